Context: an optimization exercise on an open-source flow, tuned for small area and a short achievable clock period. The choices shown serve that exercise and are no tape-out recipe. At most, simulation tests tie the RTL to the original design; equivalence was not proved. Order is by start time. A run may have started before the one above it ended, and the first run may already hold edits. The series may have gaps, and a smaller design here may also do less where the tests do not look. Only the layout flow was run in runs 3 and 15; the RTL was not checked for function there.

**design.v**
```verilog
module qmult #(
   parameter int Q = 15,
   parameter int N = 32
) (
   input  logic [N-1:0] a,
   input  logic [N-1:0] b,
   output logic [N-1:0] c,
   input  logic         clk,
   input  logic         rst,
   output logic [N-1:0] c_reg,
   output logic         ovr
);
   localparam int MW = N - 1;
   localparam int PW = 2 * MW;
   logic [PW-1:0] mag_a;
   logic [PW-1:0] mag_b;
   logic [PW-1:0] prod;
   logic          overflow;
   logic          sign;
   logic [MW-1:0] mag_c;
   assign mag_a = {{MW{1'b0}}, a[N-2:0]};
   assign mag_b = {{MW{1'b0}}, b[N-2:0]};
   assign prod  = mag_a * mag_b;
   assign overflow = |prod[PW-1:Q+N-1];
   assign sign     = a[N-1] ^ b[N-1];
   assign mag_c    = overflow ? {MW{1'b1}} : prod[Q+N-2:Q];
   assign c        = {sign, mag_c};
   always_ff @(posedge clk or posedge rst) begin
      if (rst) begin
         c_reg <= '0;
         ovr   <= 1'b0;
      end else begin
         c_reg <= c;
         ovr   <= overflow;
      end
   end
endmodule
```
**run.sh**
```bash
#!/bin/bash
# synth_recipe.tcl (not shown) runs the flow's synth.tcl, then flattens the netlist and writes it again
# the make line also repeats each setting of config.mk as NAME=value (left out here)
make -C /OpenROAD-flow-scripts/flow DESIGN_CONFIG=/design/flow/config.mk WORK_HOME=/design/flow/orfs CLKGATE_MAP_FILE= SYNTH_SCRIPT=/design/flow/synth_recipe.tcl finish
```
**config.mk**
```make
export PLATFORM = sky130hd
export DESIGN_NAME = qmult
export DESIGN_NICKNAME = qmult
export VERILOG_FILES = /design/flow/design.v
export SDC_FILE = /design/flow/constraint.sdc
export NUM_CORES = 4
export LEC_CHECK = 0
export CAP_MARGIN = 20
export CORE_MARGIN = 2
export CORE_UTILIZATION = 40
export SLEW_MARGIN = 20
```
**constraint.sdc**
```tcl
create_clock -name core_clock -period 15.0 [get_ports {clk}]
set_input_delay 3.0000 -clock core_clock [delete_from_list [all_inputs] [get_ports {clk}]]
set_output_delay 3.0000 -clock core_clock [all_outputs]
set_load 0.01 [all_outputs]
```
==> results of run 1 <==
==> final timing paths <==
path                        from         to  slack [ns]  cells after the start
worst max-delay path       a[11]      c[13]        0.29                     27
worst min-delay path         rst   c_reg[6]        3.01                      2
max in group asynchronous    rst  c_reg[30]       11.30                      3
min in group core_clock    a[31]  c_reg[31]        3.32                      2
==> area by class of cell <==
| cell class | count | area, µm² |
|---|---|---|
| Inverter | 794 | 2980 |
| Tap cell | 1070 | 1339 |
| Clock inverter | 3 | 46.29 |
| Clock buffer | 5 | 125.1 |
| Timing Repair Buffer | 307 | 3201 |
| Multi-Input combinational cell | 2563 | 28250 |
| Sequential cell | 33 | 825.8 |
| Fill cell | 8080 | 44950 |
==> what timing repair did <==
item / 4_1_cts / 5_1_grt
hold endpoints to repair: 0 / 0
resized for setup: 0 / 40
endpoints found under the setup margin: 0 / 31
setup buffers: 0 / 2
==> worst max-delay path: cells and delay by family <==
family | cells | cell delay [ns]
adder cells (fa/ha/maj) | 9 | 4.41
AO/OA/AOI/OAI | 7 | 1.37
buffers and inverters | 7 | 1.76
AND/OR/NAND/NOR | 4 | 1.17
==> through the flow <==
step / setup TNS [ns] / worst slack (ns) / utilization [%] / cells
CTS: 0 / 0.02013 / 44.76 / 4772
finish: 0 / 0.2869 / 44.99 / 4775
floorplan: 0 / 1.573 / - / 3609
detailed placement: 0 / 0.05616 / 44.55 / 4764
global placement: 0 / 0.08618 / 44.55 / 4764
global route: -0.1520 / -0.01904 / 44.99 / 4775
==> synthesized netlist by cell type (15+ instances only) <==
| cell | number |
|---|---|
| fa_1 | 836 |
| inv_1 | 794 |
| and2_1 | 582 |
| nand2_1 | 459 |
| ha_1 | 252 |
| clkbuf_1 | 193 |
| a21oi_1 | 82 |
| o21ai_0 | 48 |
| nor2_1 | 47 |
| dfrtp_1 | 33 |
| nand3_2 | 29 |
| xnor2_1 | 24 |
| nand4_1 | 23 |
| xor2_1 | 18 |
| nor3_1 | 16 |
| nand3_1 | 15 |
==> layer usage <==
layer | track usage, % | vias to the layer above | share of wire, %
li1 | - | 10740 | -
met1 | 29.17 | 12580 | 42
met2 | 38.95 | 561 | 51
met3 | 2.554 | 122 | 4.9
met4 | 5.219 | 2 | 2.6
met5 | 0 | - | 0.013
==> cell families after synthesis <==
family	after synthesis	share of synthesized area, %
AOI/OAI and AO/OA	225	4.326
xor gates and xnor gates	42	1.119
adders and majority gates	1088	60.48
buffers and inverters	1013	11.87
DFF	33	2.511
muxes	2	0.06468
and+or+nand+nor	1206	19.62
==> impl_metrics.ini, run 1 <==
[logic_synthesis]
edff_count_synth = 0
ys_types = 64
yosys_warnings = 1
postSynthRegisterBits = 33
synth_async_sr_flop_share_pct = 100.0
synth_area_leader_cell = fa_1
synth_top_flop_cell = dfrtp_1
syn_area_per_cell_um2 = 9.112
post_synth_top_area_share_pct = 50.89
syn-cell-area_mm2 = 0.03289
netlist_top_cells_area = fa_1 51%, and2_1 11%, ha_1 9.6%
synthCells = 3609
synth.yosys.seq_area_share_pct = 2.511

[placed_design]
dpl.hpwl_mm = 77.30
io_buffers = 130
routabilityCongestion = 0.9379
place_area_mm2 = 0.03641

[global_routing]
grt_antenna_before_repair = 3
grt_pass1_wl_mm = 148.3
grt_pass1_vias = 26750
globalRouteOverflowTotal = 0
grt_use_total_pct = 22.13
pin_count_of_the_biggest_net_entering_global_routing = 33

[final_layout]
design_area_mm2 = 0.03676
final_net_count = 4858
number_of_flip_flops_in_the_largest_register = 32
mostFrequentLayoutCells = 836 x fa_1, 794 x inv_1, 581 x and2_1, 459 x nand2_1, 248 x ha_1
drive_above_1_share_pct = 6.775
area.growth.synth_to_final_pct = 11.79
mostFrequentLayoutCell = fa_1
insertedDiodeCount = 0

[floorplan]
initial_core_util_pct = 40.24
design.die.area_mm2 = 0.08452
io-pin-count = 131
die-width_um = 290.7
num_rows = 105
floorplan.core_area_mm2 = 0.08172
die-height_um = 290.7

[clock_tree]
ctsHoldBuffers = 0
numClockSinks = 33
cts_tree = done
cts_buffer_depth = 2
tritoncts.num_buffers = 5
cts.clk_slew.worst_paths_ns = 0.06
htree_num_levels = 2
ctsRootBufferMaster = clkbuf_16

[setup_path]
cp_max_fo = 11
cpPeakStageDelay_ns = 0.57
nature_of_the_critical_path_startpoint = input pin
critPathKind = in -> out
crit_path_frequent_cell = fa_1
data_required_time_at_the_worst_endpoint_ns = 12.00
slowest_stage = fa_1
worst-endpoint-arrival_ns = 11.71
critPathCaptureType = output port

[sta]
period_needed_ns = 14.71
fin_worst_hold_slack_ns = 3.013
final_min_period_over_clock_period_pct = 98.09
worst-slew-pin-transition_ns = 0.8135
slew_viol_final = 0
timing.fmax_mhz = 67.97
hold_violations = 0
max-slew-margin-rel_pct = 45.60
setup_violating_endpoint_count_in_the_final_report = 0

[route]
viasPerCell = 5.027
total_via_count_in_the_routed_design = 24000
route.final.wire_length_mm = 89.38
wire_per_inst_um = 18.72
postRouteAntennaNets = 0
detail_route.iter0.violations = 1129
detail_route.first_pass.iterations = 5
detail_route.drc_violations = 0

[outcome]
status = no timing/DRC/antenna violations

[run]
timing.max_cap.violations = 0

[worst_hold_path]
holdCritPathClass = in -> async
Power of run 1 is left out: the tool's default activity adds up to more than one toggle a clock period on the data nets, which glitch-free logic cannot reach.
--- run 2: outline of the changes from run 1 ---
design.v: 37 -> 2393 lines; modules unchanged: 0
  qmult: edited, 37 -> 2383 lines, shown in part
  qmult_fa: new, 4 lines
  qmult_xnor: new, 3 lines
  qmult_or: new, 3 lines
==> module qmult, changes in run 2, first 101 of 2379 lines <==
@@ -12,17 +12,2363 @@
 );
-   localparam int MW = N - 1;
-   localparam int PW = 2 * MW;
-   logic [PW-1:0] mag_a;
-   logic [PW-1:0] mag_b;
-   logic [PW-1:0] prod;
-   logic          overflow;
-   logic          sign;
-   logic [MW-1:0] mag_c;
-   assign mag_a = {{MW{1'b0}}, a[N-2:0]};
-   assign mag_b = {{MW{1'b0}}, b[N-2:0]};
-   assign prod  = mag_a * mag_b;
-   assign overflow = |prod[PW-1:Q+N-1];
-   assign sign     = a[N-1] ^ b[N-1];
-   assign mag_c    = overflow ? {MW{1'b1}} : prod[Q+N-2:Q];
-   assign c        = {sign, mag_c};
+   logic s1;
+   logic c2;
+   logic s3;
+   logic c4;
+   logic s5;
+   logic c6;
+   logic s7;
+   logic c8;
+   logic s9;
+   logic c10;
+   logic s11;
+   logic c12;
+   logic s13;
+   logic c14;
+   logic s15;
+   logic c16;
+   logic s17;
+   logic c18;
+   logic s19;
+   logic c20;
+   logic s21;
+   logic c22;
+   logic s23;
+   logic c24;
+   logic s25;
+   logic c26;
+   logic s27;
+   logic c28;
+   logic s29;
+   logic c30;
+   logic s31;
+   logic c32;
+   logic s33;
+   logic c34;
+   logic s35;
+   logic c36;
+   logic s37;
+   logic c38;
+   logic s39;
+   logic c40;
+   logic s41;
+   logic c42;
+   logic s43;
+   logic c44;
+   logic s45;
+   logic c46;
+   logic s47;
+   logic c48;
+   logic s49;
+   logic c50;
+   logic s51;
+   logic c52;
+   logic s53;
+   logic c54;
+   logic s55;
+   logic c56;
+   logic s57;
+   logic c58;
+   logic s59;
+   logic c60;
+   logic s61;
+   logic c62;
+   logic s63;
+   logic c64;
+   logic s65;
+   logic c66;
+   logic s67;
+   logic c68;
+   logic s69;
+   logic c70;
+   logic s71;
+   logic c72;
+   logic s73;
+   logic c74;
+   logic s75;
+   logic c76;
+   logic s77;
+   logic c78;
+   logic s79;
+   logic c80;
+   logic s81;
+   logic c82;
+   logic s83;
+   logic c84;
==> module qmult_fa as of run 2 <==
module qmult_fa (input logic x, input logic y, input logic z, output logic s, output logic c);
   assign s = x ^ y ^ z;
   assign c = (x & y) | (x & z) | (y & z);
endmodule
==> module qmult_xnor as of run 2 <==
module qmult_xnor (input logic x, input logic y, output logic s);
   assign s = ~(x ^ y);
endmodule
==> module qmult_or as of run 2 <==
module qmult_or (input logic x, input logic y, output logic c);
   assign c = x | y;
endmodule
--- a/config.mk
+++ b/config.mk
@@ -11 +11,3 @@
 export SLEW_MARGIN = 20
+export SYNTH_HIERARCHICAL = 1
+export SYNTH_MINIMUM_KEEP_SIZE = 0
==> run 2 against run 1 <==
Compared with the run above: still clean on timing, DRC and antenna; synthesized cell count fell by 39%; clock-buffer cell count unchanged; critical path depth shrank 4; global-route usage increased by 7.3 points; fmax grew 1.7%; via count down 27%; worst setup slack gained 0.25 ns; largest cell class unchanged.
==> impl_metrics.ini, run 2 <==
[outcome]
status = no timing/DRC/antenna violations

[sta]
worst-slew-pin-transition_ns = 0.7166
setup_violating_endpoint_count_in_the_final_report = 0
slew_viol_final = 0
timing.setup.tns_ns = 0
period_needed_ns = 14.46
rsz0062_at_grt = false
timing.fmax_mhz = 69.16
hold_violations = 0
final.setup.worst_slack_ns = 0.5399
max-slew-margin-rel_pct = 51.88
final_min_period_over_clock_period_pct = 96.40

[placed_design]
routabilityCongestion = 1.027
dpl.hpwl_mm = 65.74
placed_cells = 3008
detailedPlace.worstSlack_ns = 0.5952
io_buffers = 130

[floorplan]
floorplan.core_area_mm2 = 0.05499
io-pin-count = 131
design.die.area_mm2 = 0.05750
die-width_um = 239.8
initial_core_util_pct = 40.45
die-height_um = 239.8
num_rows = 86

[setup_path]
nature_of_the_critical_path_startpoint = input pin
critPathBufInv = 4
cp_max_fo = 24
slowest_stage = clkdlybuf4s50_1
crit_chain = clkdlybuf4s50_1 > buf_4 > nand2_1 > fa_1 > fa_1 > fa_1 > fa_1 > fa_1 > fa_1 > fa_1 > fa_1 > ha_1 > nand2_1 > o21ai_0 > o21ai_0 > o21ai_0 > a21oi_1 > a211oi_2 > o21a_1 > o21a_2 > buf_4 > nand4_1 > clkdlybuf4s50_1
data_required_time_at_the_worst_endpoint_ns = 12.00
worst-endpoint-arrival_ns = 11.46
cpPeakStageDelay_ns = 0.74
critPathKind = in -> out
critPathTopFamily = adder cells
critPathCaptureType = output port
crit_path_frequent_cell = fa_1

[final_layout]
sequential_area_um2 = 825.8
drive_above_1_share_pct = 5.996
number_of_flip_flops_in_the_largest_register = 32
n_fill_cell = 5178
final_net_count = 3118
area.growth.synth_to_final_pct = 11.76
mostFrequentLayoutCells = 897 x nand2_1, 741 x fa_1, 130 x clkdlybuf4s50_1, 116 x buf_4, 51 x xnor2_1
mostFrequentLayoutCell = nand2_1
final_util_pct = 45.21
multi_input_comb_area_mm2 = 0.02068
finish.cell_count_without_fillers = 3018

[clock_tree]
numClockSinks = 33
cts_tree = done
cts_setup_buffers = 0
htree_num_levels = 2
tritoncts.num_buffers = 5
cts.clk_slew.worst_paths_ns = 0.08
ctsHoldBuffers = 0
cts_buffer_depth = 2
cts_resized = 0
ctsRootBufferMaster = clkbuf_16

[logic_synthesis]
syn-cell-area_mm2 = 0.02224
synth_area_leader_cell = fa_1
yosys_warnings = 7
synth_top_flop_cell = dfrtp_1
edff_count_synth = 0
netlist_top_cells_area = fa_1 67%, nand2_1 15%, dfrtp_1 3.7%
postSynthRegisterBits = 33
ys_types = 56
ys_top_cells_by_count = 897 x nand2_1, 741 x fa_1, 156 x clkbuf_1
post_synth_top_area_share_pct = 66.70
most_frequent_cell_after_synthesis = nand2_1
syn_area_per_cell_um2 = 10.14
synth_async_sr_flop_share_pct = 100.0
synthCells = 2193
synth.yosys.seq_area_share_pct = 3.713

[route]
postRouteAntennaNets = 0
wire_per_inst_um = 27.16
route.final.wire_length_mm = 81.97
detail_route.drc_violations = 0
detail_route.iter0.violations = 1715
detail_route.first_pass.iterations = 6
viasPerCell = 5.803
total_via_count_in_the_routed_design = 17510

[global_routing]
grt_pass1_vias = 19670
pin_count_of_the_biggest_net_entering_global_routing = 34
grt_use_total_pct = 29.41
globalRouteOverflowTotal = 0
grt_antenna_before_repair = 2
grt_pass1_wl_mm = 122.3

[run]
timing.max_cap.violations = 0

[worst_hold_path]
holdCritPathClass = in -> async
-- run 2: layer usage --
metal  GRT usage (%)  routed length [µm]  vias to the layer above
met4           14.94                4673                        0
met5               0                   0                        -
met2           47.82               39330                     1233
li1                -                   -                     6818
met3           5.578                8311                      233
met1           37.70               29650                     9229
-- run 2: modules after synthesis, one instance, submodules excluded --
module      cells inside  times used  flops+latches
qmult_or               1          30              0
qmult_fa               1         741              0
qmult               1391           1             33
qmult_xnor             1          31              0
-- run 2: how the worst max path moves through the flow --
stage | slack [ns] | from | cells past startpoint | end
2_1_floorplan | 2.44 | b[20] | 22 | c[6]
3_3_place_gp | 0.65 | b[1] | 22 | c[19]
3_5_place_dp | 0.60 | a[4] | 22 | c[19]
4_1_cts | 0.59 | a[4] | 22 | c[19]
5_1_grt | 0.22 | a[4] | 22 | c[19]
6_report | 0.54 | a[14] | 23 | c[19]
-- run 2: tightest hold or removal path, cell delays in order --
cell	delay, ns
clkdlybuf4s50_1	0.40
inv_1	0.05
buf_4	0.42
-- run 2: logic make-up after synthesis --
kind of cell | synth area share [%]
adder cells (fa/ha/maj) | 69.18
XOR/XNOR | 2.402
AND/OR/NAND/NOR | 17.57
buffers and inverters | 3.314
flip-flops | 3.713
AO/OA/AOI/OAI | 3.826
-- run 2: cell type report --
type	instances	share of cell area, %
Antenna cell	2	0.02013
Clock inverter	3	0.1862
Multi-Input combinational cell	1967	83.19
Sequential cell	33	3.322
Tap cell	748	3.765
Inverter	13	0.1963
Timing Repair Buffer	247	8.819
Clock buffer	5	0.5034
-- run 2: stage by stage --
step	instance area, µm²	hold WS (ns)
3_5_place_dp	24680	3.459
2_1_floorplan	22240	3.129
5_1_grt	24850	3.194
6_report	24860	3.113
4_1_cts	24850	3.115
3_3_place_gp	24680	3.451
Power of run 2 is left out for the same reason.
==> inputs of run 3 (changes only) <==
==> design.v (replaced) <==
module qmult #(
   parameter int Q = 15,
   parameter int N = 32
) (
   input  logic [N-1:0] a,
   input  logic [N-1:0] b,
   output logic [N-1:0] c,
   input  logic         clk,
   input  logic         rst,
   output logic [N-1:0] c_reg,
   output logic         ovr
);
   logic [32:0] bx;
   logic [31:0] ax;
   assign bx = {1'b0, b[30:0], 1'b0};
   assign ax = {1'b0, a[30:0]};
   logic [31:0] axm;
   assign axm = {a[30:0], 1'b0};
   logic [15:0] one, two, neg;
   logic [511:0] pp;
   for (genvar i = 0; i < 16; i++) begin : g_row
      assign one[i] = bx[2*i+1] ^ bx[2*i];
      assign two[i] = (bx[2*i+2] & ~bx[2*i+1] & ~bx[2*i]) | (~bx[2*i+2] & bx[2*i+1] & bx[2*i]);
      assign neg[i] = bx[2*i+2];
      for (genvar j = 0; j < 32; j++) begin : g_bit
         if (2*i+j < 47) begin : g_used
         qmult_bsel u_sel (.one(one[i]), .two(two[i]), .neg(neg[i]), .x(ax[j]), .xm(axm[j]), .p(pp[i*32+j]));
         end else begin : g_unused
            assign pp[i*32+j] = 1'b0;
         end
      end
   end
   logic s1;
   logic c2;
   logic s3;
   logic c4;
   logic s5;
   logic c6;
   logic s7;
   logic c8;
   logic s9;
   logic c10;
   logic s11;
   logic c12;
   logic s13;
   logic c14;
   logic s15;
   logic c16;
   logic s17;
   logic c18;
   logic s19;
   logic c20;
   logic s21;
   logic c22;
   logic s23;
   logic c24;
   logic s25;
   logic c26;
   logic s27;
   logic c28;
   logic s29;
   logic c30;
   logic s31;
   logic c32;
   logic s33;
   logic c34;
   logic s35;
   logic c36;
   logic s37;
   logic c38;
   logic s39;
   logic c40;
   logic s41;
   logic c42;
   logic s43;
   logic c44;
   logic s45;
   logic c46;
   logic s47;
   logic c48;
   logic s49;
   logic c50;
   logic s51;
   logic c52;
   logic s53;
   logic c54;
   logic s55;
   logic c56;
   logic s57;
   logic c58;
   logic s59;
   logic c60;
   logic s61;
   logic c62;
   logic s63;
   logic c64;
   logic s65;
   logic c66;
   logic s67;
   logic c68;
   logic s69;
   logic c70;
   logic s71;
   logic c72;
   logic s73;
   logic c74;
   logic s75;
   logic c76;
   logic s77;
   logic c78;
   logic s79;
   logic c80;
   logic s81;
   logic c82;
   logic s83;
   logic c84;
   logic s85;
   logic c86;
   logic s87;
   logic c88;
   logic s89;
   logic c90;
   logic s91;
   logic c92;
   logic s93;
   logic c94;
   logic s95;
   logic c96;
   logic s97;
   logic c98;
   logic s99;
   logic c100;
   logic s101;
   logic c102;
   logic s103;
   logic c104;
   logic s105;
   logic c106;
   logic s107;
   logic c108;
   logic s109;
   logic c110;
   logic s111;
   logic c112;
   logic s113;
   logic c114;
   logic s115;
   logic c116;
   logic s117;
   logic c118;
   logic s119;
   logic c120;
   logic s121;
   logic c122;
   logic s123;
   logic c124;
   logic s125;
   logic c126;
   logic s127;
   logic c128;
   logic s129;
   logic c130;
   logic s131;
   logic c132;
   logic s133;
   logic c134;
   logic s135;
   logic c136;
   logic s137;
   logic c138;
   logic s139;
   logic c140;
   logic s141;
   logic c142;
   logic s143;
   logic c144;
   logic s145;
   logic c146;
   logic s147;
   logic c148;
   logic s149;
   logic c150;
   logic s151;
   logic c152;
   logic s153;
   logic c154;
   logic s155;
   logic c156;
   logic s157;
   logic c158;
   logic s159;
   logic c160;
   logic s161;
   logic c162;
   logic s163;
   logic c164;
   logic s165;
   logic c166;
   logic s167;
   logic c168;
   logic s169;
   logic c170;
   logic s171;
   logic c172;
   logic s173;
   logic c174;
   logic s175;
   logic c176;
   logic s177;
   logic c178;
   logic s179;
   logic c180;
   logic s181;
   logic c182;
   logic s183;
   logic c184;
   logic s185;
   logic c186;
   logic s187;
   logic c188;
   logic s189;
   logic c190;
   logic s191;
   logic c192;
   logic s193;
   logic c194;
   logic s195;
   logic c196;
   logic s197;
   logic c198;
   logic s199;
   logic c200;
   logic s201;
   logic c202;
   logic s203;
   logic c204;
   logic s205;
   logic c206;
   logic s207;
   logic c208;
   logic s209;
   logic c210;
   logic s211;
   logic c212;
   logic s213;
   logic c214;
   logic s215;
   logic c216;
   logic s217;
   logic c218;
   logic s219;
   logic c220;
   logic s221;
   logic c222;
   logic s223;
   logic c224;
   logic s225;
   logic c226;
   logic s227;
   logic c228;
   logic s229;
   logic c230;
   logic s231;
   logic c232;
   logic s233;
   logic c234;
   logic s235;
   logic c236;
   logic s237;
   logic c238;
   logic s239;
   logic c240;
   logic s241;
   logic c242;
   logic s243;
   logic c244;
   logic s245;
   logic c246;
   logic s247;
   logic c248;
   logic s249;
   logic c250;
   logic s251;
   logic c252;
   logic s253;
   logic c254;
   logic s255;
   logic c256;
   logic s257;
   logic c258;
   logic s259;
   logic c260;
   logic s261;
   logic c262;
   logic s263;
   logic c264;
   logic s265;
   logic c266;
   logic s267;
   logic c268;
   logic s269;
   logic c270;
   logic s271;
   logic c272;
   logic s273;
   logic c274;
   logic s275;
   logic c276;
   logic s277;
   logic c278;
   logic s279;
   logic c280;
   logic s281;
   logic c282;
   logic s283;
   logic c284;
   logic s285;
   logic c286;
   logic s287;
   logic c288;
   logic s289;
   logic c290;
   logic s291;
   logic c292;
   logic s293;
   logic c294;
   logic s295;
   logic c296;
   logic s297;
   logic c298;
   logic s299;
   logic c300;
   logic s301;
   logic c302;
   logic s303;
   logic c304;
   logic s305;
   logic c306;
   logic s307;
   logic c308;
   logic s309;
   logic c310;
   logic s311;
   logic c312;
   logic s313;
   logic c314;
   logic s315;
   logic c316;
   logic s317;
   logic c318;
   logic s319;
   logic c320;
   logic s321;
   logic c322;
   logic s323;
   logic c324;
   logic s325;
   logic c326;
   logic s327;
   logic c328;
   logic s329;
   logic c330;
   logic s331;
   logic c332;
   logic s333;
   logic c334;
   logic s335;
   logic c336;
   logic s337;
   logic c338;
   logic s339;
   logic c340;
   logic s341;
   logic c342;
   logic s343;
   logic c344;
   logic s345;
   logic c346;
   logic s347;
   logic c348;
   logic s349;
   logic c350;
   logic s351;
   logic c352;
   logic s353;
   logic c354;
   logic s355;
   logic c356;
   logic s357;
   logic c358;
   logic s359;
   logic c360;
   logic s361;
   logic c362;
   logic s363;
   logic c364;
   logic s365;
   logic c366;
   logic s367;
   logic c368;
   logic s369;
   logic c370;
   logic s371;
   logic c372;
   logic s373;
   logic c374;
   logic s375;
   logic c376;
   logic s377;
   logic c378;
   logic s379;
   logic c380;
   logic s381;
   logic c382;
   logic s383;
   logic c384;
   logic s385;
   logic c386;
   logic s387;
   logic c388;
   logic s389;
   logic c390;
   logic s391;
   logic c392;
   logic s393;
   logic c394;
   logic s395;
   logic c396;
   logic s397;
   logic c398;
   logic s399;
   logic c400;
   logic s401;
   logic c402;
   logic s403;
   logic c404;
   logic s405;
   logic c406;
   logic s407;
   logic c408;
   logic s409;
   logic c410;
   logic s411;
   logic c412;
   logic s413;
   logic c414;
   logic s415;
   logic c416;
   logic s417;
   logic c418;
   logic s419;
   logic c420;
   logic s421;
   logic c422;
   logic s423;
   logic c424;
   logic s425;
   logic c426;
   logic s427;
   logic c428;
   logic s429;
   logic c430;
   logic s431;
   logic c432;
   logic s433;
   logic c434;
   logic s435;
   logic c436;
   logic s437;
   logic c438;
   logic s439;
   logic c440;
   logic s441;
   logic c442;
   logic s443;
   logic c444;
   logic s445;
   logic c446;
   logic s447;
   logic c448;
   logic s449;
   logic c450;
   logic s451;
   logic c452;
   logic s453;
   logic c454;
   logic s455;
   logic c456;
   logic s457;
   logic c458;
   logic s459;
   logic c460;
   logic s461;
   logic c462;
   logic s463;
   logic c464;
   logic s465;
   logic c466;
   logic s467;
   logic c468;
   logic s469;
   logic c470;
   logic s471;
   logic c472;
   logic s473;
   logic c474;
   logic s475;
   logic c476;
   logic s477;
   logic c478;
   logic s479;
   logic c480;
   logic s481;
   logic c482;
   logic s483;
   logic c484;
   logic s485;
   logic c486;
   logic s487;
   logic c488;
   logic s489;
   logic c490;
   logic s491;
   logic c492;
   logic s493;
   logic c494;
   logic s495;
   logic c496;
   logic s497;
   logic c498;
   logic s499;
   logic c500;
   logic s501;
   logic c502;
   logic s503;
   logic c504;
   logic s505;
   logic c506;
   logic s507;
   logic c508;
   logic s509;
   logic c510;
   logic s511;
   logic c512;
   logic s513;
   logic c514;
   logic s515;
   logic c516;
   logic s517;
   logic c518;
   logic s519;
   logic c520;
   logic s521;
   logic c522;
   logic s523;
   logic c524;
   logic s525;
   logic c526;
   logic s527;
   logic c528;
   logic s529;
   logic c530;
   logic s531;
   logic c532;
   logic s533;
   logic c534;
   logic s535;
   logic c536;
   logic s537;
   logic c538;
   logic s539;
   logic c540;
   logic s541;
   logic c542;
   logic s543;
   logic c544;
   logic s545;
   logic c546;
   logic s547;
   logic c548;
   logic s549;
   logic c550;
   logic s551;
   logic c552;
   logic s553;
   logic c554;
   logic s555;
   logic c556;
   logic s557;
   logic c558;
   logic s559;
   logic c560;
   logic s561;
   logic c562;
   logic s563;
   logic c564;
   logic s565;
   logic c566;
   logic s567;
   logic c568;
   logic s569;
   logic c570;
   logic s571;
   logic c572;
   logic s573;
   logic c574;
   logic s575;
   logic c576;
   logic s577;
   logic c578;
   logic s579;
   logic c580;
   logic s581;
   logic c582;
   logic s583;
   logic c584;
   logic s585;
   logic c586;
   logic s587;
   logic c588;
   logic s589;
   logic c590;
   logic s591;
   logic c592;
   logic s593;
   logic c594;
   logic s595;
   logic c596;
   logic s597;
   logic c598;
   logic s599;
   logic c600;
   logic s601;
   logic c602;
   logic s603;
   logic c604;
   logic s605;
   logic c606;
   logic s607;
   logic c608;
   logic s609;
   logic c610;
   logic s611;
   logic c612;
   logic s613;
   logic c614;
   logic s615;
   logic c616;
   logic s617;
   logic c618;
   logic s619;
   logic c620;
   logic s621;
   logic c622;
   logic s623;
   logic c624;
   logic s625;
   logic c626;
   logic s627;
   logic c628;
   logic s629;
   logic c630;
   logic s631;
   logic c632;
   logic s633;
   logic c634;
   logic s635;
   logic c636;
   logic s637;
   logic c638;
   logic s639;
   logic c640;
   logic s641;
   logic c642;
   logic s643;
   logic c644;
   logic s645;
   logic c646;
   logic s647;
   logic c648;
   logic s649;
   logic c650;
   logic s651;
   logic c652;
   logic s653;
   logic c654;
   logic s655;
   logic c656;
   logic s657;
   logic c658;
   logic s659;
   logic c660;
   logic s661;
   logic c662;
   logic s663;
   logic c664;
   logic s665;
   logic c666;
   logic s667;
   logic c668;
   logic s669;
   logic c670;
   logic s671;
   logic c672;
   logic s673;
   logic c674;
   logic s675;
   logic c676;
   logic s677;
   logic c678;
   logic s679;
   logic c680;
   logic s681;
   logic c682;
   logic s683;
   logic c684;
   logic s685;
   logic c686;
   logic s687;
   logic c688;
   logic s689;
   logic c690;
   logic s691;
   logic c692;
   logic s693;
   logic c694;
   logic s695;
   logic c696;
   logic s697;
   logic c698;
   logic s699;
   logic c700;
   logic s701;
   logic c702;
   logic s703;
   logic c704;
   logic s705;
   logic c706;
   logic s707;
   logic c708;
   logic s709;
   logic c710;
   logic s711;
   logic c712;
   logic s713;
   logic c714;
   logic s715;
   logic c716;
   logic s717;
   logic c718;
   logic s719;
   logic c720;
   logic s721;
   logic c722;
   logic s723;
   logic c724;
   logic s725;
   logic c726;
   logic s727;
   logic c728;
   logic s729;
   logic c730;
   logic s731;
   logic c732;
   logic s733;
   logic c734;
   logic s735;
   logic c736;
   logic s737;
   logic c738;
   logic s739;
   logic c740;
   logic s741;
   logic c742;
   logic s743;
   logic c744;
   logic s745;
   logic c746;
   logic s747;
   logic c748;
   logic s749;
   logic c750;
   logic s751;
   logic c752;
   logic s753;
   logic c754;
   logic s755;
   logic c756;
   logic s757;
   logic c758;
   logic s759;
   logic c760;
   logic s761;
   logic c762;
   logic s763;
   logic c764;
   logic s765;
   logic c766;
   logic s767;
   logic c768;
   logic s769;
   logic c770;
   logic s771;
   logic c772;
   logic s773;
   logic c774;
   logic s775;
   logic c776;
   logic s777;
   logic c778;
   logic s779;
   logic c780;
   logic s781;
   logic c782;
   logic s783;
   logic c784;
   logic s785;
   logic c786;
   logic s787;
   logic c788;
   logic s789;
   logic c790;
   logic s791;
   logic c792;
   logic s793;
   logic c794;
   logic s795;
   logic c796;
   logic s797;
   logic c798;
   logic s799;
   logic c800;
   logic s801;
   logic c802;
   logic s803;
   logic c804;
   logic s805;
   logic c806;
   logic s807;
   logic c808;
   logic s809;
   logic c810;
   logic s811;
   logic c812;
   logic s813;
   logic c814;
   logic s815;
   logic c816;
   logic s817;
   logic c818;
   logic s819;
   logic c820;
   logic s821;
   logic c822;
   logic s823;
   logic c824;
   logic s825;
   logic c826;
   logic s827;
   logic c828;
   qmult_ha u_s1 (.x(neg[1]), .y(pp[2]), .s(s1), .c(c2));
   qmult_ha u_s3 (.x(pp[3]), .y(pp[33]), .s(s3), .c(c4));
   qmult_fa u_s5 (.x(neg[2]), .y(pp[4]), .z(pp[34]), .s(s5), .c(c6));
   qmult_ha u_s7 (.x(pp[64]), .y(c4), .s(s7), .c(c8));
   qmult_fa u_s9 (.x(pp[5]), .y(pp[35]), .z(pp[65]), .s(s9), .c(c10));
   qmult_ha u_s11 (.x(c6), .y(c8), .s(s11), .c(c12));
   qmult_fa u_s13 (.x(neg[3]), .y(pp[6]), .z(pp[36]), .s(s13), .c(c14));
   qmult_fa u_s15 (.x(pp[66]), .y(pp[96]), .z(c10), .s(s15), .c(c16));
   qmult_ha u_s17 (.x(s13), .y(c12), .s(s17), .c(c18));
   qmult_fa u_s19 (.x(pp[7]), .y(pp[37]), .z(pp[67]), .s(s19), .c(c20));
   qmult_fa u_s21 (.x(pp[97]), .y(c14), .z(s19), .s(s21), .c(c22));
   qmult_ha u_s23 (.x(c16), .y(c18), .s(s23), .c(c24));
   qmult_fa u_s25 (.x(neg[4]), .y(pp[8]), .z(pp[38]), .s(s25), .c(c26));
   qmult_fa u_s27 (.x(pp[68]), .y(pp[98]), .z(pp[128]), .s(s27), .c(c28));
   qmult_fa u_s29 (.x(c20), .y(s25), .z(s27), .s(s29), .c(c30));
   qmult_ha u_s31 (.x(c22), .y(s29), .s(s31), .c(c32));
   qmult_fa u_s33 (.x(pp[9]), .y(pp[39]), .z(pp[69]), .s(s33), .c(c34));
   qmult_fa u_s35 (.x(pp[99]), .y(pp[129]), .z(c26), .s(s35), .c(c36));
   qmult_fa u_s37 (.x(c28), .y(s33), .z(c30), .s(s37), .c(c38));
   qmult_ha u_s39 (.x(s35), .y(c32), .s(s39), .c(c40));
   qmult_fa u_s41 (.x(neg[5]), .y(pp[10]), .z(pp[40]), .s(s41), .c(c42));
   qmult_fa u_s43 (.x(pp[70]), .y(pp[100]), .z(pp[130]), .s(s43), .c(c44));
   qmult_fa u_s45 (.x(pp[160]), .y(c34), .z(s41), .s(s45), .c(c46));
   qmult_fa u_s47 (.x(s43), .y(c36), .z(s45), .s(s47), .c(c48));
   qmult_ha u_s49 (.x(c38), .y(c40), .s(s49), .c(c50));
   qmult_fa u_s51 (.x(pp[11]), .y(pp[41]), .z(pp[71]), .s(s51), .c(c52));
   qmult_fa u_s53 (.x(pp[101]), .y(pp[131]), .z(pp[161]), .s(s53), .c(c54));
   qmult_fa u_s55 (.x(c42), .y(c44), .z(s51), .s(s55), .c(c56));
   qmult_fa u_s57 (.x(s53), .y(c46), .z(s55), .s(s57), .c(c58));
   qmult_ha u_s59 (.x(c48), .y(s57), .s(s59), .c(c60));
   qmult_fa u_s61 (.x(neg[6]), .y(pp[12]), .z(pp[42]), .s(s61), .c(c62));
   qmult_fa u_s63 (.x(pp[72]), .y(pp[102]), .z(pp[132]), .s(s63), .c(c64));
   qmult_fa u_s65 (.x(pp[162]), .y(pp[192]), .z(c52), .s(s65), .c(c66));
   qmult_fa u_s67 (.x(c54), .y(s61), .z(s63), .s(s67), .c(c68));
   qmult_fa u_s69 (.x(c56), .y(s65), .z(s67), .s(s69), .c(c70));
   qmult_ha u_s71 (.x(c58), .y(s69), .s(s71), .c(c72));
   qmult_fa u_s73 (.x(pp[13]), .y(pp[43]), .z(pp[73]), .s(s73), .c(c74));
   qmult_fa u_s75 (.x(pp[103]), .y(pp[133]), .z(pp[163]), .s(s75), .c(c76));
   qmult_fa u_s77 (.x(pp[193]), .y(c62), .z(c64), .s(s77), .c(c78));
   qmult_fa u_s79 (.x(s73), .y(s75), .z(c66), .s(s79), .c(c80));
   qmult_fa u_s81 (.x(c68), .y(s77), .z(s79), .s(s81), .c(c82));
   qmult_ha u_s83 (.x(c70), .y(c72), .s(s83), .c(c84));
   qmult_fa u_s85 (.x(neg[7]), .y(pp[14]), .z(pp[44]), .s(s85), .c(c86));
   qmult_fa u_s87 (.x(pp[74]), .y(pp[104]), .z(pp[134]), .s(s87), .c(c88));
   qmult_fa u_s89 (.x(pp[164]), .y(pp[194]), .z(pp[224]), .s(s89), .c(c90));
   qmult_fa u_s91 (.x(c74), .y(c76), .z(s85), .s(s91), .c(c92));
   qmult_fa u_s93 (.x(s87), .y(s89), .z(c78), .s(s93), .c(c94));
   qmult_fa u_s95 (.x(s91), .y(c80), .z(s93), .s(s95), .c(c96));
   qmult_ha u_s97 (.x(c82), .y(s95), .s(s97), .c(c98));
   qmult_fa u_s99 (.x(pp[15]), .y(pp[45]), .z(pp[75]), .s(s99), .c(c100));
   qmult_fa u_s101 (.x(pp[105]), .y(pp[135]), .z(pp[165]), .s(s101), .c(c102));
   qmult_fa u_s103 (.x(pp[195]), .y(pp[225]), .z(c86), .s(s103), .c(c104));
   qmult_fa u_s105 (.x(c88), .y(c90), .z(s99), .s(s105), .c(c106));
   qmult_fa u_s107 (.x(s101), .y(c92), .z(s103), .s(s107), .c(c108));
   qmult_fa u_s109 (.x(s105), .y(c94), .z(s107), .s(s109), .c(c110));
   qmult_ha u_s111 (.x(c96), .y(s109), .s(s111), .c(c112));
   qmult_fa u_s113 (.x(neg[8]), .y(pp[16]), .z(pp[46]), .s(s113), .c(c114));
   qmult_fa u_s115 (.x(pp[76]), .y(pp[106]), .z(pp[136]), .s(s115), .c(c116));
   qmult_fa u_s117 (.x(pp[166]), .y(pp[196]), .z(pp[226]), .s(s117), .c(c118));
   qmult_fa u_s119 (.x(pp[256]), .y(c100), .z(c102), .s(s119), .c(c120));
   qmult_fa u_s121 (.x(s113), .y(s115), .z(s117), .s(s121), .c(c122));
   qmult_fa u_s123 (.x(c104), .y(c106), .z(s119), .s(s123), .c(c124));
   qmult_fa u_s125 (.x(s121), .y(c108), .z(s123), .s(s125), .c(c126));
   qmult_ha u_s127 (.x(c110), .y(s125), .s(s127), .c(c128));
   qmult_fa u_s129 (.x(pp[17]), .y(pp[47]), .z(pp[77]), .s(s129), .c(c130));
   qmult_fa u_s131 (.x(pp[107]), .y(pp[137]), .z(pp[167]), .s(s131), .c(c132));
   qmult_fa u_s133 (.x(pp[197]), .y(pp[227]), .z(pp[257]), .s(s133), .c(c134));
   qmult_fa u_s135 (.x(c114), .y(c116), .z(c118), .s(s135), .c(c136));
   qmult_fa u_s137 (.x(s129), .y(s131), .z(s133), .s(s137), .c(c138));
   qmult_fa u_s139 (.x(c120), .y(c122), .z(s135), .s(s139), .c(c140));
   qmult_fa u_s141 (.x(s137), .y(c124), .z(s139), .s(s141), .c(c142));
   qmult_ha u_s143 (.x(c126), .y(s141), .s(s143), .c(c144));
   qmult_fa u_s145 (.x(neg[9]), .y(pp[18]), .z(pp[48]), .s(s145), .c(c146));
   qmult_fa u_s147 (.x(pp[78]), .y(pp[108]), .z(pp[138]), .s(s147), .c(c148));
   qmult_fa u_s149 (.x(pp[168]), .y(pp[198]), .z(pp[228]), .s(s149), .c(c150));
   qmult_fa u_s151 (.x(pp[258]), .y(pp[288]), .z(c130), .s(s151), .c(c152));
   qmult_fa u_s153 (.x(c132), .y(c134), .z(s145), .s(s153), .c(c154));
   qmult_fa u_s155 (.x(s147), .y(s149), .z(c136), .s(s155), .c(c156));
   qmult_fa u_s157 (.x(c138), .y(s151), .z(s153), .s(s157), .c(c158));
   qmult_fa u_s159 (.x(c140), .y(s155), .z(s157), .s(s159), .c(c160));
   qmult_ha u_s161 (.x(c142), .y(s159), .s(s161), .c(c162));
   qmult_fa u_s163 (.x(pp[19]), .y(pp[49]), .z(pp[79]), .s(s163), .c(c164));
   qmult_fa u_s165 (.x(pp[109]), .y(pp[139]), .z(pp[169]), .s(s165), .c(c166));
   qmult_fa u_s167 (.x(pp[199]), .y(pp[229]), .z(pp[259]), .s(s167), .c(c168));
   qmult_fa u_s169 (.x(pp[289]), .y(c146), .z(c148), .s(s169), .c(c170));
   qmult_fa u_s171 (.x(c150), .y(s163), .z(s165), .s(s171), .c(c172));
   qmult_fa u_s173 (.x(s167), .y(c152), .z(c154), .s(s173), .c(c174));
   qmult_fa u_s175 (.x(s169), .y(s171), .z(c156), .s(s175), .c(c176));
   qmult_fa u_s177 (.x(c158), .y(s173), .z(s175), .s(s177), .c(c178));
   qmult_ha u_s179 (.x(c160), .y(c162), .s(s179), .c(c180));
   qmult_fa u_s181 (.x(neg[10]), .y(pp[20]), .z(pp[50]), .s(s181), .c(c182));
   qmult_fa u_s183 (.x(pp[80]), .y(pp[110]), .z(pp[140]), .s(s183), .c(c184));
   qmult_fa u_s185 (.x(pp[170]), .y(pp[200]), .z(pp[230]), .s(s185), .c(c186));
   qmult_fa u_s187 (.x(pp[260]), .y(pp[290]), .z(pp[320]), .s(s187), .c(c188));
   qmult_fa u_s189 (.x(c164), .y(c166), .z(c168), .s(s189), .c(c190));
   qmult_fa u_s191 (.x(s181), .y(s183), .z(s185), .s(s191), .c(c192));
   qmult_fa u_s193 (.x(s187), .y(c170), .z(c172), .s(s193), .c(c194));
   qmult_fa u_s195 (.x(s189), .y(s191), .z(c174), .s(s195), .c(c196));
   qmult_fa u_s197 (.x(s193), .y(c176), .z(s195), .s(s197), .c(c198));
   qmult_ha u_s199 (.x(c178), .y(s197), .s(s199), .c(c200));
   qmult_fa u_s201 (.x(pp[21]), .y(pp[51]), .z(pp[81]), .s(s201), .c(c202));
   qmult_fa u_s203 (.x(pp[111]), .y(pp[141]), .z(pp[171]), .s(s203), .c(c204));
   qmult_fa u_s205 (.x(pp[201]), .y(pp[231]), .z(pp[261]), .s(s205), .c(c206));
   qmult_fa u_s207 (.x(pp[291]), .y(pp[321]), .z(c182), .s(s207), .c(c208));
   qmult_fa u_s209 (.x(c184), .y(c186), .z(c188), .s(s209), .c(c210));
   qmult_fa u_s211 (.x(s201), .y(s203), .z(s205), .s(s211), .c(c212));
   qmult_fa u_s213 (.x(c190), .y(c192), .z(s207), .s(s213), .c(c214));
   qmult_fa u_s215 (.x(s209), .y(s211), .z(c194), .s(s215), .c(c216));
   qmult_fa u_s217 (.x(s213), .y(c196), .z(s215), .s(s217), .c(c218));
   qmult_ha u_s219 (.x(c198), .y(s217), .s(s219), .c(c220));
   qmult_fa u_s221 (.x(neg[11]), .y(pp[22]), .z(pp[52]), .s(s221), .c(c222));
   qmult_fa u_s223 (.x(pp[82]), .y(pp[112]), .z(pp[142]), .s(s223), .c(c224));
   qmult_fa u_s225 (.x(pp[172]), .y(pp[202]), .z(pp[232]), .s(s225), .c(c226));
   qmult_fa u_s227 (.x(pp[262]), .y(pp[292]), .z(pp[322]), .s(s227), .c(c228));
   qmult_fa u_s229 (.x(pp[352]), .y(c202), .z(c204), .s(s229), .c(c230));
   qmult_fa u_s231 (.x(c206), .y(s221), .z(s223), .s(s231), .c(c232));
   qmult_fa u_s233 (.x(s225), .y(s227), .z(c208), .s(s233), .c(c234));
   qmult_fa u_s235 (.x(c210), .y(c212), .z(s229), .s(s235), .c(c236));
   qmult_fa u_s237 (.x(s231), .y(c214), .z(s233), .s(s237), .c(c238));
   qmult_fa u_s239 (.x(s235), .y(c216), .z(s237), .s(s239), .c(c240));
   qmult_ha u_s241 (.x(c218), .y(s239), .s(s241), .c(c242));
   qmult_fa u_s243 (.x(pp[23]), .y(pp[53]), .z(pp[83]), .s(s243), .c(c244));
   qmult_fa u_s245 (.x(pp[113]), .y(pp[143]), .z(pp[173]), .s(s245), .c(c246));
   qmult_fa u_s247 (.x(pp[203]), .y(pp[233]), .z(pp[263]), .s(s247), .c(c248));
   qmult_fa u_s249 (.x(pp[293]), .y(pp[323]), .z(pp[353]), .s(s249), .c(c250));
   qmult_fa u_s251 (.x(c222), .y(c224), .z(c226), .s(s251), .c(c252));
   qmult_fa u_s253 (.x(c228), .y(s243), .z(s245), .s(s253), .c(c254));
   qmult_fa u_s255 (.x(s247), .y(s249), .z(c230), .s(s255), .c(c256));
   qmult_fa u_s257 (.x(c232), .y(s251), .z(s253), .s(s257), .c(c258));
   qmult_fa u_s259 (.x(c234), .y(c236), .z(s255), .s(s259), .c(c260));
   qmult_fa u_s261 (.x(s257), .y(c238), .z(s259), .s(s261), .c(c262));
   qmult_ha u_s263 (.x(c240), .y(s261), .s(s263), .c(c264));
   qmult_fa u_s265 (.x(neg[12]), .y(pp[24]), .z(pp[54]), .s(s265), .c(c266));
   qmult_fa u_s267 (.x(pp[84]), .y(pp[114]), .z(pp[144]), .s(s267), .c(c268));
   qmult_fa u_s269 (.x(pp[174]), .y(pp[204]), .z(pp[234]), .s(s269), .c(c270));
   qmult_fa u_s271 (.x(pp[264]), .y(pp[294]), .z(pp[324]), .s(s271), .c(c272));
   qmult_fa u_s273 (.x(pp[354]), .y(pp[384]), .z(c244), .s(s273), .c(c274));
   qmult_fa u_s275 (.x(c246), .y(c248), .z(c250), .s(s275), .c(c276));
   qmult_fa u_s277 (.x(s265), .y(s267), .z(s269), .s(s277), .c(c278));
   qmult_fa u_s279 (.x(s271), .y(c252), .z(c254), .s(s279), .c(c280));
   qmult_fa u_s281 (.x(s273), .y(s275), .z(s277), .s(s281), .c(c282));
   qmult_fa u_s283 (.x(c256), .y(c258), .z(s279), .s(s283), .c(c284));
   qmult_fa u_s285 (.x(s281), .y(c260), .z(s283), .s(s285), .c(c286));
   qmult_ha u_s287 (.x(c262), .y(s285), .s(s287), .c(c288));
   qmult_fa u_s289 (.x(pp[25]), .y(pp[55]), .z(pp[85]), .s(s289), .c(c290));
   qmult_fa u_s291 (.x(pp[115]), .y(pp[145]), .z(pp[175]), .s(s291), .c(c292));
   qmult_fa u_s293 (.x(pp[205]), .y(pp[235]), .z(pp[265]), .s(s293), .c(c294));
   qmult_fa u_s295 (.x(pp[295]), .y(pp[325]), .z(pp[355]), .s(s295), .c(c296));
   qmult_fa u_s297 (.x(pp[385]), .y(c266), .z(c268), .s(s297), .c(c298));
   qmult_fa u_s299 (.x(c270), .y(c272), .z(s289), .s(s299), .c(c300));
   qmult_fa u_s301 (.x(s291), .y(s293), .z(s295), .s(s301), .c(c302));
   qmult_fa u_s303 (.x(c274), .y(c276), .z(c278), .s(s303), .c(c304));
   qmult_fa u_s305 (.x(s297), .y(s299), .z(s301), .s(s305), .c(c306));
   qmult_fa u_s307 (.x(c280), .y(c282), .z(s303), .s(s307), .c(c308));
   qmult_fa u_s309 (.x(s305), .y(c284), .z(s307), .s(s309), .c(c310));
   qmult_ha u_s311 (.x(c286), .y(s309), .s(s311), .c(c312));
   qmult_fa u_s313 (.x(neg[13]), .y(pp[26]), .z(pp[56]), .s(s313), .c(c314));
   qmult_fa u_s315 (.x(pp[86]), .y(pp[116]), .z(pp[146]), .s(s315), .c(c316));
   qmult_fa u_s317 (.x(pp[176]), .y(pp[206]), .z(pp[236]), .s(s317), .c(c318));
   qmult_fa u_s319 (.x(pp[266]), .y(pp[296]), .z(pp[326]), .s(s319), .c(c320));
   qmult_fa u_s321 (.x(pp[356]), .y(pp[386]), .z(pp[416]), .s(s321), .c(c322));
   qmult_fa u_s323 (.x(c290), .y(c292), .z(c294), .s(s323), .c(c324));
   qmult_fa u_s325 (.x(c296), .y(s313), .z(s315), .s(s325), .c(c326));
   qmult_fa u_s327 (.x(s317), .y(s319), .z(s321), .s(s327), .c(c328));
   qmult_fa u_s329 (.x(c298), .y(c300), .z(c302), .s(s329), .c(c330));
   qmult_fa u_s331 (.x(s323), .y(s325), .z(s327), .s(s331), .c(c332));
   qmult_fa u_s333 (.x(c304), .y(c306), .z(s329), .s(s333), .c(c334));
   qmult_fa u_s335 (.x(s331), .y(c308), .z(s333), .s(s335), .c(c336));
   qmult_ha u_s337 (.x(c310), .y(s335), .s(s337), .c(c338));
   qmult_fa u_s339 (.x(pp[27]), .y(pp[57]), .z(pp[87]), .s(s339), .c(c340));
   qmult_fa u_s341 (.x(pp[117]), .y(pp[147]), .z(pp[177]), .s(s341), .c(c342));
   qmult_fa u_s343 (.x(pp[207]), .y(pp[237]), .z(pp[267]), .s(s343), .c(c344));
   qmult_fa u_s345 (.x(pp[297]), .y(pp[327]), .z(pp[357]), .s(s345), .c(c346));
   qmult_fa u_s347 (.x(pp[387]), .y(pp[417]), .z(c314), .s(s347), .c(c348));
   qmult_fa u_s349 (.x(c316), .y(c318), .z(c320), .s(s349), .c(c350));
   qmult_fa u_s351 (.x(c322), .y(s339), .z(s341), .s(s351), .c(c352));
   qmult_fa u_s353 (.x(s343), .y(s345), .z(c324), .s(s353), .c(c354));
   qmult_fa u_s355 (.x(c326), .y(c328), .z(s347), .s(s355), .c(c356));
   qmult_fa u_s357 (.x(s349), .y(s351), .z(c330), .s(s357), .c(c358));
   qmult_fa u_s359 (.x(s353), .y(c332), .z(s355), .s(s359), .c(c360));
   qmult_fa u_s361 (.x(c334), .y(s357), .z(s359), .s(s361), .c(c362));
   qmult_ha u_s363 (.x(c336), .y(s361), .s(s363), .c(c364));
   qmult_fa u_s365 (.x(neg[14]), .y(pp[28]), .z(pp[58]), .s(s365), .c(c366));
   qmult_fa u_s367 (.x(pp[88]), .y(pp[118]), .z(pp[148]), .s(s367), .c(c368));
   qmult_fa u_s369 (.x(pp[178]), .y(pp[208]), .z(pp[238]), .s(s369), .c(c370));
   qmult_fa u_s371 (.x(pp[268]), .y(pp[298]), .z(pp[328]), .s(s371), .c(c372));
   qmult_fa u_s373 (.x(pp[358]), .y(pp[388]), .z(pp[418]), .s(s373), .c(c374));
   qmult_fa u_s375 (.x(pp[448]), .y(c340), .z(c342), .s(s375), .c(c376));
   qmult_fa u_s377 (.x(c344), .y(c346), .z(s365), .s(s377), .c(c378));
   qmult_fa u_s379 (.x(s367), .y(s369), .z(s371), .s(s379), .c(c380));
   qmult_fa u_s381 (.x(s373), .y(c348), .z(c350), .s(s381), .c(c382));
   qmult_fa u_s383 (.x(c352), .y(s375), .z(s377), .s(s383), .c(c384));
   qmult_fa u_s385 (.x(s379), .y(c354), .z(c356), .s(s385), .c(c386));
   qmult_fa u_s387 (.x(s381), .y(s383), .z(c358), .s(s387), .c(c388));
   qmult_fa u_s389 (.x(c360), .y(s385), .z(s387), .s(s389), .c(c390));
   qmult_ha u_s391 (.x(c362), .y(c364), .s(s391), .c(c392));
   qmult_fa u_s393 (.x(pp[29]), .y(pp[59]), .z(pp[89]), .s(s393), .c(c394));
   qmult_fa u_s395 (.x(pp[119]), .y(pp[149]), .z(pp[179]), .s(s395), .c(c396));
   qmult_fa u_s397 (.x(pp[209]), .y(pp[239]), .z(pp[269]), .s(s397), .c(c398));
   qmult_fa u_s399 (.x(pp[299]), .y(pp[329]), .z(pp[359]), .s(s399), .c(c400));
   qmult_fa u_s401 (.x(pp[389]), .y(pp[419]), .z(pp[449]), .s(s401), .c(c402));
   qmult_fa u_s403 (.x(c366), .y(c368), .z(c370), .s(s403), .c(c404));
   qmult_fa u_s405 (.x(c372), .y(c374), .z(s393), .s(s405), .c(c406));
   qmult_fa u_s407 (.x(s395), .y(s397), .z(s399), .s(s407), .c(c408));
   qmult_fa u_s409 (.x(s401), .y(c376), .z(c378), .s(s409), .c(c410));
   qmult_fa u_s411 (.x(c380), .y(s403), .z(s405), .s(s411), .c(c412));
   qmult_fa u_s413 (.x(s407), .y(c382), .z(c384), .s(s413), .c(c414));
   qmult_fa u_s415 (.x(s409), .y(s411), .z(c386), .s(s415), .c(c416));
   qmult_fa u_s417 (.x(s413), .y(c388), .z(s415), .s(s417), .c(c418));
   qmult_ha u_s419 (.x(c390), .y(s417), .s(s419), .c(c420));
   qmult_fa u_s421 (.x(pp[30]), .y(pp[60]), .z(pp[90]), .s(s421), .c(c422));
   qmult_fa u_s423 (.x(pp[120]), .y(pp[150]), .z(pp[180]), .s(s423), .c(c424));
   qmult_fa u_s425 (.x(pp[210]), .y(pp[240]), .z(pp[270]), .s(s425), .c(c426));
   qmult_fa u_s427 (.x(pp[300]), .y(pp[330]), .z(pp[360]), .s(s427), .c(c428));
   qmult_fa u_s429 (.x(pp[390]), .y(pp[420]), .z(pp[450]), .s(s429), .c(c430));
   qmult_fa u_s431 (.x(pp[480]), .y(c394), .z(c396), .s(s431), .c(c432));
   qmult_fa u_s433 (.x(c398), .y(c400), .z(c402), .s(s433), .c(c434));
   qmult_fa u_s435 (.x(s421), .y(s423), .z(s425), .s(s435), .c(c436));
   qmult_fa u_s437 (.x(s427), .y(s429), .z(c404), .s(s437), .c(c438));
   qmult_fa u_s439 (.x(c406), .y(c408), .z(s431), .s(s439), .c(c440));
   qmult_fa u_s441 (.x(s433), .y(s435), .z(c410), .s(s441), .c(c442));
   qmult_fa u_s443 (.x(s437), .y(c412), .z(s439), .s(s443), .c(c444));
   qmult_fa u_s445 (.x(c414), .y(s441), .z(s443), .s(s445), .c(c446));
   qmult_fa u_s447 (.x(c416), .y(s445), .z(c418), .s(s447), .c(c448));
   qmult_fa u_s449 (.x(pp[31]), .y(pp[61]), .z(pp[91]), .s(s449), .c(c450));
   qmult_fa u_s451 (.x(pp[121]), .y(pp[151]), .z(pp[181]), .s(s451), .c(c452));
   qmult_fa u_s453 (.x(pp[211]), .y(pp[241]), .z(pp[271]), .s(s453), .c(c454));
   qmult_fa u_s455 (.x(pp[301]), .y(pp[331]), .z(pp[361]), .s(s455), .c(c456));
   qmult_fa u_s457 (.x(pp[391]), .y(pp[421]), .z(pp[451]), .s(s457), .c(c458));
   qmult_fa u_s459 (.x(pp[481]), .y(c422), .z(c424), .s(s459), .c(c460));
   qmult_fa u_s461 (.x(c426), .y(c428), .z(c430), .s(s461), .c(c462));
   qmult_fa u_s463 (.x(s449), .y(s451), .z(s453), .s(s463), .c(c464));
   qmult_fa u_s465 (.x(s455), .y(s457), .z(c432), .s(s465), .c(c466));
   qmult_fa u_s467 (.x(c434), .y(c436), .z(s459), .s(s467), .c(c468));
   qmult_fa u_s469 (.x(s461), .y(s463), .z(c438), .s(s469), .c(c470));
   qmult_fa u_s471 (.x(c440), .y(s465), .z(s467), .s(s471), .c(c472));
   qmult_fa u_s473 (.x(c442), .y(s469), .z(c444), .s(s473), .c(c474));
   qmult_fa u_s475 (.x(s471), .y(c446), .z(s473), .s(s475), .c(c476));
   assign s477 = ~(~neg[0] ^ pp[62]);
   assign c478 = ~neg[0] | pp[62];
   qmult_fa u_s479 (.x(pp[92]), .y(pp[122]), .z(pp[152]), .s(s479), .c(c480));
   qmult_fa u_s481 (.x(pp[182]), .y(pp[212]), .z(pp[242]), .s(s481), .c(c482));
   qmult_fa u_s483 (.x(pp[272]), .y(pp[302]), .z(pp[332]), .s(s483), .c(c484));
   qmult_fa u_s485 (.x(pp[362]), .y(pp[392]), .z(pp[422]), .s(s485), .c(c486));
   qmult_fa u_s487 (.x(pp[452]), .y(pp[482]), .z(s477), .s(s487), .c(c488));
   qmult_fa u_s489 (.x(c450), .y(c452), .z(c454), .s(s489), .c(c490));
   qmult_fa u_s491 (.x(c456), .y(c458), .z(s479), .s(s491), .c(c492));
   qmult_fa u_s493 (.x(s481), .y(s483), .z(s485), .s(s493), .c(c494));
   qmult_fa u_s495 (.x(s487), .y(c460), .z(c462), .s(s495), .c(c496));
   qmult_fa u_s497 (.x(c464), .y(s489), .z(s491), .s(s497), .c(c498));
   qmult_fa u_s499 (.x(s493), .y(c466), .z(c468), .s(s499), .c(c500));
   qmult_fa u_s501 (.x(s495), .y(s497), .z(c470), .s(s501), .c(c502));
   qmult_fa u_s503 (.x(c472), .y(s499), .z(s501), .s(s503), .c(c504));
   qmult_ha u_s505 (.x(c474), .y(s503), .s(s505), .c(c506));
   assign s507 = ~(pp[63] ^ pp[93]);
   assign c508 = pp[63] | pp[93];
   qmult_fa u_s509 (.x(pp[123]), .y(pp[153]), .z(pp[183]), .s(s509), .c(c510));
   qmult_fa u_s511 (.x(pp[213]), .y(pp[243]), .z(pp[273]), .s(s511), .c(c512));
   qmult_fa u_s513 (.x(pp[303]), .y(pp[333]), .z(pp[363]), .s(s513), .c(c514));
   qmult_fa u_s515 (.x(pp[393]), .y(pp[423]), .z(pp[453]), .s(s515), .c(c516));
   qmult_fa u_s517 (.x(pp[483]), .y(c478), .z(s507), .s(s517), .c(c518));
   qmult_fa u_s519 (.x(c480), .y(c482), .z(c484), .s(s519), .c(c520));
   qmult_fa u_s521 (.x(c486), .y(s509), .z(s511), .s(s521), .c(c522));
   qmult_fa u_s523 (.x(s513), .y(s515), .z(c488), .s(s523), .c(c524));
   qmult_fa u_s525 (.x(s517), .y(c490), .z(c492), .s(s525), .c(c526));
   qmult_fa u_s527 (.x(c494), .y(s519), .z(s521), .s(s527), .c(c528));
   qmult_fa u_s529 (.x(s523), .y(c496), .z(c498), .s(s529), .c(c530));
   qmult_fa u_s531 (.x(s525), .y(s527), .z(c500), .s(s531), .c(c532));
   qmult_fa u_s533 (.x(s529), .y(c502), .z(s531), .s(s533), .c(c534));
   qmult_ha u_s535 (.x(c504), .y(s533), .s(s535), .c(c536));
   qmult_fa u_s537 (.x(~neg[1]), .y(pp[94]), .z(pp[124]), .s(s537), .c(c538));
   qmult_fa u_s539 (.x(pp[154]), .y(pp[184]), .z(pp[214]), .s(s539), .c(c540));
   qmult_fa u_s541 (.x(pp[244]), .y(pp[274]), .z(pp[304]), .s(s541), .c(c542));
   qmult_fa u_s543 (.x(pp[334]), .y(pp[364]), .z(pp[394]), .s(s543), .c(c544));
   qmult_fa u_s545 (.x(pp[424]), .y(pp[454]), .z(pp[484]), .s(s545), .c(c546));
   qmult_fa u_s547 (.x(c508), .y(c510), .z(c512), .s(s547), .c(c548));
   qmult_fa u_s549 (.x(c514), .y(c516), .z(s537), .s(s549), .c(c550));
   qmult_fa u_s551 (.x(s539), .y(s541), .z(s543), .s(s551), .c(c552));
   qmult_fa u_s553 (.x(s545), .y(c518), .z(c520), .s(s553), .c(c554));
   qmult_fa u_s555 (.x(c522), .y(s547), .z(s549), .s(s555), .c(c556));
   qmult_fa u_s557 (.x(s551), .y(c524), .z(c526), .s(s557), .c(c558));
   qmult_fa u_s559 (.x(s553), .y(c528), .z(s555), .s(s559), .c(c560));
   qmult_fa u_s561 (.x(c530), .y(s557), .z(s559), .s(s561), .c(c562));
   qmult_fa u_s563 (.x(c532), .y(s561), .z(c534), .s(s563), .c(c564));
   assign s565 = ~(pp[95] ^ pp[125]);
   assign c566 = pp[95] | pp[125];
   qmult_fa u_s567 (.x(pp[155]), .y(pp[185]), .z(pp[215]), .s(s567), .c(c568));
   qmult_fa u_s569 (.x(pp[245]), .y(pp[275]), .z(pp[305]), .s(s569), .c(c570));
   qmult_fa u_s571 (.x(pp[335]), .y(pp[365]), .z(pp[395]), .s(s571), .c(c572));
   qmult_fa u_s573 (.x(pp[425]), .y(pp[455]), .z(pp[485]), .s(s573), .c(c574));
   qmult_fa u_s575 (.x(s565), .y(c538), .z(c540), .s(s575), .c(c576));
   qmult_fa u_s577 (.x(c542), .y(c544), .z(c546), .s(s577), .c(c578));
   qmult_fa u_s579 (.x(s567), .y(s569), .z(s571), .s(s579), .c(c580));
   qmult_fa u_s581 (.x(s573), .y(c548), .z(c550), .s(s581), .c(c582));
   qmult_fa u_s583 (.x(c552), .y(s575), .z(s577), .s(s583), .c(c584));
   qmult_fa u_s585 (.x(s579), .y(c554), .z(c556), .s(s585), .c(c586));
   qmult_fa u_s587 (.x(s581), .y(s583), .z(c558), .s(s587), .c(c588));
   qmult_fa u_s589 (.x(c560), .y(s585), .z(s587), .s(s589), .c(c590));
   qmult_ha u_s591 (.x(c562), .y(s589), .s(s591), .c(c592));
   qmult_fa u_s593 (.x(~neg[2]), .y(pp[126]), .z(pp[156]), .s(s593), .c(c594));
   qmult_fa u_s595 (.x(pp[186]), .y(pp[216]), .z(pp[246]), .s(s595), .c(c596));
   qmult_fa u_s597 (.x(pp[276]), .y(pp[306]), .z(pp[336]), .s(s597), .c(c598));
   qmult_fa u_s599 (.x(pp[366]), .y(pp[396]), .z(pp[426]), .s(s599), .c(c600));
   qmult_fa u_s601 (.x(pp[456]), .y(pp[486]), .z(c566), .s(s601), .c(c602));
   qmult_fa u_s603 (.x(c568), .y(c570), .z(c572), .s(s603), .c(c604));
   qmult_fa u_s605 (.x(c574), .y(s593), .z(s595), .s(s605), .c(c606));
   qmult_fa u_s607 (.x(s597), .y(s599), .z(s601), .s(s607), .c(c608));
   qmult_fa u_s609 (.x(c576), .y(c578), .z(c580), .s(s609), .c(c610));
   qmult_fa u_s611 (.x(s603), .y(s605), .z(s607), .s(s611), .c(c612));
   qmult_fa u_s613 (.x(c582), .y(c584), .z(s609), .s(s613), .c(c614));
   qmult_fa u_s615 (.x(s611), .y(c586), .z(s613), .s(s615), .c(c616));
   qmult_fa u_s617 (.x(c588), .y(s615), .z(c590), .s(s617), .c(c618));
   assign s619 = ~(pp[127] ^ pp[157]);
   assign c620 = pp[127] | pp[157];
   qmult_fa u_s621 (.x(pp[187]), .y(pp[217]), .z(pp[247]), .s(s621), .c(c622));
   qmult_fa u_s623 (.x(pp[277]), .y(pp[307]), .z(pp[337]), .s(s623), .c(c624));
   qmult_fa u_s625 (.x(pp[367]), .y(pp[397]), .z(pp[427]), .s(s625), .c(c626));
   qmult_fa u_s627 (.x(pp[457]), .y(pp[487]), .z(s619), .s(s627), .c(c628));
   qmult_fa u_s629 (.x(c594), .y(c596), .z(c598), .s(s629), .c(c630));
   qmult_fa u_s631 (.x(c600), .y(s621), .z(s623), .s(s631), .c(c632));
   qmult_fa u_s633 (.x(s625), .y(c602), .z(s627), .s(s633), .c(c634));
   qmult_fa u_s635 (.x(c604), .y(c606), .z(s629), .s(s635), .c(c636));
   qmult_fa u_s637 (.x(s631), .y(c608), .z(s633), .s(s637), .c(c638));
   qmult_fa u_s639 (.x(c610), .y(s635), .z(c612), .s(s639), .c(c640));
   qmult_fa u_s641 (.x(s637), .y(c614), .z(s639), .s(s641), .c(c642));
   qmult_ha u_s643 (.x(c616), .y(s641), .s(s643), .c(c644));
   qmult_fa u_s645 (.x(~neg[3]), .y(pp[158]), .z(pp[188]), .s(s645), .c(c646));
   qmult_fa u_s647 (.x(pp[218]), .y(pp[248]), .z(pp[278]), .s(s647), .c(c648));
   qmult_fa u_s649 (.x(pp[308]), .y(pp[338]), .z(pp[368]), .s(s649), .c(c650));
   qmult_fa u_s651 (.x(pp[398]), .y(pp[428]), .z(pp[458]), .s(s651), .c(c652));
   qmult_fa u_s653 (.x(pp[488]), .y(c620), .z(c622), .s(s653), .c(c654));
   qmult_fa u_s655 (.x(c624), .y(c626), .z(s645), .s(s655), .c(c656));
   qmult_fa u_s657 (.x(s647), .y(s649), .z(s651), .s(s657), .c(c658));
   qmult_fa u_s659 (.x(c628), .y(c630), .z(c632), .s(s659), .c(c660));
   qmult_fa u_s661 (.x(s653), .y(s655), .z(s657), .s(s661), .c(c662));
   qmult_fa u_s663 (.x(c634), .y(c636), .z(s659), .s(s663), .c(c664));
   qmult_fa u_s665 (.x(s661), .y(c638), .z(s663), .s(s665), .c(c666));
   qmult_fa u_s667 (.x(c640), .y(s665), .z(c642), .s(s667), .c(c668));
   assign s669 = ~(pp[159] ^ pp[189]);
   assign c670 = pp[159] | pp[189];
   qmult_fa u_s671 (.x(pp[219]), .y(pp[249]), .z(pp[279]), .s(s671), .c(c672));
   qmult_fa u_s673 (.x(pp[309]), .y(pp[339]), .z(pp[369]), .s(s673), .c(c674));
   qmult_fa u_s675 (.x(pp[399]), .y(pp[429]), .z(pp[459]), .s(s675), .c(c676));
   qmult_fa u_s677 (.x(pp[489]), .y(s669), .z(c646), .s(s677), .c(c678));
   qmult_fa u_s679 (.x(c648), .y(c650), .z(c652), .s(s679), .c(c680));
   qmult_fa u_s681 (.x(s671), .y(s673), .z(s675), .s(s681), .c(c682));
   qmult_fa u_s683 (.x(c654), .y(c656), .z(c658), .s(s683), .c(c684));
   qmult_fa u_s685 (.x(s677), .y(s679), .z(s681), .s(s685), .c(c686));
   qmult_fa u_s687 (.x(c660), .y(c662), .z(s683), .s(s687), .c(c688));
   qmult_fa u_s689 (.x(s685), .y(c664), .z(s687), .s(s689), .c(c690));
   qmult_ha u_s691 (.x(c666), .y(s689), .s(s691), .c(c692));
   qmult_fa u_s693 (.x(~neg[4]), .y(pp[190]), .z(pp[220]), .s(s693), .c(c694));
   qmult_fa u_s695 (.x(pp[250]), .y(pp[280]), .z(pp[310]), .s(s695), .c(c696));
   qmult_fa u_s697 (.x(pp[340]), .y(pp[370]), .z(pp[400]), .s(s697), .c(c698));
   qmult_fa u_s699 (.x(pp[430]), .y(pp[460]), .z(pp[490]), .s(s699), .c(c700));
   qmult_fa u_s701 (.x(c670), .y(c672), .z(c674), .s(s701), .c(c702));
   qmult_fa u_s703 (.x(c676), .y(s693), .z(s695), .s(s703), .c(c704));
   qmult_fa u_s705 (.x(s697), .y(s699), .z(c678), .s(s705), .c(c706));
   qmult_fa u_s707 (.x(c680), .y(c682), .z(s701), .s(s707), .c(c708));
   qmult_fa u_s709 (.x(s703), .y(c684), .z(s705), .s(s709), .c(c710));
   qmult_fa u_s711 (.x(c686), .y(s707), .z(c688), .s(s711), .c(c712));
   qmult_fa u_s713 (.x(s709), .y(c690), .z(s711), .s(s713), .c(c714));
   assign s715 = ~(pp[191] ^ pp[221]);
   assign c716 = pp[191] | pp[221];
   qmult_fa u_s717 (.x(pp[251]), .y(pp[281]), .z(pp[311]), .s(s717), .c(c718));
   qmult_fa u_s719 (.x(pp[341]), .y(pp[371]), .z(pp[401]), .s(s719), .c(c720));
   qmult_fa u_s721 (.x(pp[431]), .y(pp[461]), .z(pp[491]), .s(s721), .c(c722));
   qmult_fa u_s723 (.x(s715), .y(c694), .z(c696), .s(s723), .c(c724));
   qmult_fa u_s725 (.x(c698), .y(c700), .z(s717), .s(s725), .c(c726));
   qmult_fa u_s727 (.x(s719), .y(s721), .z(c702), .s(s727), .c(c728));
   qmult_fa u_s729 (.x(c704), .y(s723), .z(s725), .s(s729), .c(c730));
   qmult_fa u_s731 (.x(c706), .y(c708), .z(s727), .s(s731), .c(c732));
   qmult_fa u_s733 (.x(s729), .y(c710), .z(s731), .s(s733), .c(c734));
   qmult_ha u_s735 (.x(c712), .y(s733), .s(s735), .c(c736));
   qmult_fa u_s737 (.x(~neg[5]), .y(pp[222]), .z(pp[252]), .s(s737), .c(c738));
   qmult_fa u_s739 (.x(pp[282]), .y(pp[312]), .z(pp[342]), .s(s739), .c(c740));
   qmult_fa u_s741 (.x(pp[372]), .y(pp[402]), .z(pp[432]), .s(s741), .c(c742));
   qmult_fa u_s743 (.x(pp[462]), .y(pp[492]), .z(c716), .s(s743), .c(c744));
   qmult_fa u_s745 (.x(c718), .y(c720), .z(c722), .s(s745), .c(c746));
   qmult_fa u_s747 (.x(s737), .y(s739), .z(s741), .s(s747), .c(c748));
   qmult_fa u_s749 (.x(s743), .y(c724), .z(c726), .s(s749), .c(c750));
   qmult_fa u_s751 (.x(s745), .y(s747), .z(c728), .s(s751), .c(c752));
   qmult_fa u_s753 (.x(c730), .y(s749), .z(c732), .s(s753), .c(c754));
   qmult_fa u_s755 (.x(s751), .y(c734), .z(s753), .s(s755), .c(c756));
   assign s757 = ~(pp[223] ^ pp[253]);
   assign c758 = pp[223] | pp[253];
   qmult_fa u_s759 (.x(pp[283]), .y(pp[313]), .z(pp[343]), .s(s759), .c(c760));
   qmult_fa u_s761 (.x(pp[373]), .y(pp[403]), .z(pp[433]), .s(s761), .c(c762));
   qmult_fa u_s763 (.x(pp[463]), .y(pp[493]), .z(s757), .s(s763), .c(c764));
   qmult_fa u_s765 (.x(c738), .y(c740), .z(c742), .s(s765), .c(c766));
   qmult_fa u_s767 (.x(s759), .y(s761), .z(c744), .s(s767), .c(c768));
   qmult_fa u_s769 (.x(s763), .y(c746), .z(c748), .s(s769), .c(c770));
   qmult_fa u_s771 (.x(s765), .y(s767), .z(c750), .s(s771), .c(c772));
   qmult_fa u_s773 (.x(s769), .y(c752), .z(s771), .s(s773), .c(c774));
   qmult_ha u_s775 (.x(c754), .y(s773), .s(s775), .c(c776));
   qmult_fa u_s777 (.x(~neg[6]), .y(pp[254]), .z(pp[284]), .s(s777), .c(c778));
   qmult_fa u_s779 (.x(pp[314]), .y(pp[344]), .z(pp[374]), .s(s779), .c(c780));
   qmult_fa u_s781 (.x(pp[404]), .y(pp[434]), .z(pp[464]), .s(s781), .c(c782));
   qmult_fa u_s783 (.x(pp[494]), .y(c758), .z(c760), .s(s783), .c(c784));
   qmult_fa u_s785 (.x(c762), .y(s777), .z(s779), .s(s785), .c(c786));
   qmult_fa u_s787 (.x(s781), .y(c764), .z(c766), .s(s787), .c(c788));
   qmult_fa u_s789 (.x(s783), .y(s785), .z(c768), .s(s789), .c(c790));
   qmult_fa u_s791 (.x(c770), .y(s787), .z(s789), .s(s791), .c(c792));
   qmult_fa u_s793 (.x(c772), .y(s791), .z(c774), .s(s793), .c(c794));
   assign s795 = ~(pp[255] ^ pp[285]);
   assign c796 = pp[255] | pp[285];
   qmult_fa u_s797 (.x(pp[315]), .y(pp[345]), .z(pp[375]), .s(s797), .c(c798));
   qmult_fa u_s799 (.x(pp[405]), .y(pp[435]), .z(pp[465]), .s(s799), .c(c800));
   qmult_fa u_s801 (.x(pp[495]), .y(s795), .z(c778), .s(s801), .c(c802));
   qmult_fa u_s803 (.x(c780), .y(c782), .z(s797), .s(s803), .c(c804));
   qmult_fa u_s805 (.x(s799), .y(c784), .z(c786), .s(s805), .c(c806));
   qmult_fa u_s807 (.x(s801), .y(s803), .z(c788), .s(s807), .c(c808));
   qmult_fa u_s809 (.x(s805), .y(c790), .z(s807), .s(s809), .c(c810));
   qmult_ha u_s811 (.x(c792), .y(s809), .s(s811), .c(c812));
   qmult_fa u_s813 (.x(~neg[7]), .y(pp[286]), .z(pp[316]), .s(s813), .c(c814));
   qmult_fa u_s815 (.x(pp[346]), .y(pp[376]), .z(pp[406]), .s(s815), .c(c816));
   qmult_fa u_s817 (.x(pp[436]), .y(pp[466]), .z(pp[496]), .s(s817), .c(c818));
   qmult_fa u_s819 (.x(c796), .y(c798), .z(c800), .s(s819), .c(c820));
   qmult_fa u_s821 (.x(s813), .y(s815), .z(s817), .s(s821), .c(c822));
   qmult_fa u_s823 (.x(c802), .y(c804), .z(s819), .s(s823), .c(c824));
   qmult_fa u_s825 (.x(s821), .y(c806), .z(s823), .s(s825), .c(c826));
   qmult_fa u_s827 (.x(c808), .y(s825), .z(c810), .s(s827), .c(c828));
   logic [46:0] xr, yr, sum;
   assign xr = {c812, c794, c776, c756, c736, c714, c692, c668, c644, c618, c592, c564, c536, c506, c476, c448, c420, c392, s389, c338, c312, c288, c264, c242, c220, c200, c180, s177, c144, c128, c112, c98, c84, s81, c60, c50, s47, s37, c24, s21, s15, s9, s5, c2, pp[32], pp[1], pp[0]};
   assign yr = {s827, s811, s793, s775, s755, s735, s713, s691, s667, s643, s617, s591, s563, s535, s505, s475, s447, s419, s391, s363, s337, s311, s287, s263, s241, s219, s199, s179, s161, s143, s127, s111, s97, s83, s71, s59, s49, s39, s31, s23, s17, s11, s7, s3, s1, 1'b0, neg[0]};
   assign sum = xr + yr;
   logic [30:0] bhi;    
   logic        big;
   logic        overflow;
   assign bhi[30] = b[30];
   for (genvar k = 0; k < 30; k++) begin : g_bhi
      assign bhi[k] = b[k] | bhi[k+1];
   end
   assign big = (a[16] & bhi[30]) | (a[17] & bhi[29]) | (a[18] & bhi[28]) | (a[19] & bhi[27]) | (a[20] & bhi[26]) | (a[21] & bhi[25]) | (a[22] & bhi[24]) | (a[23] & bhi[23]) | (a[24] & bhi[22]) | (a[25] & bhi[21]) | (a[26] & bhi[20]) | (a[27] & bhi[19]) | (a[28] & bhi[18]) | (a[29] & bhi[17]) | (a[30] & bhi[16]);
   assign overflow = big | sum[46];
   assign c = {a[N-1] ^ b[N-1], overflow ? {(N-1){1'b1}} : sum[Q+N-2:Q]};
   always_ff @(posedge clk or posedge rst) begin
      if (rst) begin
         c_reg <= '0;
         ovr   <= 1'b0;
      end else begin
         c_reg <= c;
         ovr   <= overflow;
      end
   end
endmodule
module qmult_fa (input logic x, input logic y, input logic z, output logic s, output logic c);
   assign s = x ^ y ^ z;
   assign c = (x & y) | (x & z) | (y & z);
endmodule
module qmult_bsel (input logic one, input logic two, input logic neg, input logic x, input logic xm, output logic p);
   assign p = ((one & x) | (two & xm)) ^ neg;
endmodule
module qmult_ha (input logic x, input logic y, output logic s, output logic c);
   assign s = x ^ y;
   assign c = x & y;
endmodule
--- a/config.mk
+++ b/config.mk
@@ -10,2 +10,3 @@
 export CORE_UTILIZATION = 40
+export SETUP_SLACK_MARGIN = 5
 export SLEW_MARGIN = 20
==> run 3 against run 2 <==
Compared with the run above: first-iteration DRC count is 4.8% lower; worst setup slack better by 2.0 ns; highest routed layer unchanged; still clean on timing, DRC and antenna; wire length is 6.3% higher.
==> impl_metrics.ini, run 3 <==
[outcome]
status = no timing/DRC/antenna violations

[logic_synthesis]
most_frequent_cell_after_synthesis = xnor2_1
postSynthRegisterBits = 33
yosys_warnings = 7
syn-cell-area_mm2 = 0.02145
main_combinational_cell_family_by_area_after_synthesis = adder cells
share_of_the_synthesized_area_in_compound_gates_ao_oa_aoi_oai_pct = 31.17
edff_count_synth = 0
post_synth_top_area_share_pct = 34.53
yosys-mux-area-fraction_pct = 0.1575
synth_area_leader_cell = fa_1
synthXorXnorAreaFrac_pct = 20.01
synth_async_sr_flop_share_pct = 100.0
synth.yosys.seq_area_share_pct = 3.850
netlist_top_cells_area = fa_1 35%, a22oi_2 26%, xnor2_1 19%
synthCells = 1830
synth_top_flop_cell = dfrtp_1
syn_area_per_cell_um2 = 11.72
synth_adder_area_share_pct = 39.78
ys_top_cells_by_count = 465 x xnor2_1, 448 x a22oi_2, 370 x fa_1
share_of_synthesized_cell_area_in_and_or_nand_and_nor_gates_pct = 3.780
ys_types = 61

[route]
detail_route.iter0.violations = 1633
route.final.wire_length_mm = 87.14
detail_route.drc_violations = 0
total_via_count_in_the_routed_design = 18450
viasPerCell = 6.139
postRouteAntennaNets = 0
detail_route.first_pass.iterations = 5
wire_per_inst_um = 28.99

[final_layout]
insertedDiodeCount = 0
final_net_count = 2843
multi_input_comb_area_mm2 = 0.02245
drive_above_1_share_pct = 51.60
sequential_area_um2 = 825.8
mostFrequentLayoutCell = a22oi_2
n_fill_cell = 4453
area.growth.synth_to_final_pct = 36.76
number_of_flip_flops_in_the_largest_register = 32
mostFrequentLayoutCells = 448 x a22oi_2, 413 x xnor2_1, 259 x fa_1, 235 x buf_4, 111 x fa_2

[floorplan]
num_rows = 84
die-height_um = 235.6
die-width_um = 235.6
floorplan.core_area_mm2 = 0.05276
io-pin-count = 131
initial_core_util_pct = 40.66
design.die.area_mm2 = 0.05550

[placed_design]
routabilityCongestion = 0.9085
io_buffers = 130
dpl.hpwl_mm = 62.16

[setup_path]
worst-endpoint-arrival_ns = 9.44
critPathKind = in -> out
critPathCaptureType = output port
data_required_time_at_the_worst_endpoint_ns = 12.00
cp_max_fo = 22
nature_of_the_critical_path_startpoint = input pin

[global_routing]
pin_count_of_the_biggest_net_entering_global_routing = 34
grt_use_total_pct = 31.42
global_route.peak_usage_layer = met2
grt_pass1_vias = 19590
grt_pass1_wl_mm = 129.8
globalRouteOverflowTotal = 0
gr-usage-met3_pct = 7.129
grtUsageMet1_pct = 41.09
grt_antenna_before_repair = 0
met2_usage_pct = 48.43

[sta]
setup_violating_endpoint_count_in_the_final_report = 0
period_needed_ns = 12.44
rsz0062_at_grt = true
hold_violations = 0
max-slew-margin-rel_pct = 21.89
slew_viol_final = 0
final_min_period_over_clock_period_pct = 82.90
timing.fmax_mhz = 80.41
timing.setup.tns_ns = 0
worst-slew-pin-transition_ns = 1.172

[clock_tree]
tritoncts.num_buffers = 5
htree_num_levels = 2
cts.clk_slew.worst_paths_ns = 0.06
cts_buffer_depth = 2
ctsRootBufferMaster = clkbuf_16
ctsHoldBuffers = 0
cts_tree = done
numClockSinks = 33

[run]
timing.max_cap.violations = 0

[worst_hold_path]
holdCritPathClass = in -> async
## run 3: per-stage QoR
stage	worst slack [ns]	utilization (%)	hold WS [ns]	instances	cell area [µm²]
2_1_floorplan	3.083	-	3.129	1870	22430
3_3_place_gp	0.7722	47.84	3.451	2786	25240
3_5_place_dp	0.7550	47.84	3.477	2786	25240
4_1_cts	2.594	54.29	3.148	2973	28650
5_1_grt	2.440	55.60	3.180	3006	29340
6_report	2.564	55.60	3.120	3006	29340
## run 3: cell type report
cell class | instances | area share [%]
sequential | 33 | 2.815
timing repair buffer | 455 | 16.56
clock inverter | 2 | 0.03412
multi-input combinational | 1770 | 76.54
tap | 688 | 2.934
clock buffer | 6 | 0.4393
inverter | 52 | 0.6782
## run 3: final timing paths
check,from,endpoint,slack [ns],depth (start not counted)
min in group core_clock,b[31],c_reg[31],3.29,2
max in group asynchronous,rst,c_reg[7],11.52,3
hold / removal,rst,c_reg[31],3.12,3
setup / recovery,a[12],c[4],2.56,26
## run 3: modules after synthesis (local to each module, per instance)
module | flops+latches | cells inside | times used | area, µm²
qmult_bsel | 0 | 2 | 448 | 21.27
qmult | 33 | 528 | 1 | 4064
qmult_ha | 0 | 1 | 36 | 12.51
qmult_fa | 0 | 1 | 370 | 20.02
## run 3: what timing repair did
action | in CTS | in global routing
setup endpoints to repair | 63 | 31
cloned | 11 | 0
gates resized for setup | 564 | 103
pin swaps | 137 | 32
setup buffers | 168 | 33
## run 3: logic make-up (layout without fill, tap and decap cells)
family	after synthesis	after routing
compound gates	608	610
xor+xnor	490	490
fa+ha+maj	460	460
buf+inv	69	515
flops	33	33
mux	3	3
other cells	1	41
simple gates	166	166
## run 3: per-layer routing
layer | vias to the layer above | part of all wire [%]
li1 | 7663 | -
met1 | 9598 | 40
met2 | 975 | 45
met3 | 218 | 9.3
met4 | 0 | 5.8
met5 | - | 0
## run 3: critical path: stages
cell and delay [ns]:
buf_6 0.34, buf_4 0.35, a22oi_2 0.11, xnor2_2 0.26
fa_1 0.49, fa_2 0.40, fa_2 0.39, fa_2 0.37
fa_2 0.38, fa_2 0.60, ha_4 0.22, ha_4 0.21
a21o_1 0.20, o21bai_4 0.22, a41oi_2 0.19, o21ai_2 0.09
a21oi_2 0.21, a21oi_2 0.10, a211oi_4 0.28, mux2i_4 0.29
buf_12 0.16, buf_16 0.14, buf_4 0.11, buf_6 0.10
nand2_1 0.06, buf_2 0.15
Power of run 3 is left out for the same reason.
==> inputs of run 4 (changes only) <==
==> design.v: back to that of run 2 <==
==> run 4 against run 3 <==
Compared with the run above: sequential share of layout area is 0.079 points higher; wire length grew 6.6%; clock-buffer cell count fell by 1; worst setup slack worse by 0.017 ns; global-route usage increased by 1.3 points; via count increased by 3.3%; final area down 2.7%; synthesized cell count rose by 20%; cell count is 5.3% higher; critical path type unchanged; die area rose by 3.6%; first-iteration DRC count grew 32%.
==> impl_metrics.ini, run 4 <==
[outcome]
status = no timing/DRC/antenna violations

[logic_synthesis]
synthCells = 2193
most_frequent_cell_after_synthesis = nand2_1
postSynthRegisterBits = 33
synth_area_leader_cell = fa_1
synth_async_sr_flop_share_pct = 100.0
syn_area_per_cell_um2 = 10.14
syn-cell-area_mm2 = 0.02224
edff_count_synth = 0
ys_top_cells_by_count = 897 x nand2_1, 741 x fa_1, 156 x clkbuf_1
synth.yosys.seq_area_share_pct = 3.713
ys_types = 56
yosys_warnings = 7
netlist_top_cells_area = fa_1 67%, nand2_1 15%, dfrtp_1 3.7%
synth_top_flop_cell = dfrtp_1
post_synth_top_area_share_pct = 66.70

[clock_tree]
ctsHoldBuffers = 0
cts.clk_slew.worst_paths_ns = 0.09
cts_buffer_depth = 2
tritoncts.num_buffers = 5
cts_tree = done
ctsRootBufferMaster = clkbuf_16
numClockSinks = 33
htree_num_levels = 2

[floorplan]
floorplan.core_area_mm2 = 0.05499
io-pin-count = 131
num_rows = 86
die-width_um = 239.8
design.die.area_mm2 = 0.05750
initial_core_util_pct = 40.45
die-height_um = 239.8

[route]
viasPerCell = 6.020
postRouteAntennaNets = 0
wire_per_inst_um = 29.34
detail_route.iter0.violations = 2156
total_via_count_in_the_routed_design = 19050
detail_route.drc_violations = 0
route.final.wire_length_mm = 92.85
detail_route.first_pass.iterations = 7

[setup_path]
critPathCaptureType = output port
cp_max_fo = 5
data_required_time_at_the_worst_endpoint_ns = 12.00
critPathKind = in -> out
nature_of_the_critical_path_startpoint = input pin
worst-endpoint-arrival_ns = 9.45

[sta]
slew_viol_final = 0
final_min_period_over_clock_period_pct = 83.02
max-slew-margin-rel_pct = 39.78
timing.fmax_mhz = 80.30
hold_violations = 0
period_needed_ns = 12.45
worst-slew-pin-transition_ns = 0.8968
timing.setup.tns_ns = 0
setup_violating_endpoint_count_in_the_final_report = 0
rsz0062_at_grt = true

[global_routing]
globalRouteOverflowTotal = 0
grt_pass1_wl_mm = 134.7
grt_pass1_vias = 21100
grt_antenna_before_repair = 1
pin_count_of_the_biggest_net_entering_global_routing = 34
grt_use_total_pct = 32.71

[worst_hold_path]
holdCritPathClass = in -> async

[final_layout]
drive_above_1_share_pct = 26.93
finish.cell_count_without_fillers = 3165
mostFrequentLayoutCells = 849 x nand2_1, 570 x fa_1, 171 x fa_2, 150 x buf_4, 85 x buf_6
area.growth.synth_to_final_pct = 28.29
final_util_pct = 51.89
final_net_count = 3264
mostFrequentLayoutCell = nand2_1
number_of_flip_flops_in_the_largest_register = 32
n_fill_cell = 4776

[placed_design]
placed_cells = 2999
dpl.hpwl_mm = 63.90
routabilityCongestion = 0.9777
io_buffers = 130

[run]
timing.max_cap.violations = 0
==> run 4: stage by stage <==
stage / area [µm²] / setup WS (ns) / hold WS [ns]
after floorplan: 23470 / 3.283 / 3.129
after global placement: 25270 / 1.032 / 3.451
after detailed placement: 25270 / 0.9353 / 3.470
after CTS: 27130 / 2.362 / 3.123
after global routing: 28520 / 2.434 / 3.165
final: 28530 / 2.547 / 3.102
==> run 4: logic make-up (layout without fill, tap and decap cells) <==
group,after synthesis,after routing,share of synthesized area [%]
AND/OR/NAND/NOR,995,995,17.57
adder cells (fa/ha/maj),785,785,69.18
buffers and inverters,193,414,3.314
AO/OA/AOI/OAI,126,126,3.826
XOR/XNOR,61,61,2.402
flip-flops,33,33,3.713
other,0,3,0
==> run 4: timing repair <==
item | CTS | global route
setup buffers | 82 | 50
gates cloned | 16 | 7
gates resized for setup | 619 | 254
setup endpoints to repair | 62 | 31
hold endpoints to repair | 0 | 0
pin swaps | 31 | 127
==> run 4: critical path: stages <==
cell and delay [ns]:
buf_6 0.10, buf_12 0.13, buf_12 0.13, buf_4 0.13
nand2_4 0.06, fa_2 0.43, fa_2 0.37, fa_2 0.40
fa_2 0.60, fa_2 0.44, fa_2 0.40, fa_2 0.56
fa_2 0.50, ha_4 0.30, buf_6 0.10, nand2_4 0.06
o21ai_4 0.22, a211oi_2 0.06, o21ai_1 0.17, a21oi_2 0.08
a211oi_2 0.27, o21a_1 0.16, o21a_4 0.20, inv_6 0.07
or3_4 0.39, buf_6 0.13
==> run 4: modules after synthesis (local to each module, per instance) <==
module | cell area, µm² | flops+latches
qmult_fa | 20.02 | 0
qmult | 6947 | 33
qmult_xnor | 8.758 | 0
qmult_or | 6.256 | 0
==> run 4: worst max path at each step <==
stage	end	cells after the start	start	slack, ns
finish	c[6]	26	b[11]	2.55
global route	c[6]	25	a[8]	2.43
CTS	c[6]	24	b[11]	2.36
detailed placement	c[19]	21	b[15]	0.94
global placement	c[19]	22	b[7]	1.03
floorplan	c[6]	22	b[30]	3.28
==> run 4: final cells by class <==
cell class                      instances  area (µm²)  share of cell area [%]
Inverter                               13       53.80                  0.1886
Sequential cell                        33       825.8                   2.894
Tap cell                              748       935.9                   3.280
Clock buffer                            5       125.1                  0.4385
Multi-Input combinational cell       1967       21830                   76.53
Antenna cell                            3       7.507                 0.02631
Timing Repair Buffer                  393        4731                   16.58
Clock inverter                          3       17.52                 0.06140
==> run 4: layer usage <==
metal	routed length, µm	vias up	global-route usage (%)
li1	-	7130	-
met1	31280	9856	39.51
met2	41940	1596	50.29
met3	11650	472	9.715
met4	7984	0	23.05
met5	0	-	0
Power of run 4 is left out for the same reason.
==> inputs of run 5 (changes only) <==
==> design.v (replaced) <==
module qmult #(
   parameter int Q = 15,
   parameter int N = 32
) (
   input  logic [N-1:0] a,
   input  logic [N-1:0] b,
   output logic [N-1:0] c,
   input  logic         clk,
   input  logic         rst,
   output logic [N-1:0] c_reg,
   output logic         ovr
);
   logic [32:0] bx;
   logic [31:0] ax;
   assign bx = {1'b0, b[30:0], 1'b0};
   assign ax = {1'b0, a[30:0]};
   logic [31:0] axm;
   assign axm = {a[30:0], 1'b0};
   logic [15:0] one, two, neg;
   logic [511:0] pp;
   for (genvar i = 0; i < 16; i++) begin : g_row
      assign one[i] = bx[2*i+1] ^ bx[2*i];
      assign two[i] = (bx[2*i+2] & ~bx[2*i+1] & ~bx[2*i]) | (~bx[2*i+2] & bx[2*i+1] & bx[2*i]);
      assign neg[i] = bx[2*i+2];
      for (genvar j = 0; j < 32; j++) begin : g_bit
         if (j == 0) begin : g_lsb
            assign pp[i*32+j] = (one[i] & ax[0]) ^ neg[i];
         end else if (j == 31) begin : g_msb
            assign pp[i*32+j] = (two[i] & ax[30]) ^ neg[i];
         end else if (2*i+j < 47) begin : g_used
            if (i == 15) begin : g_pos
               qmult_bsel_pos u_sel (.one(one[i]), .two(two[i]), .x(ax[j]), .xm(axm[j]), .p(pp[i*32+j]));
            end else begin : g_sel
         qmult_bsel u_sel (.one(one[i]), .two(two[i]), .neg(neg[i]), .x(ax[j]), .xm(axm[j]), .p(pp[i*32+j]));
            end
         end else begin : g_unused
            assign pp[i*32+j] = 1'b0;
         end
      end
   end
   logic s1;
   logic c2;
   logic s3;
   logic c4;
   logic s5;
   logic c6;
   logic s7;
   logic c8;
   logic s9;
   logic c10;
   logic s11;
   logic c12;
   logic s13;
   logic c14;
   logic s15;
   logic c16;
   logic s17;
   logic c18;
   logic s19;
   logic c20;
   logic s21;
   logic c22;
   logic s23;
   logic c24;
   logic s25;
   logic c26;
   logic s27;
   logic c28;
   logic s29;
   logic c30;
   logic s31;
   logic c32;
   logic s33;
   logic c34;
   logic s35;
   logic c36;
   logic s37;
   logic c38;
   logic s39;
   logic c40;
   logic s41;
   logic c42;
   logic s43;
   logic c44;
   logic s45;
   logic c46;
   logic s47;
   logic c48;
   logic s49;
   logic c50;
   logic s51;
   logic c52;
   logic s53;
   logic c54;
   logic s55;
   logic c56;
   logic s57;
   logic c58;
   logic s59;
   logic c60;
   logic s61;
   logic c62;
   logic s63;
   logic c64;
   logic s65;
   logic c66;
   logic s67;
   logic c68;
   logic s69;
   logic c70;
   logic s71;
   logic c72;
   logic s73;
   logic c74;
   logic s75;
   logic c76;
   logic s77;
   logic c78;
   logic s79;
   logic c80;
   logic s81;
   logic c82;
   logic s83;
   logic c84;
   logic s85;
   logic c86;
   logic s87;
   logic c88;
   logic s89;
   logic c90;
   logic s91;
   logic c92;
   logic s93;
   logic c94;
   logic s95;
   logic c96;
   logic s97;
   logic c98;
   logic s99;
   logic c100;
   logic s101;
   logic c102;
   logic s103;
   logic c104;
   logic s105;
   logic c106;
   logic s107;
   logic c108;
   logic s109;
   logic c110;
   logic s111;
   logic c112;
   logic s113;
   logic c114;
   logic s115;
   logic c116;
   logic s117;
   logic c118;
   logic s119;
   logic c120;
   logic s121;
   logic c122;
   logic s123;
   logic c124;
   logic s125;
   logic c126;
   logic s127;
   logic c128;
   logic s129;
   logic c130;
   logic s131;
   logic c132;
   logic s133;
   logic c134;
   logic s135;
   logic c136;
   logic s137;
   logic c138;
   logic s139;
   logic c140;
   logic s141;
   logic c142;
   logic s143;
   logic c144;
   logic s145;
   logic c146;
   logic s147;
   logic c148;
   logic s149;
   logic c150;
   logic s151;
   logic c152;
   logic s153;
   logic c154;
   logic s155;
   logic c156;
   logic s157;
   logic c158;
   logic s159;
   logic c160;
   logic s161;
   logic c162;
   logic s163;
   logic c164;
   logic s165;
   logic c166;
   logic s167;
   logic c168;
   logic s169;
   logic c170;
   logic s171;
   logic c172;
   logic s173;
   logic c174;
   logic s175;
   logic c176;
   logic s177;
   logic c178;
   logic s179;
   logic c180;
   logic s181;
   logic c182;
   logic s183;
   logic c184;
   logic s185;
   logic c186;
   logic s187;
   logic c188;
   logic s189;
   logic c190;
   logic s191;
   logic c192;
   logic s193;
   logic c194;
   logic s195;
   logic c196;
   logic s197;
   logic c198;
   logic s199;
   logic c200;
   logic s201;
   logic c202;
   logic s203;
   logic c204;
   logic s205;
   logic c206;
   logic s207;
   logic c208;
   logic s209;
   logic c210;
   logic s211;
   logic c212;
   logic s213;
   logic c214;
   logic s215;
   logic c216;
   logic s217;
   logic c218;
   logic s219;
   logic c220;
   logic s221;
   logic c222;
   logic s223;
   logic c224;
   logic s225;
   logic c226;
   logic s227;
   logic c228;
   logic s229;
   logic c230;
   logic s231;
   logic c232;
   logic s233;
   logic c234;
   logic s235;
   logic c236;
   logic s237;
   logic c238;
   logic s239;
   logic c240;
   logic s241;
   logic c242;
   logic s243;
   logic c244;
   logic s245;
   logic c246;
   logic s247;
   logic c248;
   logic s249;
   logic c250;
   logic s251;
   logic c252;
   logic s253;
   logic c254;
   logic s255;
   logic c256;
   logic s257;
   logic c258;
   logic s259;
   logic c260;
   logic s261;
   logic c262;
   logic s263;
   logic c264;
   logic s265;
   logic c266;
   logic s267;
   logic c268;
   logic s269;
   logic c270;
   logic s271;
   logic c272;
   logic s273;
   logic c274;
   logic s275;
   logic c276;
   logic s277;
   logic c278;
   logic s279;
   logic c280;
   logic s281;
   logic c282;
   logic s283;
   logic c284;
   logic s285;
   logic c286;
   logic s287;
   logic c288;
   logic s289;
   logic c290;
   logic s291;
   logic c292;
   logic s293;
   logic c294;
   logic s295;
   logic c296;
   logic s297;
   logic c298;
   logic s299;
   logic c300;
   logic s301;
   logic c302;
   logic s303;
   logic c304;
   logic s305;
   logic c306;
   logic s307;
   logic c308;
   logic s309;
   logic c310;
   logic s311;
   logic c312;
   logic s313;
   logic c314;
   logic s315;
   logic c316;
   logic s317;
   logic c318;
   logic s319;
   logic c320;
   logic s321;
   logic c322;
   logic s323;
   logic c324;
   logic s325;
   logic c326;
   logic s327;
   logic c328;
   logic s329;
   logic c330;
   logic s331;
   logic c332;
   logic s333;
   logic c334;
   logic s335;
   logic c336;
   logic s337;
   logic c338;
   logic s339;
   logic c340;
   logic s341;
   logic c342;
   logic s343;
   logic c344;
   logic s345;
   logic c346;
   logic s347;
   logic c348;
   logic s349;
   logic c350;
   logic s351;
   logic c352;
   logic s353;
   logic c354;
   logic s355;
   logic c356;
   logic s357;
   logic c358;
   logic s359;
   logic c360;
   logic s361;
   logic c362;
   logic s363;
   logic c364;
   logic s365;
   logic c366;
   logic s367;
   logic c368;
   logic s369;
   logic c370;
   logic s371;
   logic c372;
   logic s373;
   logic c374;
   logic s375;
   logic c376;
   logic s377;
   logic c378;
   logic s379;
   logic c380;
   logic s381;
   logic c382;
   logic s383;
   logic c384;
   logic s385;
   logic c386;
   logic s387;
   logic c388;
   logic s389;
   logic c390;
   logic s391;
   logic c392;
   logic s393;
   logic c394;
   logic s395;
   logic c396;
   logic s397;
   logic c398;
   logic s399;
   logic c400;
   logic s401;
   logic c402;
   logic s403;
   logic c404;
   logic s405;
   logic c406;
   logic s407;
   logic c408;
   logic s409;
   logic c410;
   logic s411;
   logic c412;
   logic s413;
   logic c414;
   logic s415;
   logic c416;
   logic s417;
   logic c418;
   logic s419;
   logic c420;
   logic s421;
   logic c422;
   logic s423;
   logic c424;
   logic s425;
   logic c426;
   logic s427;
   logic c428;
   logic s429;
   logic c430;
   logic s431;
   logic c432;
   logic s433;
   logic c434;
   logic s435;
   logic c436;
   logic s437;
   logic c438;
   logic s439;
   logic c440;
   logic s441;
   logic c442;
   logic s443;
   logic c444;
   logic s445;
   logic c446;
   logic s447;
   logic c448;
   logic s449;
   logic c450;
   logic s451;
   logic c452;
   logic s453;
   logic c454;
   logic s455;
   logic c456;
   logic s457;
   logic c458;
   logic s459;
   logic c460;
   logic s461;
   logic c462;
   logic s463;
   logic c464;
   logic s465;
   logic c466;
   logic s467;
   logic c468;
   logic s469;
   logic c470;
   logic s471;
   logic c472;
   logic s473;
   logic c474;
   logic s475;
   logic c476;
   logic s477;
   logic c478;
   logic s479;
   logic c480;
   logic s481;
   logic c482;
   logic s483;
   logic c484;
   logic s485;
   logic c486;
   logic s487;
   logic c488;
   logic s489;
   logic c490;
   logic s491;
   logic c492;
   logic s493;
   logic c494;
   logic s495;
   logic c496;
   logic s497;
   logic c498;
   logic s499;
   logic c500;
   logic s501;
   logic c502;
   logic s503;
   logic c504;
   logic s505;
   logic c506;
   logic s507;
   logic c508;
   logic s509;
   logic c510;
   logic s511;
   logic c512;
   logic s513;
   logic c514;
   logic s515;
   logic c516;
   logic s517;
   logic c518;
   logic s519;
   logic c520;
   logic s521;
   logic c522;
   logic s523;
   logic c524;
   logic s525;
   logic c526;
   logic s527;
   logic c528;
   logic s529;
   logic c530;
   logic s531;
   logic c532;
   logic s533;
   logic c534;
   logic s535;
   logic c536;
   logic s537;
   logic c538;
   logic s539;
   logic c540;
   logic s541;
   logic c542;
   logic s543;
   logic c544;
   logic s545;
   logic c546;
   logic s547;
   logic c548;
   logic s549;
   logic c550;
   logic s551;
   logic c552;
   logic s553;
   logic c554;
   logic s555;
   logic c556;
   logic s557;
   logic c558;
   logic s559;
   logic c560;
   logic s561;
   logic c562;
   logic s563;
   logic c564;
   logic s565;
   logic c566;
   logic s567;
   logic c568;
   logic s569;
   logic c570;
   logic s571;
   logic c572;
   logic s573;
   logic c574;
   logic s575;
   logic c576;
   logic s577;
   logic c578;
   logic s579;
   logic c580;
   logic s581;
   logic c582;
   logic s583;
   logic c584;
   logic s585;
   logic c586;
   logic s587;
   logic c588;
   logic s589;
   logic c590;
   logic s591;
   logic c592;
   logic s593;
   logic c594;
   logic s595;
   logic c596;
   logic s597;
   logic c598;
   logic s599;
   logic c600;
   logic s601;
   logic c602;
   logic s603;
   logic c604;
   logic s605;
   logic c606;
   logic s607;
   logic c608;
   logic s609;
   logic c610;
   logic s611;
   logic c612;
   logic s613;
   logic c614;
   logic s615;
   logic c616;
   logic s617;
   logic c618;
   logic s619;
   logic c620;
   logic s621;
   logic c622;
   logic s623;
   logic c624;
   logic s625;
   logic c626;
   logic s627;
   logic c628;
   logic s629;
   logic c630;
   logic s631;
   logic c632;
   logic s633;
   logic c634;
   logic s635;
   logic c636;
   logic s637;
   logic c638;
   logic s639;
   logic c640;
   logic s641;
   logic c642;
   logic s643;
   logic c644;
   logic s645;
   logic c646;
   logic s647;
   logic c648;
   logic s649;
   logic c650;
   logic s651;
   logic c652;
   logic s653;
   logic c654;
   logic s655;
   logic c656;
   logic s657;
   logic c658;
   logic s659;
   logic c660;
   logic s661;
   logic c662;
   logic s663;
   logic c664;
   logic s665;
   logic c666;
   logic s667;
   logic c668;
   logic s669;
   logic c670;
   logic s671;
   logic c672;
   logic s673;
   logic c674;
   logic s675;
   logic c676;
   logic s677;
   logic c678;
   logic s679;
   logic c680;
   logic s681;
   logic c682;
   logic s683;
   logic c684;
   logic s685;
   logic c686;
   logic s687;
   logic c688;
   logic s689;
   logic c690;
   logic s691;
   logic c692;
   logic s693;
   logic c694;
   logic s695;
   logic c696;
   logic s697;
   logic c698;
   logic s699;
   logic c700;
   logic s701;
   logic c702;
   logic s703;
   logic c704;
   logic s705;
   logic c706;
   logic s707;
   logic c708;
   logic s709;
   logic c710;
   logic s711;
   logic c712;
   logic s713;
   logic c714;
   logic s715;
   logic c716;
   logic s717;
   logic c718;
   logic s719;
   logic c720;
   logic s721;
   logic c722;
   logic s723;
   logic c724;
   logic s725;
   logic c726;
   logic s727;
   logic c728;
   logic s729;
   logic c730;
   logic s731;
   logic c732;
   logic s733;
   logic c734;
   logic s735;
   logic c736;
   logic s737;
   logic c738;
   logic s739;
   logic c740;
   logic s741;
   logic c742;
   logic s743;
   logic c744;
   logic s745;
   logic c746;
   logic s747;
   logic c748;
   logic s749;
   logic c750;
   logic s751;
   logic c752;
   logic s753;
   logic c754;
   logic s755;
   logic c756;
   logic s757;
   logic c758;
   logic s759;
   logic c760;
   logic s761;
   logic c762;
   logic s763;
   logic c764;
   logic s765;
   logic c766;
   logic s767;
   logic c768;
   logic s769;
   logic c770;
   logic s771;
   logic c772;
   logic s773;
   logic c774;
   logic s775;
   logic c776;
   logic s777;
   logic c778;
   logic s779;
   logic c780;
   logic s781;
   logic c782;
   logic s783;
   logic c784;
   logic s785;
   logic c786;
   logic s787;
   logic c788;
   logic s789;
   logic c790;
   logic s791;
   logic c792;
   logic s793;
   logic c794;
   logic s795;
   logic c796;
   logic s797;
   logic c798;
   logic s799;
   logic c800;
   logic s801;
   logic c802;
   logic s803;
   logic c804;
   logic s805;
   logic c806;
   logic s807;
   logic c808;
   logic s809;
   logic c810;
   logic s811;
   logic c812;
   logic s813;
   logic c814;
   logic s815;
   logic c816;
   logic s817;
   logic c818;
   logic s819;
   logic c820;
   logic s821;
   logic c822;
   logic s823;
   logic c824;
   logic s825;
   logic c826;
   logic s827;
   logic c828;
   qmult_ha u_s1 (.x(neg[1]), .y(pp[2]), .s(s1), .c(c2));
   qmult_ha u_s3 (.x(pp[3]), .y(pp[33]), .s(s3), .c(c4));
   qmult_fa u_s5 (.x(neg[2]), .y(pp[4]), .z(pp[34]), .s(s5), .c(c6));
   qmult_ha u_s7 (.x(pp[64]), .y(c4), .s(s7), .c(c8));
   qmult_fa u_s9 (.x(pp[5]), .y(pp[35]), .z(pp[65]), .s(s9), .c(c10));
   qmult_ha u_s11 (.x(c6), .y(c8), .s(s11), .c(c12));
   qmult_fa u_s13 (.x(neg[3]), .y(pp[6]), .z(pp[36]), .s(s13), .c(c14));
   qmult_fa u_s15 (.x(pp[66]), .y(pp[96]), .z(c10), .s(s15), .c(c16));
   qmult_ha u_s17 (.x(s13), .y(c12), .s(s17), .c(c18));
   qmult_fa u_s19 (.x(pp[7]), .y(pp[37]), .z(pp[67]), .s(s19), .c(c20));
   qmult_fa u_s21 (.x(pp[97]), .y(c14), .z(s19), .s(s21), .c(c22));
   qmult_ha u_s23 (.x(c16), .y(c18), .s(s23), .c(c24));
   qmult_fa u_s25 (.x(neg[4]), .y(pp[8]), .z(pp[38]), .s(s25), .c(c26));
   qmult_fa u_s27 (.x(pp[68]), .y(pp[98]), .z(pp[128]), .s(s27), .c(c28));
   qmult_fa u_s29 (.x(c20), .y(s25), .z(s27), .s(s29), .c(c30));
   qmult_ha u_s31 (.x(c22), .y(s29), .s(s31), .c(c32));
   qmult_fa u_s33 (.x(pp[9]), .y(pp[39]), .z(pp[69]), .s(s33), .c(c34));
   qmult_fa u_s35 (.x(pp[99]), .y(pp[129]), .z(c26), .s(s35), .c(c36));
   qmult_fa u_s37 (.x(c28), .y(s33), .z(c30), .s(s37), .c(c38));
   qmult_ha u_s39 (.x(s35), .y(c32), .s(s39), .c(c40));
   qmult_fa u_s41 (.x(neg[5]), .y(pp[10]), .z(pp[40]), .s(s41), .c(c42));
   qmult_fa u_s43 (.x(pp[70]), .y(pp[100]), .z(pp[130]), .s(s43), .c(c44));
   qmult_fa u_s45 (.x(pp[160]), .y(c34), .z(s41), .s(s45), .c(c46));
   qmult_fa u_s47 (.x(s43), .y(c36), .z(s45), .s(s47), .c(c48));
   qmult_ha u_s49 (.x(c38), .y(c40), .s(s49), .c(c50));
   qmult_fa u_s51 (.x(pp[11]), .y(pp[41]), .z(pp[71]), .s(s51), .c(c52));
   qmult_fa u_s53 (.x(pp[101]), .y(pp[131]), .z(pp[161]), .s(s53), .c(c54));
   qmult_fa u_s55 (.x(c42), .y(c44), .z(s51), .s(s55), .c(c56));
   qmult_fa u_s57 (.x(s53), .y(c46), .z(s55), .s(s57), .c(c58));
   qmult_ha u_s59 (.x(c48), .y(s57), .s(s59), .c(c60));
   qmult_fa u_s61 (.x(neg[6]), .y(pp[12]), .z(pp[42]), .s(s61), .c(c62));
   qmult_fa u_s63 (.x(pp[72]), .y(pp[102]), .z(pp[132]), .s(s63), .c(c64));
   qmult_fa u_s65 (.x(pp[162]), .y(pp[192]), .z(c52), .s(s65), .c(c66));
   qmult_fa u_s67 (.x(c54), .y(s61), .z(s63), .s(s67), .c(c68));
   qmult_fa u_s69 (.x(c56), .y(s65), .z(s67), .s(s69), .c(c70));
   qmult_ha u_s71 (.x(c58), .y(s69), .s(s71), .c(c72));
   qmult_fa u_s73 (.x(pp[13]), .y(pp[43]), .z(pp[73]), .s(s73), .c(c74));
   qmult_fa u_s75 (.x(pp[103]), .y(pp[133]), .z(pp[163]), .s(s75), .c(c76));
   qmult_fa u_s77 (.x(pp[193]), .y(c62), .z(c64), .s(s77), .c(c78));
   qmult_fa u_s79 (.x(s73), .y(s75), .z(c66), .s(s79), .c(c80));
   qmult_fa u_s81 (.x(c68), .y(s77), .z(s79), .s(s81), .c(c82));
   qmult_ha u_s83 (.x(c70), .y(c72), .s(s83), .c(c84));
   qmult_fa u_s85 (.x(neg[7]), .y(pp[14]), .z(pp[44]), .s(s85), .c(c86));
   qmult_fa u_s87 (.x(pp[74]), .y(pp[104]), .z(pp[134]), .s(s87), .c(c88));
   qmult_fa u_s89 (.x(pp[164]), .y(pp[194]), .z(pp[224]), .s(s89), .c(c90));
   qmult_fa u_s91 (.x(c74), .y(c76), .z(s85), .s(s91), .c(c92));
   qmult_fa u_s93 (.x(s87), .y(s89), .z(c78), .s(s93), .c(c94));
   qmult_fa u_s95 (.x(s91), .y(c80), .z(s93), .s(s95), .c(c96));
   qmult_ha u_s97 (.x(c82), .y(s95), .s(s97), .c(c98));
   qmult_fa u_s99 (.x(pp[15]), .y(pp[45]), .z(pp[75]), .s(s99), .c(c100));
   qmult_fa u_s101 (.x(pp[105]), .y(pp[135]), .z(pp[165]), .s(s101), .c(c102));
   qmult_fa u_s103 (.x(pp[195]), .y(pp[225]), .z(c86), .s(s103), .c(c104));
   qmult_fa u_s105 (.x(c88), .y(c90), .z(s99), .s(s105), .c(c106));
   qmult_fa u_s107 (.x(s101), .y(c92), .z(s103), .s(s107), .c(c108));
   qmult_fa u_s109 (.x(s105), .y(c94), .z(s107), .s(s109), .c(c110));
   qmult_ha u_s111 (.x(c96), .y(s109), .s(s111), .c(c112));
   qmult_fa u_s113 (.x(neg[8]), .y(pp[16]), .z(pp[46]), .s(s113), .c(c114));
   qmult_fa u_s115 (.x(pp[76]), .y(pp[106]), .z(pp[136]), .s(s115), .c(c116));
   qmult_fa u_s117 (.x(pp[166]), .y(pp[196]), .z(pp[226]), .s(s117), .c(c118));
   qmult_fa u_s119 (.x(pp[256]), .y(c100), .z(c102), .s(s119), .c(c120));
   qmult_fa u_s121 (.x(s113), .y(s115), .z(s117), .s(s121), .c(c122));
   qmult_fa u_s123 (.x(c104), .y(c106), .z(s119), .s(s123), .c(c124));
   qmult_fa u_s125 (.x(s121), .y(c108), .z(s123), .s(s125), .c(c126));
   qmult_ha u_s127 (.x(c110), .y(s125), .s(s127), .c(c128));
   qmult_fa u_s129 (.x(pp[17]), .y(pp[47]), .z(pp[77]), .s(s129), .c(c130));
   qmult_fa u_s131 (.x(pp[107]), .y(pp[137]), .z(pp[167]), .s(s131), .c(c132));
   qmult_fa u_s133 (.x(pp[197]), .y(pp[227]), .z(pp[257]), .s(s133), .c(c134));
   qmult_fa u_s135 (.x(c114), .y(c116), .z(c118), .s(s135), .c(c136));
   qmult_fa u_s137 (.x(s129), .y(s131), .z(s133), .s(s137), .c(c138));
   qmult_fa u_s139 (.x(c120), .y(c122), .z(s135), .s(s139), .c(c140));
   qmult_fa u_s141 (.x(s137), .y(c124), .z(s139), .s(s141), .c(c142));
   qmult_ha u_s143 (.x(c126), .y(s141), .s(s143), .c(c144));
   qmult_fa u_s145 (.x(neg[9]), .y(pp[18]), .z(pp[48]), .s(s145), .c(c146));
   qmult_fa u_s147 (.x(pp[78]), .y(pp[108]), .z(pp[138]), .s(s147), .c(c148));
   qmult_fa u_s149 (.x(pp[168]), .y(pp[198]), .z(pp[228]), .s(s149), .c(c150));
   qmult_fa u_s151 (.x(pp[258]), .y(pp[288]), .z(c130), .s(s151), .c(c152));
   qmult_fa u_s153 (.x(c132), .y(c134), .z(s145), .s(s153), .c(c154));
   qmult_fa u_s155 (.x(s147), .y(s149), .z(c136), .s(s155), .c(c156));
   qmult_fa u_s157 (.x(c138), .y(s151), .z(s153), .s(s157), .c(c158));
   qmult_fa u_s159 (.x(c140), .y(s155), .z(s157), .s(s159), .c(c160));
   qmult_ha u_s161 (.x(c142), .y(s159), .s(s161), .c(c162));
   qmult_fa u_s163 (.x(pp[19]), .y(pp[49]), .z(pp[79]), .s(s163), .c(c164));
   qmult_fa u_s165 (.x(pp[109]), .y(pp[139]), .z(pp[169]), .s(s165), .c(c166));
   qmult_fa u_s167 (.x(pp[199]), .y(pp[229]), .z(pp[259]), .s(s167), .c(c168));
   qmult_fa u_s169 (.x(pp[289]), .y(c146), .z(c148), .s(s169), .c(c170));
   qmult_fa u_s171 (.x(c150), .y(s163), .z(s165), .s(s171), .c(c172));
   qmult_fa u_s173 (.x(s167), .y(c152), .z(c154), .s(s173), .c(c174));
   qmult_fa u_s175 (.x(s169), .y(s171), .z(c156), .s(s175), .c(c176));
   qmult_fa u_s177 (.x(c158), .y(s173), .z(s175), .s(s177), .c(c178));
   qmult_ha u_s179 (.x(c160), .y(c162), .s(s179), .c(c180));
   qmult_fa u_s181 (.x(neg[10]), .y(pp[20]), .z(pp[50]), .s(s181), .c(c182));
   qmult_fa u_s183 (.x(pp[80]), .y(pp[110]), .z(pp[140]), .s(s183), .c(c184));
   qmult_fa u_s185 (.x(pp[170]), .y(pp[200]), .z(pp[230]), .s(s185), .c(c186));
   qmult_fa u_s187 (.x(pp[260]), .y(pp[290]), .z(pp[320]), .s(s187), .c(c188));
   qmult_fa u_s189 (.x(c164), .y(c166), .z(c168), .s(s189), .c(c190));
   qmult_fa u_s191 (.x(s181), .y(s183), .z(s185), .s(s191), .c(c192));
   qmult_fa u_s193 (.x(s187), .y(c170), .z(c172), .s(s193), .c(c194));
   qmult_fa u_s195 (.x(s189), .y(s191), .z(c174), .s(s195), .c(c196));
   qmult_fa u_s197 (.x(s193), .y(c176), .z(s195), .s(s197), .c(c198));
   qmult_ha u_s199 (.x(c178), .y(s197), .s(s199), .c(c200));
   qmult_fa u_s201 (.x(pp[21]), .y(pp[51]), .z(pp[81]), .s(s201), .c(c202));
   qmult_fa u_s203 (.x(pp[111]), .y(pp[141]), .z(pp[171]), .s(s203), .c(c204));
   qmult_fa u_s205 (.x(pp[201]), .y(pp[231]), .z(pp[261]), .s(s205), .c(c206));
   qmult_fa u_s207 (.x(pp[291]), .y(pp[321]), .z(c182), .s(s207), .c(c208));
   qmult_fa u_s209 (.x(c184), .y(c186), .z(c188), .s(s209), .c(c210));
   qmult_fa u_s211 (.x(s201), .y(s203), .z(s205), .s(s211), .c(c212));
   qmult_fa u_s213 (.x(c190), .y(c192), .z(s207), .s(s213), .c(c214));
   qmult_fa u_s215 (.x(s209), .y(s211), .z(c194), .s(s215), .c(c216));
   qmult_fa u_s217 (.x(s213), .y(c196), .z(s215), .s(s217), .c(c218));
   qmult_ha u_s219 (.x(c198), .y(s217), .s(s219), .c(c220));
   qmult_fa u_s221 (.x(neg[11]), .y(pp[22]), .z(pp[52]), .s(s221), .c(c222));
   qmult_fa u_s223 (.x(pp[82]), .y(pp[112]), .z(pp[142]), .s(s223), .c(c224));
   qmult_fa u_s225 (.x(pp[172]), .y(pp[202]), .z(pp[232]), .s(s225), .c(c226));
   qmult_fa u_s227 (.x(pp[262]), .y(pp[292]), .z(pp[322]), .s(s227), .c(c228));
   qmult_fa u_s229 (.x(pp[352]), .y(c202), .z(c204), .s(s229), .c(c230));
   qmult_fa u_s231 (.x(c206), .y(s221), .z(s223), .s(s231), .c(c232));
   qmult_fa u_s233 (.x(s225), .y(s227), .z(c208), .s(s233), .c(c234));
   qmult_fa u_s235 (.x(c210), .y(c212), .z(s229), .s(s235), .c(c236));
   qmult_fa u_s237 (.x(s231), .y(c214), .z(s233), .s(s237), .c(c238));
   qmult_fa u_s239 (.x(s235), .y(c216), .z(s237), .s(s239), .c(c240));
   qmult_ha u_s241 (.x(c218), .y(s239), .s(s241), .c(c242));
   qmult_fa u_s243 (.x(pp[23]), .y(pp[53]), .z(pp[83]), .s(s243), .c(c244));
   qmult_fa u_s245 (.x(pp[113]), .y(pp[143]), .z(pp[173]), .s(s245), .c(c246));
   qmult_fa u_s247 (.x(pp[203]), .y(pp[233]), .z(pp[263]), .s(s247), .c(c248));
   qmult_fa u_s249 (.x(pp[293]), .y(pp[323]), .z(pp[353]), .s(s249), .c(c250));
   qmult_fa u_s251 (.x(c222), .y(c224), .z(c226), .s(s251), .c(c252));
   qmult_fa u_s253 (.x(c228), .y(s243), .z(s245), .s(s253), .c(c254));
   qmult_fa u_s255 (.x(s247), .y(s249), .z(c230), .s(s255), .c(c256));
   qmult_fa u_s257 (.x(c232), .y(s251), .z(s253), .s(s257), .c(c258));
   qmult_fa u_s259 (.x(c234), .y(c236), .z(s255), .s(s259), .c(c260));
   qmult_fa u_s261 (.x(s257), .y(c238), .z(s259), .s(s261), .c(c262));
   qmult_ha u_s263 (.x(c240), .y(s261), .s(s263), .c(c264));
   qmult_fa u_s265 (.x(neg[12]), .y(pp[24]), .z(pp[54]), .s(s265), .c(c266));
   qmult_fa u_s267 (.x(pp[84]), .y(pp[114]), .z(pp[144]), .s(s267), .c(c268));
   qmult_fa u_s269 (.x(pp[174]), .y(pp[204]), .z(pp[234]), .s(s269), .c(c270));
   qmult_fa u_s271 (.x(pp[264]), .y(pp[294]), .z(pp[324]), .s(s271), .c(c272));
   qmult_fa u_s273 (.x(pp[354]), .y(pp[384]), .z(c244), .s(s273), .c(c274));
   qmult_fa u_s275 (.x(c246), .y(c248), .z(c250), .s(s275), .c(c276));
   qmult_fa u_s277 (.x(s265), .y(s267), .z(s269), .s(s277), .c(c278));
   qmult_fa u_s279 (.x(s271), .y(c252), .z(c254), .s(s279), .c(c280));
   qmult_fa u_s281 (.x(s273), .y(s275), .z(s277), .s(s281), .c(c282));
   qmult_fa u_s283 (.x(c256), .y(c258), .z(s279), .s(s283), .c(c284));
   qmult_fa u_s285 (.x(s281), .y(c260), .z(s283), .s(s285), .c(c286));
   qmult_ha u_s287 (.x(c262), .y(s285), .s(s287), .c(c288));
   qmult_fa u_s289 (.x(pp[25]), .y(pp[55]), .z(pp[85]), .s(s289), .c(c290));
   qmult_fa u_s291 (.x(pp[115]), .y(pp[145]), .z(pp[175]), .s(s291), .c(c292));
   qmult_fa u_s293 (.x(pp[205]), .y(pp[235]), .z(pp[265]), .s(s293), .c(c294));
   qmult_fa u_s295 (.x(pp[295]), .y(pp[325]), .z(pp[355]), .s(s295), .c(c296));
   qmult_fa u_s297 (.x(pp[385]), .y(c266), .z(c268), .s(s297), .c(c298));
   qmult_fa u_s299 (.x(c270), .y(c272), .z(s289), .s(s299), .c(c300));
   qmult_fa u_s301 (.x(s291), .y(s293), .z(s295), .s(s301), .c(c302));
   qmult_fa u_s303 (.x(c274), .y(c276), .z(c278), .s(s303), .c(c304));
   qmult_fa u_s305 (.x(s297), .y(s299), .z(s301), .s(s305), .c(c306));
   qmult_fa u_s307 (.x(c280), .y(c282), .z(s303), .s(s307), .c(c308));
   qmult_fa u_s309 (.x(s305), .y(c284), .z(s307), .s(s309), .c(c310));
   qmult_ha u_s311 (.x(c286), .y(s309), .s(s311), .c(c312));
   qmult_fa u_s313 (.x(neg[13]), .y(pp[26]), .z(pp[56]), .s(s313), .c(c314));
   qmult_fa u_s315 (.x(pp[86]), .y(pp[116]), .z(pp[146]), .s(s315), .c(c316));
   qmult_fa u_s317 (.x(pp[176]), .y(pp[206]), .z(pp[236]), .s(s317), .c(c318));
   qmult_fa u_s319 (.x(pp[266]), .y(pp[296]), .z(pp[326]), .s(s319), .c(c320));
   qmult_fa u_s321 (.x(pp[356]), .y(pp[386]), .z(pp[416]), .s(s321), .c(c322));
   qmult_fa u_s323 (.x(c290), .y(c292), .z(c294), .s(s323), .c(c324));
   qmult_fa u_s325 (.x(c296), .y(s313), .z(s315), .s(s325), .c(c326));
   qmult_fa u_s327 (.x(s317), .y(s319), .z(s321), .s(s327), .c(c328));
   qmult_fa u_s329 (.x(c298), .y(c300), .z(c302), .s(s329), .c(c330));
   qmult_fa u_s331 (.x(s323), .y(s325), .z(s327), .s(s331), .c(c332));
   qmult_fa u_s333 (.x(c304), .y(c306), .z(s329), .s(s333), .c(c334));
   qmult_fa u_s335 (.x(s331), .y(c308), .z(s333), .s(s335), .c(c336));
   qmult_ha u_s337 (.x(c310), .y(s335), .s(s337), .c(c338));
   qmult_fa u_s339 (.x(pp[27]), .y(pp[57]), .z(pp[87]), .s(s339), .c(c340));
   qmult_fa u_s341 (.x(pp[117]), .y(pp[147]), .z(pp[177]), .s(s341), .c(c342));
   qmult_fa u_s343 (.x(pp[207]), .y(pp[237]), .z(pp[267]), .s(s343), .c(c344));
   qmult_fa u_s345 (.x(pp[297]), .y(pp[327]), .z(pp[357]), .s(s345), .c(c346));
   qmult_fa u_s347 (.x(pp[387]), .y(pp[417]), .z(c314), .s(s347), .c(c348));
   qmult_fa u_s349 (.x(c316), .y(c318), .z(c320), .s(s349), .c(c350));
   qmult_fa u_s351 (.x(c322), .y(s339), .z(s341), .s(s351), .c(c352));
   qmult_fa u_s353 (.x(s343), .y(s345), .z(c324), .s(s353), .c(c354));
   qmult_fa u_s355 (.x(c326), .y(c328), .z(s347), .s(s355), .c(c356));
   qmult_fa u_s357 (.x(s349), .y(s351), .z(c330), .s(s357), .c(c358));
   qmult_fa u_s359 (.x(s353), .y(c332), .z(s355), .s(s359), .c(c360));
   qmult_fa u_s361 (.x(c334), .y(s357), .z(s359), .s(s361), .c(c362));
   qmult_ha u_s363 (.x(c336), .y(s361), .s(s363), .c(c364));
   qmult_fa u_s365 (.x(neg[14]), .y(pp[28]), .z(pp[58]), .s(s365), .c(c366));
   qmult_fa u_s367 (.x(pp[88]), .y(pp[118]), .z(pp[148]), .s(s367), .c(c368));
   qmult_fa u_s369 (.x(pp[178]), .y(pp[208]), .z(pp[238]), .s(s369), .c(c370));
   qmult_fa u_s371 (.x(pp[268]), .y(pp[298]), .z(pp[328]), .s(s371), .c(c372));
   qmult_fa u_s373 (.x(pp[358]), .y(pp[388]), .z(pp[418]), .s(s373), .c(c374));
   qmult_fa u_s375 (.x(pp[448]), .y(c340), .z(c342), .s(s375), .c(c376));
   qmult_fa u_s377 (.x(c344), .y(c346), .z(s365), .s(s377), .c(c378));
   qmult_fa u_s379 (.x(s367), .y(s369), .z(s371), .s(s379), .c(c380));
   qmult_fa u_s381 (.x(s373), .y(c348), .z(c350), .s(s381), .c(c382));
   qmult_fa u_s383 (.x(c352), .y(s375), .z(s377), .s(s383), .c(c384));
   qmult_fa u_s385 (.x(s379), .y(c354), .z(c356), .s(s385), .c(c386));
   qmult_fa u_s387 (.x(s381), .y(s383), .z(c358), .s(s387), .c(c388));
   qmult_fa u_s389 (.x(c360), .y(s385), .z(s387), .s(s389), .c(c390));
   qmult_ha u_s391 (.x(c362), .y(c364), .s(s391), .c(c392));
   qmult_fa u_s393 (.x(pp[29]), .y(pp[59]), .z(pp[89]), .s(s393), .c(c394));
   qmult_fa u_s395 (.x(pp[119]), .y(pp[149]), .z(pp[179]), .s(s395), .c(c396));
   qmult_fa u_s397 (.x(pp[209]), .y(pp[239]), .z(pp[269]), .s(s397), .c(c398));
   qmult_fa u_s399 (.x(pp[299]), .y(pp[329]), .z(pp[359]), .s(s399), .c(c400));
   qmult_fa u_s401 (.x(pp[389]), .y(pp[419]), .z(pp[449]), .s(s401), .c(c402));
   qmult_fa u_s403 (.x(c366), .y(c368), .z(c370), .s(s403), .c(c404));
   qmult_fa u_s405 (.x(c372), .y(c374), .z(s393), .s(s405), .c(c406));
   qmult_fa u_s407 (.x(s395), .y(s397), .z(s399), .s(s407), .c(c408));
   qmult_fa u_s409 (.x(s401), .y(c376), .z(c378), .s(s409), .c(c410));
   qmult_fa u_s411 (.x(c380), .y(s403), .z(s405), .s(s411), .c(c412));
   qmult_fa u_s413 (.x(s407), .y(c382), .z(c384), .s(s413), .c(c414));
   qmult_fa u_s415 (.x(s409), .y(s411), .z(c386), .s(s415), .c(c416));
   qmult_fa u_s417 (.x(s413), .y(c388), .z(s415), .s(s417), .c(c418));
   qmult_ha u_s419 (.x(c390), .y(s417), .s(s419), .c(c420));
   qmult_fa u_s421 (.x(pp[30]), .y(pp[60]), .z(pp[90]), .s(s421), .c(c422));
   qmult_fa u_s423 (.x(pp[120]), .y(pp[150]), .z(pp[180]), .s(s423), .c(c424));
   qmult_fa u_s425 (.x(pp[210]), .y(pp[240]), .z(pp[270]), .s(s425), .c(c426));
   qmult_fa u_s427 (.x(pp[300]), .y(pp[330]), .z(pp[360]), .s(s427), .c(c428));
   qmult_fa u_s429 (.x(pp[390]), .y(pp[420]), .z(pp[450]), .s(s429), .c(c430));
   qmult_fa u_s431 (.x(pp[480]), .y(c394), .z(c396), .s(s431), .c(c432));
   qmult_fa u_s433 (.x(c398), .y(c400), .z(c402), .s(s433), .c(c434));
   qmult_fa u_s435 (.x(s421), .y(s423), .z(s425), .s(s435), .c(c436));
   qmult_fa u_s437 (.x(s427), .y(s429), .z(c404), .s(s437), .c(c438));
   qmult_fa u_s439 (.x(c406), .y(c408), .z(s431), .s(s439), .c(c440));
   qmult_fa u_s441 (.x(s433), .y(s435), .z(c410), .s(s441), .c(c442));
   qmult_fa u_s443 (.x(s437), .y(c412), .z(s439), .s(s443), .c(c444));
   qmult_fa u_s445 (.x(c414), .y(s441), .z(s443), .s(s445), .c(c446));
   qmult_fa u_s447 (.x(c416), .y(s445), .z(c418), .s(s447), .c(c448));
   qmult_fa u_s449 (.x(pp[31]), .y(pp[61]), .z(pp[91]), .s(s449), .c(c450));
   qmult_fa u_s451 (.x(pp[121]), .y(pp[151]), .z(pp[181]), .s(s451), .c(c452));
   qmult_fa u_s453 (.x(pp[211]), .y(pp[241]), .z(pp[271]), .s(s453), .c(c454));
   qmult_fa u_s455 (.x(pp[301]), .y(pp[331]), .z(pp[361]), .s(s455), .c(c456));
   qmult_fa u_s457 (.x(pp[391]), .y(pp[421]), .z(pp[451]), .s(s457), .c(c458));
   qmult_fa u_s459 (.x(pp[481]), .y(c422), .z(c424), .s(s459), .c(c460));
   qmult_fa u_s461 (.x(c426), .y(c428), .z(c430), .s(s461), .c(c462));
   qmult_fa u_s463 (.x(s449), .y(s451), .z(s453), .s(s463), .c(c464));
   qmult_fa u_s465 (.x(s455), .y(s457), .z(c432), .s(s465), .c(c466));
   qmult_fa u_s467 (.x(c434), .y(c436), .z(s459), .s(s467), .c(c468));
   qmult_fa u_s469 (.x(s461), .y(s463), .z(c438), .s(s469), .c(c470));
   qmult_fa u_s471 (.x(c440), .y(s465), .z(s467), .s(s471), .c(c472));
   qmult_fa u_s473 (.x(c442), .y(s469), .z(c444), .s(s473), .c(c474));
   qmult_fa u_s475 (.x(s471), .y(c446), .z(s473), .s(s475), .c(c476));
   assign s477 = ~(~neg[0] ^ pp[62]);
   assign c478 = ~neg[0] | pp[62];
   qmult_fa u_s479 (.x(pp[92]), .y(pp[122]), .z(pp[152]), .s(s479), .c(c480));
   qmult_fa u_s481 (.x(pp[182]), .y(pp[212]), .z(pp[242]), .s(s481), .c(c482));
   qmult_fa u_s483 (.x(pp[272]), .y(pp[302]), .z(pp[332]), .s(s483), .c(c484));
   qmult_fa u_s485 (.x(pp[362]), .y(pp[392]), .z(pp[422]), .s(s485), .c(c486));
   qmult_fa u_s487 (.x(pp[452]), .y(pp[482]), .z(s477), .s(s487), .c(c488));
   qmult_fa u_s489 (.x(c450), .y(c452), .z(c454), .s(s489), .c(c490));
   qmult_fa u_s491 (.x(c456), .y(c458), .z(s479), .s(s491), .c(c492));
   qmult_fa u_s493 (.x(s481), .y(s483), .z(s485), .s(s493), .c(c494));
   qmult_fa u_s495 (.x(s487), .y(c460), .z(c462), .s(s495), .c(c496));
   qmult_fa u_s497 (.x(c464), .y(s489), .z(s491), .s(s497), .c(c498));
   qmult_fa u_s499 (.x(s493), .y(c466), .z(c468), .s(s499), .c(c500));
   qmult_fa u_s501 (.x(s495), .y(s497), .z(c470), .s(s501), .c(c502));
   qmult_fa u_s503 (.x(c472), .y(s499), .z(s501), .s(s503), .c(c504));
   qmult_ha u_s505 (.x(c474), .y(s503), .s(s505), .c(c506));
   assign s507 = ~(pp[63] ^ pp[93]);
   assign c508 = pp[63] | pp[93];
   qmult_fa u_s509 (.x(pp[123]), .y(pp[153]), .z(pp[183]), .s(s509), .c(c510));
   qmult_fa u_s511 (.x(pp[213]), .y(pp[243]), .z(pp[273]), .s(s511), .c(c512));
   qmult_fa u_s513 (.x(pp[303]), .y(pp[333]), .z(pp[363]), .s(s513), .c(c514));
   qmult_fa u_s515 (.x(pp[393]), .y(pp[423]), .z(pp[453]), .s(s515), .c(c516));
   qmult_fa u_s517 (.x(pp[483]), .y(c478), .z(s507), .s(s517), .c(c518));
   qmult_fa u_s519 (.x(c480), .y(c482), .z(c484), .s(s519), .c(c520));
   qmult_fa u_s521 (.x(c486), .y(s509), .z(s511), .s(s521), .c(c522));
   qmult_fa u_s523 (.x(s513), .y(s515), .z(c488), .s(s523), .c(c524));
   qmult_fa u_s525 (.x(s517), .y(c490), .z(c492), .s(s525), .c(c526));
   qmult_fa u_s527 (.x(c494), .y(s519), .z(s521), .s(s527), .c(c528));
   qmult_fa u_s529 (.x(s523), .y(c496), .z(c498), .s(s529), .c(c530));
   qmult_fa u_s531 (.x(s525), .y(s527), .z(c500), .s(s531), .c(c532));
   qmult_fa u_s533 (.x(s529), .y(c502), .z(s531), .s(s533), .c(c534));
   qmult_ha u_s535 (.x(c504), .y(s533), .s(s535), .c(c536));
   qmult_fa u_s537 (.x(~neg[1]), .y(pp[94]), .z(pp[124]), .s(s537), .c(c538));
   qmult_fa u_s539 (.x(pp[154]), .y(pp[184]), .z(pp[214]), .s(s539), .c(c540));
   qmult_fa u_s541 (.x(pp[244]), .y(pp[274]), .z(pp[304]), .s(s541), .c(c542));
   qmult_fa u_s543 (.x(pp[334]), .y(pp[364]), .z(pp[394]), .s(s543), .c(c544));
   qmult_fa u_s545 (.x(pp[424]), .y(pp[454]), .z(pp[484]), .s(s545), .c(c546));
   qmult_fa u_s547 (.x(c508), .y(c510), .z(c512), .s(s547), .c(c548));
   qmult_fa u_s549 (.x(c514), .y(c516), .z(s537), .s(s549), .c(c550));
   qmult_fa u_s551 (.x(s539), .y(s541), .z(s543), .s(s551), .c(c552));
   qmult_fa u_s553 (.x(s545), .y(c518), .z(c520), .s(s553), .c(c554));
   qmult_fa u_s555 (.x(c522), .y(s547), .z(s549), .s(s555), .c(c556));
   qmult_fa u_s557 (.x(s551), .y(c524), .z(c526), .s(s557), .c(c558));
   qmult_fa u_s559 (.x(s553), .y(c528), .z(s555), .s(s559), .c(c560));
   qmult_fa u_s561 (.x(c530), .y(s557), .z(s559), .s(s561), .c(c562));
   qmult_fa u_s563 (.x(c532), .y(s561), .z(c534), .s(s563), .c(c564));
   assign s565 = ~(pp[95] ^ pp[125]);
   assign c566 = pp[95] | pp[125];
   qmult_fa u_s567 (.x(pp[155]), .y(pp[185]), .z(pp[215]), .s(s567), .c(c568));
   qmult_fa u_s569 (.x(pp[245]), .y(pp[275]), .z(pp[305]), .s(s569), .c(c570));
   qmult_fa u_s571 (.x(pp[335]), .y(pp[365]), .z(pp[395]), .s(s571), .c(c572));
   qmult_fa u_s573 (.x(pp[425]), .y(pp[455]), .z(pp[485]), .s(s573), .c(c574));
   qmult_fa u_s575 (.x(s565), .y(c538), .z(c540), .s(s575), .c(c576));
   qmult_fa u_s577 (.x(c542), .y(c544), .z(c546), .s(s577), .c(c578));
   qmult_fa u_s579 (.x(s567), .y(s569), .z(s571), .s(s579), .c(c580));
   qmult_fa u_s581 (.x(s573), .y(c548), .z(c550), .s(s581), .c(c582));
   qmult_fa u_s583 (.x(c552), .y(s575), .z(s577), .s(s583), .c(c584));
   qmult_fa u_s585 (.x(s579), .y(c554), .z(c556), .s(s585), .c(c586));
   qmult_fa u_s587 (.x(s581), .y(s583), .z(c558), .s(s587), .c(c588));
   qmult_fa u_s589 (.x(c560), .y(s585), .z(s587), .s(s589), .c(c590));
   qmult_ha u_s591 (.x(c562), .y(s589), .s(s591), .c(c592));
   qmult_fa u_s593 (.x(~neg[2]), .y(pp[126]), .z(pp[156]), .s(s593), .c(c594));
   qmult_fa u_s595 (.x(pp[186]), .y(pp[216]), .z(pp[246]), .s(s595), .c(c596));
   qmult_fa u_s597 (.x(pp[276]), .y(pp[306]), .z(pp[336]), .s(s597), .c(c598));
   qmult_fa u_s599 (.x(pp[366]), .y(pp[396]), .z(pp[426]), .s(s599), .c(c600));
   qmult_fa u_s601 (.x(pp[456]), .y(pp[486]), .z(c566), .s(s601), .c(c602));
   qmult_fa u_s603 (.x(c568), .y(c570), .z(c572), .s(s603), .c(c604));
   qmult_fa u_s605 (.x(c574), .y(s593), .z(s595), .s(s605), .c(c606));
   qmult_fa u_s607 (.x(s597), .y(s599), .z(s601), .s(s607), .c(c608));
   qmult_fa u_s609 (.x(c576), .y(c578), .z(c580), .s(s609), .c(c610));
   qmult_fa u_s611 (.x(s603), .y(s605), .z(s607), .s(s611), .c(c612));
   qmult_fa u_s613 (.x(c582), .y(c584), .z(s609), .s(s613), .c(c614));
   qmult_fa u_s615 (.x(s611), .y(c586), .z(s613), .s(s615), .c(c616));
   qmult_fa u_s617 (.x(c588), .y(s615), .z(c590), .s(s617), .c(c618));
   assign s619 = ~(pp[127] ^ pp[157]);
   assign c620 = pp[127] | pp[157];
   qmult_fa u_s621 (.x(pp[187]), .y(pp[217]), .z(pp[247]), .s(s621), .c(c622));
   qmult_fa u_s623 (.x(pp[277]), .y(pp[307]), .z(pp[337]), .s(s623), .c(c624));
   qmult_fa u_s625 (.x(pp[367]), .y(pp[397]), .z(pp[427]), .s(s625), .c(c626));
   qmult_fa u_s627 (.x(pp[457]), .y(pp[487]), .z(s619), .s(s627), .c(c628));
   qmult_fa u_s629 (.x(c594), .y(c596), .z(c598), .s(s629), .c(c630));
   qmult_fa u_s631 (.x(c600), .y(s621), .z(s623), .s(s631), .c(c632));
   qmult_fa u_s633 (.x(s625), .y(c602), .z(s627), .s(s633), .c(c634));
   qmult_fa u_s635 (.x(c604), .y(c606), .z(s629), .s(s635), .c(c636));
   qmult_fa u_s637 (.x(s631), .y(c608), .z(s633), .s(s637), .c(c638));
   qmult_fa u_s639 (.x(c610), .y(s635), .z(c612), .s(s639), .c(c640));
   qmult_fa u_s641 (.x(s637), .y(c614), .z(s639), .s(s641), .c(c642));
   qmult_ha u_s643 (.x(c616), .y(s641), .s(s643), .c(c644));
   qmult_fa u_s645 (.x(~neg[3]), .y(pp[158]), .z(pp[188]), .s(s645), .c(c646));
   qmult_fa u_s647 (.x(pp[218]), .y(pp[248]), .z(pp[278]), .s(s647), .c(c648));
   qmult_fa u_s649 (.x(pp[308]), .y(pp[338]), .z(pp[368]), .s(s649), .c(c650));
   qmult_fa u_s651 (.x(pp[398]), .y(pp[428]), .z(pp[458]), .s(s651), .c(c652));
   qmult_fa u_s653 (.x(pp[488]), .y(c620), .z(c622), .s(s653), .c(c654));
   qmult_fa u_s655 (.x(c624), .y(c626), .z(s645), .s(s655), .c(c656));
   qmult_fa u_s657 (.x(s647), .y(s649), .z(s651), .s(s657), .c(c658));
   qmult_fa u_s659 (.x(c628), .y(c630), .z(c632), .s(s659), .c(c660));
   qmult_fa u_s661 (.x(s653), .y(s655), .z(s657), .s(s661), .c(c662));
   qmult_fa u_s663 (.x(c634), .y(c636), .z(s659), .s(s663), .c(c664));
   qmult_fa u_s665 (.x(s661), .y(c638), .z(s663), .s(s665), .c(c666));
   qmult_fa u_s667 (.x(c640), .y(s665), .z(c642), .s(s667), .c(c668));
   assign s669 = ~(pp[159] ^ pp[189]);
   assign c670 = pp[159] | pp[189];
   qmult_fa u_s671 (.x(pp[219]), .y(pp[249]), .z(pp[279]), .s(s671), .c(c672));
   qmult_fa u_s673 (.x(pp[309]), .y(pp[339]), .z(pp[369]), .s(s673), .c(c674));
   qmult_fa u_s675 (.x(pp[399]), .y(pp[429]), .z(pp[459]), .s(s675), .c(c676));
   qmult_fa u_s677 (.x(pp[489]), .y(s669), .z(c646), .s(s677), .c(c678));
   qmult_fa u_s679 (.x(c648), .y(c650), .z(c652), .s(s679), .c(c680));
   qmult_fa u_s681 (.x(s671), .y(s673), .z(s675), .s(s681), .c(c682));
   qmult_fa u_s683 (.x(c654), .y(c656), .z(c658), .s(s683), .c(c684));
   qmult_fa u_s685 (.x(s677), .y(s679), .z(s681), .s(s685), .c(c686));
   qmult_fa u_s687 (.x(c660), .y(c662), .z(s683), .s(s687), .c(c688));
   qmult_fa u_s689 (.x(s685), .y(c664), .z(s687), .s(s689), .c(c690));
   qmult_ha u_s691 (.x(c666), .y(s689), .s(s691), .c(c692));
   qmult_fa u_s693 (.x(~neg[4]), .y(pp[190]), .z(pp[220]), .s(s693), .c(c694));
   qmult_fa u_s695 (.x(pp[250]), .y(pp[280]), .z(pp[310]), .s(s695), .c(c696));
   qmult_fa u_s697 (.x(pp[340]), .y(pp[370]), .z(pp[400]), .s(s697), .c(c698));
   qmult_fa u_s699 (.x(pp[430]), .y(pp[460]), .z(pp[490]), .s(s699), .c(c700));
   qmult_fa u_s701 (.x(c670), .y(c672), .z(c674), .s(s701), .c(c702));
   qmult_fa u_s703 (.x(c676), .y(s693), .z(s695), .s(s703), .c(c704));
   qmult_fa u_s705 (.x(s697), .y(s699), .z(c678), .s(s705), .c(c706));
   qmult_fa u_s707 (.x(c680), .y(c682), .z(s701), .s(s707), .c(c708));
   qmult_fa u_s709 (.x(s703), .y(c684), .z(s705), .s(s709), .c(c710));
   qmult_fa u_s711 (.x(c686), .y(s707), .z(c688), .s(s711), .c(c712));
   qmult_fa u_s713 (.x(s709), .y(c690), .z(s711), .s(s713), .c(c714));
   assign s715 = ~(pp[191] ^ pp[221]);
   assign c716 = pp[191] | pp[221];
   qmult_fa u_s717 (.x(pp[251]), .y(pp[281]), .z(pp[311]), .s(s717), .c(c718));
   qmult_fa u_s719 (.x(pp[341]), .y(pp[371]), .z(pp[401]), .s(s719), .c(c720));
   qmult_fa u_s721 (.x(pp[431]), .y(pp[461]), .z(pp[491]), .s(s721), .c(c722));
   qmult_fa u_s723 (.x(s715), .y(c694), .z(c696), .s(s723), .c(c724));
   qmult_fa u_s725 (.x(c698), .y(c700), .z(s717), .s(s725), .c(c726));
   qmult_fa u_s727 (.x(s719), .y(s721), .z(c702), .s(s727), .c(c728));
   qmult_fa u_s729 (.x(c704), .y(s723), .z(s725), .s(s729), .c(c730));
   qmult_fa u_s731 (.x(c706), .y(c708), .z(s727), .s(s731), .c(c732));
   qmult_fa u_s733 (.x(s729), .y(c710), .z(s731), .s(s733), .c(c734));
   qmult_ha u_s735 (.x(c712), .y(s733), .s(s735), .c(c736));
   qmult_fa u_s737 (.x(~neg[5]), .y(pp[222]), .z(pp[252]), .s(s737), .c(c738));
   qmult_fa u_s739 (.x(pp[282]), .y(pp[312]), .z(pp[342]), .s(s739), .c(c740));
   qmult_fa u_s741 (.x(pp[372]), .y(pp[402]), .z(pp[432]), .s(s741), .c(c742));
   qmult_fa u_s743 (.x(pp[462]), .y(pp[492]), .z(c716), .s(s743), .c(c744));
   qmult_fa u_s745 (.x(c718), .y(c720), .z(c722), .s(s745), .c(c746));
   qmult_fa u_s747 (.x(s737), .y(s739), .z(s741), .s(s747), .c(c748));
   qmult_fa u_s749 (.x(s743), .y(c724), .z(c726), .s(s749), .c(c750));
   qmult_fa u_s751 (.x(s745), .y(s747), .z(c728), .s(s751), .c(c752));
   qmult_fa u_s753 (.x(c730), .y(s749), .z(c732), .s(s753), .c(c754));
   qmult_fa u_s755 (.x(s751), .y(c734), .z(s753), .s(s755), .c(c756));
   assign s757 = ~(pp[223] ^ pp[253]);
   assign c758 = pp[223] | pp[253];
   qmult_fa u_s759 (.x(pp[283]), .y(pp[313]), .z(pp[343]), .s(s759), .c(c760));
   qmult_fa u_s761 (.x(pp[373]), .y(pp[403]), .z(pp[433]), .s(s761), .c(c762));
   qmult_fa u_s763 (.x(pp[463]), .y(pp[493]), .z(s757), .s(s763), .c(c764));
   qmult_fa u_s765 (.x(c738), .y(c740), .z(c742), .s(s765), .c(c766));
   qmult_fa u_s767 (.x(s759), .y(s761), .z(c744), .s(s767), .c(c768));
   qmult_fa u_s769 (.x(s763), .y(c746), .z(c748), .s(s769), .c(c770));
   qmult_fa u_s771 (.x(s765), .y(s767), .z(c750), .s(s771), .c(c772));
   qmult_fa u_s773 (.x(s769), .y(c752), .z(s771), .s(s773), .c(c774));
   qmult_ha u_s775 (.x(c754), .y(s773), .s(s775), .c(c776));
   qmult_fa u_s777 (.x(~neg[6]), .y(pp[254]), .z(pp[284]), .s(s777), .c(c778));
   qmult_fa u_s779 (.x(pp[314]), .y(pp[344]), .z(pp[374]), .s(s779), .c(c780));
   qmult_fa u_s781 (.x(pp[404]), .y(pp[434]), .z(pp[464]), .s(s781), .c(c782));
   qmult_fa u_s783 (.x(pp[494]), .y(c758), .z(c760), .s(s783), .c(c784));
   qmult_fa u_s785 (.x(c762), .y(s777), .z(s779), .s(s785), .c(c786));
   qmult_fa u_s787 (.x(s781), .y(c764), .z(c766), .s(s787), .c(c788));
   qmult_fa u_s789 (.x(s783), .y(s785), .z(c768), .s(s789), .c(c790));
   qmult_fa u_s791 (.x(c770), .y(s787), .z(s789), .s(s791), .c(c792));
   qmult_fa u_s793 (.x(c772), .y(s791), .z(c774), .s(s793), .c(c794));
   assign s795 = ~(pp[255] ^ pp[285]);
   assign c796 = pp[255] | pp[285];
   qmult_fa u_s797 (.x(pp[315]), .y(pp[345]), .z(pp[375]), .s(s797), .c(c798));
   qmult_fa u_s799 (.x(pp[405]), .y(pp[435]), .z(pp[465]), .s(s799), .c(c800));
   qmult_fa u_s801 (.x(pp[495]), .y(s795), .z(c778), .s(s801), .c(c802));
   qmult_fa u_s803 (.x(c780), .y(c782), .z(s797), .s(s803), .c(c804));
   qmult_fa u_s805 (.x(s799), .y(c784), .z(c786), .s(s805), .c(c806));
   qmult_fa u_s807 (.x(s801), .y(s803), .z(c788), .s(s807), .c(c808));
   qmult_fa u_s809 (.x(s805), .y(c790), .z(s807), .s(s809), .c(c810));
   qmult_ha u_s811 (.x(c792), .y(s809), .s(s811), .c(c812));
   qmult_fa u_s813 (.x(~neg[7]), .y(pp[286]), .z(pp[316]), .s(s813), .c(c814));
   qmult_fa u_s815 (.x(pp[346]), .y(pp[376]), .z(pp[406]), .s(s815), .c(c816));
   qmult_fa u_s817 (.x(pp[436]), .y(pp[466]), .z(pp[496]), .s(s817), .c(c818));
   qmult_fa u_s819 (.x(c796), .y(c798), .z(c800), .s(s819), .c(c820));
   qmult_fa u_s821 (.x(s813), .y(s815), .z(s817), .s(s821), .c(c822));
   qmult_fa u_s823 (.x(c802), .y(c804), .z(s819), .s(s823), .c(c824));
   qmult_fa u_s825 (.x(s821), .y(c806), .z(s823), .s(s825), .c(c826));
   qmult_fa u_s827 (.x(c808), .y(s825), .z(c810), .s(s827), .c(c828));
   logic [46:0] xr, yr, sum;
   assign xr = {c812, c794, c776, c756, c736, c714, c692, c668, c644, c618, c592, c564, c536, c506, c476, c448, c420, c392, s389, c338, c312, c288, c264, c242, c220, c200, c180, s177, c144, c128, c112, c98, c84, s81, c60, c50, s47, s37, c24, s21, s15, s9, s5, c2, pp[32], pp[1], pp[0]};
   assign yr = {s827, s811, s793, s775, s755, s735, s713, s691, s667, s643, s617, s591, s563, s535, s505, s475, s447, s419, s391, s363, s337, s311, s287, s263, s241, s219, s199, s179, s161, s143, s127, s111, s97, s83, s71, s59, s49, s39, s31, s23, s17, s11, s7, s3, s1, 1'b0, neg[0]};
   assign sum = xr + yr;
   logic [30:0] bhi;    
   logic        big;
   logic        overflow;
   assign bhi[30] = b[30];
   for (genvar k = 0; k < 30; k++) begin : g_bhi
      assign bhi[k] = b[k] | bhi[k+1];
   end
   assign big = (a[16] & bhi[30]) | (a[17] & bhi[29]) | (a[18] & bhi[28]) | (a[19] & bhi[27]) | (a[20] & bhi[26]) | (a[21] & bhi[25]) | (a[22] & bhi[24]) | (a[23] & bhi[23]) | (a[24] & bhi[22]) | (a[25] & bhi[21]) | (a[26] & bhi[20]) | (a[27] & bhi[19]) | (a[28] & bhi[18]) | (a[29] & bhi[17]) | (a[30] & bhi[16]);
   assign overflow = big | sum[46];
   assign c = {a[N-1] ^ b[N-1], overflow ? {(N-1){1'b1}} : sum[Q+N-2:Q]};
   always_ff @(posedge clk or posedge rst) begin
      if (rst) begin
         c_reg <= '0;
         ovr   <= 1'b0;
      end else begin
         c_reg <= c;
         ovr   <= overflow;
      end
   end
endmodule
module qmult_fa (input logic x, input logic y, input logic z, output logic s, output logic c);
   assign s = x ^ y ^ z;
   assign c = (x & y) | (x & z) | (y & z);
endmodule
module qmult_bsel (input logic one, input logic two, input logic neg, input logic x, input logic xm, output logic p);
   logic n;
   qmult_aoi u_aoi (.one(one), .two(two), .x(x), .xm(xm), .n(n));
   assign p = ~(n ^ neg);
endmodule
module qmult_aoi (input logic one, input logic two, input logic x, input logic xm, output logic n);
   assign n = ~((one & x) | (two & xm));
endmodule
module qmult_bsel_pos (input logic one, input logic two, input logic x, input logic xm, output logic p);
   assign p = (one & x) | (two & xm);
endmodule
module qmult_ha (input logic x, input logic y, output logic s, output logic c);
   assign s = x ^ y;
   assign c = x & y;
endmodule
--- a/config.mk
+++ b/config.mk
@@ -10,3 +10,2 @@
 export CORE_UTILIZATION = 40
-export SETUP_SLACK_MARGIN = 5
 export SLEW_MARGIN = 20
==> run 5 against run 4 <==
Compared with the run above: clock-buffer cell count grew 2; sequential share of layout area grew 0.47 points; hold slack gained 0.0038 ns; worst setup slack lost 2.4 ns; sequential cell count is the same; final area shrank 14%; via count shrank 7.0%; first-iteration DRC count shrank 12%; largest cell class unchanged; still clean.
==> impl_metrics.ini, run 5 <==
[route]
route.final.wire_length_mm = 84.89
total_via_count_in_the_routed_design = 17720
viasPerCell = 6.419
detail_route.first_pass.iterations = 5
wire_per_inst_um = 30.76
detail_route.drc_violations = 0
detail_route.iter0.violations = 1888
postRouteAntennaNets = 0

[logic_synthesis]
yosys_warnings = 7
synthCells = 1831
syn_area_per_cell_um2 = 11.57
synth_async_sr_flop_share_pct = 100.0
synth_top_flop_cell = dfrtp_1
ys_types = 71
post_synth_top_area_share_pct = 34.96
most_frequent_cell_after_synthesis = xnor2_1
syn-cell-area_mm2 = 0.02119
edff_count_synth = 0
synth_area_leader_cell = fa_1
ys_top_cells_by_count = 434 x xnor2_1, 408 x a22oi_2, 370 x fa_1
postSynthRegisterBits = 33
netlist_top_cells_area = fa_1 35%, a22oi_2 24%, xnor2_1 18%
synth.yosys.seq_area_share_pct = 3.898

[outcome]
status = no timing/DRC/antenna violations

[placed_design]
routabilityCongestion = 0.9473
io_buffers = 130
placed_cells = 2741
dpl.hpwl_mm = 64.12

[clock_tree]
cts.clk_slew.worst_paths_ns = 0.06
tritoncts.num_buffers = 5
numClockSinks = 33
cts_tree = done
ctsRootBufferMaster = clkbuf_16
htree_num_levels = 2
cts_buffer_depth = 2

[sta]
worst-slew-pin-transition_ns = 1.102
rsz0062_at_grt = false
setup_violating_endpoint_count_in_the_final_report = 0
period_needed_ns = 14.85
max-slew-margin-rel_pct = 26.30
hold_violations = 0
timing.fmax_mhz = 67.33
final_min_period_over_clock_period_pct = 99.02
timing.setup.tns_ns = 0
slew_viol_final = 0
fin_worst_hold_slack_ns = 3.105

[floorplan]
io-pin-count = 131
num_rows = 84
die-height_um = 234.1
initial_core_util_pct = 40.40
floorplan.core_area_mm2 = 0.05245
design.die.area_mm2 = 0.05482
die-width_um = 234.1

[setup_path]
critPathKind = in -> out
critPathBufInv = 4
slowest_stage = xor2_4
cpPeakStageDelay_ns = 0.86
critPathTopFamily = adder cells
cp_max_fo = 29
nature_of_the_critical_path_startpoint = input pin
worst-endpoint-arrival_ns = 11.85
critPathCaptureType = output port
data_required_time_at_the_worst_endpoint_ns = 12.00
crit_chain = clkdlybuf4s50_1 > xor2_4 > buf_4 > a22oi_2 > xnor2_1 > fa_1 > fa_1 > fa_1 > fa_1 > fa_1 > fa_1 > ha_1 > and3_1 > nand2_1 > nor3_1 > o2111ai_1 > a211o_1 > nand3_2 > buf_4 > o2111ai_1 > clkdlybuf4s50_1
crit_path_frequent_cell = fa_1

[final_layout]
multi_input_comb_area_mm2 = 0.02043
mostFrequentLayoutCells = 434 x xnor2_1, 408 x a22oi_2, 370 x fa_1, 124 x buf_4, 93 x clkdlybuf4s50_1
final_net_count = 2595
sequential_area_um2 = 825.8
number_of_flip_flops_in_the_largest_register = 32
drive_above_1_share_pct = 30.14
final_util_pct = 46.81
n_fill_cell = 4821
finish.cell_count_without_fillers = 2760
mostFrequentLayoutCell = xnor2_1
area.growth.synth_to_final_pct = 15.88

[global_routing]
pin_count_of_the_biggest_net_entering_global_routing = 35
grtUsageMet1_pct = 43.14
grt_use_total_pct = 31.27
global_route.peak_usage_layer = met2
grt_pass1_wl_mm = 125.4
grt_antenna_before_repair = 2
globalRouteOverflowTotal = 0
met2_usage_pct = 48.41
gr-usage-met3_pct = 6.639
grt_pass1_vias = 18560

[worst_hold_path]
holdCritPathClass = in -> async

[run]
timing.max_cap.violations = 0
run 5: cell count changes in the layout (fill, tap and decap cells not counted), moves of 56 or more:
cell | previous run | this run
xnor2_1 | 47 | 434
nand2_1 | 849 | 74
ha_1 | 27 | 90
fa_2 | 171 | 0
fa_1 | 570 | 370
a22oi_2 | 0 | 408
clkdlybuf4s50_1 | 37 | 93
buf_12 | 61 | 1
buf_6 | 85 | 0
run 5: final timing paths:
path	slack, ns	endpoint	cells after the start	startpoint
setup / recovery	0.15	c[14]	21	b[18]
hold / removal	3.11	c_reg[31]	3	rst
max in group asynchronous	11.54	c_reg[7]	3	rst
min in group core_clock	3.31	c_reg[31]	2	a[31]
run 5: modules after synthesis, one instance, submodules excluded:
module,area [µm²],cells,copies in the design,flip-flops and latches
qmult_aoi,12.51,1,408,0
qmult_ha,12.51,1,36,0
qmult_bsel_pos,8.758,1,16,0
qmult_bsel,8.758,1,408,0
qmult_fa,20.02,1,370,0
qmult,4509,593,1,33
run 5: logic make-up (layout without fill, tap and decap cells):
kind of cell	count (synthesis)	in the layout	share of synthesized area, %
AO/OA/AOI/OAI	614	614	30.81
XOR/XNOR	458	458	18.93
adder cells (fa/ha/maj)	460	460	40.28
buffers and inverters	75	314	1.406
flip-flops	33	33	3.898
other	0	2	0
AND/OR/NAND/NOR	191	191	4.672
run 5: layout make-up:
type,instances,share of cell area [%]
Clock inverter,1,0.1223
Sequential cell,33,3.364
Clock buffer,7,0.5810
Timing Repair Buffer,255,8.420
Multi-Input combinational cell,1723,83.21
Inverter,51,0.7798
Antenna cell,2,0.02039
Tap cell,688,3.507
run 5: what timing repair did:
| item | 4_1_cts | 5_1_grt |
|---|---|---|
| setup endpoints to repair | 0 | 1 |
| setup buffers | 0 | 9 |
| resized for setup | 0 | 0 |
| hold buffers | 0 | 0 |
| endpoints found under the hold margin | 0 | 0 |
run 5: layer usage:
| layer | part of all wire [%] | up-vias |
|---|---|---|
| met5 | 0 | - |
| met4 | 3.8 | 0 |
| met3 | 10 | 192 |
| met2 | 44 | 1057 |
| li1 | - | 7207 |
| met1 | 42 | 9260 |
run 5: metrics by stage:
stage	instance area (µm²)	worst slack (ns)
finish	24550	0.1474
global route	24550	0.01921
CTS	24460	0.2692
detailed placement	24290	0.3170
global placement	24290	0.3728
floorplan	21190	0.2198
Power of run 5 is left out for the same reason.
==> inputs of run 6 (changes only) <==
==> flow/run.sh (new file) <==
#!/bin/bash
# Standard synthesis, then the standard ORFS layout with a few extra settings:
# Booth selectors downsized after synthesis, port buffers of a set type, and
# timing repair aimed at a setup margin.
set -euo pipefail
here=$(pwd)
bash standard.sh synth > synth.log 2>&1
export DOWNSIZE_CELLS="${DOWNSIZE_CELLS:-sky130_fd_sc_hd__a22oi}"
bash standard.sh \
  PRE_FLOORPLAN_TCL="$here/flow/downsize.tcl" \
  finish > layout.log 2>&1
==> flow/downsize.tcl (new file) <==
# Downsize combinational cells that synthesis mapped above drive strength 1 (the
# Booth selectors come out of ABC as a22oi_2); timing repair later upsizes what
# the critical paths need. Registers are left as they are.
set n 0
foreach inst [[ord::get_db_block] getInsts] {
  set m [[$inst getMaster] getName]
  if {[regexp {^(sky130_fd_sc_hd__[a-z0-9]+)_([0-9]+)$} $m -> base drv]} {
    if {$drv > 1 && ![string match "*df*" $base] && ![string match "*dl*" $base] \
          && [lsearch -exact $::env(DOWNSIZE_CELLS) $base] >= 0} {
      set lc [get_lib_cells ${base}_1]
      if {$lc ne ""} {
        replace_cell [$inst getName] ${base}_1
        incr n
      }
    }
  }
}
puts "downsize: downsized $n cells"
==> standard.sh (new file) <==
#!/bin/bash
# synth_recipe.tcl (not shown) runs the flow's synth.tcl, then flattens the netlist and writes it again
# the make line also repeats each setting of config.mk as NAME=value (left out here)
make -C /OpenROAD-flow-scripts/flow DESIGN_CONFIG=/design/flow/config.mk WORK_HOME=/design/flow/orfs CLKGATE_MAP_FILE= SYNTH_SCRIPT=/design/flow/synth_recipe.tcl "${@:-finish}"
removed: run.sh
==> run 6 against run 5 <==
Compared with the run above: fmax up 3.8%; sequential share of layout area up 0.35 points; clock-buffer cell count down 2; hold slack better by 0.0075 ns; final area down 9.5%; worst setup slack better by 0.54 ns; via count down 2.5%; critical path depth up 3; non-clock buffer count down 11; synthesized cell count unchanged; first-iteration DRC count up 19%; largest cell class unchanged.
==> impl_metrics.ini, run 6 <==
[floorplan]
design.die.area_mm2 = 0.04962
die-width_um = 222.8
io-pin-count = 131
num_rows = 80
initial_core_util_pct = 40.35
floorplan.core_area_mm2 = 0.04745
die-height_um = 222.8

[clock_tree]
ctsHoldBuffers = 0
htree_num_levels = 2
numClockSinks = 33
cts_setup_buffers = 0
tritoncts.num_buffers = 5
cts_resized = 0
cts_tree = done
cts_buffer_depth = 2
ctsRootBufferMaster = clkbuf_16
cts.clk_slew.worst_paths_ns = 0.05

[placed_design]
dpl.hpwl_mm = 58.18
io_buffers = 130
routabilityCongestion = 1.010

[setup_path]
nature_of_the_critical_path_startpoint = input pin
critPathKind = in -> out
data_required_time_at_the_worst_endpoint_ns = 12.00
worst-endpoint-arrival_ns = 11.31
critPathCaptureType = output port
cp_max_fo = 32

[final_layout]
n_fill_cell = 4540
multi_input_comb_area_mm2 = 0.01814
final_util_pct = 46.82
mostFrequentLayoutCells = 434 x xnor2_1, 408 x a22oi_1, 370 x fa_1, 117 x clkdlybuf4s50_1, 114 x buf_4
mostFrequentLayoutCell = xnor2_1
number_of_flip_flops_in_the_largest_register = 32
sequential_area_um2 = 825.8
drive_above_1_share_pct = 8.499
final_net_count = 2584

[sta]
slew_viol_final = 0
worst-slew-pin-transition_ns = 1.191
final_min_period_over_clock_period_pct = 95.42
rsz0062_at_grt = false
timing.fmax_mhz = 69.87
period_needed_ns = 14.31
max-slew-margin-rel_pct = 20.34
setup_violating_endpoint_count_in_the_final_report = 0
timing.setup.tns_ns = 0
hold_violations = 0

[global_routing]
grt_pass1_vias = 17780
grt_use_total_pct = 30.10
globalRouteOverflowTotal = 0
pin_count_of_the_biggest_net_entering_global_routing = 35
grt_antenna_before_repair = 1
grt_pass1_wl_mm = 113.2

[outcome]
status = no timing/DRC/antenna violations

[route]
viasPerCell = 6.460
postRouteAntennaNets = 0
wire_per_inst_um = 28.11
detail_route.iter0.violations = 2251
total_via_count_in_the_routed_design = 17280
detail_route.drc_violations = 0
route.final.wire_length_mm = 75.19
detail_route.first_pass.iterations = 7

[logic_synthesis]
yosys_warnings = 7
synthCells = 1831

[worst_hold_path]
holdCritPathClass = in -> async

[run]
timing.max_cap.violations = 0
==> run 6: worst paths after layout <==
path	slack, ns	from	end	depth (start not counted)
worst min-delay path	3.11	rst	c_reg[25]	3
worst max-delay path	0.69	b[2]	c[29]	24
min in group core_clock	3.33	a[31]	c_reg[31]	2
max in group asynchronous	11.58	rst	c_reg[8]	3
==> run 6: final cells by class <==
| type | count | share of cell area [%] |
|---|---|---|
| diodes | 1 | 0.01127 |
| clock buffers | 5 | 0.5633 |
| clock inverters | 3 | 0.2929 |
| inverters | 51 | 0.8618 |
| multi-input cells | 1723 | 81.67 |
| flip-flops and latches | 33 | 3.717 |
| well taps | 615 | 3.464 |
| repair buffers | 244 | 9.418 |
==> run 6: stage by stage <==
step | instances | hold WS (ns) | cell area [µm²] | worst slack (ns)
finish | 2675 | 3.113 | 22210 | 0.6872
floorplan | 1831 | 3.129 | 19140 | 1.432
global placement | 2666 | 3.411 | 22020 | 0.7547
detailed placement | 2666 | 3.433 | 22020 | 0.6771
global route | 2675 | 3.161 | 22210 | 0.2229
CTS | 2674 | 3.131 | 22210 | 0.6317
==> run 6: per-layer routing <==
metal,wire [µm],part of all wire [%],track usage [%]
met3,8663,12,7.088
met4,2378,3.2,9.742
met2,33430,44,46.55
met5,0,0,0
met1,30720,41,41.63
==> run 6: critical path, stage by stage <==
cell,delay (ns)
clkdlybuf4s50_1,0.57
or3_1,0.42
o21ai_2,0.12
buf_4,0.31
a22oi_1,0.12
xnor2_1,0.20
fa_1,0.48
fa_1,0.52
fa_1,0.45
fa_1,0.45
fa_1,0.50
fa_1,0.44
fa_1,0.47
ha_1,0.37
or2_2,0.31
a21oi_1,0.14
o21ai_0,0.10
buf_4,0.17
a311oi_1,0.41
nand3b_1,0.17
a31o_2,0.17
nand3_2,0.50
o21ai_1,0.33
clkdlybuf4s50_1,0.59
Power of run 6 is left out for the same reason.
==> inputs of run 7 (changes only) <==
==> flow/run.sh (replaced) <==
#!/bin/bash
# Standard synthesis (unchanged), then the standard ORFS layout with extra settings:
#  - the Booth selectors, which ABC maps at drive strength 2, are downsized to
#    strength 1 before floorplanning (downsize.tcl); timing repair upsizes any
#    that the critical paths need;
#  - the delay cells (clkdlybuf4s*, dlygate*, dlymetal*) are kept out of the
#    port and fanout buffering, which otherwise picks them.
# Each make run logs to its own file in this folder.
set -euo pipefail
here=$(pwd)
PLATFORM_DONT_USE="sky130_fd_sc_hd__probe_p_8 sky130_fd_sc_hd__probec_p_8 sky130_fd_sc_hd__lpflow_bleeder_1 sky130_fd_sc_hd__lpflow_clkbufkapwr_1 sky130_fd_sc_hd__lpflow_clkbufkapwr_16 sky130_fd_sc_hd__lpflow_clkbufkapwr_2 sky130_fd_sc_hd__lpflow_clkbufkapwr_4 sky130_fd_sc_hd__lpflow_clkbufkapwr_8 sky130_fd_sc_hd__lpflow_clkinvkapwr_1 sky130_fd_sc_hd__lpflow_clkinvkapwr_16 sky130_fd_sc_hd__lpflow_clkinvkapwr_2 sky130_fd_sc_hd__lpflow_clkinvkapwr_4 sky130_fd_sc_hd__lpflow_clkinvkapwr_8 sky130_fd_sc_hd__lpflow_decapkapwr_12 sky130_fd_sc_hd__lpflow_decapkapwr_3 sky130_fd_sc_hd__lpflow_decapkapwr_4 sky130_fd_sc_hd__lpflow_decapkapwr_6 sky130_fd_sc_hd__lpflow_decapkapwr_8 sky130_fd_sc_hd__lpflow_inputiso0n_1 sky130_fd_sc_hd__lpflow_inputiso0p_1 sky130_fd_sc_hd__lpflow_inputiso1n_1 sky130_fd_sc_hd__lpflow_inputiso1p_1 sky130_fd_sc_hd__lpflow_inputisolatch_1 sky130_fd_sc_hd__lpflow_isobufsrc_1 sky130_fd_sc_hd__lpflow_isobufsrc_16 sky130_fd_sc_hd__lpflow_isobufsrc_2 sky130_fd_sc_hd__lpflow_isobufsrc_4 sky130_fd_sc_hd__lpflow_isobufsrc_8 sky130_fd_sc_hd__lpflow_isobufsrckapwr_16 sky130_fd_sc_hd__lpflow_lsbuf_lh_hl_isowell_tap_1 sky130_fd_sc_hd__lpflow_lsbuf_lh_hl_isowell_tap_2 sky130_fd_sc_hd__lpflow_lsbuf_lh_hl_isowell_tap_4 sky130_fd_sc_hd__lpflow_lsbuf_lh_isowell_4 sky130_fd_sc_hd__lpflow_lsbuf_lh_isowell_tap_1 sky130_fd_sc_hd__lpflow_lsbuf_lh_isowell_tap_2 sky130_fd_sc_hd__lpflow_lsbuf_lh_isowell_tap_4"
DELAY_CELLS="sky130_fd_sc_hd__clkdlybuf4s15_1 sky130_fd_sc_hd__clkdlybuf4s15_2 sky130_fd_sc_hd__clkdlybuf4s18_1 sky130_fd_sc_hd__clkdlybuf4s18_2 sky130_fd_sc_hd__clkdlybuf4s25_1 sky130_fd_sc_hd__clkdlybuf4s25_2 sky130_fd_sc_hd__clkdlybuf4s50_1 sky130_fd_sc_hd__clkdlybuf4s50_2 sky130_fd_sc_hd__dlygate4sd1_1 sky130_fd_sc_hd__dlygate4sd2_1 sky130_fd_sc_hd__dlygate4sd3_1 sky130_fd_sc_hd__dlymetal6s2s_1 sky130_fd_sc_hd__dlymetal6s4s_1 sky130_fd_sc_hd__dlymetal6s6s_1"
export DOWNSIZE_CELLS="sky130_fd_sc_hd__a22oi"

bash standard.sh synth > synth.log 2>&1
bash standard.sh \
  PRE_FLOORPLAN_TCL="$here/flow/downsize.tcl" \
  DONT_USE_CELLS="$PLATFORM_DONT_USE $DELAY_CELLS" \
  finish > layout.log 2>&1
==> run 7 against run 6 <==
Compared with the run above: wire length increased by 0.27%; cell count hardly changed; global-route usage fell by 0.085 points; critical path depth shrank 1; die area unchanged; worst setup slack improved by 0.36 ns; critical path type unchanged; largest cell class unchanged.
==> impl_metrics.ini, run 7 <==
[outcome]
status = no timing/DRC/antenna violations

[setup_path]
critPathTopFamily = adder cells
slowest_stage = fa_1
data_required_time_at_the_worst_endpoint_ns = 12.00
crit_path_frequent_cell = fa_1
cpPeakStageDelay_ns = 0.54
critPathKind = in -> out
cp_max_fo = 32
worst-endpoint-arrival_ns = 10.95
nature_of_the_critical_path_startpoint = input pin
cp_num_cells = 23
critPathBufInv = 3
critPathCaptureType = output port
crit_chain = clkbuf_2 > inv_1 > or3_1 > o21ai_2 > a22oi_1 > xnor2_1 > fa_1 > fa_1 > fa_1 > fa_1 > fa_1 > fa_1 > fa_1 > ha_1 > or2_2 > a21oi_1 > o21ai_0 > a311oi_1 > nand3b_1 > a31o_2 > nand3_2 > o21ai_1 > buf_1

[worst_hold_path]
holdCritPathClass = in -> async

[placed_design]
placed_cells = 2664
routabilityCongestion = 0.9699
dpl.hpwl_mm = 59.06
io_buffers = 130
place_area_mm2 = 0.02102

[global_routing]
globalRouteOverflowTotal = 0
met2_usage_pct = 45.09
grt_antenna_before_repair = 2
global_route.peak_usage_layer = met2
grt_pass1_vias = 17380
grtUsageMet1_pct = 41.65
grt_pass1_wl_mm = 112.1
pin_count_of_the_biggest_net_entering_global_routing = 33
grt_use_total_pct = 30.02
gr-usage-met3_pct = 9.151

[sta]
worst-slew-pin-transition_ns = 1.262
period_needed_ns = 13.95
slew_viol_final = 0
final_min_period_over_clock_period_pct = 93.01
max-slew-margin-rel_pct = 15.88
setup_violating_endpoint_count_in_the_final_report = 0
hold_violations = 0
timing.setup.tns_ns = 0
timing.fmax_mhz = 71.67
rsz0062_at_grt = false

[floorplan]
die-height_um = 222.8
design.die.area_mm2 = 0.04962
io-pin-count = 131
num_rows = 80
die-width_um = 222.8
initial_core_util_pct = 40.35
floorplan.core_area_mm2 = 0.04745

[clock_tree]
ctsHoldBuffers = 0
cts_tree = done
cts.clk_slew.worst_paths_ns = 0.05
htree_num_levels = 2
ctsRootBufferMaster = clkbuf_16
cts_buffer_depth = 2
tritoncts.num_buffers = 5
cts_setup_buffers = 0
numClockSinks = 33
cts_resized = 0

[final_layout]
design_area_mm2 = 0.02116
final_util_pct = 44.60
number_of_flip_flops_in_the_largest_register = 32
mostFrequentLayoutCells = 434 x xnor2_1, 408 x a22oi_1, 370 x fa_1, 151 x buf_1, 90 x ha_1
finish.cell_count_without_fillers = 2673
drive_above_1_share_pct = 6.757
mostFrequentLayoutCell = xnor2_1
final_net_count = 2582

[route]
detail_route.drc_violations = 0
postRouteAntennaNets = 0
detail_route.iter0.violations = 2542
detail_route.first_pass.iterations = 8
route.final.wire_length_mm = 75.40
wire_per_inst_um = 28.21
total_via_count_in_the_routed_design = 17420
viasPerCell = 6.516

[logic_synthesis]
yosys_warnings = 7
synthCells = 1831

[run]
timing.max_cap.violations = 0
==> run 7: metrics by stage <==
step	setup slack, ns	hold WS [ns]
6_report	1.048	2.721
5_1_grt	0.6239	2.769
4_1_cts	1.070	2.735
3_5_place_dp	1.029	3.040
3_3_place_gp	1.250	3.023
2_1_floorplan	1.432	3.129
==> run 7: final cells by class <==
class                   count  area, µm²
clock inverters             3      17.52
flip-flops and latches     33      825.8
clock buffers               5      125.1
diodes                      1      2.502
well taps                 615      769.5
repair buffers            242       1087
multi-input cells        1723      18140
fillers                  4679      26280
inverters                  51      191.4
==> run 7: final timing paths <==
| kind | slack (ns) | from | endpoint |
|---|---|---|---|
| worst max-delay path | 1.05 | b[3] | c[28] |
| worst min-delay path | 2.72 | rst | c_reg[25] |
| max in group asynchronous | 11.44 | rst | c_reg[0] |
| min in group core_clock | 2.94 | a[31] | c_reg[31] |
==> run 7: layer usage <==
metal | vias up | share of wire [%]
li1 | 7172 | -
met1 | 8839 | 40
met2 | 1242 | 43
met3 | 163 | 14
met4 | 2 | 3.3
met5 | - | 0.013
Power of run 7 is left out for the same reason.
==> inputs of run 8 (changes only) <==
--- a/config.mk
+++ b/config.mk
@@ -10,2 +10,3 @@
 export CORE_UTILIZATION = 40
+export SETUP_SLACK_MARGIN = 2
 export SLEW_MARGIN = 20
==> run 8 against run 7 <==
Compared with the run above: wire length rose by 3.2%; synthesized cell count unchanged; final area increased by 5.0%; non-clock buffer count increased by 66; clock-buffer cell count is the same; utilization up 2.2 points; critical path depth fell by 3; first-iteration DRC count up 6.7%; cell count is 2.5% higher.
==> impl_metrics.ini, run 8 <==
[outcome]
status = no timing/DRC/antenna violations

[setup_path]
cp_max_fo = 15
critPathCaptureType = output port
data_required_time_at_the_worst_endpoint_ns = 12.00
nature_of_the_critical_path_startpoint = input pin
worst-endpoint-arrival_ns = 9.82
critPathKind = in -> out

[route]
total_via_count_in_the_routed_design = 17660
route.final.wire_length_mm = 77.80
viasPerCell = 6.444
wire_per_inst_um = 28.38
postRouteAntennaNets = 0
detail_route.drc_violations = 0
detail_route.iter0.violations = 2713
detail_route.first_pass.iterations = 9

[final_layout]
drive_above_1_share_pct = 12.05
final_net_count = 2649
sequential_area_um2 = 825.8
mostFrequentLayoutCell = xnor2_1
mostFrequentLayoutCells = 433 x xnor2_1, 408 x a22oi_1, 356 x fa_1, 141 x buf_1, 86 x ha_1
multi_input_comb_area_mm2 = 0.01858
n_fill_cell = 4571
number_of_flip_flops_in_the_largest_register = 32
design_area_mm2 = 0.02223

[sta]
timing.setup.tns_ns = 0
worst-slew-pin-transition_ns = 1.008
setup_violating_endpoint_count_in_the_final_report = 0
rsz0062_at_grt = false
slew_viol_final = 0
max-slew-margin-rel_pct = 32.56
final_min_period_over_clock_period_pct = 85.44
hold_violations = 0
period_needed_ns = 12.82
timing.fmax_mhz = 78.02
fin_worst_hold_slack_ns = 2.698

[run]
timing.max_cap.violations = 0

[placed_design]
dpl.hpwl_mm = 59.68
routabilityCongestion = 0.9505
place_area_mm2 = 0.02094
io_buffers = 130

[floorplan]
floorplan.core_area_mm2 = 0.04745
die-height_um = 222.8
num_rows = 80
initial_core_util_pct = 40.35
io-pin-count = 131
design.die.area_mm2 = 0.04962
die-width_um = 222.8

[worst_hold_path]
holdCritPathClass = in -> async

[clock_tree]
ctsRootBufferMaster = clkbuf_16
numClockSinks = 33
htree_num_levels = 2
cts_tree = done
cts.clk_slew.worst_paths_ns = 0.06
cts_buffer_depth = 2
tritoncts.num_buffers = 5

[global_routing]
grt_pass1_vias = 17990
grt_pass1_wl_mm = 115.9
pin_count_of_the_biggest_net_entering_global_routing = 33
grt_antenna_before_repair = 3
grt_use_total_pct = 31.00
globalRouteOverflowTotal = 0

[logic_synthesis]
synthCells = 1831
yosys_warnings = 7
[run 8: cell count changes in the layout (fill, tap and decap cells not counted), sizes merged]
| cell | before | now |
|---|---|---|
| clkbuf | 20 | 43 |
| diode | 1 | 2 |
| buf | 227 | 270 |
| clkinv | 2 | 1 |
| bufinv | 0 | 1 |
| nand3 | 14 | 15 |
[run 8: layout make-up]
type | count | area share (%)
multi-input combinational | 1724 | 83.56
timing repair buffer | 308 | 7.604
sequential | 33 | 3.715
tap | 615 | 3.462
inverter | 51 | 0.8612
clock buffer | 5 | 0.5629
clock inverter | 3 | 0.2083
antenna | 2 | 0.02251
[run 8: critical path, cell delays in order]
cell      delay, ns
buf_1          0.43
buf_2          0.42
a22oi_1        0.14
xnor2_1        0.27
fa_2           0.55
fa_1           0.43
fa_1           0.47
fa_1           0.47
fa_1           0.55
fa_1           0.42
ha_1           0.31
ha_1           0.34
inv_1          0.13
o21ai_0        0.13
o41a_1         0.46
or3_4          0.39
o21a_1         0.23
and3_1         0.22
o31ai_2        0.29
clkbuf_2       0.18
[run 8: layer usage]
layer  track usage (%)  routed length, µm
met1             43.72              30970
met2             45.97              33190
met3             8.199              10410
met4             10.69               3223
met5                 0                  0
[run 8: worst max path at each step]
stage / from / endpoint / slack (ns) / depth (start not counted)
global placement: b[5] / c[30] / 1.10 / 22
global route: b[10] / c[26] / 1.98 / 23
finish: a[13] / c[25] / 2.18 / 20
floorplan: b[11] / c[12] / 2.00 / 21
detailed placement: b[5] / c[3] / 0.96 / 22
CTS: b[11] / c[14] / 2.00 / 23
[run 8: metrics by stage]
step | util (%) | cells | setup WS (ns)
3_3_place_gp | 44.13 | 2655 | 1.098
5_1_grt | 46.85 | 2741 | 1.977
2_1_floorplan | - | 1831 | 2.001
3_5_place_dp | 44.14 | 2655 | 0.9605
6_report | 46.85 | 2741 | 2.183
4_1_cts | 45.97 | 2713 | 2.001
[run 8: timing repair]
item | CTS | global route
endpoints found under the setup margin | 31 | 31
hold endpoints to repair | 0 | 0
cloned | 1 | 0
setup buffers | 49 | 26
pin swaps | 16 | 17
hold buffers | 0 | 0
resized for setup | 84 | 108
Power of run 8 is left out for the same reason.
==> inputs of run 9 (changes only) <==
--- a/flow/run.sh
+++ b/flow/run.sh
@@ -2,4 +2,4 @@
 # Standard synthesis (unchanged), then the standard ORFS layout with extra settings:
-#  - the Booth selectors, which ABC maps at drive strength 2, are downsized to
-#    strength 1 before floorplanning (downsize.tcl); timing repair upsizes any
+#  - combinational cells that ABC maps above drive strength 1 are downsized to
+#    strength 1 before floorplanning (downsize.tcl); timing repair upsizes those
 #    that the critical paths need;
@@ -12,3 +12,3 @@
 DELAY_CELLS="sky130_fd_sc_hd__clkdlybuf4s15_1 sky130_fd_sc_hd__clkdlybuf4s15_2 sky130_fd_sc_hd__clkdlybuf4s18_1 sky130_fd_sc_hd__clkdlybuf4s18_2 sky130_fd_sc_hd__clkdlybuf4s25_1 sky130_fd_sc_hd__clkdlybuf4s25_2 sky130_fd_sc_hd__clkdlybuf4s50_1 sky130_fd_sc_hd__clkdlybuf4s50_2 sky130_fd_sc_hd__dlygate4sd1_1 sky130_fd_sc_hd__dlygate4sd2_1 sky130_fd_sc_hd__dlygate4sd3_1 sky130_fd_sc_hd__dlymetal6s2s_1 sky130_fd_sc_hd__dlymetal6s4s_1 sky130_fd_sc_hd__dlymetal6s6s_1"
-export DOWNSIZE_CELLS="sky130_fd_sc_hd__a22oi"
+export DOWNSIZE_CELLS="all"
 
==> flow/downsize.tcl (replaced) <==
# Downsize combinational cells that synthesis mapped above drive strength 1 (ABC
# maps for speed with no timing context, e.g. the Booth selectors as a22oi_2); timing repair later upsizes what
# the critical paths need. Registers are left as they are.
set n 0
foreach inst [[ord::get_db_block] getInsts] {
  set m [[$inst getMaster] getName]
  if {[regexp {^(sky130_fd_sc_hd__[a-z0-9]+)_([0-9]+)$} $m -> base drv]} {
    if {$drv > 1 && ![string match "*df*" $base] && ![string match "*dl*" $base] \
          && ($::env(DOWNSIZE_CELLS) eq "all" || [lsearch -exact $::env(DOWNSIZE_CELLS) $base] >= 0)} {
      set lc [get_lib_cells ${base}_1]
      if {$lc ne ""} {
        replace_cell [$inst getName] ${base}_1
        incr n
      }
    }
  }
}
puts "downsize: downsized $n cells"
==> run 9 against run 8 <==
Compared with the run above: worst setup slack worse by 0.023 ns; sequential cell count did not move; global-route usage is 1.1 points lower; hold slack gained 0.025 ns; via count grew 1.2%; wire length shrank 2.4%; first-iteration DRC count shrank 14%.
==> impl_metrics.ini, run 9 <==
[sta]
hold_violations = 0
timing.fmax_mhz = 77.88
rsz0062_at_grt = true
slew_viol_final = 0
worst-slew-pin-transition_ns = 1.074
period_needed_ns = 12.84
max-slew-margin-rel_pct = 28.41
setup_violating_endpoint_count_in_the_final_report = 0
timing.setup.tns_ns = 0
final_min_period_over_clock_period_pct = 85.60

[worst_hold_path]
holdCritPathClass = in -> async

[global_routing]
grt_use_total_pct = 29.86
pin_count_of_the_biggest_net_entering_global_routing = 34
globalRouteOverflowTotal = 0
grt_antenna_before_repair = 2
grt_pass1_wl_mm = 112.3
grt_pass1_vias = 17830

[floorplan]
die-width_um = 222.2
initial_core_util_pct = 40.74
die-height_um = 222.2
num_rows = 79
design.die.area_mm2 = 0.04938
floorplan.core_area_mm2 = 0.04675
io-pin-count = 131

[setup_path]
cp_max_fo = 11
cp_num_cells = 20
critPathTopFamily = adder cells
critPathBufInv = 3
crit_chain = buf_1 > buf_2 > a22oi_1 > xnor2_1 > fa_1 > fa_1 > fa_1 > fa_1 > fa_1 > ha_1 > ha_1 > a21o_1 > a21o_1 > nor2b_1 > o41a_1 > or3_4 > o21a_1 > and3_1 > o31ai_4 > buf_1
nature_of_the_critical_path_startpoint = input pin
worst-endpoint-arrival_ns = 9.84
critPathKind = in -> out
critPathCaptureType = output port
crit_path_frequent_cell = fa_1
cpPeakStageDelay_ns = 0.77
data_required_time_at_the_worst_endpoint_ns = 12.00
slowest_stage = buf_1
crit_start = a[1]

[clock_tree]
cts_buffer_depth = 2
cts_tree = done
htree_num_levels = 2
ctsHoldBuffers = 0
cts.clk_slew.worst_paths_ns = 0.05
tritoncts.num_buffers = 5
ctsRootBufferMaster = clkbuf_16
numClockSinks = 33

[placed_design]
routabilityCongestion = 1.039
dpl.hpwl_mm = 58.10
io_buffers = 130

[route]
total_via_count_in_the_routed_design = 17870
postRouteAntennaNets = 0
route.final.wire_length_mm = 75.93
wire_per_inst_um = 27.45
viasPerCell = 6.462
detail_route.iter0.violations = 2325
detail_route.drc_violations = 0
detail_route.first_pass.iterations = 7

[final_layout]
number_of_flip_flops_in_the_largest_register = 32
drive_above_1_share_pct = 11.60
mostFrequentLayoutCells = 433 x xnor2_1, 407 x a22oi_1, 366 x fa_1, 155 x buf_1, 83 x ha_1
final_net_count = 2681
n_fill_cell = 4474
mostFrequentLayoutCell = xnor2_1

[run]
timing.max_cap.violations = 0

[outcome]
status = no timing/DRC/antenna violations

[logic_synthesis]
synthCells = 1831
yosys_warnings = 7
## run 9: layout make-up
type / count / area [µm²] / area share [%]
diodes: 3 / 7.507 / 0.03361
clock buffers: 5 / 125.1 / 0.5601
clock inverters: 3 / 17.52 / 0.07841
inverters: 51 / 191.4 / 0.8570
multi-input cells: 1724 / 18500 / 82.83
flip-flops and latches: 33 / 825.8 / 3.697
well taps: 607 / 759.5 / 3.400
repair buffers: 340 / 1908 / 8.542
## run 9: what timing repair did
item                       4_1_cts  5_1_grt
setup buffers                   41       44
pin swaps                       10       21
resized for setup               63       98
gates cloned                     1        1
setup endpoints to repair       31       31
## run 9: worst max path at each step
stage | slack [ns] | end
2_1_floorplan | 2.07 | c[25]
3_3_place_gp | 1.31 | c[25]
3_5_place_dp | 1.17 | c[16]
4_1_cts | 1.99 | c[16]
5_1_grt | 1.98 | c[16]
6_report | 2.16 | c[25]
## run 9: metal layers
metal / up-vias / track usage [%] / part of all wire [%]
met5: - / 0 / 0
met4: 0 / 10.94 / 4.1
met3: 201 / 8.503 / 14
met2: 1282 / 44.49 / 42
met1: 9005 / 41.27 / 40
li1: 7386 / - / -
## run 9: metrics by stage
step	setup slack (ns)	hold slack [ns]	area (µm²)	utilization (%)	instances
finish	2.160	2.722	22340	47.78	2766
CTS	1.995	2.750	21760	46.55	2718
detailed placement	1.168	3.051	20980	44.87	2668
global placement	1.309	3.041	20970	44.86	2668
global route	1.980	2.781	22340	47.77	2765
floorplan	2.071	3.129	19120	-	1831
Power of run 9 is left out for the same reason.
==> inputs of run 10 (changes only) <==
--- a/flow/run.sh
+++ b/flow/run.sh
@@ -2,4 +2,4 @@
 # Standard synthesis (unchanged), then the standard ORFS layout with extra settings:
-#  - combinational cells that ABC maps above drive strength 1 are downsized to
-#    strength 1 before floorplanning (downsize.tcl); timing repair upsizes those
+#  - the Booth selectors, which ABC maps at drive strength 2, are downsized to
+#    strength 1 before floorplanning (downsize.tcl); timing repair upsizes any
 #    that the critical paths need;
@@ -12,3 +12,3 @@
 DELAY_CELLS="sky130_fd_sc_hd__clkdlybuf4s15_1 sky130_fd_sc_hd__clkdlybuf4s15_2 sky130_fd_sc_hd__clkdlybuf4s18_1 sky130_fd_sc_hd__clkdlybuf4s18_2 sky130_fd_sc_hd__clkdlybuf4s25_1 sky130_fd_sc_hd__clkdlybuf4s25_2 sky130_fd_sc_hd__clkdlybuf4s50_1 sky130_fd_sc_hd__clkdlybuf4s50_2 sky130_fd_sc_hd__dlygate4sd1_1 sky130_fd_sc_hd__dlygate4sd2_1 sky130_fd_sc_hd__dlygate4sd3_1 sky130_fd_sc_hd__dlymetal6s2s_1 sky130_fd_sc_hd__dlymetal6s4s_1 sky130_fd_sc_hd__dlymetal6s6s_1"
-export DOWNSIZE_CELLS="all"
+export DOWNSIZE_CELLS="sky130_fd_sc_hd__a22oi"
 
==> flow/downsize.tcl (replaced) <==
# Downsize combinational cells that synthesis mapped above drive strength 1 (the
# Booth selectors come out of ABC as a22oi_2); timing repair later upsizes what
# the critical paths need. Registers are left as they are.
set n 0
foreach inst [[ord::get_db_block] getInsts] {
  set m [[$inst getMaster] getName]
  if {[regexp {^(sky130_fd_sc_hd__[a-z0-9]+)_([0-9]+)$} $m -> base drv]} {
    if {$drv > 1 && ![string match "*df*" $base] && ![string match "*dl*" $base] \
          && [lsearch -exact $::env(DOWNSIZE_CELLS) $base] >= 0} {
      set lc [get_lib_cells ${base}_1]
      if {$lc ne ""} {
        replace_cell [$inst getName] ${base}_1
        incr n
      }
    }
  }
}
puts "downsize: downsized $n cells"
--- a/config.mk
+++ b/config.mk
@@ -9,3 +9,3 @@
 export CORE_MARGIN = 2
-export CORE_UTILIZATION = 40
+export CORE_UTILIZATION = 60
 export SETUP_SLACK_MARGIN = 2
==> run 10 against run 9 <==
Compared with the run above: fmax fell by 0.75%; critical path depth did not move; via count rose by 1.3%; utilization rose by 22 points; non-clock buffer count fell by 23; synthesized cell count did not move; clock-buffer cell count rose by 2; cell count fell by 8.2%; global-route usage rose by 15 points; sequential cell count did not move; critical endpoint is now c[28].
==> impl_metrics.ini, run 10 <==
[setup_path]
worst-endpoint-arrival_ns = 9.94
critPathCaptureType = output port
nature_of_the_critical_path_startpoint = input pin
slowest_stage = fa_1
crit_chain = buf_1 > buf_4 > a22oi_1 > xnor2_1 > fa_1 > fa_1 > fa_1 > fa_1 > fa_1 > fa_1 > ha_1 > ha_1 > inv_1 > o21ai_0 > o41a_1 > or3_4 > o2111a_1 > o31a_1 > o21ai_1 > buf_1
cpPeakStageDelay_ns = 0.55
cp_max_fo = 20
critPathKind = in -> out
data_required_time_at_the_worst_endpoint_ns = 12.00
crit_path_frequent_cell = fa_1

[sta]
rsz0062_at_grt = false
timing.setup.tns_ns = 0
timing.fmax_mhz = 77.30
slew_viol_final = 0
worst-slew-pin-transition_ns = 1.007
period_needed_ns = 12.94
hold_violations = 0
setup_violating_endpoint_count_in_the_final_report = 0
max-slew-margin-rel_pct = 32.66
final_min_period_over_clock_period_pct = 86.24

[final_layout]
number_of_flip_flops_in_the_largest_register = 32
mostFrequentLayoutCell = xnor2_1
final_net_count = 2660
drive_above_1_share_pct = 11.81
mostFrequentLayoutCells = 432 x xnor2_1, 407 x a22oi_1, 369 x fa_1, 141 x buf_1, 84 x ha_1
design_area_mm2 = 0.02199

[placed_design]
place_area_mm2 = 0.02078
io_buffers = 130
dpl.hpwl_mm = 55.92
routabilityCongestion = 1.029

[clock_tree]
cts_buffer_depth = 2
htree_num_levels = 2
ctsRootBufferMaster = clkbuf_16
ctsHoldBuffers = 0
tritoncts.num_buffers = 5
numClockSinks = 33
cts_tree = done
cts.clk_slew.worst_paths_ns = 0.05

[route]
detail_route.drc_violations = 0
route.final.wire_length_mm = 74.82
detail_route.first_pass.iterations = 9
wire_per_inst_um = 29.48
detail_route.iter0.violations = 2531
total_via_count_in_the_routed_design = 18100
viasPerCell = 7.133
postRouteAntennaNets = 0

[global_routing]
grt_use_total_pct = 44.78
grt_pass1_wl_mm = 111.0
met2_usage_pct = 64.91
pin_count_of_the_biggest_net_entering_global_routing = 34
grt_pass1_vias = 18020
grtUsageMet1_pct = 59.00
globalRouteOverflowTotal = 0
grt_antenna_before_repair = 2
global_route.peak_usage_layer = met2
gr-usage-met3_pct = 19.38

[floorplan]
die-width_um = 182.6
die-height_um = 182.6
num_rows = 65
floorplan.core_area_mm2 = 0.03147
design.die.area_mm2 = 0.03335
io-pin-count = 131
initial_core_util_pct = 60.82

[run]
timing.max_cap.violations = 0

[worst_hold_path]
holdCritPathClass = in -> async

[outcome]
status = no timing/DRC/antenna violations

[logic_synthesis]
synthCells = 1831
yosys_warnings = 7
## run 10: repair_timing
| action | CTS | global route |
|---|---|---|
| endpoints found under the setup margin | 31 | 31 |
| pin swaps | 10 | 16 |
| gates resized for setup | 59 | 103 |
| gates cloned | 2 | 2 |
| setup buffers | 20 | 47 |
## run 10: per-layer routing
metal  vias to the layer above  part of all wire [%]
met3                       287                    16
met4                         2                   5.2
met1                      8923                    37
met2                      1538                    42
met5                         -                 0.017
li1                       7354                     -
## run 10: worst max path at each step
stage	startpoint	endpoint	cells after the start	slack, ns
2_1_floorplan	b[11]	c[12]	21	2.00
3_3_place_gp	b[23]	c[3]	24	1.22
3_5_place_dp	b[23]	c[30]	24	1.00
4_1_cts	a[15]	c[30]	21	2.01
5_1_grt	a[11]	c[28]	20	1.98
6_report	a[10]	c[28]	20	2.06
## run 10: per-stage QoR
step	std cells	worst slack, ns	util, %	hold slack (ns)
floorplan	1831	2.001	-	3.129
global placement	2457	1.216	66.03	2.988
detailed placement	2457	1.002	66.03	2.993
CTS	2486	2.011	67.87	2.699
global route	2537	1.978	69.85	2.755
finish	2538	2.063	69.86	2.687
## run 10: worst max-delay path, delay by kind of cell
kind	cells	cell delay, ns
buffers and inverters	4	1.18
xor gates and xnor gates	1	0.25
and+or+nand+nor	1	0.39
AOI/OAI and AO/OA	6	1.48
adders and majority gates	8	3.60
## run 10: cell type report
type / instances / area, µm²
inverters: 51 / 191.4
multi-input cells: 1726 / 18550
flip-flops and latches: 33 / 825.8
well taps: 402 / 503.0
repair buffers: 317 / 1774
diodes: 2 / 5.005
fillers: 2519 / 9487
clock buffers: 7 / 142.6
Power of run 10 is left out for the same reason.
==> inputs of run 11 (changes only) <==
--- a/config.mk
+++ b/config.mk
@@ -9,4 +9,4 @@
 export CORE_MARGIN = 2
-export CORE_UTILIZATION = 60
-export SETUP_SLACK_MARGIN = 2
+export CORE_UTILIZATION = 40
+export SETUP_SLACK_MARGIN = 2.5
 export SLEW_MARGIN = 20
==> run 11 against run 10 <==
Compared with the run above: cell count increased by 12%; sequential share of layout area decreased by 0.34 points; utilization decreased by 19 points; final area increased by 9.9%; via count increased by 1.4%; fmax increased by 4.5%.
==> impl_metrics.ini, run 11 <==
[sta]
slew_viol_final = 0
hold_violations = 0
final_min_period_over_clock_period_pct = 82.57
setup_violating_endpoint_count_in_the_final_report = 0
final.setup.worst_slack_ns = 2.615
timing.setup.tns_ns = 0
timing.fmax_mhz = 80.74
period_needed_ns = 12.38
fin_worst_hold_slack_ns = 2.785
worst-slew-pin-transition_ns = 0.8898
rsz0062_at_grt = true
max-slew-margin-rel_pct = 40.68

[worst_hold_path]
holdCritPathClass = in -> async

[placed_design]
routabilityCongestion = 0.9507
io_buffers = 130
place_area_mm2 = 0.02117
dpl.hpwl_mm = 59.34
detailedPlace.worstSlack_ns = 0.9837

[final_layout]
design_area_mm2 = 0.02416
insertedDiodeCount = 0
drive_above_1_share_pct = 23.32
final_net_count = 2746
mostFrequentLayoutCells = 423 x xnor2_1, 388 x a22oi_1, 297 x fa_1, 130 x buf_1, 104 x buf_2
n_fill_cell = 4341
mostFrequentLayoutCell = xnor2_1
number_of_flip_flops_in_the_largest_register = 32

[floorplan]
die-height_um = 222.8
design.die.area_mm2 = 0.04962
initial_core_util_pct = 40.35
floorplan.core_area_mm2 = 0.04745
die-width_um = 222.8
num_rows = 80
io-pin-count = 131

[setup_path]
cpPeakStageDelay_ns = 0.59
crit_chain = buf_2 > buf_2 > a22oi_1 > xnor2_1 > fa_1 > fa_1 > fa_1 > fa_1 > fa_1 > fa_2 > ha_4 > buf_4 > and3_4 > nand2_1 > nor3_2 > o2111ai_2 > buf_2 > nand4b_1 > buf_6 > nand3_4 > buf_6 > o21ai_1 > buf_2
critPathBufInv = 7
slowest_stage = fa_1
critPathKind = in -> out
cp_max_fo = 16
data_required_time_at_the_worst_endpoint_ns = 12.00
critPathCaptureType = output port
worst-endpoint-arrival_ns = 9.38
crit_path_frequent_cell = fa_1
nature_of_the_critical_path_startpoint = input pin
cp_num_cells = 23
critPathTopFamily = adder cells

[clock_tree]
cts.clk_slew.worst_paths_ns = 0.06
cts_buffer_depth = 2
htree_num_levels = 2
tritoncts.num_buffers = 5
numClockSinks = 33
ctsRootBufferMaster = clkbuf_16
cts_tree = done

[global_routing]
pin_count_of_the_biggest_net_entering_global_routing = 35
grt_use_total_pct = 31.59
grt_antenna_before_repair = 0
grt_pass1_vias = 18170
grt_pass1_wl_mm = 117.8
globalRouteOverflowTotal = 0

[route]
detail_route.first_pass.iterations = 7
viasPerCell = 6.474
detail_route.drc_violations = 0
wire_per_inst_um = 28.38
postRouteAntennaNets = 0
detail_route.iter0.violations = 2486
route.final.wire_length_mm = 80.49
total_via_count_in_the_routed_design = 18360

[outcome]
status = no timing/DRC/antenna violations

[logic_synthesis]
yosys_warnings = 7
synthCells = 1831

[run]
timing.max_cap.violations = 0
==> run 11: how the worst max path moves through the flow <==
stage,end,startpoint
4_1_cts,c[17],b[25]
6_report,c[30],a[22]
3_3_place_gp,c[12],b[7]
2_1_floorplan,c[12],b[7]
5_1_grt,c[3],b[12]
3_5_place_dp,c[29],b[7]
==> run 11: area by class of cell <==
type / instances / area (µm²) / share of cell area (%)
Multi-Input combinational cell: 1734 / 19620 / 81.20
Tap cell: 615 / 769.5 / 3.185
Timing Repair Buffer: 395 / 2566 / 10.62
Clock buffer: 6 / 138.9 / 0.5748
Sequential cell: 33 / 825.8 / 3.418
Inverter: 51 / 205.2 / 0.8492
Clock inverter: 2 / 37.54 / 0.1553
==> run 11: repair_timing <==
action | CTS | global route
setup endpoints to repair | 31 | 31
gates resized for setup | 224 | 237
cloned | 11 | 0
pin swaps | 58 | 122
hold buffers | 0 | 0
setup buffers | 102 | 49
==> run 11: metrics by stage <==
| step | cells | util, % |
|---|---|---|
| after floorplan | 1831 | - |
| after global placement | 2666 | 44.61 |
| after detailed placement | 2666 | 44.61 |
| after CTS | 2787 | 48.50 |
| after global routing | 2836 | 50.93 |
| final | 2836 | 50.93 |
==> run 11: routing by layer <==
metal	global-route usage, %	wire length [µm]	vias up
met5	0	0	-
met2	47.32	34730	1302
met1	43.13	31450	9267
li1	-	-	7542
met3	5.832	8697	249
met4	17.54	5615	0
Power of run 11 is left out for the same reason.
==> inputs of run 12 (changes only) <==
--- a/design.v
+++ b/design.v
@@ -868,14 +868,14 @@
    logic c828;
-   qmult_ha u_s1 (.x(neg[1]), .y(pp[2]), .s(s1), .c(c2));
-   qmult_ha u_s3 (.x(pp[3]), .y(pp[33]), .s(s3), .c(c4));
+   qmult_fa u_s1 (.x(neg[1]), .y(pp[2]), .z(pp[32]), .s(s1), .c(c2));
+   qmult_fa u_s3 (.x(pp[3]), .y(pp[33]), .z(c2), .s(s3), .c(c4));
    qmult_fa u_s5 (.x(neg[2]), .y(pp[4]), .z(pp[34]), .s(s5), .c(c6));
-   qmult_ha u_s7 (.x(pp[64]), .y(c4), .s(s7), .c(c8));
+   qmult_fa u_s7 (.x(pp[64]), .y(s5), .z(c4), .s(s7), .c(c8));
    qmult_fa u_s9 (.x(pp[5]), .y(pp[35]), .z(pp[65]), .s(s9), .c(c10));
-   qmult_ha u_s11 (.x(c6), .y(c8), .s(s11), .c(c12));
+   qmult_ha u_s11 (.x(c6), .y(s9), .s(s11), .c(c12));
    qmult_fa u_s13 (.x(neg[3]), .y(pp[6]), .z(pp[36]), .s(s13), .c(c14));
    qmult_fa u_s15 (.x(pp[66]), .y(pp[96]), .z(c10), .s(s15), .c(c16));
-   qmult_ha u_s17 (.x(s13), .y(c12), .s(s17), .c(c18));
+   qmult_fa u_s17 (.x(s13), .y(c12), .z(s15), .s(s17), .c(c18));
    qmult_fa u_s19 (.x(pp[7]), .y(pp[37]), .z(pp[67]), .s(s19), .c(c20));
    qmult_fa u_s21 (.x(pp[97]), .y(c14), .z(s19), .s(s21), .c(c22));
-   qmult_ha u_s23 (.x(c16), .y(c18), .s(s23), .c(c24));
+   qmult_fa u_s23 (.x(c16), .y(s21), .z(c18), .s(s23), .c(c24));
    qmult_fa u_s25 (.x(neg[4]), .y(pp[8]), .z(pp[38]), .s(s25), .c(c26));
@@ -887,3 +887,3 @@
    qmult_fa u_s37 (.x(c28), .y(s33), .z(c30), .s(s37), .c(c38));
-   qmult_ha u_s39 (.x(s35), .y(c32), .s(s39), .c(c40));
+   qmult_fa u_s39 (.x(s35), .y(c32), .z(s37), .s(s39), .c(c40));
    qmult_fa u_s41 (.x(neg[5]), .y(pp[10]), .z(pp[40]), .s(s41), .c(c42));
@@ -892,3 +892,3 @@
    qmult_fa u_s47 (.x(s43), .y(c36), .z(s45), .s(s47), .c(c48));
-   qmult_ha u_s49 (.x(c38), .y(c40), .s(s49), .c(c50));
+   qmult_fa u_s49 (.x(c38), .y(s47), .z(c40), .s(s49), .c(c50));
    qmult_fa u_s51 (.x(pp[11]), .y(pp[41]), .z(pp[71]), .s(s51), .c(c52));
@@ -903,3 +903,3 @@
    qmult_fa u_s69 (.x(c56), .y(s65), .z(s67), .s(s69), .c(c70));
-   qmult_ha u_s71 (.x(c58), .y(s69), .s(s71), .c(c72));
+   qmult_fa u_s71 (.x(c58), .y(s69), .z(c60), .s(s71), .c(c72));
    qmult_fa u_s73 (.x(pp[13]), .y(pp[43]), .z(pp[73]), .s(s73), .c(c74));
@@ -909,3 +909,3 @@
    qmult_fa u_s81 (.x(c68), .y(s77), .z(s79), .s(s81), .c(c82));
-   qmult_ha u_s83 (.x(c70), .y(c72), .s(s83), .c(c84));
+   qmult_fa u_s83 (.x(c70), .y(s81), .z(c72), .s(s83), .c(c84));
    qmult_fa u_s85 (.x(neg[7]), .y(pp[14]), .z(pp[44]), .s(s85), .c(c86));
@@ -923,3 +923,3 @@
    qmult_fa u_s109 (.x(s105), .y(c94), .z(s107), .s(s109), .c(c110));
-   qmult_ha u_s111 (.x(c96), .y(s109), .s(s111), .c(c112));
+   qmult_fa u_s111 (.x(c96), .y(s109), .z(c98), .s(s111), .c(c112));
    qmult_fa u_s113 (.x(neg[8]), .y(pp[16]), .z(pp[46]), .s(s113), .c(c114));
@@ -939,3 +939,3 @@
    qmult_fa u_s141 (.x(s137), .y(c124), .z(s139), .s(s141), .c(c142));
-   qmult_ha u_s143 (.x(c126), .y(s141), .s(s143), .c(c144));
+   qmult_fa u_s143 (.x(c126), .y(s141), .z(c128), .s(s143), .c(c144));
    qmult_fa u_s145 (.x(neg[9]), .y(pp[18]), .z(pp[48]), .s(s145), .c(c146));
@@ -957,3 +957,3 @@
    qmult_fa u_s177 (.x(c158), .y(s173), .z(s175), .s(s177), .c(c178));
-   qmult_ha u_s179 (.x(c160), .y(c162), .s(s179), .c(c180));
+   qmult_fa u_s179 (.x(c160), .y(c162), .z(s177), .s(s179), .c(c180));
    qmult_fa u_s181 (.x(neg[10]), .y(pp[20]), .z(pp[50]), .s(s181), .c(c182));
@@ -967,3 +967,3 @@
    qmult_fa u_s197 (.x(s193), .y(c176), .z(s195), .s(s197), .c(c198));
-   qmult_ha u_s199 (.x(c178), .y(s197), .s(s199), .c(c200));
+   qmult_fa u_s199 (.x(c178), .y(s197), .z(c180), .s(s199), .c(c200));
    qmult_fa u_s201 (.x(pp[21]), .y(pp[51]), .z(pp[81]), .s(s201), .c(c202));
@@ -988,3 +988,3 @@
    qmult_fa u_s239 (.x(s235), .y(c216), .z(s237), .s(s239), .c(c240));
-   qmult_ha u_s241 (.x(c218), .y(s239), .s(s241), .c(c242));
+   qmult_fa u_s241 (.x(c218), .y(s239), .z(c220), .s(s241), .c(c242));
    qmult_fa u_s243 (.x(pp[23]), .y(pp[53]), .z(pp[83]), .s(s243), .c(c244));
@@ -1011,3 +1011,3 @@
    qmult_fa u_s285 (.x(s281), .y(c260), .z(s283), .s(s285), .c(c286));
-   qmult_ha u_s287 (.x(c262), .y(s285), .s(s287), .c(c288));
+   qmult_fa u_s287 (.x(c262), .y(s285), .z(c264), .s(s287), .c(c288));
    qmult_fa u_s289 (.x(pp[25]), .y(pp[55]), .z(pp[85]), .s(s289), .c(c290));
@@ -1036,3 +1036,3 @@
    qmult_fa u_s335 (.x(s331), .y(c308), .z(s333), .s(s335), .c(c336));
-   qmult_ha u_s337 (.x(c310), .y(s335), .s(s337), .c(c338));
+   qmult_fa u_s337 (.x(c310), .y(s335), .z(c312), .s(s337), .c(c338));
    qmult_fa u_s339 (.x(pp[27]), .y(pp[57]), .z(pp[87]), .s(s339), .c(c340));
@@ -1063,3 +1063,3 @@
    qmult_fa u_s389 (.x(c360), .y(s385), .z(s387), .s(s389), .c(c390));
-   qmult_ha u_s391 (.x(c362), .y(c364), .s(s391), .c(c392));
+   qmult_fa u_s391 (.x(c362), .y(c364), .z(s389), .s(s391), .c(c392));
    qmult_fa u_s393 (.x(pp[29]), .y(pp[59]), .z(pp[89]), .s(s393), .c(c394));
@@ -1077,3 +1077,3 @@
    qmult_fa u_s417 (.x(s413), .y(c388), .z(s415), .s(s417), .c(c418));
-   qmult_ha u_s419 (.x(c390), .y(s417), .s(s419), .c(c420));
+   qmult_fa u_s419 (.x(c390), .y(s417), .z(c392), .s(s419), .c(c420));
    qmult_fa u_s421 (.x(pp[30]), .y(pp[60]), .z(pp[90]), .s(s421), .c(c422));
@@ -1121,3 +1121,3 @@
    qmult_fa u_s503 (.x(c472), .y(s499), .z(s501), .s(s503), .c(c504));
-   qmult_ha u_s505 (.x(c474), .y(s503), .s(s505), .c(c506));
+   qmult_fa u_s505 (.x(c474), .y(s503), .z(c476), .s(s505), .c(c506));
    assign s507 = ~(pp[63] ^ pp[93]);
@@ -1137,3 +1137,3 @@
    qmult_fa u_s533 (.x(s529), .y(c502), .z(s531), .s(s533), .c(c534));
-   qmult_ha u_s535 (.x(c504), .y(s533), .s(s535), .c(c536));
+   qmult_fa u_s535 (.x(c504), .y(s533), .z(c506), .s(s535), .c(c536));
    qmult_fa u_s537 (.x(~neg[1]), .y(pp[94]), .z(pp[124]), .s(s537), .c(c538));
@@ -1166,3 +1166,3 @@
    qmult_fa u_s589 (.x(c560), .y(s585), .z(s587), .s(s589), .c(c590));
-   qmult_ha u_s591 (.x(c562), .y(s589), .s(s591), .c(c592));
+   qmult_fa u_s591 (.x(c562), .y(s589), .z(c564), .s(s591), .c(c592));
    qmult_fa u_s593 (.x(~neg[2]), .y(pp[126]), .z(pp[156]), .s(s593), .c(c594));
@@ -1193,3 +1193,3 @@
    qmult_fa u_s641 (.x(s637), .y(c614), .z(s639), .s(s641), .c(c642));
-   qmult_ha u_s643 (.x(c616), .y(s641), .s(s643), .c(c644));
+   qmult_fa u_s643 (.x(c616), .y(s641), .z(c618), .s(s643), .c(c644));
    qmult_fa u_s645 (.x(~neg[3]), .y(pp[158]), .z(pp[188]), .s(s645), .c(c646));
@@ -1241,3 +1241,3 @@
    qmult_fa u_s733 (.x(s729), .y(c710), .z(s731), .s(s733), .c(c734));
-   qmult_ha u_s735 (.x(c712), .y(s733), .s(s735), .c(c736));
+   qmult_fa u_s735 (.x(c712), .y(s733), .z(c714), .s(s735), .c(c736));
    qmult_fa u_s737 (.x(~neg[5]), .y(pp[222]), .z(pp[252]), .s(s737), .c(c738));
@@ -1262,3 +1262,3 @@
    qmult_fa u_s773 (.x(s769), .y(c752), .z(s771), .s(s773), .c(c774));
-   qmult_ha u_s775 (.x(c754), .y(s773), .s(s775), .c(c776));
+   qmult_fa u_s775 (.x(c754), .y(s773), .z(c756), .s(s775), .c(c776));
    qmult_fa u_s777 (.x(~neg[6]), .y(pp[254]), .z(pp[284]), .s(s777), .c(c778));
@@ -1281,3 +1281,3 @@
    qmult_fa u_s809 (.x(s805), .y(c790), .z(s807), .s(s809), .c(c810));
-   qmult_ha u_s811 (.x(c792), .y(s809), .s(s811), .c(c812));
+   qmult_fa u_s811 (.x(c792), .y(s809), .z(c794), .s(s811), .c(c812));
    qmult_fa u_s813 (.x(~neg[7]), .y(pp[286]), .z(pp[316]), .s(s813), .c(c814));
@@ -1291,4 +1291,4 @@
    logic [46:0] xr, yr, sum;
-   assign xr = {c812, c794, c776, c756, c736, c714, c692, c668, c644, c618, c592, c564, c536, c506, c476, c448, c420, c392, s389, c338, c312, c288, c264, c242, c220, c200, c180, s177, c144, c128, c112, c98, c84, s81, c60, c50, s47, s37, c24, s21, s15, s9, s5, c2, pp[32], pp[1], pp[0]};
-   assign yr = {s827, s811, s793, s775, s755, s735, s713, s691, s667, s643, s617, s591, s563, s535, s505, s475, s447, s419, s391, s363, s337, s311, s287, s263, s241, s219, s199, s179, s161, s143, s127, s111, s97, s83, s71, s59, s49, s39, s31, s23, s17, s11, s7, s3, s1, 1'b0, neg[0]};
+   assign xr = {c812, s811, c776, s775, c736, s735, c692, c668, c644, s643, c592, s591, c536, s535, s505, c448, c420, s419, s391, c338, s337, c288, s287, c242, s241, c200, s199, s179, c144, s143, c112, s111, c84, s83, s71, c50, s49, s39, c24, s23, s17, c8, s7, s3, s1, pp[1], pp[0]};
+   assign yr = {s827, 1'b0, s793, 1'b0, s755, 1'b0, s713, s691, s667, 1'b0, s617, 1'b0, s563, 1'b0, 1'b0, s475, s447, 1'b0, 1'b0, s363, 1'b0, s311, 1'b0, s263, 1'b0, s219, 1'b0, 1'b0, s161, 1'b0, s127, 1'b0, s97, 1'b0, 1'b0, s59, 1'b0, 1'b0, s31, 1'b0, 1'b0, s11, 1'b0, 1'b0, 1'b0, 1'b0, neg[0]};
    assign sum = xr + yr;
--- a/config.mk
+++ b/config.mk
@@ -10,3 +10,3 @@
 export CORE_UTILIZATION = 40
-export SETUP_SLACK_MARGIN = 2.5
+export SETUP_SLACK_MARGIN = 2
 export SLEW_MARGIN = 20
==> run 12 against run 11 <==
Compared with the run above: fmax down 3.8%; first-iteration DRC count down 2.1%; non-clock buffer count up 4; utilization down 0.99 points; sequential cell count unchanged; clock-buffer cell count unchanged; cell count down 6.7%; hold slack worse by 0.025 ns; worst setup slack worse by 0.49 ns; via count down 8.0%; highest routed layer is now met5.
==> impl_metrics.ini, run 12 <==
[final_layout]
mostFrequentLayoutCell = xnor2_1
n_fill_cell = 4076
drive_above_1_share_pct = 18.77
number_of_flip_flops_in_the_largest_register = 32
mostFrequentLayoutCells = 431 x xnor2_1, 397 x a22oi_1, 359 x fa_1, 154 x buf_1, 119 x buf_2
multi_input_comb_area_mm2 = 0.01799
sequential_area_um2 = 825.8
final_net_count = 2551

[sta]
worst-slew-pin-transition_ns = 0.8899
period_needed_ns = 12.87
slew_viol_final = 0
hold_violations = 0
setup_violating_endpoint_count_in_the_final_report = 0
rsz0062_at_grt = true
max-slew-margin-rel_pct = 40.67
timing.setup.tns_ns = 0
final_min_period_over_clock_period_pct = 85.83
timing.fmax_mhz = 77.67

[setup_path]
worst_setup_path_endpoint = c[28]
critPathCaptureType = output port
cpPeakStageDelay_ns = 0.55
crit_chain = buf_2 > buf_1 > a22oi_1 > xnor2_1 > fa_2 > fa_2 > fa_2 > fa_1 > fa_1 > fa_1 > fa_1 > fa_2 > ha_4 > and3_2 > nand3_4 > nor3_4 > and3_4 > o2111ai_4 > a211oi_4 > buf_6 > buf_4 > o22ai_2 > buf_1
cp_max_fo = 12
slowest_stage = fa_1
crit_start = a[19]
worst-endpoint-arrival_ns = 9.87
data_required_time_at_the_worst_endpoint_ns = 12.00
critPathKind = in -> out
nature_of_the_critical_path_startpoint = input pin

[placed_design]
routabilityCongestion = 0.9600
dpl.hpwl_mm = 57.27
io_buffers = 130

[floorplan]
initial_core_util_pct = 40.77
num_rows = 77
design.die.area_mm2 = 0.04699
floorplan.core_area_mm2 = 0.04441
die-width_um = 216.8
io-pin-count = 131
die-height_um = 216.8

[clock_tree]
cts_buffer_depth = 2
htree_num_levels = 2
cts.clk_slew.worst_paths_ns = 0.05
numClockSinks = 33
ctsHoldBuffers = 0
cts_tree = done
ctsRootBufferMaster = clkbuf_16
tritoncts.num_buffers = 5

[global_routing]
global_route.peak_usage_layer = met2
grt_antenna_before_repair = 4
met2_usage_pct = 49.32
grt_pass1_vias = 17090
grt_use_total_pct = 31.89
grtUsageMet1_pct = 42.37
globalRouteOverflowTotal = 0
gr-usage-met3_pct = 8.022
pin_count_of_the_biggest_net_entering_global_routing = 35
grt_pass1_wl_mm = 111.6

[route]
detail_route.iter0.violations = 2433
route.final.wire_length_mm = 75.54
detail_route.first_pass.iterations = 6
total_via_count_in_the_routed_design = 16900
wire_per_inst_um = 28.56
viasPerCell = 6.388
postRouteAntennaNets = 0
detail_route.drc_violations = 0

[worst_hold_path]
holdCritPathClass = in -> async

[outcome]
status = no timing/DRC/antenna violations

[logic_synthesis]
yosys_warnings = 7
synthCells = 1661

[run]
timing.max_cap.violations = 0
run 12: changes by cell type in the layout (fill, tap and decap cells not counted), moves of 15 or more:
cell,change
a21o_1,-15
ha_1,-32
buf_6,-16
fa_2,-37
nand2_1,-27
a21oi_1,-34
buf_1,+24
buf_2,+15
fa_1,+62
run 12: layout make-up:
| class | instances | share of cell area (%) |
|---|---|---|
| Inverter | 40 | 0.6770 |
| Timing Repair Buffer | 399 | 10.47 |
| Sequential cell | 33 | 3.724 |
| Clock buffer | 6 | 0.5811 |
| Antenna cell | 2 | 0.02257 |
| Tap cell | 592 | 3.340 |
| Multi-Input combinational cell | 1571 | 81.14 |
| Clock inverter | 2 | 0.04513 |
run 12: timing repair:
action | in CTS | in global routing
pin swaps | 37 | 70
resized for setup | 175 | 131
gates cloned | 5 | 0
setup buffers | 103 | 36
endpoints found under the setup margin | 31 | 31
run 12: layer usage:
| metal | up-vias | wire [µm] |
|---|---|---|
| met5 | - | 37 |
| met4 | 4 | 4216 |
| met3 | 217 | 9259 |
| met2 | 1219 | 33710 |
| met1 | 8608 | 28310 |
| li1 | 6847 | - |
run 12: how the worst min path moves through the flow:
stage,startpoint,endpoint,slack [ns],cells after the start
after CTS,rst,c_reg[8],2.78,2
after detailed placement,rst,c_reg[26],3.07,2
after global placement,rst,c_reg[26],3.06,2
after global routing,rst,c_reg[8],2.82,2
after floorplan,rst,c_reg[0],3.13,1
final,rst,c_reg[8],2.76,2
run 12: critical path: cells and delay by family:
kind | cells | cell delay (ns)
adders and majority gates | 9 | 3.78
xor gates and xnor gates | 1 | 0.27
buffers and inverters | 5 | 1.27
and+or+nand+nor | 4 | 0.75
AOI/OAI and AO/OA | 4 | 0.77
run 12: metrics by stage:
step	cell area, µm²	worst slack (ns)	utilization [%]	instances	hold slack, ns
2_1_floorplan	18360	2.051	-	1661	3.129
3_3_place_gp	20140	0.6955	45.35	2491	3.060
3_5_place_dp	20140	0.5656	45.35	2491	3.072
4_1_cts	21590	2.001	48.62	2607	2.777
5_1_grt	22180	1.936	49.93	2645	2.825
6_report	22180	2.125	49.93	2645	2.760
Power of run 12 is left out for the same reason.
==> inputs of run 13 (changes only) <==
--- a/config.mk
+++ b/config.mk
@@ -10,3 +10,3 @@
 export CORE_UTILIZATION = 40
-export SETUP_SLACK_MARGIN = 2
+export SETUP_SLACK_MARGIN = 1.5
 export SLEW_MARGIN = 20
==> run 13 against run 12 <==
Compared with the run above: critical endpoint is now c[22]; sequential cell count is the same; largest cell class unchanged; global-route usage shrank 1.5 points; synthesized cell count is the same.
==> impl_metrics.ini, run 13 <==
[outcome]
status = no timing/DRC/antenna violations

[clock_tree]
htree_num_levels = 2
tritoncts.num_buffers = 5
ctsRootBufferMaster = clkbuf_16
cts.clk_slew.worst_paths_ns = 0.05
numClockSinks = 33
cts_buffer_depth = 2
cts_tree = done

[final_layout]
final_net_count = 2469
finish.cell_count_without_fillers = 2565
drive_above_1_share_pct = 10.67
mostFrequentLayoutCells = 432 x xnor2_1, 408 x a22oi_1, 394 x fa_1, 168 x buf_1, 71 x buf_2
mostFrequentLayoutCell = xnor2_1
number_of_flip_flops_in_the_largest_register = 32
n_fill_cell = 4184

[route]
total_via_count_in_the_routed_design = 16480
detail_route.iter0.violations = 2107
detail_route.drc_violations = 0
wire_per_inst_um = 28.09
detail_route.first_pass.iterations = 7
postRouteAntennaNets = 0
route.final.wire_length_mm = 72.04
viasPerCell = 6.426

[global_routing]
globalRouteOverflowTotal = 0
pin_count_of_the_biggest_net_entering_global_routing = 32
grt_pass1_vias = 16720
grt_antenna_before_repair = 5
grt_use_total_pct = 30.44
grt_pass1_wl_mm = 107.3

[sta]
timing.fmax_mhz = 75.16
slew_viol_final = 0
max-slew-margin-rel_pct = 27.88
hold_violations = 0
final.setup.worst_slack_ns = 1.694
setup_violating_endpoint_count_in_the_final_report = 0
worst-slew-pin-transition_ns = 1.082
fin_worst_hold_slack_ns = 2.709
rsz0062_at_grt = false
timing.setup.tns_ns = 0
period_needed_ns = 13.31
final_min_period_over_clock_period_pct = 88.71

[floorplan]
io-pin-count = 131
design.die.area_mm2 = 0.04699
num_rows = 77
floorplan.core_area_mm2 = 0.04441
die-height_um = 216.8
initial_core_util_pct = 40.77
die-width_um = 216.8

[placed_design]
dpl.hpwl_mm = 56.43
io_buffers = 130
routabilityCongestion = 0.9671
detailedPlace.worstSlack_ns = 0.9763
placed_cells = 2500

[setup_path]
nature_of_the_critical_path_startpoint = input pin
worst-endpoint-arrival_ns = 10.31
critPathKind = in -> out
data_required_time_at_the_worst_endpoint_ns = 12.00
cp_max_fo = 11
critPathCaptureType = output port

[worst_hold_path]
holdCritPathClass = in -> async

[logic_synthesis]
yosys_warnings = 7
synthCells = 1661

[run]
timing.max_cap.violations = 0
run 13: cell types whose count changed in the layout (fill, tap and decap cells not counted), moves of 5 or more:
cell / change
buf_6: -24
buf_1: +14
buf_2: -48
clkbuf_2: -12
ha_1: +5
a22oi_1: +11
fa_2: -35
a22oi_2: -11
o22ai_1: +5
o21ai_0: +10
ha_4: -5
fa_1: +35
run 13: how the worst max path moves through the flow:
stage | slack (ns) | startpoint | to | depth (start not counted)
after floorplan | 1.51 | b[13] | c[10] | 21
after global placement | 1.02 | b[14] | c[4] | 23
after detailed placement | 0.98 | b[15] | c[4] | 22
after CTS | 1.50 | b[22] | c[21] | 24
after global routing | 1.48 | b[19] | c[29] | 23
final | 1.69 | b[19] | c[22] | 23
run 13: routing by layer:
metal / GRT usage [%] / wire length (µm) / share of wire, %
met2: 47.04 / 32400 / 45
met1: 40.60 / 27560 / 38
met3: 7.701 / 8797 / 12
met5: 0 / 13 / 0.018
met4: 13.17 / 3276 / 4.5
run 13: final cells by class:
cell class                      instances  area (µm²)  area share (%)
Antenna cell                            4       10.01         0.04753
Sequential cell                        33       825.8           3.921
Inverter                               40       150.1          0.7129
Clock buffer                            7       142.6          0.6773
Clock inverter                          1       30.03          0.1426
Multi-Input combinational cell       1568       17520           83.19
Timing Repair Buffer                  320        1642           7.795
Tap cell                              592       740.7           3.517
run 13: what timing repair did:
| action | 4_1_cts | 5_1_grt |
|---|---|---|
| endpoints found under the setup margin | 31 | 31 |
| gates resized for setup | 41 | 66 |
| setup buffers | 29 | 22 |
| cloned | 1 | 0 |
| hold buffers | 0 | 0 |
| pin swaps | 9 | 8 |
run 13: per-stage QoR:
stage / instance area [µm²] / utilization (%)
2_1_floorplan: 18110 / -
3_3_place_gp: 20100 / 45.26
3_5_place_dp: 20100 / 45.26
4_1_cts: 20710 / 46.62
5_1_grt: 21060 / 47.41
6_report: 21060 / 47.42
run 13: critical path, cell delays in order:
cell and delay [ns]:
clkbuf_2 0.36, nand2_1 0.17, o21ai_4 0.39, a22oi_1 0.15
xnor2_1 0.21, fa_1 0.54, fa_1 0.43, fa_1 0.58
fa_1 0.45, fa_1 0.44, fa_1 0.45, fa_1 0.42
fa_1 0.46, ha_1 0.34, and3_1 0.20, nand3_2 0.16
nor3_2 0.18, and3_2 0.26, o2111ai_4 0.20, and4b_4 0.31
buf_1 0.12, o22ai_1 0.27, buf_1 0.19
Power of run 13 is left out for the same reason.
==> inputs of run 14 (changes only) <==
--- a/config.mk
+++ b/config.mk
@@ -10,3 +10,3 @@
 export CORE_UTILIZATION = 40
-export SETUP_SLACK_MARGIN = 1.5
+export SETUP_SLACK_MARGIN = 1
 export SLEW_MARGIN = 20
==> run 14 against run 13 <==
Compared with the run above: hold slack gained 0.055 ns; critical endpoint is now c[19]; worst setup slack lost 0.47 ns; fmax fell by 3.4%; highest routed layer is now met4; non-clock buffer count is 34 lower; critical path type unchanged; cell count is 1.4% lower; sequential share of layout area rose by 0.10 points; clock-buffer cell count fell by 1.
==> impl_metrics.ini, run 14 <==
[final_layout]
final_net_count = 2435
design_area_mm2 = 0.02054
multi_input_comb_area_mm2 = 0.01731
mostFrequentLayoutCells = 435 x xnor2_1, 408 x a22oi_1, 395 x fa_1, 169 x buf_1, 59 x buf_2
mostFrequentLayoutCell = xnor2_1
finish.cell_count_without_fillers = 2528
number_of_flip_flops_in_the_largest_register = 32
n_fill_cell = 4210
drive_above_1_share_pct = 8.066
sequential_area_um2 = 825.8

[placed_design]
routabilityCongestion = 0.9611
dpl.hpwl_mm = 56.44
io_buffers = 130
placed_cells = 2490
place_area_mm2 = 0.02006

[clock_tree]
cts_tree = done
tritoncts.num_buffers = 5
numClockSinks = 33
cts_buffer_depth = 2
cts.clk_slew.worst_paths_ns = 0.05
htree_num_levels = 2
ctsRootBufferMaster = clkbuf_16

[sta]
rsz0062_at_grt = false
worst-slew-pin-transition_ns = 1.245
period_needed_ns = 13.78
hold_violations = 0
slew_viol_final = 0
timing.fmax_mhz = 72.58
timing.setup.tns_ns = 0
setup_violating_endpoint_count_in_the_final_report = 0
final_min_period_over_clock_period_pct = 91.85
max-slew-margin-rel_pct = 17.02

[floorplan]
io-pin-count = 131
die-width_um = 216.8
initial_core_util_pct = 40.77
die-height_um = 216.8
design.die.area_mm2 = 0.04699
num_rows = 77
floorplan.core_area_mm2 = 0.04441

[setup_path]
cp_max_fo = 14
data_required_time_at_the_worst_endpoint_ns = 12.00
critPathCaptureType = output port
nature_of_the_critical_path_startpoint = input pin
critPathKind = in -> out
worst-endpoint-arrival_ns = 10.78

[route]
postRouteAntennaNets = 0
wire_per_inst_um = 28.27
detail_route.iter0.violations = 2380
detail_route.first_pass.iterations = 6
route.final.wire_length_mm = 71.45
viasPerCell = 6.414
detail_route.drc_violations = 0
total_via_count_in_the_routed_design = 16210

[global_routing]
grt_use_total_pct = 30.13
grt_antenna_before_repair = 2
globalRouteOverflowTotal = 0
pin_count_of_the_biggest_net_entering_global_routing = 35
grt_pass1_wl_mm = 105.9
grt_pass1_vias = 16130

[logic_synthesis]
yosys_warnings = 7
synthCells = 1661

[outcome]
status = no timing/DRC/antenna violations

[run]
timing.max_cap.violations = 0

[worst_hold_path]
holdCritPathClass = in -> async
## run 14: metal layers
metal / wire [µm] / share of wire [%] / global-route usage [%]
met5: 0 / 0 / 0
met4: 4113 / 5.8 / 14.29
met3: 7121 / 10 / 3.522
met2: 32430 / 45 / 47.53
met1: 27790 / 39 / 41.54
## run 14: worst max path at each step
stage                     startpoint  endpoint  slack (ns)  cells past startpoint
after floorplan                b[15]     c[10]        1.00                     22
after global placement          b[7]     c[19]        1.04                     23
after detailed placement        b[7]     c[23]        0.93                     23
after CTS                       b[7]     c[23]        1.01                     24
after global routing           a[15]      c[3]         1.0                     21
final                          a[15]     c[19]        1.22                     21
## run 14: layout make-up
| cell class | count | area share, % |
|---|---|---|
| Sequential cell | 33 | 4.021 |
| Multi-Input combinational cell | 1568 | 84.31 |
| Clock buffer | 6 | 0.6763 |
| Antenna cell | 2 | 0.02437 |
| Tap cell | 592 | 3.607 |
| Clock inverter | 1 | 0.03656 |
| Inverter | 40 | 0.7311 |
| Timing Repair Buffer | 286 | 6.598 |
## run 14: critical path, stage by stage
cell       delay (ns)
buf_1            0.86
buf_4            0.38
a22oi_1          0.11
xnor2_1          0.20
fa_1             0.58
fa_1             0.49
fa_1             0.46
fa_1             0.44
fa_1             0.51
fa_1             0.43
fa_1             0.43
fa_1             0.47
ha_1             0.40
and4_1           0.21
a21boi_0         0.23
o21ai_1          0.19
o2111ai_2        0.39
and4b_4          0.42
buf_1            0.23
o21ai_0          0.15
buf_1            0.16
## run 14: stage by stage
stage | hold WS, ns | setup slack [ns] | util, %
final | 2.763 | 1.223 | 46.24
after global routing | 2.818 | 0.9994 | 46.24
after CTS | 2.782 | 1.005 | 45.58
after detailed placement | 3.075 | 0.9312 | 45.16
after global placement | 3.062 | 1.040 | 45.16
after floorplan | 3.129 | 1.001 | -
## run 14: timing repair
action | 4_1_cts | 5_1_grt
setup buffers | 0 | 28
resized for setup | 4 | 30
hold buffers | 0 | 0
endpoints found under the setup margin | 10 | 31
pin swaps | 0 | 4
cloned | 0 | 1
Power of run 14 is left out for the same reason.
==> inputs of run 15 (changes only) <==
--- a/design.v
+++ b/design.v
@@ -869,7 +869,7 @@
    qmult_fa u_s1 (.x(neg[1]), .y(pp[2]), .z(pp[32]), .s(s1), .c(c2));
-   qmult_fa u_s3 (.x(pp[3]), .y(pp[33]), .z(c2), .s(s3), .c(c4));
+   qmult_ha u_s3 (.x(pp[3]), .y(pp[33]), .s(s3), .c(c4));
    qmult_fa u_s5 (.x(neg[2]), .y(pp[4]), .z(pp[34]), .s(s5), .c(c6));
-   qmult_fa u_s7 (.x(pp[64]), .y(s5), .z(c4), .s(s7), .c(c8));
+   qmult_ha u_s7 (.x(pp[64]), .y(c4), .s(s7), .c(c8));
    qmult_fa u_s9 (.x(pp[5]), .y(pp[35]), .z(pp[65]), .s(s9), .c(c10));
-   qmult_ha u_s11 (.x(c6), .y(s9), .s(s11), .c(c12));
+   qmult_fa u_s11 (.x(c6), .y(c8), .z(s9), .s(s11), .c(c12));
    qmult_fa u_s13 (.x(neg[3]), .y(pp[6]), .z(pp[36]), .s(s13), .c(c14));
@@ -879,3 +879,3 @@
    qmult_fa u_s21 (.x(pp[97]), .y(c14), .z(s19), .s(s21), .c(c22));
-   qmult_fa u_s23 (.x(c16), .y(s21), .z(c18), .s(s23), .c(c24));
+   qmult_ha u_s23 (.x(c16), .y(s21), .s(s23), .c(c24));
    qmult_fa u_s25 (.x(neg[4]), .y(pp[8]), .z(pp[38]), .s(s25), .c(c26));
@@ -887,3 +887,3 @@
    qmult_fa u_s37 (.x(c28), .y(s33), .z(c30), .s(s37), .c(c38));
-   qmult_fa u_s39 (.x(s35), .y(c32), .z(s37), .s(s39), .c(c40));
+   qmult_ha u_s39 (.x(s35), .y(c32), .s(s39), .c(c40));
    qmult_fa u_s41 (.x(neg[5]), .y(pp[10]), .z(pp[40]), .s(s41), .c(c42));
@@ -892,3 +892,3 @@
    qmult_fa u_s47 (.x(s43), .y(c36), .z(s45), .s(s47), .c(c48));
-   qmult_fa u_s49 (.x(c38), .y(s47), .z(c40), .s(s49), .c(c50));
+   qmult_fa u_s49 (.x(c38), .y(c40), .z(s47), .s(s49), .c(c50));
    qmult_fa u_s51 (.x(pp[11]), .y(pp[41]), .z(pp[71]), .s(s51), .c(c52));
@@ -903,3 +903,3 @@
    qmult_fa u_s69 (.x(c56), .y(s65), .z(s67), .s(s69), .c(c70));
-   qmult_fa u_s71 (.x(c58), .y(s69), .z(c60), .s(s71), .c(c72));
+   qmult_ha u_s71 (.x(c58), .y(s69), .s(s71), .c(c72));
    qmult_fa u_s73 (.x(pp[13]), .y(pp[43]), .z(pp[73]), .s(s73), .c(c74));
@@ -909,3 +909,3 @@
    qmult_fa u_s81 (.x(c68), .y(s77), .z(s79), .s(s81), .c(c82));
-   qmult_fa u_s83 (.x(c70), .y(s81), .z(c72), .s(s83), .c(c84));
+   qmult_fa u_s83 (.x(c70), .y(c72), .z(s81), .s(s83), .c(c84));
    qmult_fa u_s85 (.x(neg[7]), .y(pp[14]), .z(pp[44]), .s(s85), .c(c86));
@@ -923,3 +923,3 @@
    qmult_fa u_s109 (.x(s105), .y(c94), .z(s107), .s(s109), .c(c110));
-   qmult_fa u_s111 (.x(c96), .y(s109), .z(c98), .s(s111), .c(c112));
+   qmult_ha u_s111 (.x(c96), .y(s109), .s(s111), .c(c112));
    qmult_fa u_s113 (.x(neg[8]), .y(pp[16]), .z(pp[46]), .s(s113), .c(c114));
@@ -939,3 +939,3 @@
    qmult_fa u_s141 (.x(s137), .y(c124), .z(s139), .s(s141), .c(c142));
-   qmult_fa u_s143 (.x(c126), .y(s141), .z(c128), .s(s143), .c(c144));
+   qmult_ha u_s143 (.x(c126), .y(s141), .s(s143), .c(c144));
    qmult_fa u_s145 (.x(neg[9]), .y(pp[18]), .z(pp[48]), .s(s145), .c(c146));
@@ -967,3 +967,3 @@
    qmult_fa u_s197 (.x(s193), .y(c176), .z(s195), .s(s197), .c(c198));
-   qmult_fa u_s199 (.x(c178), .y(s197), .z(c180), .s(s199), .c(c200));
+   qmult_ha u_s199 (.x(c178), .y(s197), .s(s199), .c(c200));
    qmult_fa u_s201 (.x(pp[21]), .y(pp[51]), .z(pp[81]), .s(s201), .c(c202));
@@ -988,3 +988,3 @@
    qmult_fa u_s239 (.x(s235), .y(c216), .z(s237), .s(s239), .c(c240));
-   qmult_fa u_s241 (.x(c218), .y(s239), .z(c220), .s(s241), .c(c242));
+   qmult_ha u_s241 (.x(c218), .y(s239), .s(s241), .c(c242));
    qmult_fa u_s243 (.x(pp[23]), .y(pp[53]), .z(pp[83]), .s(s243), .c(c244));
@@ -1011,3 +1011,3 @@
    qmult_fa u_s285 (.x(s281), .y(c260), .z(s283), .s(s285), .c(c286));
-   qmult_fa u_s287 (.x(c262), .y(s285), .z(c264), .s(s287), .c(c288));
+   qmult_ha u_s287 (.x(c262), .y(s285), .s(s287), .c(c288));
    qmult_fa u_s289 (.x(pp[25]), .y(pp[55]), .z(pp[85]), .s(s289), .c(c290));
@@ -1036,3 +1036,3 @@
    qmult_fa u_s335 (.x(s331), .y(c308), .z(s333), .s(s335), .c(c336));
-   qmult_fa u_s337 (.x(c310), .y(s335), .z(c312), .s(s337), .c(c338));
+   qmult_ha u_s337 (.x(c310), .y(s335), .s(s337), .c(c338));
    qmult_fa u_s339 (.x(pp[27]), .y(pp[57]), .z(pp[87]), .s(s339), .c(c340));
@@ -1077,3 +1077,3 @@
    qmult_fa u_s417 (.x(s413), .y(c388), .z(s415), .s(s417), .c(c418));
-   qmult_fa u_s419 (.x(c390), .y(s417), .z(c392), .s(s419), .c(c420));
+   qmult_ha u_s419 (.x(c390), .y(s417), .s(s419), .c(c420));
    qmult_fa u_s421 (.x(pp[30]), .y(pp[60]), .z(pp[90]), .s(s421), .c(c422));
@@ -1137,3 +1137,3 @@
    qmult_fa u_s533 (.x(s529), .y(c502), .z(s531), .s(s533), .c(c534));
-   qmult_fa u_s535 (.x(c504), .y(s533), .z(c506), .s(s535), .c(c536));
+   qmult_ha u_s535 (.x(c504), .y(s533), .s(s535), .c(c536));
    qmult_fa u_s537 (.x(~neg[1]), .y(pp[94]), .z(pp[124]), .s(s537), .c(c538));
@@ -1166,3 +1166,3 @@
    qmult_fa u_s589 (.x(c560), .y(s585), .z(s587), .s(s589), .c(c590));
-   qmult_fa u_s591 (.x(c562), .y(s589), .z(c564), .s(s591), .c(c592));
+   qmult_ha u_s591 (.x(c562), .y(s589), .s(s591), .c(c592));
    qmult_fa u_s593 (.x(~neg[2]), .y(pp[126]), .z(pp[156]), .s(s593), .c(c594));
@@ -1193,3 +1193,3 @@
    qmult_fa u_s641 (.x(s637), .y(c614), .z(s639), .s(s641), .c(c642));
-   qmult_fa u_s643 (.x(c616), .y(s641), .z(c618), .s(s643), .c(c644));
+   qmult_ha u_s643 (.x(c616), .y(s641), .s(s643), .c(c644));
    qmult_fa u_s645 (.x(~neg[3]), .y(pp[158]), .z(pp[188]), .s(s645), .c(c646));
@@ -1241,3 +1241,3 @@
    qmult_fa u_s733 (.x(s729), .y(c710), .z(s731), .s(s733), .c(c734));
-   qmult_fa u_s735 (.x(c712), .y(s733), .z(c714), .s(s735), .c(c736));
+   qmult_ha u_s735 (.x(c712), .y(s733), .s(s735), .c(c736));
    qmult_fa u_s737 (.x(~neg[5]), .y(pp[222]), .z(pp[252]), .s(s737), .c(c738));
@@ -1262,3 +1262,3 @@
    qmult_fa u_s773 (.x(s769), .y(c752), .z(s771), .s(s773), .c(c774));
-   qmult_fa u_s775 (.x(c754), .y(s773), .z(c756), .s(s775), .c(c776));
+   qmult_ha u_s775 (.x(c754), .y(s773), .s(s775), .c(c776));
    qmult_fa u_s777 (.x(~neg[6]), .y(pp[254]), .z(pp[284]), .s(s777), .c(c778));
@@ -1281,3 +1281,3 @@
    qmult_fa u_s809 (.x(s805), .y(c790), .z(s807), .s(s809), .c(c810));
-   qmult_fa u_s811 (.x(c792), .y(s809), .z(c794), .s(s811), .c(c812));
+   qmult_ha u_s811 (.x(c792), .y(s809), .s(s811), .c(c812));
    qmult_fa u_s813 (.x(~neg[7]), .y(pp[286]), .z(pp[316]), .s(s813), .c(c814));
@@ -1291,4 +1291,4 @@
    logic [46:0] xr, yr, sum;
-   assign xr = {c812, s811, c776, s775, c736, s735, c692, c668, c644, s643, c592, s591, c536, s535, s505, c448, c420, s419, s391, c338, s337, c288, s287, c242, s241, c200, s199, s179, c144, s143, c112, s111, c84, s83, s71, c50, s49, s39, c24, s23, s17, c8, s7, s3, s1, pp[1], pp[0]};
-   assign yr = {s827, 1'b0, s793, 1'b0, s755, 1'b0, s713, s691, s667, 1'b0, s617, 1'b0, s563, 1'b0, 1'b0, s475, s447, 1'b0, 1'b0, s363, 1'b0, s311, 1'b0, s263, 1'b0, s219, 1'b0, 1'b0, s161, 1'b0, s127, 1'b0, s97, 1'b0, 1'b0, s59, 1'b0, 1'b0, s31, 1'b0, 1'b0, s11, 1'b0, 1'b0, 1'b0, 1'b0, neg[0]};
+   assign xr = {c812, c794, c776, c756, c736, c714, c692, c668, c644, c618, c592, c564, c536, c506, s505, c448, c420, c392, s391, c338, c312, c288, c264, c242, c220, c200, c180, s179, c144, c128, c112, c98, c84, s83, c60, c50, s49, s37, c24, c18, s17, s11, s5, c2, s1, pp[1], pp[0]};
+   assign yr = {s827, s811, s793, s775, s755, s735, s713, s691, s667, s643, s617, s591, s563, s535, 1'b0, s475, s447, s419, 1'b0, s363, s337, s311, s287, s263, s241, s219, s199, 1'b0, s161, s143, s127, s111, s97, 1'b0, s71, s59, 1'b0, s39, s31, s23, 1'b0, 1'b0, s7, s3, 1'b0, 1'b0, neg[0]};
    assign sum = xr + yr;
--- a/config.mk
+++ b/config.mk
@@ -10,3 +10,3 @@
 export CORE_UTILIZATION = 40
-export SETUP_SLACK_MARGIN = 1
+export SETUP_SLACK_MARGIN = 1.5
 export SLEW_MARGIN = 20
==> run 15 against run 14 <==
Compared with the run above: die area up 2.7%; via count up 3.6%; final area up 3.3%; clock-buffer cell count down 1; hold slack worse by 0.082 ns; utilization down 0.36 points; worst setup slack better by 0.55 ns; critical endpoint is now c[17].
==> impl_metrics.ini, run 15 <==
[floorplan]
die-height_um = 219.6
num_rows = 79
design.die.area_mm2 = 0.04824
io-pin-count = 131
initial_core_util_pct = 40.21
die-width_um = 219.6
floorplan.core_area_mm2 = 0.04626

[sta]
worst-slew-pin-transition_ns = 1.172
slew_viol_final = 0
rsz0062_at_grt = false
final_min_period_over_clock_period_pct = 88.16
timing.fmax_mhz = 75.62
timing.setup.tns_ns = 0
setup_violating_endpoint_count_in_the_final_report = 0
period_needed_ns = 13.22
max-slew-margin-rel_pct = 21.89
hold_violations = 0

[global_routing]
grt_use_total_pct = 30.80
grt_pass1_vias = 17040
pin_count_of_the_biggest_net_entering_global_routing = 35
grt_pass1_wl_mm = 110.3
globalRouteOverflowTotal = 0
grt_antenna_before_repair = 6

[setup_path]
cp_max_fo = 32
crit_chain = buf_1 > buf_2 > a22oi_1 > xnor2_1 > fa_1 > fa_1 > fa_1 > fa_1 > fa_1 > fa_1 > ha_1 > nand3_1 > nor4_2 > nand3_1 > a211oi_2 > nor3_2 > o221ai_1 > mux2_4 > o21ai_0 > buf_1
cpPeakStageDelay_ns = 0.81
worst-endpoint-arrival_ns = 10.22
crit_path_frequent_cell = fa_1
crit_start = a[19]
slowest_stage = buf_1
critPathCaptureType = output port
critPathKind = in -> out
nature_of_the_critical_path_startpoint = input pin
data_required_time_at_the_worst_endpoint_ns = 12.00

[outcome]
status = no timing/DRC/antenna violations

[route]
detail_route.first_pass.iterations = 6
viasPerCell = 6.369
detail_route.drc_violations = 0
total_via_count_in_the_routed_design = 16790
route.final.wire_length_mm = 74.92
wire_per_inst_um = 28.41
postRouteAntennaNets = 0
detail_route.iter0.violations = 2188

[final_layout]
n_fill_cell = 4417
number_of_flip_flops_in_the_largest_register = 32
mostFrequentLayoutCells = 438 x xnor2_1, 409 x a22oi_1, 378 x fa_1, 157 x buf_1, 74 x ha_1
drive_above_1_share_pct = 8.732
final_util_pct = 45.88
multi_input_comb_area_mm2 = 0.01789
mostFrequentLayoutCell = xnor2_1
sequential_area_um2 = 825.8
final_net_count = 2544

[logic_synthesis]
synthCells = 1753
yosys_warnings = 7

[clock_tree]
numClockSinks = 33
tritoncts.num_buffers = 5
htree_num_levels = 2
cts_tree = done
ctsHoldBuffers = 0
cts.clk_slew.worst_paths_ns = 0.05
ctsRootBufferMaster = clkbuf_16
cts_buffer_depth = 2

[placed_design]
routabilityCongestion = 1.002
dpl.hpwl_mm = 58.37
io_buffers = 130

[worst_hold_path]
holdCritPathClass = in -> async

[run]
timing.max_cap.violations = 0
[run 15: layout make-up]
type | instances | area share, %
Antenna cell | 3 | 0.03538
Tap cell | 607 | 3.579
Multi-Input combinational cell | 1653 | 84.28
Clock inverter | 3 | 0.1061
Inverter | 48 | 0.8490
Timing Repair Buffer | 285 | 6.668
Clock buffer | 5 | 0.5896
Sequential cell | 33 | 3.891
[run 15: metrics by stage]
step                instances  hold slack [ns]  setup slack [ns]  instance area [µm²]
floorplan                1753            3.129             1.559                18600
global placement         2585            2.985             1.362                20490
detailed placement       2585            2.997             1.294                20490
CTS                      2593            2.691             1.506                20760
global route             2636            2.742             1.520                21220
finish                   2637            2.682             1.776                21220
[run 15: worst max-delay path by stage]
stage / endpoint / cells past startpoint
final: c[17] / 20
after global routing: c[17] / 24
after CTS: c[17] / 22
after detailed placement: c[17] / 23
after global placement: c[18] / 23
after floorplan: c[0] / 22
[run 15: worst max-delay path, delay by kind of cell]
family	cells	cell delay [ns]
adder cells (fa/ha/maj)	7	3.48
buffers and inverters	3	1.55
AO/OA/AOI/OAI	4	0.83
AND/OR/NAND/NOR	4	0.67
multiplexers	1	0.48
XOR/XNOR	1	0.18
[run 15: what timing repair did]
| item | 4_1_cts | 5_1_grt |
|---|---|---|
| endpoints found under the setup margin | 31 | 31 |
| cloned | 0 | 0 |
| setup buffers | 0 | 40 |
| gates resized for setup | 19 | 51 |
| pin swaps | 0 | 9 |
[run 15: per-layer routing]
metal | vias up | share of wire, % | track usage (%)
li1 | 6926 | - | -
met1 | 8421 | 40 | 42.63
met2 | 1263 | 43 | 46.04
met3 | 180 | 14 | 10.37
met4 | 4 | 2.9 | 8.255
met5 | - | 0.043 | 0
Power of run 15 is left out for the same reason.

-- port drivers added, routing unchanged --
The results above use ideal ports. As a check the final layouts listed here were re-extracted and re-timed, cells and wires unchanged.
Step 1 sets driving cells, clkbuf_16 on the clock port and buf_2 on the other inputs (assumed; they add their load-dependent delay and slew).
Step 2 adds t to the input delays and takes it off the output delays; t is the mean of the earliest and latest rising clock arrival at the registers after step 1. Input paths then give back, and output paths get back, about the clock's delay inside the block.
a / b / c = ideal / step 1 / step 2; a / b = the first two.
| run | t, ns | setup WS [ns] | hold WS [ns] | latest minus earliest clock arrival (ns) | pins driven straight from the clock port |
|---|---|---|---|---|---|
| run 1 | 0.303 | 0.287 / 0.245 / 0.245 | 3.013 / 3.008 / 3.311 | 0.008 / 0.008 | 1 |
| run 2 | 0.356 | 0.540 / 0.512 / 0.512 | 3.113 / 3.091 / 3.447 | 0.016 / 0.017 | 1 |
| run 3 | 0.356 | 2.564 / 2.453 / 2.453 | 3.120 / 3.092 / 3.448 | 0.009 / 0.010 | 1 |
| run 4 | 0.362 | 2.547 / 2.500 / 2.500 | 3.102 / 3.069 / 3.431 | 0.023 / 0.023 | 1 |
| run 5 | 0.335 | 0.147 / 0.121 / 0.121 | 3.105 / 3.081 / 3.416 | 0.017 / 0.016 | 1 |
| run 6 | 0.311 | 0.687 / 0.648 / 0.648 | 3.113 / 3.101 / 3.413 | 0.004 / 0.003 | 1 |
| run 7 | 0.312 | 1.048 / 1.027 / 1.027 | 2.721 / 2.709 / 3.021 | 0.007 / 0.007 | 1 |
| run 8 | 0.314 | 2.183 / 2.084 / 2.084 | 2.698 / 2.687 / 3.000 | 0.006 / 0.005 | 1 |
| run 9 | 0.310 | 2.160 / 2.074 / 2.074 | 2.722 / 2.714 / 3.024 | 0.006 / 0.005 | 1 |
| run 10 | 0.315 | 2.063 / 2.029 / 2.029 | 2.687 / 2.672 / 2.987 | 0.001 / 0.002 | 1 |
| run 11 | 0.329 | 2.615 / 2.523 / 2.523 | 2.785 / 2.763 / 3.092 | 0.007 / 0.007 | 1 |
| run 12 | 0.312 | 2.125 / 2.058 / 2.058 | 2.760 / 2.746 / 3.059 | 0.005 / 0.005 | 1 |
| run 13 | 0.310 | 1.694 / 1.557 / 1.557 | 2.709 / 2.699 / 3.009 | 0.005 / 0.005 | 1 |
| run 14 | 0.310 | 1.223 / 1.192 / 1.192 | 2.763 / 2.746 / 3.057 | 0.009 / 0.009 | 1 |
| run 15 | 0.310 | 1.776 / 1.694 / 1.694 | 2.682 / 2.672 / 2.982 | 0.006 / 0.006 | 1 |
After both steps setup and hold are still met in every run listed. For run 13, which loses most, drivers alone change the setup slack by -0.137 ns; drivers and shift together by -0.137 ns.
